This design comes from an exercise in tuning for small area on the open sky130 flow, not from production work.
The RTL was checked by simulation tests, not by an equivalence proof against the original design.
The runs stand in the order in which they began. Some may have run side by side, so a run need not build on the results above it, and the first need not be the original design.
Not every run is shown, and edits may drop behaviour that the tests do not exercise.
Power and IR drop assume default switching activity. The clock port is modelled as an ideal driver; clocking choices that lean on that would not hold on a real chip.

==> design.v <==
package sensorPkg;
  typedef logic [11:0] rawPixel;
  typedef logic [15:0] pixelCoord;
  typedef logic [31:0] frameCount;
  localparam int rawLineLength = 64;
  localparam int grayLineLength = rawLineLength / 2;
endpackage
package filterPkg;
  localparam int grayBits = 12;
  typedef logic [grayBits-1:0] grayPixel;
  typedef logic [107:0] grayWindow;
  localparam grayPixel grayMax = 12'hfff;
  localparam int gaussShift = 4;
  typedef enum logic [2:0] {
    viewGray,
    viewGauss,
    viewVertEdge,
    viewHorizEdge,
    viewBothEdge,
    viewLaplace
  } viewMode;
endpackage
`timescale 1ns/1ps
module frameCapture (
  input  logic                 D5M_PIXLCLK,
  input  logic                 rstN,
  input  sensorPkg::rawPixel   sensorData,
  input  logic                 frameValid,
  input  logic                 lineValid,
  input  logic                 captureStart,
  input  logic                 captureEnd,
  output sensorPkg::rawPixel   rawOut,
  output logic                 rawValid,
  output sensorPkg::pixelCoord column,
  output sensorPkg::pixelCoord row,
  output logic                 frameStart,
  output sensorPkg::frameCount frameTotal,
  output logic                 capturing
);
  sensorPkg::rawPixel   dataReg;
  logic                 fvalReg;
  logic                 lvalReg;
  logic                 startReg;
  logic                 endReg;
  logic                 fvalPrev;
  logic                 lvalPrev;
  logic                 startPending;
  logic                 endPending;
  sensorPkg::pixelCoord colCount;
  sensorPkg::pixelCoord rowCount;
  logic                 frameRise;
  logic                 frameFall;
  logic                 lineFall;
  logic                 sampleValid;
  assign frameRise   = fvalReg && !fvalPrev;
  assign frameFall   = !fvalReg && fvalPrev;
  assign lineFall    = !lvalReg && lvalPrev;
  assign sampleValid = fvalReg && lvalReg;
  always_ff @(posedge D5M_PIXLCLK)
  begin
    dataReg <= sensorData;
    rawOut  <= dataReg;
    if (sampleValid)
    begin
      column <= colCount;
      row    <= rowCount;
    end
  end
  always_ff @(posedge D5M_PIXLCLK or negedge rstN)
  begin
    if (!rstN)
    begin
      fvalReg      <= 1'b0;
      lvalReg      <= 1'b0;
      startReg     <= 1'b0;
      endReg       <= 1'b0;
      fvalPrev     <= 1'b0;
      lvalPrev     <= 1'b0;
      startPending <= 1'b0;
      endPending   <= 1'b0;
      capturing    <= 1'b0;
      frameStart   <= 1'b0;
      rawValid     <= 1'b0;
      frameTotal   <= '0;
      colCount     <= '0;
      rowCount     <= '0;
    end
    else
    begin
      fvalReg  <= frameValid;
      lvalReg  <= lineValid;
      startReg <= captureStart;
      endReg   <= captureEnd;
      fvalPrev <= fvalReg;
      lvalPrev <= lvalReg;
      startPending <= startReg || (startPending && !frameRise);
      endPending   <= endReg || (endPending && !frameFall);
      if (frameRise && startPending)
        capturing <= 1'b1;
      else if (frameFall && endPending)
        capturing <= 1'b0;
      frameStart <= frameRise && (capturing || startPending);
      rawValid   <= capturing && sampleValid;
      if (frameFall && capturing)
        frameTotal <= frameTotal + 1'b1;
      if (!fvalReg)
      begin
        colCount <= '0;
        rowCount <= '0;
      end
      else if (sampleValid)
        colCount <= colCount + 1'b1;
      else if (lineFall)
      begin
        colCount <= '0;
        rowCount <= rowCount + 1'b1;
      end
    end
  end
endmodule
`timescale 1ns/1ps
module bayerGray (
  input  logic                 D5M_PIXLCLK,
  input  logic                 rstN,
  input  sensorPkg::rawPixel   rawIn,
  input  logic                 rawValid,
  input  sensorPkg::pixelCoord column,
  input  sensorPkg::pixelCoord row,
  output filterPkg::grayPixel  grayOut,
  output logic                 grayValid
);
  sensorPkg::rawPixel lineMem [sensorPkg::rawLineLength];
  sensorPkg::rawPixel prevSample;
  logic [$clog2(sensorPkg::rawLineLength)-1:0] colAddr;
  logic [$clog2(sensorPkg::rawLineLength)-1:0] leftAddr;
  logic [13:0] quadSum;
  logic        quadDone;
  assign colAddr  = column[$clog2(sensorPkg::rawLineLength)-1:0];
  assign leftAddr = {colAddr[$clog2(sensorPkg::rawLineLength)-1:1], 1'b0};
  assign quadDone = rawValid && row[0] && column[0];
  assign quadSum = 14'(lineMem[leftAddr]) + 14'(lineMem[colAddr])
                 + 14'(prevSample) + 14'(rawIn);
  always_ff @(posedge D5M_PIXLCLK)
  begin
    if (rawValid)
    begin
      prevSample <= rawIn;
      if (!row[0])
        lineMem[colAddr] <= rawIn;
    end
    if (quadDone)
      grayOut <= quadSum[13:2];
  end
  always_ff @(posedge D5M_PIXLCLK or negedge rstN)
  begin
    if (!rstN)
      grayValid <= 1'b0;
    else
      grayValid <= quadDone;
  end
endmodule
`timescale 1ns/1ps
module windowBuffer #(
  parameter int lineLength = sensorPkg::grayLineLength
) (
  input  logic                 D5M_PIXLCLK,
  input  logic                 rstN,
  input  logic                 frameStart,
  input  filterPkg::grayPixel  pixelIn,
  input  logic                 pixelValid,
  output filterPkg::grayWindow window,
  output logic                 windowValid
);
  filterPkg::grayPixel lineOne [lineLength];
  filterPkg::grayPixel lineTwo [lineLength];
  filterPkg::grayPixel topTap [3];
  filterPkg::grayPixel midTap [3];
  filterPkg::grayPixel botTap [3];
  logic [$clog2(lineLength)-1:0] colCount;
  sensorPkg::pixelCoord          rowCount;
  logic                          lastColumn;
  assign lastColumn = (colCount == $clog2(lineLength)'(lineLength - 1));
  assign window = {topTap[0], topTap[1], topTap[2],
                   midTap[0], midTap[1], midTap[2],
                   botTap[0], botTap[1], botTap[2]};
  always_ff @(posedge D5M_PIXLCLK)
  begin
    if (pixelValid)
    begin
      lineTwo[colCount] <= lineOne[colCount];
      lineOne[colCount] <= pixelIn;
      for (int i = 0; i < 2; i++)
      begin
        topTap[i] <= topTap[i + 1];
        midTap[i] <= midTap[i + 1];
        botTap[i] <= botTap[i + 1];
      end
      topTap[2] <= lineTwo[colCount];
      midTap[2] <= lineOne[colCount];
      botTap[2] <= pixelIn;
    end
  end
  always_ff @(posedge D5M_PIXLCLK or negedge rstN)
  begin
    if (!rstN)
    begin
      colCount    <= '0;
      rowCount    <= '0;
      windowValid <= 1'b0;
    end
    else
    begin
      windowValid <= pixelValid && (colCount >= 2) && (rowCount >= 2);
      if (frameStart)
      begin
        colCount <= '0;
        rowCount <= '0;
      end
      else if (pixelValid)
      begin
        if (lastColumn)
        begin
          colCount <= '0;
          rowCount <= rowCount + 1'b1;
        end
        else
          colCount <= colCount + 1'b1;
      end
    end
  end
endmodule
`timescale 1ns/1ps
module gaussianBlur (
  input  logic                 D5M_PIXLCLK,
  input  logic                 rstN,
  input  filterPkg::grayWindow window,
  input  logic                 windowValid,
  output filterPkg::grayPixel  gaussOut,
  output logic                 gaussValid
);
  filterPkg::grayPixel px [9];
  logic [15:0]         weighted;
  always_comb
  begin
    for (int i = 0; i < 9; i++)
      px[i] = window[(8 - i) * filterPkg::grayBits +: filterPkg::grayBits];
  end
  assign weighted = 16'(px[0]) + 16'(px[2]) + 16'(px[6]) + 16'(px[8])
                  + ((16'(px[1]) + 16'(px[3]) + 16'(px[5]) + 16'(px[7])) << 1)
                  + (16'(px[4]) << 2);
  always_ff @(posedge D5M_PIXLCLK)
  begin
    if (windowValid)
      gaussOut <= filterPkg::grayPixel'(weighted >> filterPkg::gaussShift);
  end
  always_ff @(posedge D5M_PIXLCLK or negedge rstN)
  begin
    if (!rstN)
      gaussValid <= 1'b0;
    else
      gaussValid <= windowValid;
  end
endmodule
`timescale 1ns/1ps
module edgeLaplace (
  input  logic                 D5M_PIXLCLK,
  input  logic                 rstN,
  input  filterPkg::grayWindow window,
  input  logic                 windowValid,
  output filterPkg::grayPixel  vertEdge,
  output filterPkg::grayPixel  horizEdge,
  output filterPkg::grayPixel  laplace,
  output logic                 edgeValid
);
  logic signed [17:0] sx [9];
  logic signed [17:0] vertSum;
  logic signed [17:0] horizSum;
  logic signed [17:0] lapSum;
  function automatic logic [11:0] clampMag(input logic signed [17:0] value);
    logic [17:0] mag;
    mag = value[17] ? 18'(-value) : 18'(value);
    if (mag > 18'(filterPkg::grayMax))
      clampMag = filterPkg::grayMax;
    else
      clampMag = mag[11:0];
  endfunction
  always_comb
  begin
    for (int i = 0; i < 9; i++)
      sx[i] = 18'(window[(8 - i) * filterPkg::grayBits +: filterPkg::grayBits]);
  end
  assign vertSum = (sx[2] + (sx[5] <<< 1) + sx[8]) - (sx[0] + (sx[3] <<< 1) + sx[6]);
  assign horizSum = (sx[6] + (sx[7] <<< 1) + sx[8]) - (sx[0] + (sx[1] <<< 1) + sx[2]);
  assign lapSum = (sx[4] <<< 3)
                - (sx[0] + sx[1] + sx[2] + sx[3] + sx[5] + sx[6] + sx[7] + sx[8]);
  always_ff @(posedge D5M_PIXLCLK)
  begin
    if (windowValid)
    begin
      vertEdge  <= clampMag(vertSum);
      horizEdge <= clampMag(horizSum);
      laplace   <= clampMag(lapSum);
    end
  end
  always_ff @(posedge D5M_PIXLCLK or negedge rstN)
  begin
    if (!rstN)
      edgeValid <= 1'b0;
    else
      edgeValid <= windowValid;
  end
endmodule
`timescale 1ns/1ps
module cameraFilterTop (
  input  logic                 D5M_PIXLCLK,
  input  logic                 rstN,
  input  sensorPkg::rawPixel   sensorData,
  input  logic                 frameValid,
  input  logic                 lineValid,
  input  logic                 captureStart,
  input  logic                 captureEnd,
  input  filterPkg::viewMode   mode,
  output filterPkg::grayPixel  viewPixel,
  output logic                 viewValid,
  output sensorPkg::frameCount frameTotal,
  output logic                 capturing
);
  sensorPkg::rawPixel   rawOut;
  logic                 rawValid;
  sensorPkg::pixelCoord column;
  sensorPkg::pixelCoord row;
  logic                 frameStart;
  filterPkg::grayPixel  grayOut;
  logic                 grayValid;
  filterPkg::grayWindow gaussWindow;
  logic                 gaussWindowValid;
  filterPkg::grayPixel  gaussOut;
  logic                 gaussValid;
  filterPkg::grayWindow edgeWindow;
  logic                 edgeWindowValid;
  filterPkg::grayPixel  vertEdge;
  filterPkg::grayPixel  horizEdge;
  filterPkg::grayPixel  laplace;
  logic                 edgeValid;
  filterPkg::grayPixel  selPixel;
  logic                 selValid;
  frameCapture capture (
    .D5M_PIXLCLK(D5M_PIXLCLK), .rstN(rstN), .sensorData(sensorData),
    .frameValid(frameValid), .lineValid(lineValid),
    .captureStart(captureStart), .captureEnd(captureEnd),
    .rawOut(rawOut), .rawValid(rawValid), .column(column), .row(row),
    .frameStart(frameStart), .frameTotal(frameTotal), .capturing(capturing)
  );
  bayerGray gray (
    .D5M_PIXLCLK(D5M_PIXLCLK), .rstN(rstN), .rawIn(rawOut), .rawValid(rawValid),
    .column(column), .row(row), .grayOut(grayOut), .grayValid(grayValid)
  );
  windowBuffer #(.lineLength(sensorPkg::grayLineLength)) gaussLines (
    .D5M_PIXLCLK(D5M_PIXLCLK), .rstN(rstN), .frameStart(frameStart),
    .pixelIn(grayOut), .pixelValid(grayValid),
    .window(gaussWindow), .windowValid(gaussWindowValid)
  );
  gaussianBlur gauss (
    .D5M_PIXLCLK(D5M_PIXLCLK), .rstN(rstN), .window(gaussWindow),
    .windowValid(gaussWindowValid), .gaussOut(gaussOut), .gaussValid(gaussValid)
  );
  windowBuffer #(.lineLength(sensorPkg::grayLineLength - 2)) edgeLines (
    .D5M_PIXLCLK(D5M_PIXLCLK), .rstN(rstN), .frameStart(frameStart),
    .pixelIn(gaussOut), .pixelValid(gaussValid),
    .window(edgeWindow), .windowValid(edgeWindowValid)
  );
  edgeLaplace edges (
    .D5M_PIXLCLK(D5M_PIXLCLK), .rstN(rstN), .window(edgeWindow),
    .windowValid(edgeWindowValid), .vertEdge(vertEdge), .horizEdge(horizEdge),
    .laplace(laplace), .edgeValid(edgeValid)
  );
  always_comb
  begin
    selPixel = '0;
    selValid = 1'b0;
    case (mode)
      filterPkg::viewGray:
      begin
        selPixel = grayOut;
        selValid = grayValid;
      end
      filterPkg::viewGauss:
      begin
        selPixel = gaussOut;
        selValid = gaussValid;
      end
      filterPkg::viewVertEdge:
      begin
        selPixel = vertEdge;
        selValid = edgeValid;
      end
      filterPkg::viewHorizEdge:
      begin
        selPixel = horizEdge;
        selValid = edgeValid;
      end
      filterPkg::viewBothEdge:
      begin
        selPixel = vertEdge | horizEdge;
        selValid = edgeValid;
      end
      filterPkg::viewLaplace:
      begin
        selPixel = laplace;
        selValid = edgeValid;
      end
      default:
      begin
        selPixel = '0;
        selValid = 1'b0;
      end
    endcase
  end
  always_ff @(posedge D5M_PIXLCLK)
  begin
    if (selValid)
      viewPixel <= selPixel;
  end
  always_ff @(posedge D5M_PIXLCLK or negedge rstN)
  begin
    if (!rstN)
      viewValid <= 1'b0;
    else
      viewValid <= selValid;
  end
endmodule
==> run.sh <==
#!/bin/bash
# synth_recipe.tcl (not shown) runs the flow's synth.tcl, then flattens the netlist and writes it again
# the make line also repeats each setting of config.mk as NAME=value (left out here)
make -C /OpenROAD-flow-scripts/flow DESIGN_CONFIG=/design/flow/config.mk WORK_HOME=/design/flow/orfs CLKGATE_MAP_FILE= SYNTH_SCRIPT=/design/flow/synth_recipe.tcl finish
==> config.mk <==
export PLATFORM = sky130hd
export DESIGN_NAME = cameraFilterTop
export DESIGN_NICKNAME = cameraFilterTop
export VERILOG_FILES = /design/flow/design.v
export SDC_FILE = /design/flow/constraint.sdc
export NUM_CORES = 4
export LEC_CHECK = 0
export CAP_MARGIN = 20
export CORE_MARGIN = 2
export CORE_UTILIZATION = 40
export SLEW_MARGIN = 20
==> constraint.sdc <==
create_clock -name core_clock -period 10.0 [get_ports {D5M_PIXLCLK}]
set_input_delay 2.0000 -clock core_clock [delete_from_list [all_inputs] [get_ports {D5M_PIXLCLK}]]
set_output_delay 2.0000 -clock core_clock [all_outputs]
set_load 0.01 [all_outputs]
==> flow_metrics.env, run 1 <==
export IMPL_core_area_um2=282800
export IMPL_drive_gt1_share_pct=19.20
export IMPL_cts_tree="done"
export IMPL_timing_max_cap_violations=0
export IMPL_ant_nets=0
export IMPL_endpoint_kind="flop"
export IMPL_synth_warnings=15
export IMPL_wl_mm=287.4
export IMPL_synth_cell_types=73
export IMPL_whs_path_depth=0
export IMPL_rows=195
export IMPL_syn_to_final_growth_pct=14.00
export IMPL_fin_cells=10670
export IMPL_drt_iter0_drc=6439
export IMPL_post_place_ws_ns=2.674
export IMPL_fin_crit_ns=7.373
export IMPL_slew_limit_headroom_pct=23.14
export IMPL_synth_fp_nets=6811
export IMPL_dr_total_vias=59840
export IMPL_layout_common_cells="edfxtp_1, mux4_2, inv_1"
export IMPL_placed_cell_area_um2=120400
export IMPL_numCtsBuffers=294
export IMPL_die_area_um2=289100
export IMPL_drc=0
export IMPL_avgSynthCellArea_um2=17.82
export IMPL_max_vdd_ir_drop_uv=119.8
export IMPL_postCtsHoldBufs=0
export IMPL_synth_cells=6394
export IMPL_min_delay_worst_endpoint="capture.rawOut[11]$_DFF_P_"
export IMPL_r2r_slack_ns=2.63
export IMPL_slowest_delay_ns=0.54
export IMPL_layout_worst_path_cycle_share_pct=73.73
export IMPL_wl_per_cell_um=26.93
export IMPL_min_from="capture.dataReg[11]$_DFF_P_"
export IMPL_async_reset_ff_share_pct=3.642
export IMPL_cp_max_fo=12
export IMPL_nets=7107
export IMPL_rsz0062_at_grt="no"
export IMPL_die_h_um=537.7
export IMPL_r2r_end="edges.vertEdge[1]$_SDFFCE_PN1P_"
export IMPL_netlist_area_um2=113900
export IMPL_arrival_ns=7.94
export IMPL_grt_antenna_before_repair=9
export IMPL_grt_ovfl_total=0
export IMPL_ios=67
export IMPL_synth_flop_cell="edfxtp_1"
export IMPL_clock_sinks=2691
export IMPL_ctsResizeCount=0
export IMPL_p_leak_uw=0.04257
export IMPL_postCtsSetupBuffers=0
export IMPL_first_global_vias=60670
export IMPL_tightest_slew_ns=1.150
export IMPL_io_buffers=66
export IMPL_die_width_um=537.7
export IMPL_finClkSkew_ns=0.06243
export IMPL_max_freq_ghz=0.1356
export IMPL_r2r_start="edgeLines.topTap[2][1]$_DFFE_PP_"
export IMPL_hold_viol=0
export IMPL_fillers=23710
export IMPL_status="timing/DRC/antenna clean"
export IMPL_place_inst=10130
export IMPL_fin_tns_setup_ns=0
export IMPL_track_usage_pct=19.70
export IMPL_timing_hold_ws_ns=0.3247
export IMPL_grt_max_degree=146
export IMPL_vias_per_cell=5.607
export IMPL_cp_required_ns=10.56
export IMPL_clock_tree_buffer_depth=4
export IMPL_stdcell_area_um2=129900
export IMPL_clock_latency_ns=0.91
export IMPL_synth_edf_count=2563
export IMPL_cts_root_buf="clkbuf_16"
export IMPL_dp_hpwl_mm=174.0
export IMPL_clk_pin_slew_ns=0.05
export IMPL_hold_class="reg2reg"
export IMPL_htree_levels=5
export IMPL_crit_path_start_kind="flop"
export IMPL_final_common_cell="edfxtp_1"
export IMPL_cp_slowest_cell="fa_1"
export IMPL_place_congestion=0.8588
export IMPL_start_util_pct=40.30
export IMPL_ys_seq_area_share_pct=70.22
export IMPL_drv_slew=0
export IMPL_r2r_cells=25
export IMPL_power_density_nw_per_um2=186.0
export IMPL_grt_pass1_wl_mm=417.4
export IMPL_ys_ff_latch=2691
export IMPL_setup_slack_ns=2.627
export IMPL_critPathKind="reg2reg"
export IMPL_setup_violations=0
export IMPL_firstDrtPassIters=6
logic make-up after synthesis:
family | count (synthesis) | synth area share (%)
fa+ha+maj | 396 | 5.561
compound gates | 869 | 5.024
flops | 2691 | 70.22
xor+xnor | 222 | 1.706
buf+inv | 614 | 2.039
mux | 747 | 11.93
simple gates | 855 | 3.514
power by group:
part	switching (uW)	total, uW	internal [uW]
clock network	4480	10500	5990
registers	55.2	12400	12300
logic	760	1290	534
total	5290	24200	18900
worst max path at each step:
stage / from / end / slack, ns / cells past startpoint
floorplan: flop / gray.grayOut[11]$_DFFE_PP_ / 3.44 / 23
global placement: edgeLines.topTap[1][0]$_DFFE_PP_ / edges.laplace[7]$_SDFFCE_PN1P_ / 2.63 / 24
detailed placement: edgeLines.topTap[1][0]$_DFFE_PP_ / edges.laplace[7]$_SDFFCE_PN1P_ / 2.67 / 24
CTS: edgeLines.topTap[1][0]$_DFFE_PP_ / edges.laplace[7]$_SDFFCE_PN1P_ / 2.67 / 24
global route: edgeLines.topTap[1][0]$_DFFE_PP_ / edges.laplace[7]$_SDFFCE_PN1P_ / 2.14 / 24
finish: edgeLines.topTap[2][1]$_DFFE_PP_ / edges.vertEdge[1]$_SDFFCE_PN1P_ / 2.63 / 25
final cells by class:
cell class                      count  area (um2)  share of cell area (%)
Multi-Input combinational cell   3089       32240                   24.82
Antenna cell                        3       7.507                0.005779
Timing Repair Buffer              266        2342                   1.803
Clock inverter                    144        1316                   1.013
Tap cell                         3743        4683                   3.605
Sequential cell                  2691       80070                   61.64
Clock buffer                      388        7935                   6.109
Inverter                          348        1306                   1.006
routing by layer:
metal | GRT usage, % | up-vias | part of all wire [%]
met3 | 2.972 | 422 | 6.7
met1 | 28.16 | 31520 | 43
met2 | 31.53 | 2067 | 48
li1 | - | 25820 | -
met4 | 5.360 | 0 | 2.6
met5 | 0 | - | 0
state kept, by name (all words and copies together) (netlist names), 32 cells and up, named ones only:
signal,flops
capture.frameTotal,32
edgeLines.botTap,36
edgeLines.lineOne,360
edgeLines.lineTwo,360
edgeLines.midTap,36
edgeLines.topTap,36
gaussLines.botTap,36
gaussLines.lineOne,384
gaussLines.lineTwo,384
gaussLines.midTap,36
gaussLines.topTap,36
gray.lineMem,768
critical path: cells and delay by family (launching register included):
kind	cells	cell delay (ns)
DFF	1	0.43
muxes	2	0.86
and+or+nand+nor	3	0.52
adders and majority gates	5	1.98
AOI/OAI and AO/OA	12	3.13
buffers and inverters	3	0.15
per-stage QoR:
step                      power [uW]  util, %
after floorplan                13510        -
after global placement         13900    42.53
after detailed placement       13920    42.57
after CTS                      24370    45.85
after global routing           24930    45.94
final                          24160    45.94
synth_stat cells, drive strengths merged, types with 28 or more instances:
library cell | number | area [um2]
nand3 | 81 | 405.4
dfrtp | 98 | 2452
dfxtp | 30 | 600.6
a211oi | 28 | 210.2
buf | 74 | 296.5
o21bai | 32 | 240.2
o211ai | 30 | 225.2
nor2 | 336 | 1261
xor2 | 76 | 665.6
nor3 | 31 | 155.2
mux2i | 185 | 1852
a21oi | 184 | 928.4
a221oi | 50 | 437.9
edfxtp | 2563 | 76960
o21ai | 189 | 945.9
fa | 184 | 3684
ha | 212 | 2653
xnor2 | 146 | 1279
a21o | 34 | 256.5
nand4 | 65 | 406.6
clkbuf | 192 | 720.7
inv | 348 | 1306
a22oi | 219 | 1644
mux4 | 481 | 10830
nand2 | 183 | 686.9
mux2 | 81 | 912.1
==> inputs of run 2 (changes only) <==
==> design.v (replaced) <==
package sensorPkg;
  typedef logic [11:0] rawPixel;
  typedef logic [15:0] pixelCoord;
  typedef logic [31:0] frameCount;
  localparam int rawLineLength = 64;
  localparam int grayLineLength = rawLineLength / 2;
endpackage
package filterPkg;
  localparam int grayBits = 12;
  typedef logic [grayBits-1:0] grayPixel;
  typedef logic [107:0] grayWindow;
  localparam grayPixel grayMax = 12'hfff;
  localparam int gaussShift = 4;
  typedef enum logic [2:0] {
    viewGray,
    viewGauss,
    viewVertEdge,
    viewHorizEdge,
    viewBothEdge,
    viewLaplace
  } viewMode;
endpackage
`timescale 1ns/1ps
module frameCapture (
  input  logic                 D5M_PIXLCLK,
  input  logic                 rstN,
  input  logic                 frameValid,
  input  logic                 lineValid,
  input  logic                 captureStart,
  input  logic                 captureEnd,
  output logic                 sampleValid,
  output logic                 colOdd,
  output logic                 quadDone,
  output logic                 gaussWin,
  output logic                 edgeWin,
  output sensorPkg::frameCount frameTotal,
  output logic                 capturing
);
  logic       fvalReg;
  logic       lvalReg;
  logic       startReg;
  logic       endReg;
  logic       fvalPrev;
  logic       lvalPrev;
  logic       startPending;
  logic       endPending;
  logic       rowOdd;
  logic [2:0] colHalf;
  logic [2:0] rowHalf;
  logic       frameRise;
  logic       frameFall;
  logic       lineFall;
  assign frameRise   = fvalReg && !fvalPrev;
  assign frameFall   = !fvalReg && fvalPrev;
  assign lineFall    = !lvalReg && lvalPrev;
  assign sampleValid = fvalReg && lvalReg;
  assign quadDone = capturing && sampleValid && rowOdd && colOdd;
  assign gaussWin = quadDone && (colHalf[2] || colHalf[1]) && (rowHalf[2] || rowHalf[1]);
  assign edgeWin  = quadDone && colHalf[2] && rowHalf[2];
  always_ff @(posedge D5M_PIXLCLK or negedge rstN)
  begin
    if (!rstN)
    begin
      fvalReg      <= 1'b0;
      lvalReg      <= 1'b0;
      startReg     <= 1'b0;
      endReg       <= 1'b0;
      fvalPrev     <= 1'b0;
      lvalPrev     <= 1'b0;
      startPending <= 1'b0;
      endPending   <= 1'b0;
      capturing    <= 1'b0;
      frameTotal   <= '0;
      colOdd       <= 1'b0;
      rowOdd       <= 1'b0;
      colHalf      <= '0;
      rowHalf      <= '0;
    end
    else
    begin
      fvalReg  <= frameValid;
      lvalReg  <= lineValid;
      startReg <= captureStart;
      endReg   <= captureEnd;
      fvalPrev <= fvalReg;
      lvalPrev <= lvalReg;
      startPending <= startReg || (startPending && !frameRise);
      endPending   <= endReg || (endPending && !frameFall);
      if (frameRise && startPending)
        capturing <= 1'b1;
      else if (frameFall && endPending)
        capturing <= 1'b0;
      if (frameFall && capturing)
        frameTotal <= frameTotal + 1'b1;
      if (!fvalReg)
      begin
        colOdd  <= 1'b0;
        colHalf <= '0;
        rowOdd  <= 1'b0;
        rowHalf <= '0;
      end
      else if (sampleValid)
      begin
        colOdd <= !colOdd;
        if (colOdd && !colHalf[2])
          colHalf <= colHalf + 1'b1;
      end
      else if (lineFall)
      begin
        colOdd  <= 1'b0;
        colHalf <= '0;
        rowOdd  <= !rowOdd;
        if (rowOdd && !rowHalf[2])
          rowHalf <= rowHalf + 1'b1;
      end
    end
  end
endmodule
`timescale 1ns/1ps
module bayerGray (
  input  logic                 D5M_PIXLCLK,
  input  sensorPkg::rawPixel   sensorData,
  input  logic                 pairDone,
  output filterPkg::grayPixel  grayOut
);
  localparam int pairs = sensorPkg::grayLineLength;
  sensorPkg::rawPixel dataReg;
  sensorPkg::rawPixel prevSample;
  logic [12:0]        pairMem [pairs];
  logic [12:0]        pairSum;
  logic [13:0]        quadSum;
  assign pairSum = 13'(prevSample) + 13'(dataReg);
  assign quadSum = 14'(pairMem[pairs - 1]) + 14'(pairSum);
  assign grayOut = quadSum[13:2];
  always_ff @(posedge D5M_PIXLCLK)
  begin
    dataReg    <= sensorData;
    prevSample <= dataReg;
    if (pairDone)
    begin
      pairMem[0] <= pairSum;
      for (int i = 1; i < pairs; i++)
        pairMem[i] <= pairMem[i - 1];
    end
  end
endmodule
`timescale 1ns/1ps
module windowBuffer #(
  parameter int lineLength = sensorPkg::grayLineLength
) (
  input  logic                 D5M_PIXLCLK,
  input  filterPkg::grayPixel  pixelIn,
  input  logic                 pixelValid,
  output filterPkg::grayWindow window
);
  localparam int depth = 2 * lineLength + 3;
  filterPkg::grayPixel taps [depth];
  assign window = {taps[2 * lineLength + 2], taps[2 * lineLength + 1], taps[2 * lineLength],
                   taps[lineLength + 2],     taps[lineLength + 1],     taps[lineLength],
                   taps[2],                  taps[1],                  taps[0]};
  always_ff @(posedge D5M_PIXLCLK)
  begin
    if (pixelValid)
    begin
      taps[0] <= pixelIn;
      for (int i = 1; i < depth; i++)
        taps[i] <= taps[i - 1];
    end
  end
endmodule
`timescale 1ns/1ps
module gaussianBlur (
  input  filterPkg::grayWindow window,
  output filterPkg::grayPixel  gaussSum
);
  filterPkg::grayPixel px [9];
  logic [15:0]         weighted;
  always_comb
  begin
    for (int i = 0; i < 9; i++)
      px[i] = window[(8 - i) * filterPkg::grayBits +: filterPkg::grayBits];
  end
  assign weighted = 16'(px[0]) + 16'(px[2]) + 16'(px[6]) + 16'(px[8])
                  + ((16'(px[1]) + 16'(px[3]) + 16'(px[5]) + 16'(px[7])) << 1)
                  + (16'(px[4]) << 2);
  assign gaussSum = weighted[15:4];
endmodule
`timescale 1ns/1ps
module edgeLaplace (
  input  filterPkg::grayWindow window,
  output filterPkg::grayPixel  vertEdge,
  output filterPkg::grayPixel  horizEdge,
  output filterPkg::grayPixel  laplace
);
  logic signed [17:0] sx [9];
  logic signed [17:0] vertSum;
  logic signed [17:0] horizSum;
  logic signed [17:0] lapSum;
  function automatic logic [11:0] clampMag(input logic signed [17:0] value);
    logic [17:0] mag;
    mag = value[17] ? 18'(-value) : 18'(value);
    if (mag > 18'(filterPkg::grayMax))
      clampMag = filterPkg::grayMax;
    else
      clampMag = mag[11:0];
  endfunction
  always_comb
  begin
    for (int i = 0; i < 9; i++)
      sx[i] = 18'(window[(8 - i) * filterPkg::grayBits +: filterPkg::grayBits]);
  end
  assign vertSum = (sx[2] + (sx[5] <<< 1) + sx[8]) - (sx[0] + (sx[3] <<< 1) + sx[6]);
  assign horizSum = (sx[6] + (sx[7] <<< 1) + sx[8]) - (sx[0] + (sx[1] <<< 1) + sx[2]);
  assign lapSum = (sx[4] <<< 3)
                - (sx[0] + sx[1] + sx[2] + sx[3] + sx[5] + sx[6] + sx[7] + sx[8]);
  assign vertEdge  = clampMag(vertSum);
  assign horizEdge = clampMag(horizSum);
  assign laplace   = clampMag(lapSum);
endmodule
`timescale 1ns/1ps
module cameraFilterTop (
  input  logic                 D5M_PIXLCLK,
  input  logic                 rstN,
  input  sensorPkg::rawPixel   sensorData,
  input  logic                 frameValid,
  input  logic                 lineValid,
  input  logic                 captureStart,
  input  logic                 captureEnd,
  input  logic [2:0]           mode,
  output filterPkg::grayPixel  viewPixel,
  output logic                 viewValid,
  output sensorPkg::frameCount frameTotal,
  output logic                 capturing
);
  logic                 sampleValid;
  logic                 colOdd;
  logic                 quadDone;
  logic                 gaussWin;
  logic                 edgeWin;
  filterPkg::grayPixel  grayOut;
  filterPkg::grayWindow gaussWindow;
  filterPkg::grayPixel  gaussSum;
  filterPkg::grayPixel  gaussOut;
  filterPkg::grayWindow edgeWindow;
  filterPkg::grayPixel  vertEdge;
  filterPkg::grayPixel  horizEdge;
  filterPkg::grayPixel  laplace;
  filterPkg::grayPixel  selPixel;
  logic                 selValid;
  logic [1:0]           grayPipe;
  logic [3:0]           gaussPipe;
  logic [5:0]           edgePipe;
  logic                 grayValid;
  logic                 gaussValid;
  logic                 edgeValid;
  assign grayValid  = grayPipe[1];
  assign gaussValid = gaussPipe[3];
  assign edgeValid  = edgePipe[5];
  frameCapture capture (
    .D5M_PIXLCLK(D5M_PIXLCLK), .rstN(rstN),
    .frameValid(frameValid), .lineValid(lineValid),
    .captureStart(captureStart), .captureEnd(captureEnd),
    .sampleValid(sampleValid), .colOdd(colOdd), .quadDone(quadDone),
    .gaussWin(gaussWin), .edgeWin(edgeWin),
    .frameTotal(frameTotal), .capturing(capturing)
  );
  bayerGray gray (
    .D5M_PIXLCLK(D5M_PIXLCLK), .sensorData(sensorData),
    .pairDone(sampleValid && colOdd), .grayOut(grayOut)
  );
  windowBuffer #(.lineLength(sensorPkg::grayLineLength)) gaussLines (
    .D5M_PIXLCLK(D5M_PIXLCLK), .pixelIn(grayOut), .pixelValid(quadDone),
    .window(gaussWindow)
  );
  gaussianBlur gauss (.window(gaussWindow), .gaussSum(gaussSum));
  windowBuffer #(.lineLength(sensorPkg::grayLineLength - 2)) edgeLines (
    .D5M_PIXLCLK(D5M_PIXLCLK), .pixelIn(gaussOut), .pixelValid(gaussValid),
    .window(edgeWindow)
  );
  edgeLaplace edges (
    .window(edgeWindow), .vertEdge(vertEdge), .horizEdge(horizEdge),
    .laplace(laplace)
  );
  always_ff @(posedge D5M_PIXLCLK)
  begin
    if (grayValid)
      gaussOut <= gaussSum;
  end
  always_ff @(posedge D5M_PIXLCLK or negedge rstN)
  begin
    if (!rstN)
    begin
      grayPipe  <= '0;
      gaussPipe <= '0;
      edgePipe  <= '0;
    end
    else
    begin
      grayPipe  <= {grayPipe[0], quadDone};
      gaussPipe <= {gaussPipe[2:0], gaussWin};
      edgePipe  <= {edgePipe[4:0], edgeWin};
    end
  end
  always_comb
  begin
    selPixel = '0;
    selValid = 1'b0;
    case (mode)
      3'd0:
      begin
        selPixel = gaussWindow[11:0];
        selValid = grayValid;
      end
      3'd1:
      begin
        selPixel = gaussOut;
        selValid = gaussValid;
      end
      3'd2:
      begin
        selPixel = vertEdge;
        selValid = edgeValid;
      end
      3'd3:
      begin
        selPixel = horizEdge;
        selValid = edgeValid;
      end
      3'd4:
      begin
        selPixel = vertEdge | horizEdge;
        selValid = edgeValid;
      end
      3'd5:
      begin
        selPixel = laplace;
        selValid = edgeValid;
      end
      default:
      begin
        selPixel = '0;
        selValid = 1'b0;
      end
    endcase
  end
  always_ff @(posedge D5M_PIXLCLK)
  begin
    viewPixel <= selPixel;
  end
  always_ff @(posedge D5M_PIXLCLK or negedge rstN)
  begin
    if (!rstN)
      viewValid <= 1'b0;
    else
      viewValid <= selValid;
  end
endmodule
==> run 2 against run 1 <==
Compared with the run above: power down 29%; design area shrank 34%; sequential power shrank 23%; via count decreased by 47%; clock power fell by about 30%; routed wire length down 59%; combinational power is about 80% lower; first-iteration DRC count decreased by 60%; fmax is 4.1% higher; sequential share of layout area increased by 10 points; sequential cell count fell by 605; largest cell class unchanged; largest power group unchanged.
==> flow_metrics.env, run 2 <==
export IMPL_numCtsBuffers=201
export IMPL_power_share_combinational_pct=1.5
export IMPL_ys_seq_area_share_pct=81.73
export IMPL_stdcell_area_um2=86200
export IMPL_synth_xor_area_share_pct=2.172
export IMPL_nets=4488
export IMPL_largest_registers="gaussLines.taps x804, edgeLines.taps x756, gray.pairMem x416"
export IMPL_start_util_pct=40.33
export IMPL_swShare_pct=19.67
export IMPL_clock_tree_buffer_depth=3
export IMPL_multi_input_area_um2=12400
export IMPL_postCtsSetupBuffers=0
export IMPL_layout_common_cells="edfxtp_1, inv_1, clkbuf_16"
export IMPL_grt_ovfl_total=0
export IMPL_syn_to_final_growth_pct=13.69
export IMPL_arrival_ns=7.73
export IMPL_die_width_um=439.4
export IMPL_clk_pin_slew_ns=0.07
export IMPL_synth_fp_nets=4225
export IMPL_die_area_um2=193100
export IMPL_r2r_slack_ns=2.92
export IMPL_avgSynthCellArea_um2=19.78
export IMPL_synth_simple_gate_area_share_pct=2.714
export IMPL_total_power_uw=17130
export IMPL_yosysMostFrequentCell="edfxtp_1"
export IMPL_core_area_um2=188000
export IMPL_crit_path_start_kind="flop"
export IMPL_clock_sinks=2086
export IMPL_ios=67
export IMPL_drv_slew=0
export IMPL_fillers=15790
export IMPL_hold_class="reg2reg"
export IMPL_crit_path_start="edgeLines.taps[61][0]$_DFFE_PP_"
export IMPL_first_global_vias=31790
export IMPL_htree_levels=4
export IMPL_vias_per_cell=4.708
export IMPL_wl_met1_mm=58.29
export IMPL_ctsResizeCount=0
export IMPL_drive_gt1_share_pct=8.083
export IMPL_drc=0
export IMPL_synth_flop_cell="edfxtp_1"
export IMPL_synth_edf_count=1988
export IMPL_io_buffers=66
export IMPL_rows=159
export IMPL_sequentialPowerShare_pct=55.7
export IMPL_synth_comb_area_leader="adder cells"
export IMPL_regArea_um2=61970
export IMPL_timing_max_cap_violations=0
export IMPL_placed_cell_area_um2=79690
export IMPL_cts_tree="done"
export IMPL_slew_limit_headroom_pct=29.09
export IMPL_p_sw_uw=3369
export IMPL_final_common_cell="edfxtp_1"
export IMPL_ys_ff_latch=2086
export IMPL_synthTopCellsByArea="edfxtp_1, fa_1, ha_1, dfrtp_1, inv_1"
export IMPL_async_reset_ff_share_pct=2.972
export IMPL_largest_reg_flops=804
export IMPL_dr_total_vias=31840
export IMPL_status="timing/DRC/antenna clean"
export IMPL_setup_violations=0
export IMPL_cp_max_fo=11
export IMPL_netlist_area_um2=75820
export IMPL_wl_mm=116.8
export IMPL_place_inst=6388
export IMPL_synth_compound_area_share_pct=3.322
export IMPL_grt_max_degree=200
export IMPL_synth_largest_area_cell="edfxtp_1"
export IMPL_layout_worst_path_cycle_share_pct=70.81
export IMPL_max_freq_ghz=0.1412
export IMPL_utilization_pct=45.85
export IMPL_cp_required_ns=10.65
export IMPL_hold_viol=0
export IMPL_intPower_uw=13760
export IMPL_place_congestion=0.8560
export IMPL_highest_layer="met4"
export IMPL_tightest_slew_ns=1.064
export IMPL_firstDrtPassIters=5
export IMPL_min_from="grayPipe[0]$_DFF_PN0_"
export IMPL_synth_cells=3834
export IMPL_synth_mux_area_fraction_pct=0.3267
export IMPL_die_h_um=439.4
export IMPL_p_leak_uw=0.02806
export IMPL_power_density_nw_per_um2=198.7
export IMPL_grt_antenna_before_repair=2
export IMPL_wl_per_cell_um=17.27
export IMPL_endpoint_kind="flop"
export IMPL_drt_iter0_drc=2593
export IMPL_synth_cell_types=89
export IMPL_r2r_start="edgeLines.taps[61][0]$_DFFE_PP_"
export IMPL_dr_wl_met3_mm=4.931
export IMPL_max_vdd_ir_drop_uv=177.5
export IMPL_diodes=0
export IMPL_yosys_area_top_type_share_pct=78.73
export IMPL_clock_power_share_pct=42.8
export IMPL_ant_nets=0
export IMPL_fin_crit_ns=7.081
export IMPL_regMostFlops="gaussLines.taps"
export IMPL_clock_latency_ns=0.83
export IMPL_yosys_area_share_adder_pct=7.808
export IMPL_critPathKind="reg2reg"
export IMPL_grt_pass1_wl_mm=182.2
export IMPL_dp_hpwl_mm=71.43
export IMPL_route_met2_wl_mm=50.28
export IMPL_fin_cells=6763
export IMPL_postCtsHoldBufs=0
export IMPL_cts_root_buf="clkbuf_16"
export IMPL_rsz0062_at_grt="no"
export IMPL_finClkSkew_ns=0.07641
export IMPL_synth_warnings=12
export IMPL_ys_top_cells_by_count="edfxtp_1, inv_1, ha_1"
export IMPL_track_usage_pct=12.13
[run 2: changes by cell type in the layout (fill, tap and decap cells not counted), moves of 75 or more]
cell	change
edfxtp_1	-575
mux4_2	-481
a22oi_1	-216
buf_4	-175
mux2i_1	-167
o21ai_0	-122
nor2_1	-111
clkbuf_16	-98
nand2_1	-89
mux2_2	-75
[run 2: final timing paths]
check                                                     end  cells past startpoint
setup reg to reg                         viewPixel[2]$_DFF_P_                     27
hold / removal                          grayPipe[1]$_DFF_PN0_                      0
max in group asynchronous              gaussPipe[3]$_DFF_PN0_                      2
setup / recovery                         viewPixel[2]$_DFF_P_                     27
hold reg to reg                         grayPipe[1]$_DFF_PN0_                      0
min in group asynchronous  capture.frameTotal[21]$_DFFE_PN0P_                      2
[run 2: area by class of cell]
class	instances	share of cell area, %
sequential	2086	71.89
multi-input combinational	1375	14.39
clock buffer	250	6.119
tap	2495	3.621
inverter	348	1.515
clock inverter	124	1.398
timing repair buffer	85	1.065
[run 2: metal layers]
layer / global-route usage, % / vias up
met5: 0 / -
met4: 4.445 / 0
met3: 2.587 / 229
met2: 17.03 / 555
met1: 18.53 / 16190
li1: - / 14870
[run 2: cells by family after synthesis]
group	after synthesis
muxes	24
and+or+nand+nor	415
DFF	2086
buffers and inverters	373
AOI/OAI and AO/OA	378
xor gates and xnor gates	188
adders and majority gates	370
[run 2: worst max-delay path: stages (launching register included)]
cell	delay [ns]
edfxtp_1	0.37
ha_1	0.18
inv_1	0.05
fa_1	0.40
nor2b_1	0.12
o21ai_0	0.11
a21boi_0	0.27
o21ai_0	0.16
a21boi_0	0.25
o21ai_0	0.16
a21oi_1	0.25
o21a_1	0.14
nor2_1	0.05
xnor2_1	0.22
fa_1	0.47
fa_1	0.48
fa_1	0.55
inv_1	0.04
ha_1	0.37
a21oi_1	0.16
nor2_1	0.06
a211oi_1	0.29
o21ai_0	0.18
a21oi_1	0.29
xnor2_1	0.15
a31oi_1	0.19
a22oi_1	0.74
nand3_1	0.19
[run 2: power groups by stage]
stage | Sequential (uW) | Clock (uW) | Combinational, uW
after detailed placement | 9730 | 0 | 258
after CTS | 9550 | 7600 | 260
after floorplan | 9730 | 0 | 156
after global placement | 9730 | 0 | 254
final | 9550 | 7330 | 255
after global routing | 9550 | 7930 | 286
[run 2: metrics by stage]
step	worst slack [ns]	hold slack [ns]	setup TNS [ns]
finish	2.919	0.3468	0
global route	2.169	0.3568	0
CTS	2.855	0.3490	0
detailed placement	2.884	0.3355	0
global placement	3.145	0.3330	0
floorplan	-4.627	0.3311	-3145.25
==> inputs of run 3 (changes only) <==
--- a/design.v
+++ b/design.v
@@ -50,6 +50,17 @@
   logic       frameRise;
   logic       frameFall;
   logic       lineFall;
+  sensorPkg::frameCount frameNext;
+  always_comb
+  begin
+    logic c;
+    c = frameFall && capturing;
+    for (int i = 0; i < 32; i++)
+    begin
+      frameNext[i] = frameTotal[i] ^ c;
+      c = frameTotal[i] & c;
+    end
+  end
   assign frameRise   = fvalReg && !fvalPrev;
   assign frameFall   = !fvalReg && fvalPrev;
   assign lineFall    = !lvalReg && lvalPrev;
@@ -90,8 +101,7 @@
         capturing <= 1'b1;
       else if (frameFall && endPending)
         capturing <= 1'b0;
-      if (frameFall && capturing)
-        frameTotal <= frameTotal + 1'b1;
+      frameTotal <= frameNext;
       if (!fvalReg)
       begin
         colOdd  <= 1'b0;
@@ -129,8 +139,24 @@
   logic [12:0]        pairMem [pairs];
   logic [12:0]        pairSum;
   logic [13:0]        quadSum;
-  assign pairSum = 13'(prevSample) + 13'(dataReg);
-  assign quadSum = 14'(pairMem[pairs - 1]) + 14'(pairSum);
+  always_comb
+  begin
+    logic c;
+    c = 1'b0;
+    for (int i = 0; i < 12; i++)
+    begin
+      pairSum[i] = prevSample[i] ^ dataReg[i] ^ c;
+      c = (prevSample[i] & dataReg[i]) | (prevSample[i] & c) | (dataReg[i] & c);
+    end
+    pairSum[12] = c;
+    c = 1'b0;
+    for (int i = 0; i < 13; i++)
+    begin
+      quadSum[i] = pairMem[pairs - 1][i] ^ pairSum[i] ^ c;
+      c = (pairMem[pairs - 1][i] & pairSum[i]) | (pairMem[pairs - 1][i] & c) | (pairSum[i] & c);
+    end
+    quadSum[13] = c;
+  end
   assign grayOut = quadSum[13:2];
   always_ff @(posedge D5M_PIXLCLK)
   begin
@@ -173,16 +199,37 @@
   input  filterPkg::grayWindow window,
   output filterPkg::grayPixel  gaussSum
 );
-  filterPkg::grayPixel px [9];
-  logic [15:0]         weighted;
+  logic [11:0] px [9];
+  logic [15:0] weighted;
+  logic [31:0] g1, g2, g3, g4, g5, g6, g7;
+  function automatic logic [31:0] csa(input logic [15:0] a, input logic [15:0] b, input logic [15:0] c);
+    logic [15:0] s, cy;
+    s  = a ^ b ^ c;
+    cy = (a & b) | (a & c) | (b & c);
+    csa = {cy[14:0], 1'b0, s};
+  endfunction
+  function automatic logic [15:0] rca(input logic [15:0] a, input logic [15:0] b);
+    logic c;
+    c = 1'b0;
+    for (int i = 0; i < 16; i++)
+    begin
+      rca[i] = a[i] ^ b[i] ^ c;
+      c = (a[i] & b[i]) | (a[i] & c) | (b[i] & c);
+    end
+  endfunction
   always_comb
   begin
     for (int i = 0; i < 9; i++)
       px[i] = window[(8 - i) * filterPkg::grayBits +: filterPkg::grayBits];
   end
-  assign weighted = 16'(px[0]) + 16'(px[2]) + 16'(px[6]) + 16'(px[8])
-                  + ((16'(px[1]) + 16'(px[3]) + 16'(px[5]) + 16'(px[7])) << 1)
-                  + (16'(px[4]) << 2);
+  assign g1 = csa(16'(px[0]), 16'(px[2]), 16'(px[6]));
+  assign g2 = csa(16'(px[8]), {3'b0, px[1], 1'b0}, {3'b0, px[3], 1'b0});
+  assign g3 = csa({3'b0, px[5], 1'b0}, {3'b0, px[7], 1'b0}, {2'b0, px[4], 2'b0});
+  assign g4 = csa(g1[15:0], g1[31:16], g2[15:0]);
+  assign g5 = csa(g2[31:16], g3[15:0], g3[31:16]);
+  assign g6 = csa(g4[15:0], g4[31:16], g5[15:0]);
+  assign g7 = csa(g6[15:0], g6[31:16], g5[31:16]);
+  assign weighted = rca(g7[15:0], g7[31:16]);
   assign gaussSum = weighted[15:4];
 endmodule
 `timescale 1ns/1ps
@@ -192,27 +239,59 @@
   output filterPkg::grayPixel  horizEdge,
   output filterPkg::grayPixel  laplace
 );
-  logic signed [17:0] sx [9];
-  logic signed [17:0] vertSum;
-  logic signed [17:0] horizSum;
-  logic signed [17:0] lapSum;
-  function automatic logic [11:0] clampMag(input logic signed [17:0] value);
-    logic [17:0] mag;
-    mag = value[17] ? 18'(-value) : 18'(value);
-    if (mag > 18'(filterPkg::grayMax))
-      clampMag = filterPkg::grayMax;
-    else
-      clampMag = mag[11:0];
-  endfunction
+  logic [11:0] px [9];
   always_comb
-  begin
     for (int i = 0; i < 9; i++)
-      sx[i] = 18'(window[(8 - i) * filterPkg::grayBits +: filterPkg::grayBits]);
-  end
-  assign vertSum = (sx[2] + (sx[5] <<< 1) + sx[8]) - (sx[0] + (sx[3] <<< 1) + sx[6]);
-  assign horizSum = (sx[6] + (sx[7] <<< 1) + sx[8]) - (sx[0] + (sx[1] <<< 1) + sx[2]);
-  assign lapSum = (sx[4] <<< 3)
-                - (sx[0] + sx[1] + sx[2] + sx[3] + sx[5] + sx[6] + sx[7] + sx[8]);
+      px[i] = window[(8 - i) * 12 +: 12];
+  function automatic logic [31:0] csa(input logic [15:0] a, input logic [15:0] b, input logic [15:0] c);
+    logic [15:0] s, cy;
+    s  = a ^ b ^ c;
+    cy = (a & b) | (a & c) | (b & c);
+    csa = {cy[14:0], 1'b0, s};
+  endfunction
+  function automatic logic [15:0] rca(input logic [15:0] a, input logic [15:0] b, input logic cin);
+    logic c;
+    c = cin;
+    for (int i = 0; i < 16; i++)
+    begin
+      rca[i] = a[i] ^ b[i] ^ c;
+      c = (a[i] & b[i]) | (a[i] & c) | (b[i] & c);
+    end
+  endfunction
+  function automatic logic [11:0] clampMag(input logic [15:0] value);
+    logic [15:0] r;
+    logic [11:0] inc;
+    logic c;
+    r = value ^ {16{value[15]}};
+    c = value[15];
+    for (int i = 0; i < 12; i++)
+    begin
+      inc[i] = r[i] ^ c;
+      c = r[i] & c;
+    end
+    clampMag = (r[14:12] != 3'd0 || c) ? 12'hfff : inc;
+  endfunction
+  logic [15:0] vertSum, horizSum, lapSum;
+  logic [31:0] v1, v2, v3, v4, h1, h2, h3, h4;
+  logic [31:0] l1, l2, l3, l4, l5, l6, l7;
+  assign v1 = csa({4'b0, px[2]}, {4'b0, px[8]}, {3'b0, px[5], 1'b0});
+  assign v2 = csa({4'b0, px[0]}, {4'b0, px[6]}, {3'b0, px[3], 1'b0});
+  assign v3 = csa(v1[15:0], v1[31:16], ~v2[15:0]);
+  assign v4 = csa(v3[15:0], v3[31:16], ~v2[31:16]);
+  assign vertSum = rca(v4[15:0], v4[31:16] | 16'd1, 1'b1);
+  assign h1 = csa({4'b0, px[6]}, {4'b0, px[8]}, {3'b0, px[7], 1'b0});
+  assign h2 = csa({4'b0, px[0]}, {4'b0, px[2]}, {3'b0, px[1], 1'b0});
+  assign h3 = csa(h1[15:0], h1[31:16], ~h2[15:0]);
+  assign h4 = csa(h3[15:0], h3[31:16], ~h2[31:16]);
+  assign horizSum = rca(h4[15:0], h4[31:16] | 16'd1, 1'b1);
+  assign l1 = csa({4'b0, px[0]}, {4'b0, px[1]}, {4'b0, px[2]});
+  assign l2 = csa({4'b0, px[3]}, {4'b0, px[5]}, {4'b0, px[6]});
+  assign l3 = csa(l1[15:0], l1[31:16], l2[15:0]);
+  assign l4 = csa(l3[15:0], l3[31:16], l2[31:16]);
+  assign l5 = csa(l4[15:0], l4[31:16], {4'b0, px[7]});
+  assign l6 = csa(l5[15:0], l5[31:16], {4'b0, px[8]});
+  assign l7 = csa({1'b0, px[4], 3'b0}, ~l6[15:0], ~l6[31:16]);
+  assign lapSum = rca(l7[15:0], l7[31:16] | 16'd1, 1'b1);
   assign vertEdge  = clampMag(vertSum);
   assign horizEdge = clampMag(horizSum);
   assign laplace   = clampMag(lapSum);
--- a/config.mk
+++ b/config.mk
@@ -8,4 +8,6 @@
 export CAP_MARGIN = 20
 export CORE_MARGIN = 2
 export CORE_UTILIZATION = 40
+export CTS_CLUSTER_DIAMETER = 100
+export CTS_CLUSTER_SIZE = 25
 export SLEW_MARGIN = 20
==> run 3 against run 2 <==
Compared with the run above: the layout now fails its checks (setup timing); via count fell by 18%; sequential power hardly changed; fmax is 35% lower; synthesized cell count decreased by 18%; synthesized area fell by 4.3%; clock-buffer cell count fell by 105; largest power group unchanged; hold slack improved by 0.0071 ns.
==> flow_metrics.env, run 3 <==
export IMPL_status="complete, but fails checks"
export IMPL_violatedChecks="setup timing"
export IMPL_cpMostUsedCell="fa_2"
export IMPL_clock_power_share_pct=30.8
export IMPL_firstDrtPassIters=5
export IMPL_placed_cell_area_um2=76780
export IMPL_cp_slowest_cell="fa_1"
export IMPL_wl_met1_mm=48.55
export IMPL_drc=0
export IMPL_timing_hold_ws_ns=0.3539
export IMPL_numCtsBuffers=94
export IMPL_r2r_cells=41
export IMPL_ios=67
export IMPL_endpoint_kind="flop"
export IMPL_largest_reg_flops=804
export IMPL_yosys_area_top_type_share_pct=82.31
export IMPL_route_met2_wl_mm=41.77
export IMPL_synth_warnings=12
export IMPL_fin_crit_ns=10.95
export IMPL_yosysMostFrequentCell="edfxtp_1"
export IMPL_die_width_um=429.8
export IMPL_max_freq_ghz=0.09128
export IMPL_layout_common_cells="edfxtp_1, inv_1, fa_1"
export IMPL_swShare_pct=18.89
export IMPL_power_density_nw_per_um2=175.5
export IMPL_slew_limit_headroom_pct=29.36
export IMPL_highest_layer="met5"
export IMPL_netlist_area_um2=72530
export IMPL_critPathBufInv=5
export IMPL_ys_top_cells_by_count="edfxtp_1, inv_1, fa_1"
export IMPL_max_vdd_ir_drop_uv=153.5
export IMPL_sequentialPowerShare_pct=67.8
export IMPL_p_leak_uw=0.02562
export IMPL_regMostFlops="gaussLines.taps"
export IMPL_grt_ovfl_total=0
export IMPL_wl_per_cell_um=16.55
export IMPL_final_common_cell="edfxtp_1"
export IMPL_htree_levels=3
export IMPL_drv_slew=0
export IMPL_wl_mm=96.20
export IMPL_cts_root_buf="clkbuf_16"
export IMPL_synth_fp_nets=3571
export IMPL_setup_violations=12
export IMPL_ys_ff_latch=2086
export IMPL_vias_per_cell=4.468
export IMPL_rsz0062_at_grt="yes"
export IMPL_synth_cell_types=41
export IMPL_synthTopCellsByArea="edfxtp_1, fa_1, inv_1, dfrtp_1, ha_1"
export IMPL_fillers=15100
export IMPL_stdcell_area_um2=79970
export IMPL_drive_gt1_share_pct=7.699
export IMPL_ys_seq_area_share_pct=85.44
export IMPL_r2r_start="edgeLines.taps[32][2]$_DFFE_PP_"
export IMPL_die_area_um2=184700
export IMPL_synth_edf_count=1988
export IMPL_clock_tree_buffer_depth=3
export IMPL_synth_largest_area_cell="edfxtp_1"
export IMPL_fin_tns_setup_ns=-11.08
export IMPL_clk_pin_slew_ns=0.10
export IMPL_grt_max_degree=226
export IMPL_dr_total_vias=25970
export IMPL_place_congestion=0.7854
export IMPL_layout_worst_path_cycle_share_pct=109.5
export IMPL_finClkSkew_ns=0.03649
export IMPL_async_reset_ff_share_pct=2.972
export IMPL_syn_to_final_growth_pct=10.26
export IMPL_whs_path_depth=0
export IMPL_cts_tree="done"
export IMPL_p_sw_uw=2652
export IMPL_first_global_vias=26180
export IMPL_critPathKind="reg2reg"
export IMPL_nets=3815
export IMPL_r2r_slack_ns=-0.95
export IMPL_power_share_combinational_pct=1.4
export IMPL_post_place_ws_ns=-2.230
export IMPL_tightest_slew_ns=1.060
export IMPL_start_util_pct=40.17
export IMPL_crit_path_start_kind="flop"
export IMPL_timing_max_cap_violations=0
export IMPL_largest_registers="gaussLines.taps x804, edgeLines.taps x756, gray.pairMem x416"
export IMPL_track_usage_pct=10.46
export IMPL_cp_required_ns=10.62
export IMPL_arrival_ns=11.58
export IMPL_clock_sinks=2086
export IMPL_io_buffers=66
export IMPL_synth_flop_cell="edfxtp_1"
export IMPL_r2r_end="viewPixel[10]$_DFF_P_"
export IMPL_avgSynthCellArea_um2=23.11
export IMPL_cp_max_fo=3
export IMPL_ant_nets=0
export IMPL_dr_wl_met3_mm=3.214
export IMPL_grt_pass1_wl_mm=151.6
export IMPL_drt_iter0_drc=2349
export IMPL_rows=156
export IMPL_postCtsHoldBufs=0
export IMPL_grt_antenna_before_repair=6
export IMPL_path_delay_family="adder cells"
export IMPL_synth_cells=3139
export IMPL_hold_viol=0
export IMPL_clock_latency_ns=0.75
export IMPL_setup_slack_ns=-0.9550
export IMPL_dp_hpwl_mm=56.52
export IMPL_hold_class="reg2reg"
export IMPL_min_from="gray.dataReg[2]$_DFF_P_"
export IMPL_min_delay_worst_endpoint="gray.prevSample[2]$_DFF_P_"
export IMPL_die_h_um=429.8
export IMPL_total_power_uw=14040
export IMPL_slowest_delay_ns=0.56
export IMPL_intPower_uw=11390
export IMPL_core_area_um2=180500
## run 3: worst register-to-register path: cells and delay by family (launching register included)
| kind | cells | cell delay, ns |
|---|---|---|
| AND/OR/NAND/NOR | 2 | 0.49 |
| AO/OA/AOI/OAI | 1 | 0.11 |
| XOR/XNOR | 2 | 0.25 |
| adder cells (fa/ha/maj) | 30 | 9.02 |
| buffers and inverters | 5 | 0.37 |
| flip-flops | 1 | 0.43 |
| multiplexers | 1 | 0.16 |
## run 3: cells by family after synthesis
| group | Yosys count | synth area share (%) |
|---|---|---|
| xor gates and xnor gates | 39 | 0.4813 |
| adders and majority gates | 411 | 10.40 |
| and+or+nand+nor | 69 | 0.5244 |
| DFF | 2086 | 85.44 |
| AOI/OAI and AO/OA | 87 | 0.7625 |
| buffers and inverters | 442 | 2.317 |
| muxes | 5 | 0.06901 |
## run 3: layer usage
metal	up-vias	global-route usage [%]
met4	2	3.042
li1	11840	-
met1	13640	16.68
met2	343	14.61
met3	151	1.942
met5	-	0
## run 3: per-stage QoR
step           cells  util (%)
2_1_floorplan   3139         -
3_3_place_gp    5642     42.53
3_5_place_dp    5642     42.53
4_1_cts         5805     44.19
5_1_grt         5812     44.29
6_report        5813     44.29
## run 3: worst max path at each step
| stage | cells after the start | from | slack [ns] | end |
|---|---|---|---|---|
| 3_3_place_gp | 43 | edgeLines.taps[62][2]$_DFFE_PP_ | -1.95 | viewPixel[7]$_DFF_P_ |
| 2_1_floorplan | 3 | capture.lvalReg$_DFF_PN0_ | -4.56 | gaussPipe[0]$_DFF_PN0_ |
| 3_5_place_dp | 43 | edgeLines.taps[62][2]$_DFFE_PP_ | -2.23 | viewPixel[1]$_DFF_P_ |
| 4_1_cts | 43 | edgeLines.taps[60][2]$_DFFE_PP_ | -1.35 | viewPixel[3]$_DFF_P_ |
| 6_report | 41 | edgeLines.taps[32][2]$_DFFE_PP_ | -0.95 | viewPixel[10]$_DFF_P_ |
| 5_1_grt | 43 | edgeLines.taps[60][2]$_DFFE_PP_ | -1.25 | viewPixel[5]$_DFF_P_ |
## run 3: repair_timing
item,in CTS,in global routing
pin swaps,35,25
gates resized for setup,46,17
cloned,1,0
setup buffers,7,4
setup endpoints to repair,12,12
## run 3: power by group through the flow
stage,clock [uW],sequential [uW],combinational [uW]
3_3_place_gp,0,9720,195
4_1_cts,4570,9520,199
3_5_place_dp,0,9720,198
6_report,4320,9520,194
5_1_grt,4840,9530,220
2_1_floorplan,0,9730,95.5
## run 3: area by class of cell
cell class / instances / area, um2 / area share (%)
flip-flops and latches: 2086 / 61970 / 77.49
multi-input cells: 611 / 9141 / 11.43
well taps: 2370 / 2965 / 3.708
clock buffers: 145 / 2565 / 3.207
inverters: 422 / 1584 / 1.981
repair buffers: 168 / 1555 / 1.945
clock inverters: 10 / 185.2 / 0.2316
diodes: 1 / 2.502 / 0.003129
==> inputs of run 4 (changes only) <==
--- a/design.v
+++ b/design.v
@@ -240,9 +240,6 @@
   output filterPkg::grayPixel  laplace
 );
   logic [11:0] px [9];
-  always_comb
-    for (int i = 0; i < 9; i++)
-      px[i] = window[(8 - i) * 12 +: 12];
   function automatic logic [31:0] csa(input logic [15:0] a, input logic [15:0] b, input logic [15:0] c);
     logic [15:0] s, cy;
     s  = a ^ b ^ c;
@@ -258,43 +255,90 @@
       c = (a[i] & b[i]) | (a[i] & c) | (b[i] & c);
     end
   endfunction
-  function automatic logic [11:0] clampMag(input logic [15:0] value);
-    logic [15:0] r;
-    logic [11:0] inc;
+  function automatic logic [15:0] cia(input logic [15:0] a, input logic [15:0] b);
+    logic c;
+    logic lowCarry;
+    logic allOnes;
+    c = 1'b0;
+    for (int i = 0; i < 8; i++)
+    begin
+      cia[i] = a[i] ^ b[i] ^ c;
+      c = (a[i] & b[i]) | (a[i] & c) | (b[i] & c);
+    end
+    lowCarry = c;
+    c = 1'b0;
+    for (int i = 8; i < 16; i++)
+    begin
+      cia[i] = a[i] ^ b[i] ^ c;
+      c = (a[i] & b[i]) | (a[i] & c) | (b[i] & c);
+    end
+    allOnes = 1'b1;
+    for (int i = 8; i < 16; i++)
+    begin
+      c = cia[i];
+      cia[i] = c ^ (lowCarry & allOnes);
+      allOnes = allOnes & c;
+    end
+  endfunction
+  function automatic logic [15:0] diff(input logic [11:0] p, input logic [11:0] q);
+    logic [12:0] d;
     logic c;
-    r = value ^ {16{value[15]}};
-    c = value[15];
+    c = 1'b1;
+    for (int i = 0; i < 12; i++)
+    begin
+      d[i] = p[i] ^ ~q[i] ^ c;
+      c = (p[i] & ~q[i]) | (p[i] & c) | (~q[i] & c);
+    end
+    d[12] = ~c;
+    diff = {{3{d[12]}}, d};
+  endfunction
+  function automatic logic [11:0] clampMag(input logic [15:0] value, input int width);
+    logic neg;
+    logic anyLow;
+    logic big;
+    neg = value[width - 1];
+    anyLow = 1'b0;
     for (int i = 0; i < 12; i++)
     begin
-      inc[i] = r[i] ^ c;
-      c = r[i] & c;
+      clampMag[i] = value[i] ^ (neg & anyLow);
+      anyLow = anyLow | value[i];
     end
-    clampMag = (r[14:12] != 3'd0 || c) ? 12'hfff : inc;
+    big = 1'b0;
+    for (int i = 12; i < width - 1; i++)
+      big = big | (value[i] ^ neg);
+    if (neg && !anyLow)
+      big = 1'b1;
+    if (big)
+      clampMag = 12'hfff;
   endfunction
-  logic [15:0] vertSum, horizSum, lapSum;
-  logic [31:0] v1, v2, v3, v4, h1, h2, h3, h4;
+  logic [15:0] diagDown, diagUp, midRow, midCol;
+  logic [15:0] vertSum, horizSum, lapNeg;
+  logic [31:0] vc, hc;
   logic [31:0] l1, l2, l3, l4, l5, l6, l7;
-  assign v1 = csa({4'b0, px[2]}, {4'b0, px[8]}, {3'b0, px[5], 1'b0});
-  assign v2 = csa({4'b0, px[0]}, {4'b0, px[6]}, {3'b0, px[3], 1'b0});
-  assign v3 = csa(v1[15:0], v1[31:16], ~v2[15:0]);
-  assign v4 = csa(v3[15:0], v3[31:16], ~v2[31:16]);
-  assign vertSum = rca(v4[15:0], v4[31:16] | 16'd1, 1'b1);
-  assign h1 = csa({4'b0, px[6]}, {4'b0, px[8]}, {3'b0, px[7], 1'b0});
-  assign h2 = csa({4'b0, px[0]}, {4'b0, px[2]}, {3'b0, px[1], 1'b0});
-  assign h3 = csa(h1[15:0], h1[31:16], ~h2[15:0]);
-  assign h4 = csa(h3[15:0], h3[31:16], ~h2[31:16]);
-  assign horizSum = rca(h4[15:0], h4[31:16] | 16'd1, 1'b1);
-  assign l1 = csa({4'b0, px[0]}, {4'b0, px[1]}, {4'b0, px[2]});
-  assign l2 = csa({4'b0, px[3]}, {4'b0, px[5]}, {4'b0, px[6]});
-  assign l3 = csa(l1[15:0], l1[31:16], l2[15:0]);
-  assign l4 = csa(l3[15:0], l3[31:16], l2[31:16]);
-  assign l5 = csa(l4[15:0], l4[31:16], {4'b0, px[7]});
-  assign l6 = csa(l5[15:0], l5[31:16], {4'b0, px[8]});
-  assign l7 = csa({1'b0, px[4], 3'b0}, ~l6[15:0], ~l6[31:16]);
-  assign lapSum = rca(l7[15:0], l7[31:16] | 16'd1, 1'b1);
-  assign vertEdge  = clampMag(vertSum);
-  assign horizEdge = clampMag(horizSum);
-  assign laplace   = clampMag(lapSum);
+  always_comb
+  begin
+    for (int i = 0; i < 9; i++)
+      px[i] = window[(8 - i) * filterPkg::grayBits +: filterPkg::grayBits];
+  end
+  assign diagDown = diff(px[8], px[0]);
+  assign diagUp   = diff(px[2], px[6]);
+  assign midRow   = diff(px[5], px[3]);
+  assign midCol   = diff(px[7], px[1]);
+  assign vc = csa(diagDown, diagUp, {midRow[14:0], 1'b0});
+  assign vertSum = rca(vc[15:0], vc[31:16], 1'b0);
+  assign hc = csa(diagDown, ~diagUp, {midCol[14:0], 1'b0});
+  assign horizSum = rca(hc[15:0], hc[31:16] | 16'd1, 1'b0);
+  assign l1 = csa(16'(px[0]), 16'(px[1]), 16'(px[2]));
+  assign l2 = csa(16'(px[3]), 16'(px[5]), 16'(px[6]));
+  assign l3 = csa(16'(px[7]), 16'(px[8]), ~{1'b0, px[4], 3'b000});
+  assign l4 = csa(l1[15:0], l1[31:16], l2[15:0]);
+  assign l5 = csa(l2[31:16], l3[15:0], l3[31:16]);
+  assign l6 = csa(l4[15:0], l4[31:16], l5[15:0]);
+  assign l7 = csa(l6[15:0], l6[31:16], l5[31:16]);
+  assign lapNeg = cia(l7[15:0], l7[31:16] | 16'd1);
+  assign vertEdge  = clampMag(vertSum, 15);
+  assign horizEdge = clampMag(horizSum, 15);
+  assign laplace   = clampMag(lapNeg, 16);
 endmodule
 `timescale 1ns/1ps
 module cameraFilterTop (
@@ -326,15 +370,15 @@
   filterPkg::grayPixel  laplace;
   filterPkg::grayPixel  selPixel;
   logic                 selValid;
-  logic [1:0]           grayPipe;
-  logic [3:0]           gaussPipe;
-  logic [5:0]           edgePipe;
+  logic [1:0]           pixelCode [2];
+  logic [1:0]           gaussPipe [2];
+  logic [1:0]           edgePipe;
   logic                 grayValid;
   logic                 gaussValid;
   logic                 edgeValid;
-  assign grayValid  = grayPipe[1];
-  assign gaussValid = gaussPipe[3];
-  assign edgeValid  = edgePipe[5];
+  assign grayValid  = pixelCode[1][1] || pixelCode[1][0];
+  assign gaussValid = gaussPipe[1][1];
+  assign edgeValid  = edgePipe[1];
   frameCapture capture (
     .D5M_PIXLCLK(D5M_PIXLCLK), .rstN(rstN),
     .frameValid(frameValid), .lineValid(lineValid),
@@ -369,15 +413,19 @@
   begin
     if (!rstN)
     begin
-      grayPipe  <= '0;
-      gaussPipe <= '0;
-      edgePipe  <= '0;
+      pixelCode[0] <= '0;
+      pixelCode[1] <= '0;
+      gaussPipe[0] <= '0;
+      gaussPipe[1] <= '0;
+      edgePipe     <= '0;
     end
     else
     begin
-      grayPipe  <= {grayPipe[0], quadDone};
-      gaussPipe <= {gaussPipe[2:0], gaussWin};
-      edgePipe  <= {edgePipe[4:0], edgeWin};
+      pixelCode[0] <= {gaussWin, quadDone && (edgeWin || !gaussWin)};
+      pixelCode[1] <= pixelCode[0];
+      gaussPipe[0] <= {pixelCode[1][1], pixelCode[1][1] && pixelCode[1][0]};
+      gaussPipe[1] <= gaussPipe[0];
+      edgePipe     <= {edgePipe[0], gaussPipe[1][0]};
     end
   end
   always_comb
==> run 4 against run 3 <==
Compared with the run above: the run now finishes clean; clock-buffer cell count decreased by 12; worst setup slack gained 1.5 ns; sequential cell count decreased by 2; routed wire length down 1.8%; combinational power up 4%; register-to-register slack gained 1.5 ns; sequential share of layout area up 1.3 points; clock power is 1% lower; largest cell class unchanged; largest power group unchanged.
==> flow_metrics.env, run 4 <==
export IMPL_wl_mm=94.51
export IMPL_clk_pin_slew_ns=0.10
export IMPL_nets=3692
export IMPL_setup_violations=0
export IMPL_cp_max_fo=11
export IMPL_swShare_pct=18.75
export IMPL_drv_slew=0
export IMPL_utilization_pct=43.94
export IMPL_drt_iter0_drc=2313
export IMPL_yosys_area_top_type_share_pct=82.83
export IMPL_max_freq_ghz=0.1062
export IMPL_critPathKind="reg2reg"
export IMPL_endpoint_kind="flop"
export IMPL_grt_ovfl_total=0
export IMPL_rows=155
export IMPL_crit_path_start_kind="flop"
export IMPL_track_usage_pct=10.24
export IMPL_synth_xor_area_share_pct=0.5851
export IMPL_largest_registers="gaussLines.taps x804, edgeLines.taps x756, gray.pairMem x416"
export IMPL_die_area_um2=183600
export IMPL_cts_root_buf="clkbuf_16"
export IMPL_dp_hpwl_mm=55.10
export IMPL_power_share_combinational_pct=1.4
export IMPL_min_from="gray.dataReg[4]$_DFF_P_"
export IMPL_clock_tree_buffer_depth=3
export IMPL_first_global_vias=25640
export IMPL_netlist_area_um2=72070
export IMPL_layout_worst_path_cycle_share_pct=94.15
export IMPL_crit_path_start="edgeLines.taps[60][0]$_DFFE_PP_"
export IMPL_dr_total_vias=25540
export IMPL_synth_warnings=14
export IMPL_rsz0062_at_grt="no"
export IMPL_p_sw_uw=2619
export IMPL_die_width_um=428.5
export IMPL_synthTopCellsByArea="edfxtp_1, fa_1, inv_1, dfrtp_1, ha_1"
export IMPL_whs_path_depth=0
export IMPL_postCtsHoldBufs=0
export IMPL_ys_seq_area_share_pct=85.92
export IMPL_final_common_cell="edfxtp_1"
export IMPL_grt_max_degree=198
export IMPL_async_reset_ff_share_pct=2.879
export IMPL_clock_sinks=2084
export IMPL_r2r_start="edgeLines.taps[60][0]$_DFFE_PP_"
export IMPL_syn_to_final_growth_pct=9.016
export IMPL_grt_pass1_wl_mm=147.2
export IMPL_timing_max_cap_violations=0
export IMPL_status="timing/DRC/antenna clean"
export IMPL_hold_class="reg2reg"
export IMPL_grt_antenna_before_repair=2
export IMPL_finClkSkew_ns=0.04069
export IMPL_arrival_ns=10.01
export IMPL_largest_reg_flops=804
export IMPL_tightest_slew_ns=1.109
export IMPL_slew_limit_headroom_pct=25.80
export IMPL_cts_tree="done"
export IMPL_synth_comb_area_leader="adder cells"
export IMPL_power_density_nw_per_um2=177.8
export IMPL_total_power_uw=13970
export IMPL_regMostFlops="gaussLines.taps"
export IMPL_synth_cell_types=64
export IMPL_sequentialPowerShare_pct=68.1
export IMPL_r2r_slack_ns=0.59
export IMPL_ios=67
export IMPL_slowest_delay_ns=0.65
export IMPL_drive_gt1_share_pct=4.230
export IMPL_fin_crit_ns=9.415
export IMPL_cp_slowest_cell="xor3_1"
export IMPL_core_area_um2=178800
export IMPL_synth_simple_gate_area_share_pct=0.8680
export IMPL_clock_power_share_pct=30.5
export IMPL_layout_common_cells="edfxtp_1, inv_1, fa_1"
export IMPL_timing_hold_ws_ns=0.3527
export IMPL_synth_fp_nets=3519
export IMPL_clock_latency_ns=0.74
export IMPL_synth_mux_area_fraction_pct=0.2222
export IMPL_numCtsBuffers=94
export IMPL_ant_nets=0
export IMPL_place_congestion=0.7753
export IMPL_drc=0
export IMPL_die_h_um=428.5
export IMPL_r2r_cells=29
export IMPL_yosysMostFrequentCell="edfxtp_1"
export IMPL_start_util_pct=40.31
export IMPL_cp_required_ns=10.60
export IMPL_max_vdd_ir_drop_uv=130.0
export IMPL_io_buffers=66
export IMPL_synth_cells=3139
export IMPL_cpMostUsedCell="fa_1"
export IMPL_postCtsSetupBuffers=0
export IMPL_ctsResizeCount=0
export IMPL_ys_top_cells_by_count="edfxtp_1, inv_1, fa_1"
export IMPL_yosys_area_share_adder_pct=9.285
export IMPL_synth_compound_area_share_pct=0.8246
export IMPL_p_leak_uw=0.02491
export IMPL_hold_viol=0
export IMPL_ys_ff_latch=2084
export IMPL_wl_per_cell_um=16.54
export IMPL_avgSynthCellArea_um2=22.96
export IMPL_synth_largest_area_cell="edfxtp_1"
export IMPL_intPower_uw=11350
export IMPL_htree_levels=3
export IMPL_synth_flop_cell="edfxtp_1"
export IMPL_synth_edf_count=1988
export IMPL_vias_per_cell=4.470
export IMPL_firstDrtPassIters=6
==> run 4: cell types whose count changed after synthesis, moves of 12 or more <==
cell and delta:
fa_1 -27, buf_2 -12, nor2_1 +13, o21ai_1 -17, a22o_1 -12, ha_1 -25
==> run 4: per-layer routing <==
metal,share of wire (%),global-route usage [%],routed length [um]
met1,50,15.90,47440
met2,44,14.65,41410
met3,3.3,2.004,3085
met4,2.7,3.006,2573
met5,0,0,0
==> run 4: layout make-up <==
type,instances,area (um2)
diodes,1,2.502
repair buffers,84,914.6
fillers,15120,100200
clock buffers,133,2520
clock inverters,8,137.6
multi-input cells,616,8498
inverters,432,1625
flip-flops and latches,2084,61920
well taps,2355,2947
==> run 4: per-stage QoR <==
stage	area, um2	instances	setup TNS, ns	setup WS (ns)
final	78570	5713	0	0.5853
after global routing	78570	5712	0	0.03130
after CTS	78510	5710	0	0.4949
after detailed placement	75860	5569	0	0.4959
after global placement	75860	5569	0	0.5834
after floorplan	72080	3139	-3995.05	-4.969
==> run 4: logic make-up after synthesis <==
| logic type | Yosys count |
|---|---|
| DFF | 2084 |
| buffers and inverters | 439 |
| xor gates and xnor gates | 44 |
| AOI/OAI and AO/OA | 86 |
| adders and majority gates | 359 |
| muxes | 16 |
| and+or+nand+nor | 111 |
==> run 4: final timing paths <==
path                                                         end
worst max-delay path                        viewPixel[7]$_DFF_P_
worst min-delay path                  gray.prevSample[4]$_DFF_P_
worst max register to register              viewPixel[7]$_DFF_P_
worst min register to register        gray.prevSample[4]$_DFF_P_
max in group asynchronous              gaussPipe[1][1]$_DFF_PN0_
min in group asynchronous       capture.frameTotal[10]$_DFF_PN0_
==> run 4: critical path: cells and delay by family (launching register included) <==
| family | cells | cell delay [ns] |
|---|---|---|
| flops | 1 | 0.44 |
| buf+inv | 6 | 0.39 |
| xor+xnor | 1 | 0.65 |
| compound gates | 5 | 1.11 |
| fa+ha+maj | 15 | 6.34 |
| simple gates | 2 | 0.33 |
==> run 4: power groups by stage <==
stage | registers [uW] | logic [uW] | clock network [uW]
after global placement | 9710 | 207 | 0
after global routing | 9520 | 227 | 4760
after floorplan | 9720 | 96.2 | 0
after CTS | 9510 | 209 | 4480
after detailed placement | 9710 | 209 | 0
final | 9510 | 201 | 4260
==> inputs of run 5 (changes only) <==
--- a/design.v
+++ b/design.v
@@ -200,39 +200,165 @@
   output filterPkg::grayPixel  gaussSum
 );
   logic [11:0] px [9];
-  logic [15:0] weighted;
-  logic [31:0] g1, g2, g3, g4, g5, g6, g7;
-  function automatic logic [31:0] csa(input logic [15:0] a, input logic [15:0] b, input logic [15:0] c);
-    logic [15:0] s, cy;
-    s  = a ^ b ^ c;
-    cy = (a & b) | (a & c) | (b & c);
-    csa = {cy[14:0], 1'b0, s};
-  endfunction
-  function automatic logic [15:0] rca(input logic [15:0] a, input logic [15:0] b);
-    logic c;
-    c = 1'b0;
-    for (int i = 0; i < 16; i++)
-    begin
-      rca[i] = a[i] ^ b[i] ^ c;
-      c = (a[i] & b[i]) | (a[i] & c) | (b[i] & c);
-    end
-  endfunction
   always_comb
   begin
     for (int i = 0; i < 9; i++)
       px[i] = window[(8 - i) * filterPkg::grayBits +: filterPkg::grayBits];
   end
-  assign g1 = csa(16'(px[0]), 16'(px[2]), 16'(px[6]));
-  assign g2 = csa(16'(px[8]), {3'b0, px[1], 1'b0}, {3'b0, px[3], 1'b0});
-  assign g3 = csa({3'b0, px[5], 1'b0}, {3'b0, px[7], 1'b0}, {2'b0, px[4], 2'b0});
-  assign g4 = csa(g1[15:0], g1[31:16], g2[15:0]);
-  assign g5 = csa(g2[31:16], g3[15:0], g3[31:16]);
-  assign g6 = csa(g4[15:0], g4[31:16], g5[15:0]);
-  assign g7 = csa(g6[15:0], g6[31:16], g5[31:16]);
-  assign weighted = rca(g7[15:0], g7[31:16]);
-  assign gaussSum = weighted[15:4];
+  logic g0, g1, g2, g3, g4, g5, g6, g7;
+  logic g8, g9, g10, g11, g12, g13, g14, g15;
+  logic g16, g17, g18, g19, g20, g21, g22, g23;
+  logic g24, g25, g26, g27, g28, g29, g30, g31;
+  logic g32, g33, g34, g35, g36, g37, g38, g39;
+  logic g40, g41, g42, g43, g44, g45, g46, g47;
+  logic g48, g49, g50, g51, g52, g53, g54, g55;
+  logic g56, g57, g58, g59, g60, g61, g62, g63;
+  logic g64, g65, g66, g67, g68, g69, g70, g71;
+  logic g72, g73, g74, g75, g76, g77, g78, g79;
+  logic g80, g81, g82, g83, g84, g85, g86, g87;
+  logic g88, g89, g90, g91, g92, g93, g94, g95;
+  logic g96, g97, g98, g99, g100, g101, g102, g103;
+  logic g104, g105, g106, g107, g108, g109, g110, g111;
+  logic g112, g113, g114, g115, g116, g117, g118, g119;
+  logic g120, g121, g122, g123, g124, g125, g126, g127;
+  logic g128, g129, g130, g131, g132, g133, g134, g135;
+  logic g136, g137, g138, g139, g140, g141, g142, g143;
+  logic g144, g145, g146, g147, g148, g149, g150, g151;
+  logic g152, g153, g154, g155, g156, g157, g158, g159;
+  logic g160, g161, g162, g163, g164, g165, g166, g167;
+  logic g168, g169, g170, g171, g172, g173, g174, g175;
+  logic g176, g177, g178, g179, g180, g181, g182, g183;
+  logic g184, g185, g186, g187, g188, g189;
+  fullAdd g0_fa (.a(px[0][1]), .b(px[2][1]), .c(px[6][1]), .s(g0), .co(g1));
+  fullAdd g2_fa (.a(px[0][2]), .b(px[2][2]), .c(px[6][2]), .s(g2), .co(g3));
+  fullAdd g4_fa (.a(px[8][2]), .b(px[1][1]), .c(px[3][1]), .s(g4), .co(g5));
+  fullAdd g6_fa (.a(px[0][3]), .b(px[2][3]), .c(px[6][3]), .s(g6), .co(g7));
+  fullAdd g8_fa (.a(px[8][3]), .b(px[1][2]), .c(px[3][2]), .s(g8), .co(g9));
+  halfAdd g10_ha (.a(px[5][2]), .b(px[7][2]), .s(g10), .co(g11));
+  fullAdd g12_fa (.a(px[0][4]), .b(px[2][4]), .c(px[6][4]), .s(g12), .co(g13));
+  fullAdd g14_fa (.a(px[8][4]), .b(px[1][3]), .c(px[3][3]), .s(g14), .co(g15));
+  fullAdd g16_fa (.a(px[5][3]), .b(px[7][3]), .c(px[4][2]), .s(g16), .co(g17));
+  fullAdd g18_fa (.a(px[0][5]), .b(px[2][5]), .c(px[6][5]), .s(g18), .co(g19));
+  fullAdd g20_fa (.a(px[8][5]), .b(px[1][4]), .c(px[3][4]), .s(g20), .co(g21));
+  fullAdd g22_fa (.a(px[5][4]), .b(px[7][4]), .c(px[4][3]), .s(g22), .co(g23));
+  fullAdd g24_fa (.a(px[0][6]), .b(px[2][6]), .c(px[6][6]), .s(g24), .co(g25));
+  fullAdd g26_fa (.a(px[8][6]), .b(px[1][5]), .c(px[3][5]), .s(g26), .co(g27));
+  fullAdd g28_fa (.a(px[5][5]), .b(px[7][5]), .c(px[4][4]), .s(g28), .co(g29));
+  fullAdd g30_fa (.a(px[0][7]), .b(px[2][7]), .c(px[6][7]), .s(g30), .co(g31));
+  fullAdd g32_fa (.a(px[8][7]), .b(px[1][6]), .c(px[3][6]), .s(g32), .co(g33));
+  fullAdd g34_fa (.a(px[5][6]), .b(px[7][6]), .c(px[4][5]), .s(g34), .co(g35));
+  fullAdd g36_fa (.a(px[0][8]), .b(px[2][8]), .c(px[6][8]), .s(g36), .co(g37));
+  fullAdd g38_fa (.a(px[8][8]), .b(px[1][7]), .c(px[3][7]), .s(g38), .co(g39));
+  fullAdd g40_fa (.a(px[5][7]), .b(px[7][7]), .c(px[4][6]), .s(g40), .co(g41));
+  fullAdd g42_fa (.a(px[0][9]), .b(px[2][9]), .c(px[6][9]), .s(g42), .co(g43));
+  fullAdd g44_fa (.a(px[8][9]), .b(px[1][8]), .c(px[3][8]), .s(g44), .co(g45));
+  fullAdd g46_fa (.a(px[5][8]), .b(px[7][8]), .c(px[4][7]), .s(g46), .co(g47));
+  fullAdd g48_fa (.a(px[0][10]), .b(px[2][10]), .c(px[6][10]), .s(g48), .co(g49));
+  fullAdd g50_fa (.a(px[8][10]), .b(px[1][9]), .c(px[3][9]), .s(g50), .co(g51));
+  fullAdd g52_fa (.a(px[5][9]), .b(px[7][9]), .c(px[4][8]), .s(g52), .co(g53));
+  fullAdd g54_fa (.a(px[0][11]), .b(px[2][11]), .c(px[6][11]), .s(g54), .co(g55));
+  fullAdd g56_fa (.a(px[8][11]), .b(px[1][10]), .c(px[3][10]), .s(g56), .co(g57));
+  fullAdd g58_fa (.a(px[5][10]), .b(px[7][10]), .c(px[4][9]), .s(g58), .co(g59));
+  fullAdd g60_fa (.a(px[1][11]), .b(px[3][11]), .c(px[5][11]), .s(g60), .co(g61));
+  fullAdd g62_fa (.a(px[8][1]), .b(px[1][0]), .c(px[3][0]), .s(g62), .co(g63));
+  fullAdd g64_fa (.a(px[5][1]), .b(px[7][1]), .c(px[4][0]), .s(g64), .co(g65));
+  halfAdd g66_ha (.a(g1), .b(g2), .s(g66), .co(g67));
+  fullAdd g68_fa (.a(px[4][1]), .b(g3), .c(g5), .s(g68), .co(g69));
+  fullAdd g70_fa (.a(g6), .b(g8), .c(g10), .s(g70), .co(g71));
+  fullAdd g72_fa (.a(g7), .b(g9), .c(g11), .s(g72), .co(g73));
+  fullAdd g74_fa (.a(g12), .b(g14), .c(g16), .s(g74), .co(g75));
+  fullAdd g76_fa (.a(g13), .b(g15), .c(g17), .s(g76), .co(g77));
+  fullAdd g78_fa (.a(g18), .b(g20), .c(g22), .s(g78), .co(g79));
+  fullAdd g80_fa (.a(g19), .b(g21), .c(g23), .s(g80), .co(g81));
+  fullAdd g82_fa (.a(g24), .b(g26), .c(g28), .s(g82), .co(g83));
+  fullAdd g84_fa (.a(g25), .b(g27), .c(g29), .s(g84), .co(g85));
+  fullAdd g86_fa (.a(g30), .b(g32), .c(g34), .s(g86), .co(g87));
+  fullAdd g88_fa (.a(g31), .b(g33), .c(g35), .s(g88), .co(g89));
+  fullAdd g90_fa (.a(g36), .b(g38), .c(g40), .s(g90), .co(g91));
+  fullAdd g92_fa (.a(g37), .b(g39), .c(g41), .s(g92), .co(g93));
+  fullAdd g94_fa (.a(g42), .b(g44), .c(g46), .s(g94), .co(g95));
+  fullAdd g96_fa (.a(g43), .b(g45), .c(g47), .s(g96), .co(g97));
+  fullAdd g98_fa (.a(g48), .b(g50), .c(g52), .s(g98), .co(g99));
+  fullAdd g100_fa (.a(g49), .b(g51), .c(g53), .s(g100), .co(g101));
+  fullAdd g102_fa (.a(g54), .b(g56), .c(g58), .s(g102), .co(g103));
+  fullAdd g104_fa (.a(px[7][11]), .b(px[4][10]), .c(g55), .s(g104), .co(g105));
+  fullAdd g106_fa (.a(g57), .b(g59), .c(g60), .s(g106), .co(g107));
+  halfAdd g108_ha (.a(px[0][0]), .b(px[2][0]), .s(g108), .co(g109));
+  fullAdd g110_fa (.a(px[5][0]), .b(px[7][0]), .c(g0), .s(g110), .co(g111));
+  fullAdd g112_fa (.a(g4), .b(g63), .c(g64), .s(g112), .co(g113));
+  fullAdd g114_fa (.a(g65), .b(g67), .c(g68), .s(g114), .co(g115));
+  fullAdd g116_fa (.a(g69), .b(g71), .c(g72), .s(g116), .co(g117));
+  fullAdd g118_fa (.a(g73), .b(g75), .c(g76), .s(g118), .co(g119));
+  fullAdd g120_fa (.a(g77), .b(g79), .c(g80), .s(g120), .co(g121));
+  fullAdd g122_fa (.a(g81), .b(g83), .c(g84), .s(g122), .co(g123));
+  fullAdd g124_fa (.a(g85), .b(g87), .c(g88), .s(g124), .co(g125));
+  fullAdd g126_fa (.a(g89), .b(g91), .c(g92), .s(g126), .co(g127));
+  fullAdd g128_fa (.a(g93), .b(g95), .c(g96), .s(g128), .co(g129));
+  fullAdd g130_fa (.a(g97), .b(g99), .c(g100), .s(g130), .co(g131));
+  fullAdd g132_fa (.a(g101), .b(g103), .c(g104), .s(g132), .co(g133));
+  fullAdd g134_fa (.a(px[4][11]), .b(g61), .c(g105), .s(g134), .co(g135));
+  halfAdd g136_ha (.a(px[6][0]), .b(px[8][0]), .s(g136), .co(g137));
+  fullAdd g138_fa (.a(g62), .b(g109), .c(g110), .s(g138), .co(g139));
+  fullAdd g140_fa (.a(g66), .b(g111), .c(g112), .s(g140), .co(g141));
+  fullAdd g142_fa (.a(g70), .b(g113), .c(g114), .s(g142), .co(g143));
+  fullAdd g144_fa (.a(g74), .b(g115), .c(g116), .s(g144), .co(g145));
+  fullAdd g146_fa (.a(g78), .b(g117), .c(g118), .s(g146), .co(g147));
+  fullAdd g148_fa (.a(g82), .b(g119), .c(g120), .s(g148), .co(g149));
+  fullAdd g150_fa (.a(g86), .b(g121), .c(g122), .s(g150), .co(g151));
+  fullAdd g152_fa (.a(g90), .b(g123), .c(g124), .s(g152), .co(g153));
+  fullAdd g154_fa (.a(g94), .b(g125), .c(g126), .s(g154), .co(g155));
+  fullAdd g156_fa (.a(g98), .b(g127), .c(g128), .s(g156), .co(g157));
+  fullAdd g158_fa (.a(g102), .b(g129), .c(g130), .s(g158), .co(g159));
+  fullAdd g160_fa (.a(g106), .b(g131), .c(g132), .s(g160), .co(g161));
+  fullAdd g162_fa (.a(g107), .b(g133), .c(g134), .s(g162), .co(g163));
+  assign g164 = g108 & g136;
+  assign g165 = (g137 & g138) | (g137 & g164) | (g138 & g164);
+  assign g166 = (g139 & g140) | (g139 & g165) | (g140 & g165);
+  assign g167 = (g141 & g142) | (g141 & g166) | (g142 & g166);
+  fullAdd g168_fa (.a(g143), .b(g144), .c(g167), .s(g168), .co(g169));
+  fullAdd g170_fa (.a(g145), .b(g146), .c(g169), .s(g170), .co(g171));
+  fullAdd g172_fa (.a(g147), .b(g148), .c(g171), .s(g172), .co(g173));
+  fullAdd g174_fa (.a(g149), .b(g150), .c(g173), .s(g174), .co(g175));
+  fullAdd g176_fa (.a(g151), .b(g152), .c(g175), .s(g176), .co(g177));
+  fullAdd g178_fa (.a(g153), .b(g154), .c(g177), .s(g178), .co(g179));
+  fullAdd g180_fa (.a(g155), .b(g156), .c(g179), .s(g180), .co(g181));
+  fullAdd g182_fa (.a(g157), .b(g158), .c(g181), .s(g182), .co(g183));
+  fullAdd g184_fa (.a(g159), .b(g160), .c(g183), .s(g184), .co(g185));
+  fullAdd g186_fa (.a(g161), .b(g162), .c(g185), .s(g186), .co(g187));
+  fullAdd g188_fa (.a(g135), .b(g163), .c(g187), .s(g188), .co(g189));
+  assign gaussSum[0] = g168;
+  assign gaussSum[1] = g170;
+  assign gaussSum[2] = g172;
+  assign gaussSum[3] = g174;
+  assign gaussSum[4] = g176;
+  assign gaussSum[5] = g178;
+  assign gaussSum[6] = g180;
+  assign gaussSum[7] = g182;
+  assign gaussSum[8] = g184;
+  assign gaussSum[9] = g186;
+  assign gaussSum[10] = g188;
+  assign gaussSum[11] = g189;
 endmodule
 `timescale 1ns/1ps
+module fullAdd (
+  input  logic a,
+  input  logic b,
+  input  logic c,
+  output logic s,
+  output logic co
+);
+  assign s  = a ^ b ^ c;
+  assign co = (a & b) | (a & c) | (b & c);
+endmodule
+module halfAdd (
+  input  logic a,
+  input  logic b,
+  output logic s,
+  output logic co
+);
+  assign s  = a ^ b;
+  assign co = a & b;
+endmodule
 module edgeLaplace (
   input  filterPkg::grayWindow window,
   output filterPkg::grayPixel  vertEdge,
@@ -240,58 +366,9 @@
   output filterPkg::grayPixel  laplace
 );
   logic [11:0] px [9];
-  function automatic logic [31:0] csa(input logic [15:0] a, input logic [15:0] b, input logic [15:0] c);
-    logic [15:0] s, cy;
-    s  = a ^ b ^ c;
-    cy = (a & b) | (a & c) | (b & c);
-    csa = {cy[14:0], 1'b0, s};
-  endfunction
-  function automatic logic [15:0] rca(input logic [15:0] a, input logic [15:0] b, input logic cin);
-    logic c;
-    c = cin;
-    for (int i = 0; i < 16; i++)
-    begin
-      rca[i] = a[i] ^ b[i] ^ c;
-      c = (a[i] & b[i]) | (a[i] & c) | (b[i] & c);
-    end
-  endfunction
-  function automatic logic [15:0] cia(input logic [15:0] a, input logic [15:0] b);
-    logic c;
-    logic lowCarry;
-    logic allOnes;
-    c = 1'b0;
-    for (int i = 0; i < 8; i++)
-    begin
-      cia[i] = a[i] ^ b[i] ^ c;
-      c = (a[i] & b[i]) | (a[i] & c) | (b[i] & c);
-    end
-    lowCarry = c;
-    c = 1'b0;
-    for (int i = 8; i < 16; i++)
-    begin
-      cia[i] = a[i] ^ b[i] ^ c;
-      c = (a[i] & b[i]) | (a[i] & c) | (b[i] & c);
-    end
-    allOnes = 1'b1;
-    for (int i = 8; i < 16; i++)
-    begin
-      c = cia[i];
-      cia[i] = c ^ (lowCarry & allOnes);
-      allOnes = allOnes & c;
-    end
-  endfunction
-  function automatic logic [15:0] diff(input logic [11:0] p, input logic [11:0] q);
-    logic [12:0] d;
-    logic c;
-    c = 1'b1;
-    for (int i = 0; i < 12; i++)
-    begin
-      d[i] = p[i] ^ ~q[i] ^ c;
-      c = (p[i] & ~q[i]) | (p[i] & c) | (~q[i] & c);
-    end
-    d[12] = ~c;
-    diff = {{3{d[12]}}, d};
-  endfunction
+  logic [14:0] vertSum;
+  logic [14:0] horizSum;
+  logic [15:0] lapNeg;
   function automatic logic [11:0] clampMag(input logic [15:0] value, input int width);
     logic neg;
     logic anyLow;
@@ -311,33 +388,363 @@
     if (big)
       clampMag = 12'hfff;
   endfunction
-  logic [15:0] diagDown, diagUp, midRow, midCol;
-  logic [15:0] vertSum, horizSum, lapNeg;
-  logic [31:0] vc, hc;
-  logic [31:0] l1, l2, l3, l4, l5, l6, l7;
   always_comb
   begin
     for (int i = 0; i < 9; i++)
       px[i] = window[(8 - i) * filterPkg::grayBits +: filterPkg::grayBits];
   end
-  assign diagDown = diff(px[8], px[0]);
-  assign diagUp   = diff(px[2], px[6]);
-  assign midRow   = diff(px[5], px[3]);
-  assign midCol   = diff(px[7], px[1]);
-  assign vc = csa(diagDown, diagUp, {midRow[14:0], 1'b0});
-  assign vertSum = rca(vc[15:0], vc[31:16], 1'b0);
-  assign hc = csa(diagDown, ~diagUp, {midCol[14:0], 1'b0});
-  assign horizSum = rca(hc[15:0], hc[31:16] | 16'd1, 1'b0);
-  assign l1 = csa(16'(px[0]), 16'(px[1]), 16'(px[2]));
-  assign l2 = csa(16'(px[3]), 16'(px[5]), 16'(px[6]));
-  assign l3 = csa(16'(px[7]), 16'(px[8]), ~{1'b0, px[4], 3'b000});
-  assign l4 = csa(l1[15:0], l1[31:16], l2[15:0]);
-  assign l5 = csa(l2[31:16], l3[15:0], l3[31:16]);
-  assign l6 = csa(l4[15:0], l4[31:16], l5[15:0]);
-  assign l7 = csa(l6[15:0], l6[31:16], l5[31:16]);
-  assign lapNeg = cia(l7[15:0], l7[31:16] | 16'd1);
-  assign vertEdge  = clampMag(vertSum, 15);
-  assign horizEdge = clampMag(horizSum, 15);
+  logic e0, e1, e2, e3, e4, e5, e6, e7;
+  logic e8, e9, e10, e11, e12, e13, e14, e15;
+  logic e16, e17, e18, e19, e20, e21, e22, e23;
+  logic e24, e25, e26, e27, e28, e29, e30, e31;
+  logic e32, e33, e34, e35, e36, e37, e38, e39;
+  logic e40, e41, e42, e43, e44, e45, e46, e47;
+  logic e48, e49, e50, e51, e52, e53, e54, e55;
+  logic e56, e57, e58, e59, e60, e61, e62, e63;
+  logic e64, e65, e66, e67, e68, e69, e70, e71;
+  logic e72, e73, e74, e75, e76, e77, e78, e79;
+  logic e80, e81, e82, e83, e84, e85, e86, e87;
+  logic e88, e89, e90, e91, e92, e93, e94, e95;
+  logic e96, e97, e98, e99, e100, e101, e102, e103;
+  logic e104, e105, e106, e107, e108, e109, e110, e111;
+  logic e112, e113, e114, e115, e116, e117, e118, e119;
+  logic e120, e121, e122, e123, e124, e125, e126, e127;
+  logic e128, e129, e130, e131, e132, e133, e134, e135;
+  logic e136, e137, e138, e139, e140, e141, e142, e143;
+  logic e144, e145, e146, e147, e148, e149, e150, e151;
+  logic e152, e153, e154, e155, e156, e157, e158, e159;
+  logic e160, e161, e162, e163, e164, e165, e166, e167;
+  logic e168, e169, e170, e171, e172, e173, e174, e175;
+  logic e176, e177, e178, e179, e180, e181, e182, e183;
+  logic e184, e185, e186, e187, e188, e189, e190, e191;
+  logic e192, e193, e194, e195, e196, e197, e198, e199;
+  logic e200, e201, e202, e203, e204, e205, e206, e207;
+  logic e208, e209, e210, e211, e212, e213, e214, e215;
+  logic e216, e217, e218, e219, e220, e221, e222, e223;
+  logic e224, e225, e226, e227, e228, e229, e230, e231;
+  logic e232, e233, e234, e235, e236, e237, e238, e239;
+  logic e240, e241, e242, e243, e244, e245, e246, e247;
+  logic e248, e249, e250, e251, e252, e253, e254, e255;
+  logic e256, e257, e258, e259, e260, e261, e262, e263;
+  logic e264, e265, e266, e267, e268, e269, e270, e271;
+  logic e272, e273, e274, e275, e276, e277, e278, e279;
+  logic e280, e281, e282, e283, e284, e285, e286, e287;
+  logic e288, e289, e290, e291, e292, e293, e294, e295;
+  logic e296, e297, e298, e299, e300, e301, e302, e303;
+  logic e304, e305, e306, e307, e308, e309, e310, e311;
+  logic e312, e313, e314, e315, e316, e317, e318, e319;
+  logic e320, e321, e322, e323, e324, e325, e326, e327;
+  logic e328, e329, e330, e331, e332, e333, e334, e335;
+  logic e336, e337, e338, e339, e340, e341, e342, e343;
+  logic e344, e345, e346, e347, e348, e349, e350, e351;
+  logic e352, e353, e354, e355, e356, e357, e358, e359;
+  logic e360, e361, e362, e363, e364, e365, e366, e367;
+  logic e368, e369, e370, e371, e372, e373, e374, e375;
+  logic e376, e377, e378, e379, e380, e381, e382, e383;
+  logic e384, e385, e386, e387, e388, e389, e390, e391;
+  logic e392, e393, e394, e395, e396, e397, e398, e399;
+  logic e400, e401, e402, e403, e404, e405, e406, e407;
+  logic e408, e409, e410, e411, e412, e413, e414, e415;
+  logic e416, e417, e418, e419, e420, e421, e422, e423;
+  logic e424, e425, e426, e427, e428, e429, e430, e431;
+  logic e432, e433, e434, e435, e436, e437, e438, e439;
+  logic e440, e441, e442, e443, e444, e445, e446, e447;
+  logic e448, e449, e450, e451, e452, e453, e454, e455;
+  logic e456, e457, e458, e459, e460, e461, e462, e463;
+  logic e464;
+  assign e0 = px[8][0] ^ px[0][0];
+  assign e1 = px[8][0] | ~px[0][0];
+  fullAdd e2_fa (.a(px[8][1]), .b(~px[0][1]), .c(e1), .s(e2), .co(e3));
+  fullAdd e4_fa (.a(px[8][2]), .b(~px[0][2]), .c(e3), .s(e4), .co(e5));
+  fullAdd e6_fa (.a(px[8][3]), .b(~px[0][3]), .c(e5), .s(e6), .co(e7));
+  fullAdd e8_fa (.a(px[8][4]), .b(~px[0][4]), .c(e7), .s(e8), .co(e9));
+  fullAdd e10_fa (.a(px[8][5]), .b(~px[0][5]), .c(e9), .s(e10), .co(e11));
+  fullAdd e12_fa (.a(px[8][6]), .b(~px[0][6]), .c(e11), .s(e12), .co(e13));
+  fullAdd e14_fa (.a(px[8][7]), .b(~px[0][7]), .c(e13), .s(e14), .co(e15));
+  fullAdd e16_fa (.a(px[8][8]), .b(~px[0][8]), .c(e15), .s(e16), .co(e17));
+  fullAdd e18_fa (.a(px[8][9]), .b(~px[0][9]), .c(e17), .s(e18), .co(e19));
+  fullAdd e20_fa (.a(px[8][10]), .b(~px[0][10]), .c(e19), .s(e20), .co(e21));
+  fullAdd e22_fa (.a(px[8][11]), .b(~px[0][11]), .c(e21), .s(e22), .co(e23));
+  assign e24 = px[2][0] ^ px[6][0];
+  assign e25 = px[2][0] | ~px[6][0];
+  fullAdd e26_fa (.a(px[2][1]), .b(~px[6][1]), .c(e25), .s(e26), .co(e27));
+  fullAdd e28_fa (.a(px[2][2]), .b(~px[6][2]), .c(e27), .s(e28), .co(e29));
+  fullAdd e30_fa (.a(px[2][3]), .b(~px[6][3]), .c(e29), .s(e30), .co(e31));
+  fullAdd e32_fa (.a(px[2][4]), .b(~px[6][4]), .c(e31), .s(e32), .co(e33));
+  fullAdd e34_fa (.a(px[2][5]), .b(~px[6][5]), .c(e33), .s(e34), .co(e35));
+  fullAdd e36_fa (.a(px[2][6]), .b(~px[6][6]), .c(e35), .s(e36), .co(e37));
+  fullAdd e38_fa (.a(px[2][7]), .b(~px[6][7]), .c(e37), .s(e38), .co(e39));
+  fullAdd e40_fa (.a(px[2][8]), .b(~px[6][8]), .c(e39), .s(e40), .co(e41));
+  fullAdd e42_fa (.a(px[2][9]), .b(~px[6][9]), .c(e41), .s(e42), .co(e43));
+  fullAdd e44_fa (.a(px[2][10]), .b(~px[6][10]), .c(e43), .s(e44), .co(e45));
+  fullAdd e46_fa (.a(px[2][11]), .b(~px[6][11]), .c(e45), .s(e46), .co(e47));
+  assign e48 = px[5][0] ^ px[3][0];
+  assign e49 = px[5][0] | ~px[3][0];
+  fullAdd e50_fa (.a(px[5][1]), .b(~px[3][1]), .c(e49), .s(e50), .co(e51));
+  fullAdd e52_fa (.a(px[5][2]), .b(~px[3][2]), .c(e51), .s(e52), .co(e53));
+  fullAdd e54_fa (.a(px[5][3]), .b(~px[3][3]), .c(e53), .s(e54), .co(e55));
+  fullAdd e56_fa (.a(px[5][4]), .b(~px[3][4]), .c(e55), .s(e56), .co(e57));
+  fullAdd e58_fa (.a(px[5][5]), .b(~px[3][5]), .c(e57), .s(e58), .co(e59));
+  fullAdd e60_fa (.a(px[5][6]), .b(~px[3][6]), .c(e59), .s(e60), .co(e61));
+  fullAdd e62_fa (.a(px[5][7]), .b(~px[3][7]), .c(e61), .s(e62), .co(e63));
+  fullAdd e64_fa (.a(px[5][8]), .b(~px[3][8]), .c(e63), .s(e64), .co(e65));
+  fullAdd e66_fa (.a(px[5][9]), .b(~px[3][9]), .c(e65), .s(e66), .co(e67));
+  fullAdd e68_fa (.a(px[5][10]), .b(~px[3][10]), .c(e67), .s(e68), .co(e69));
+  fullAdd e70_fa (.a(px[5][11]), .b(~px[3][11]), .c(e69), .s(e70), .co(e71));
+  assign e72 = px[7][0] ^ px[1][0];
+  assign e73 = px[7][0] | ~px[1][0];
+  fullAdd e74_fa (.a(px[7][1]), .b(~px[1][1]), .c(e73), .s(e74), .co(e75));
+  fullAdd e76_fa (.a(px[7][2]), .b(~px[1][2]), .c(e75), .s(e76), .co(e77));
+  fullAdd e78_fa (.a(px[7][3]), .b(~px[1][3]), .c(e77), .s(e78), .co(e79));
+  fullAdd e80_fa (.a(px[7][4]), .b(~px[1][4]), .c(e79), .s(e80), .co(e81));
+  fullAdd e82_fa (.a(px[7][5]), .b(~px[1][5]), .c(e81), .s(e82), .co(e83));
+  fullAdd e84_fa (.a(px[7][6]), .b(~px[1][6]), .c(e83), .s(e84), .co(e85));
+  fullAdd e86_fa (.a(px[7][7]), .b(~px[1][7]), .c(e85), .s(e86), .co(e87));
+  fullAdd e88_fa (.a(px[7][8]), .b(~px[1][8]), .c(e87), .s(e88), .co(e89));
+  fullAdd e90_fa (.a(px[7][9]), .b(~px[1][9]), .c(e89), .s(e90), .co(e91));
+  fullAdd e92_fa (.a(px[7][10]), .b(~px[1][10]), .c(e91), .s(e92), .co(e93));
+  fullAdd e94_fa (.a(px[7][11]), .b(~px[1][11]), .c(e93), .s(e94), .co(e95));
+  halfAdd e96_ha (.a(e2), .b(e26), .s(e96), .co(e97));
+  fullAdd e98_fa (.a(e4), .b(e28), .c(e50), .s(e98), .co(e99));
+  fullAdd e100_fa (.a(e6), .b(e30), .c(e52), .s(e100), .co(e101));
+  fullAdd e102_fa (.a(e8), .b(e32), .c(e54), .s(e102), .co(e103));
+  fullAdd e104_fa (.a(e10), .b(e34), .c(e56), .s(e104), .co(e105));
+  fullAdd e106_fa (.a(e12), .b(e36), .c(e58), .s(e106), .co(e107));
+  fullAdd e108_fa (.a(e14), .b(e38), .c(e60), .s(e108), .co(e109));
+  fullAdd e110_fa (.a(e16), .b(e40), .c(e62), .s(e110), .co(e111));
+  fullAdd e112_fa (.a(e18), .b(e42), .c(e64), .s(e112), .co(e113));
+  fullAdd e114_fa (.a(e20), .b(e44), .c(e66), .s(e114), .co(e115));
+  fullAdd e116_fa (.a(e22), .b(e46), .c(e68), .s(e116), .co(e117));
+  fullAdd e118_fa (.a(e23), .b(e47), .c(e70), .s(e118), .co(e119));
+  halfAdd e120_ha (.a(e0), .b(e24), .s(e120), .co(e121));
+  fullAdd e122_fa (.a(e48), .b(e96), .c(e121), .s(e122), .co(e123));
+  fullAdd e124_fa (.a(e97), .b(e98), .c(e123), .s(e124), .co(e125));
+  fullAdd e126_fa (.a(e99), .b(e100), .c(e125), .s(e126), .co(e127));
+  fullAdd e128_fa (.a(e101), .b(e102), .c(e127), .s(e128), .co(e129));
+  fullAdd e130_fa (.a(e103), .b(e104), .c(e129), .s(e130), .co(e131));
+  fullAdd e132_fa (.a(e105), .b(e106), .c(e131), .s(e132), .co(e133));
+  fullAdd e134_fa (.a(e107), .b(e108), .c(e133), .s(e134), .co(e135));
+  fullAdd e136_fa (.a(e109), .b(e110), .c(e135), .s(e136), .co(e137));
+  fullAdd e138_fa (.a(e111), .b(e112), .c(e137), .s(e138), .co(e139));
+  fullAdd e140_fa (.a(e113), .b(e114), .c(e139), .s(e140), .co(e141));
+  fullAdd e142_fa (.a(e115), .b(e116), .c(e141), .s(e142), .co(e143));
+  fullAdd e144_fa (.a(e117), .b(e118), .c(e143), .s(e144), .co(e145));
+  fullAdd e146_fa (.a(e71), .b(e119), .c(e145), .s(e146), .co(e147));
+  halfAdd e148_ha (.a(e2), .b(~e26), .s(e148), .co(e149));
+  halfAdd e150_ha (.a(e4), .b(~e28), .s(e150), .co(e151));
+  halfAdd e152_ha (.a(e6), .b(~e30), .s(e152), .co(e153));
+  halfAdd e154_ha (.a(e8), .b(~e32), .s(e154), .co(e155));
+  halfAdd e156_ha (.a(e10), .b(~e34), .s(e156), .co(e157));
+  halfAdd e158_ha (.a(e12), .b(~e36), .s(e158), .co(e159));
+  halfAdd e160_ha (.a(e14), .b(~e38), .s(e160), .co(e161));
+  halfAdd e162_ha (.a(e16), .b(~e40), .s(e162), .co(e163));
+  halfAdd e164_ha (.a(e18), .b(~e42), .s(e164), .co(e165));
+  halfAdd e166_ha (.a(e20), .b(~e44), .s(e166), .co(e167));
+  halfAdd e168_ha (.a(e22), .b(~e46), .s(e168), .co(e169));
+  halfAdd e170_ha (.a(e23), .b(~e47), .s(e170), .co(e171));
+  halfAdd e172_ha (.a(e72), .b(e0), .s(e172), .co(e173));
+  fullAdd e174_fa (.a(e74), .b(e149), .c(e150), .s(e174), .co(e175));
+  fullAdd e176_fa (.a(e76), .b(e151), .c(e152), .s(e176), .co(e177));
+  fullAdd e178_fa (.a(e78), .b(e153), .c(e154), .s(e178), .co(e179));
+  fullAdd e180_fa (.a(e80), .b(e155), .c(e156), .s(e180), .co(e181));
+  fullAdd e182_fa (.a(e82), .b(e157), .c(e158), .s(e182), .co(e183));
+  fullAdd e184_fa (.a(e84), .b(e159), .c(e160), .s(e184), .co(e185));
+  fullAdd e186_fa (.a(e86), .b(e161), .c(e162), .s(e186), .co(e187));
+  fullAdd e188_fa (.a(e88), .b(e163), .c(e164), .s(e188), .co(e189));
+  fullAdd e190_fa (.a(e90), .b(e165), .c(e166), .s(e190), .co(e191));
+  fullAdd e192_fa (.a(e92), .b(e167), .c(e168), .s(e192), .co(e193));
+  fullAdd e194_fa (.a(e94), .b(e169), .c(e170), .s(e194), .co(e195));
+  fullAdd e196_fa (.a(1'b1), .b(~e95), .c(e171), .s(e196), .co(e197));
+  halfAdd e198_ha (.a(e95), .b(~1'b1), .s(e198), .co(e199));
+  halfAdd e200_ha (.a(~e24), .b(~e0), .s(e200), .co(e201));
+  fullAdd e202_fa (.a(e148), .b(e172), .c(e201), .s(e202), .co(e203));
+  fullAdd e204_fa (.a(e173), .b(e174), .c(e203), .s(e204), .co(e205));
+  fullAdd e206_fa (.a(e175), .b(e176), .c(e205), .s(e206), .co(e207));
+  fullAdd e208_fa (.a(e177), .b(e178), .c(e207), .s(e208), .co(e209));
+  fullAdd e210_fa (.a(e179), .b(e180), .c(e209), .s(e210), .co(e211));
+  fullAdd e212_fa (.a(e181), .b(e182), .c(e211), .s(e212), .co(e213));
+  fullAdd e214_fa (.a(e183), .b(e184), .c(e213), .s(e214), .co(e215));
+  fullAdd e216_fa (.a(e185), .b(e186), .c(e215), .s(e216), .co(e217));
+  fullAdd e218_fa (.a(e187), .b(e188), .c(e217), .s(e218), .co(e219));
+  fullAdd e220_fa (.a(e189), .b(e190), .c(e219), .s(e220), .co(e221));
+  fullAdd e222_fa (.a(e191), .b(e192), .c(e221), .s(e222), .co(e223));
+  fullAdd e224_fa (.a(e193), .b(e194), .c(e223), .s(e224), .co(e225));
+  fullAdd e226_fa (.a(e195), .b(e196), .c(e225), .s(e226), .co(e227));
+  fullAdd e228_fa (.a(e197), .b(e198), .c(e227), .s(e228), .co(e229));
+  halfAdd e230_ha (.a(px[0][4]), .b(px[1][4]), .s(e230), .co(e231));
+  halfAdd e232_ha (.a(px[0][5]), .b(px[1][5]), .s(e232), .co(e233));
+  halfAdd e234_ha (.a(px[0][6]), .b(px[1][6]), .s(e234), .co(e235));
+  halfAdd e236_ha (.a(px[0][7]), .b(px[1][7]), .s(e236), .co(e237));
+  halfAdd e238_ha (.a(px[0][8]), .b(px[1][8]), .s(e238), .co(e239));
+  halfAdd e240_ha (.a(px[0][9]), .b(px[1][9]), .s(e240), .co(e241));
+  halfAdd e242_ha (.a(px[0][10]), .b(px[1][10]), .s(e242), .co(e243));
+  halfAdd e244_ha (.a(px[0][11]), .b(px[1][11]), .s(e244), .co(e245));
+  fullAdd e246_fa (.a(px[0][0]), .b(px[1][0]), .c(px[2][0]), .s(e246), .co(e247));
+  fullAdd e248_fa (.a(px[0][1]), .b(px[1][1]), .c(px[2][1]), .s(e248), .co(e249));
+  halfAdd e250_ha (.a(px[3][1]), .b(px[5][1]), .s(e250), .co(e251));
+  fullAdd e252_fa (.a(px[0][2]), .b(px[1][2]), .c(px[2][2]), .s(e252), .co(e253));
+  fullAdd e254_fa (.a(px[3][2]), .b(px[5][2]), .c(px[6][2]), .s(e254), .co(e255));
+  fullAdd e256_fa (.a(px[1][3]), .b(px[2][3]), .c(px[3][3]), .s(e256), .co(e257));
+  fullAdd e258_fa (.a(px[5][3]), .b(px[6][3]), .c(px[7][3]), .s(e258), .co(e259));
+  halfAdd e260_ha (.a(px[8][3]), .b(~px[4][0]), .s(e260), .co(e261));
+  fullAdd e262_fa (.a(px[2][4]), .b(px[3][4]), .c(px[5][4]), .s(e262), .co(e263));
+  fullAdd e264_fa (.a(px[6][4]), .b(px[7][4]), .c(px[8][4]), .s(e264), .co(e265));
+  fullAdd e266_fa (.a(~px[4][1]), .b(px[0][3]), .c(e230), .s(e266), .co(e267));
+  fullAdd e268_fa (.a(px[2][5]), .b(px[3][5]), .c(px[5][5]), .s(e268), .co(e269));
+  fullAdd e270_fa (.a(px[6][5]), .b(px[7][5]), .c(px[8][5]), .s(e270), .co(e271));
+  fullAdd e272_fa (.a(~px[4][2]), .b(e231), .c(e232), .s(e272), .co(e273));
+  fullAdd e274_fa (.a(px[2][6]), .b(px[3][6]), .c(px[5][6]), .s(e274), .co(e275));
+  fullAdd e276_fa (.a(px[6][6]), .b(px[7][6]), .c(px[8][6]), .s(e276), .co(e277));
+  fullAdd e278_fa (.a(~px[4][3]), .b(e233), .c(e234), .s(e278), .co(e279));
+  fullAdd e280_fa (.a(px[2][7]), .b(px[3][7]), .c(px[5][7]), .s(e280), .co(e281));
+  fullAdd e282_fa (.a(px[6][7]), .b(px[7][7]), .c(px[8][7]), .s(e282), .co(e283));
+  fullAdd e284_fa (.a(~px[4][4]), .b(e235), .c(e236), .s(e284), .co(e285));
+  fullAdd e286_fa (.a(px[2][8]), .b(px[3][8]), .c(px[5][8]), .s(e286), .co(e287));
+  fullAdd e288_fa (.a(px[6][8]), .b(px[7][8]), .c(px[8][8]), .s(e288), .co(e289));
+  fullAdd e290_fa (.a(~px[4][5]), .b(e237), .c(e238), .s(e290), .co(e291));
+  fullAdd e292_fa (.a(px[2][9]), .b(px[3][9]), .c(px[5][9]), .s(e292), .co(e293));
+  fullAdd e294_fa (.a(px[6][9]), .b(px[7][9]), .c(px[8][9]), .s(e294), .co(e295));
+  fullAdd e296_fa (.a(~px[4][6]), .b(e239), .c(e240), .s(e296), .co(e297));
+  fullAdd e298_fa (.a(px[2][10]), .b(px[3][10]), .c(px[5][10]), .s(e298), .co(e299));
+  fullAdd e300_fa (.a(px[6][10]), .b(px[7][10]), .c(px[8][10]), .s(e300), .co(e301));
+  fullAdd e302_fa (.a(~px[4][7]), .b(e241), .c(e242), .s(e302), .co(e303));
+  fullAdd e304_fa (.a(px[2][11]), .b(px[3][11]), .c(px[5][11]), .s(e304), .co(e305));
+  fullAdd e306_fa (.a(px[6][11]), .b(px[7][11]), .c(px[8][11]), .s(e306), .co(e307));
+  fullAdd e308_fa (.a(~px[4][8]), .b(e243), .c(e244), .s(e308), .co(e309));
+  fullAdd e310_fa (.a(px[3][0]), .b(px[5][0]), .c(px[6][0]), .s(e310), .co(e311));
+  fullAdd e312_fa (.a(px[6][1]), .b(px[7][1]), .c(px[8][1]), .s(e312), .co(e313));
+  halfAdd e314_ha (.a(e247), .b(e248), .s(e314), .co(e315));
+  fullAdd e316_fa (.a(px[7][2]), .b(px[8][2]), .c(e249), .s(e316), .co(e317));
+  fullAdd e318_fa (.a(e251), .b(e252), .c(e254), .s(e318), .co(e319));
+  fullAdd e320_fa (.a(~px[0][3]), .b(e253), .c(e255), .s(e320), .co(e321));
+  fullAdd e322_fa (.a(e256), .b(e258), .c(e260), .s(e322), .co(e323));
+  fullAdd e324_fa (.a(e257), .b(e259), .c(e261), .s(e324), .co(e325));
+  fullAdd e326_fa (.a(e262), .b(e264), .c(e266), .s(e326), .co(e327));
+  fullAdd e328_fa (.a(e263), .b(e265), .c(e267), .s(e328), .co(e329));
+  fullAdd e330_fa (.a(e268), .b(e270), .c(e272), .s(e330), .co(e331));
+  fullAdd e332_fa (.a(e269), .b(e271), .c(e273), .s(e332), .co(e333));
+  fullAdd e334_fa (.a(e274), .b(e276), .c(e278), .s(e334), .co(e335));
+  fullAdd e336_fa (.a(e275), .b(e277), .c(e279), .s(e336), .co(e337));
+  fullAdd e338_fa (.a(e280), .b(e282), .c(e284), .s(e338), .co(e339));
+  fullAdd e340_fa (.a(e281), .b(e283), .c(e285), .s(e340), .co(e341));
+  fullAdd e342_fa (.a(e286), .b(e288), .c(e290), .s(e342), .co(e343));
+  fullAdd e344_fa (.a(e287), .b(e289), .c(e291), .s(e344), .co(e345));
+  fullAdd e346_fa (.a(e292), .b(e294), .c(e296), .s(e346), .co(e347));
+  fullAdd e348_fa (.a(e293), .b(e295), .c(e297), .s(e348), .co(e349));
+  fullAdd e350_fa (.a(e298), .b(e300), .c(e302), .s(e350), .co(e351));
+  fullAdd e352_fa (.a(e299), .b(e301), .c(e303), .s(e352), .co(e353));
+  fullAdd e354_fa (.a(e304), .b(e306), .c(e308), .s(e354), .co(e355));
+  fullAdd e356_fa (.a(~px[4][9]), .b(e245), .c(e305), .s(e356), .co(e357));
+  halfAdd e358_ha (.a(e307), .b(e309), .s(e358), .co(e359));
+  halfAdd e360_ha (.a(px[7][0]), .b(px[8][0]), .s(e360), .co(e361));
+  fullAdd e362_fa (.a(e250), .b(e311), .c(e312), .s(e362), .co(e363));
+  fullAdd e364_fa (.a(e313), .b(e315), .c(e316), .s(e364), .co(e365));
+  fullAdd e366_fa (.a(e317), .b(e319), .c(e320), .s(e366), .co(e367));
+  fullAdd e368_fa (.a(e321), .b(e323), .c(e324), .s(e368), .co(e369));
+  fullAdd e370_fa (.a(e325), .b(e327), .c(e328), .s(e370), .co(e371));
+  fullAdd e372_fa (.a(e329), .b(e331), .c(e332), .s(e372), .co(e373));
+  fullAdd e374_fa (.a(e333), .b(e335), .c(e336), .s(e374), .co(e375));
+  fullAdd e376_fa (.a(e337), .b(e339), .c(e340), .s(e376), .co(e377));
+  fullAdd e378_fa (.a(e341), .b(e343), .c(e344), .s(e378), .co(e379));
+  fullAdd e380_fa (.a(e345), .b(e347), .c(e348), .s(e380), .co(e381));
+  fullAdd e382_fa (.a(e349), .b(e351), .c(e352), .s(e382), .co(e383));
+  fullAdd e384_fa (.a(e353), .b(e355), .c(e356), .s(e384), .co(e385));
+  halfAdd e386_ha (.a(~px[4][10]), .b(e357), .s(e386), .co(e387));
+  halfAdd e388_ha (.a(e246), .b(e310), .s(e388), .co(e389));
+  fullAdd e390_fa (.a(e314), .b(e361), .c(e362), .s(e390), .co(e391));
+  fullAdd e392_fa (.a(e318), .b(e363), .c(e364), .s(e392), .co(e393));
+  fullAdd e394_fa (.a(e322), .b(e365), .c(e366), .s(e394), .co(e395));
+  fullAdd e396_fa (.a(e326), .b(e367), .c(e368), .s(e396), .co(e397));
+  fullAdd e398_fa (.a(e330), .b(e369), .c(e370), .s(e398), .co(e399));
+  fullAdd e400_fa (.a(e334), .b(e371), .c(e372), .s(e400), .co(e401));
+  fullAdd e402_fa (.a(e338), .b(e373), .c(e374), .s(e402), .co(e403));
+  fullAdd e404_fa (.a(e342), .b(e375), .c(e376), .s(e404), .co(e405));
+  fullAdd e406_fa (.a(e346), .b(e377), .c(e378), .s(e406), .co(e407));
+  fullAdd e408_fa (.a(e350), .b(e379), .c(e380), .s(e408), .co(e409));
+  fullAdd e410_fa (.a(e354), .b(e381), .c(e382), .s(e410), .co(e411));
+  fullAdd e412_fa (.a(e358), .b(e383), .c(e384), .s(e412), .co(e413));
+  fullAdd e414_fa (.a(e359), .b(e385), .c(e386), .s(e414), .co(e415));
+  halfAdd e416_ha (.a(~px[4][11]), .b(e387), .s(e416), .co(e417));
+  halfAdd e418_ha (.a(e360), .b(e388), .s(e418), .co(e419));
+  fullAdd e420_fa (.a(e389), .b(e390), .c(e419), .s(e420), .co(e421));
+  fullAdd e422_fa (.a(e391), .b(e392), .c(e421), .s(e422), .co(e423));
+  fullAdd e424_fa (.a(e393), .b(e394), .c(e423), .s(e424), .co(e425));
+  fullAdd e426_fa (.a(e395), .b(e396), .c(e425), .s(e426), .co(e427));
+  fullAdd e428_fa (.a(e397), .b(e398), .c(e427), .s(e428), .co(e429));
+  fullAdd e430_fa (.a(e399), .b(e400), .c(e429), .s(e430), .co(e431));
+  fullAdd e432_fa (.a(e401), .b(e402), .c(e431), .s(e432), .co(e433));
+  halfAdd e434_ha (.a(e403), .b(e404), .s(e434), .co(e435));
+  fullAdd e436_fa (.a(e405), .b(e406), .c(e435), .s(e436), .co(e437));
+  fullAdd e438_fa (.a(e407), .b(e408), .c(e437), .s(e438), .co(e439));
+  fullAdd e440_fa (.a(e409), .b(e410), .c(e439), .s(e440), .co(e441));
+  fullAdd e442_fa (.a(e411), .b(e412), .c(e441), .s(e442), .co(e443));
+  fullAdd e444_fa (.a(e413), .b(e414), .c(e443), .s(e444), .co(e445));
+  fullAdd e446_fa (.a(e415), .b(e416), .c(e445), .s(e446), .co(e447));
+  assign e448 = ~(e417 ^ e447);
+  assign e449 = e417 | e447;
+  assign e450 = e434 ^ e433;
+  assign e451 = e436 ^ (e433 & e434);
+  assign e452 = e434 & e436;
+  assign e453 = e438 ^ (e433 & e452);
+  assign e454 = e452 & e438;
+  assign e455 = e440 ^ (e433 & e454);
+  assign e456 = e454 & e440;
+  assign e457 = e442 ^ (e433 & e456);
+  assign e458 = e456 & e442;
+  assign e459 = e444 ^ (e433 & e458);
+  assign e460 = e458 & e444;
+  assign e461 = e446 ^ (e433 & e460);
+  assign e462 = e460 & e446;
+  assign e463 = e448 ^ (e433 & e462);
+  assign e464 = e462 & e448;
+  assign vertSum[0] = e120;
+  assign vertSum[1] = e122;
+  assign vertSum[2] = e124;
+  assign vertSum[3] = e126;
+  assign vertSum[4] = e128;
+  assign vertSum[5] = e130;
+  assign vertSum[6] = e132;
+  assign vertSum[7] = e134;
+  assign vertSum[8] = e136;
+  assign vertSum[9] = e138;
+  assign vertSum[10] = e140;
+  assign vertSum[11] = e142;
+  assign vertSum[12] = e144;
+  assign vertSum[13] = e146;
+  assign vertSum[14] = ~e147;
+  assign horizSum[0] = e200;
+  assign horizSum[1] = e202;
+  assign horizSum[2] = e204;
+  assign horizSum[3] = e206;
+  assign horizSum[4] = e208;
+  assign horizSum[5] = e210;
+  assign horizSum[6] = e212;
+  assign horizSum[7] = e214;
+  assign horizSum[8] = e216;
+  assign horizSum[9] = e218;
+  assign horizSum[10] = e220;
+  assign horizSum[11] = e222;
+  assign horizSum[12] = e224;
+  assign horizSum[13] = e226;
+  assign horizSum[14] = e228;
+  assign lapNeg[0] = e418;
+  assign lapNeg[1] = e420;
+  assign lapNeg[2] = e422;
+  assign lapNeg[3] = e424;
+  assign lapNeg[4] = e426;
+  assign lapNeg[5] = e428;
+  assign lapNeg[6] = e430;
+  assign lapNeg[7] = e432;
+  assign lapNeg[8] = e450;
+  assign lapNeg[9] = e451;
+  assign lapNeg[10] = e453;
+  assign lapNeg[11] = e455;
+  assign lapNeg[12] = e457;
+  assign lapNeg[13] = e459;
+  assign lapNeg[14] = e461;
+  assign lapNeg[15] = e463;
+  assign vertEdge  = clampMag(16'(vertSum), 15);
+  assign horizEdge = clampMag(16'(horizSum), 15);
   assign laplace   = clampMag(lapNeg, 16);
 endmodule
 `timescale 1ns/1ps
--- a/config.mk
+++ b/config.mk
@@ -8,6 +8,8 @@
 export CAP_MARGIN = 20
 export CORE_MARGIN = 2
 export CORE_UTILIZATION = 40
-export CTS_CLUSTER_DIAMETER = 100
-export CTS_CLUSTER_SIZE = 25
+export CTS_CLUSTER_DIAMETER = 90
+export CTS_CLUSTER_SIZE = 30
 export SLEW_MARGIN = 20
+export SYNTH_HIERARCHICAL = 1
+export SYNTH_MINIMUM_KEEP_SIZE = 0
==> run 5 against run 4 <==
Compared with the run above: critical endpoint is now viewPixel[6]$_DFF_P_; synthesized cell count down 7.8%; largest cell class unchanged; sequential cell count unchanged; largest power group unchanged; register-to-register slack better by 0.12 ns; critical path depth down 1; still clean on timing, DRC and antenna; power down 0.67%.
==> flow_metrics.env, run 5 <==
export IMPL_clock_latency_ns=0.74
export IMPL_layout_common_cells="edfxtp_1, fa_1, inv_1"
export IMPL_die_area_um2=181900
export IMPL_endpoint_kind="flop"
export IMPL_cp_max_fo=12
export IMPL_drc=0
export IMPL_slowest_delay_ns=0.55
export IMPL_clk_pin_slew_ns=0.11
export IMPL_grt_max_degree=217
export IMPL_finClkSkew_ns=0.07483
export IMPL_die_width_um=426.4
export IMPL_numCtsBuffers=84
export IMPL_slew_limit_headroom_pct=25.03
export IMPL_die_h_um=426.4
export IMPL_dp_hpwl_mm=55.51
export IMPL_rows=155
export IMPL_nets=3427
export IMPL_grt_antenna_before_repair=4
export IMPL_firstDrtPassIters=5
export IMPL_r2r_cells=28
export IMPL_tightest_slew_ns=1.125
export IMPL_r2r_start="edgeLines.taps[60][0]$_DFFE_PP_"
export IMPL_rsz0062_at_grt="no"
export IMPL_drive_gt1_share_pct=4.865
export IMPL_cp_slowest_cell="fa_1"
export IMPL_grt_ovfl_total=0
export IMPL_status="timing/DRC/antenna clean"
export IMPL_synth_cell_types=63
export IMPL_htree_levels=3
export IMPL_r2r_end="viewPixel[6]$_DFF_P_"
export IMPL_synth_fp_nets=3288
export IMPL_vias_per_cell=4.576
export IMPL_setup_violations=0
export IMPL_max_freq_ghz=0.1076
export IMPL_track_usage_pct=10.38
export IMPL_p_leak_uw=0.02313
export IMPL_wl_mm=94.03
export IMPL_cts_tree="done"
export IMPL_synth_cells=2893
export IMPL_core_area_um2=177800
export IMPL_ant_nets=0
export IMPL_start_util_pct=40.14
export IMPL_cts_root_buf="clkbuf_16"
export IMPL_dr_total_vias=24900
export IMPL_avgSynthCellArea_um2=24.67
export IMPL_syn_to_final_growth_pct=8.816
export IMPL_fillers=14850
export IMPL_place_congestion=0.8076
export IMPL_crit_path_start_kind="flop"
export IMPL_ys_top_cells_by_count="edfxtp_1, fa_1, inv_1"
export IMPL_grt_pass1_wl_mm=146.7
export IMPL_ctsResizeCount=0
export IMPL_power_density_nw_per_um2=178.7
export IMPL_netlist_area_um2=71380
export IMPL_cpMostUsedCell="fa_1"
export IMPL_fin_tns_setup_ns=0
export IMPL_yosys_area_top_type_share_pct=83.63
export IMPL_regArea_um2=61930
export IMPL_synth_flop_cell="edfxtp_1"
export IMPL_timing_max_cap_violations=0
export IMPL_drv_slew=0
export IMPL_cp_required_ns=10.65
export IMPL_r2r_slack_ns=0.71
export IMPL_clock_sinks=2084
export IMPL_clock_tree_buffer_depth=3
export IMPL_max_vdd_ir_drop_uv=129.7
export IMPL_postCtsSetupBuffers=0
export IMPL_wl_per_cell_um=17.28
export IMPL_drt_iter0_drc=2427
export IMPL_multi_input_area_um2=8925
export IMPL_ios=67
export IMPL_first_global_vias=24810
export IMPL_regMostFlops="gaussLines.taps"
export IMPL_largest_reg_flops=804
export IMPL_fin_crit_ns=9.291
export IMPL_whs_path_depth=0
export IMPL_critPathKind="reg2reg"
export IMPL_ys_seq_area_share_pct=86.74
export IMPL_ys_ff_latch=2084
export IMPL_postCtsHoldBufs=0
export IMPL_synth_largest_area_cell="edfxtp_1"
export IMPL_post_place_ws_ns=0.4723
export IMPL_yosysMostFrequentCell="edfxtp_1"
export IMPL_synthTopCellsByArea="edfxtp_1, fa_1, dfrtp_1, ha_1, dfxtp_1"
export IMPL_io_buffers=66
export IMPL_hold_class="reg2reg"
export IMPL_synth_warnings=22
export IMPL_min_from="gaussPipe[0][1]$_DFF_PN0_"
export IMPL_largest_registers="gaussLines.taps x804, edgeLines.taps x756, gray.pairMem x416"
export IMPL_layout_worst_path_cycle_share_pct=92.91
export IMPL_async_reset_ff_share_pct=2.879
export IMPL_hold_viol=0
export IMPL_final_common_cell="edfxtp_1"
export IMPL_min_delay_worst_endpoint="gaussPipe[1][1]$_DFF_PN0_"
export IMPL_synth_edf_count=1988
export IMPL_arrival_ns=9.94
export IMPL_setup_slack_ns=0.7089
==> run 5: per-module statistics from Yosys (local to each module, per instance), excerpt <==
| module | times used | cell area (um2) |
|---|---|---|
| cameraFilterTop | 1 | 1604 |
| frameCapture | 1 | 1884 |
| edgeLaplace | 1 | 1491 |
| fullAdd | 274 | 20.02 |
| halfAdd | 39 | 12.51 |
| gaussianBlur | 1 | 146.4 |
==> run 5: area by class of cell <==
class	count	share of cell area, %
Timing Repair Buffer	85	1.232
Multi-Input combinational cell	687	11.49
Clock inverter	17	0.3882
Inverter	90	0.4349
Tap cell	2355	3.793
Antenna cell	2	0.006443
Clock buffer	120	2.935
Sequential cell	2084	79.72
==> run 5: worst max-delay path by stage <==
| stage | from | to |
|---|---|---|
| floorplan | capture.capturing$_DFFE_PN0P_ | pixelCode[0][0]$_DFF_PN0_ |
| global route | edgeLines.taps[60][0]$_DFFE_PP_ | viewPixel[2]$_DFF_P_ |
| detailed placement | edgeLines.taps[60][0]$_DFFE_PP_ | viewPixel[6]$_DFF_P_ |
| CTS | edgeLines.taps[60][0]$_DFFE_PP_ | viewPixel[6]$_DFF_P_ |
| finish | edgeLines.taps[60][0]$_DFFE_PP_ | viewPixel[6]$_DFF_P_ |
| global placement | edgeLines.taps[60][0]$_DFFE_PP_ | viewPixel[6]$_DFF_P_ |
==> run 5: cell families after synthesis <==
| logic type | after synthesis | share of synthesized area (%) |
|---|---|---|
| AO/OA/AOI/OAI | 132 | 1.185 |
| XOR/XNOR | 18 | 0.2208 |
| adder cells (fa/ha/maj) | 374 | 9.668 |
| buffers and inverters | 122 | 0.7887 |
| flip-flops | 2084 | 86.74 |
| multiplexers | 28 | 0.3944 |
| other | 2 | 0.01052 |
| AND/OR/NAND/NOR | 133 | 0.9920 |
==> run 5: power breakdown <==
part           total (uW)  switching, uW  internal (uW)
registers            9520           28.0           9490
clock network        4180           2510           1670
logic                 187            110           76.4
total               13900           2650          11200
==> run 5: worst max-delay path: cells and delay by family, from the launching register on <==
family,cells,cell delay [ns]
fa+ha+maj,18,7.14
compound gates,5,1.01
flops,1,0.45
simple gates,1,0.26
buf+inv,3,0.19
mux,1,0.17
==> run 5: per-layer routing <==
layer,part of all wire (%),track usage (%),wire (um)
met1,52,16.83,48450
met4,2.0,2.597,1877
met5,0,0,0
met3,2.9,1.838,2766
met2,44,14.45,40930
==> run 5: through the flow <==
stage | power, uW | area (um2) | hold slack, ns | utilization (%) | instances
3_3_place_gp | 9903 | 75010 | 0.3328 | 42.18 | 5298
4_1_cts | 14110 | 77590 | 0.3612 | 43.63 | 5435
2_1_floorplan | 9830 | 71410 | 0.3311 | - | 2893
6_report | 13880 | 77680 | 0.3600 | 43.68 | 5440
3_5_place_dp | 9909 | 75010 | 0.3355 | 42.18 | 5298
5_1_grt | 14400 | 77670 | 0.3664 | 43.68 | 5438
==> inputs of run 6 (changes only) <==
==> flow/run.sh (new file) <==
#!/bin/bash
# The standard layout (standard.sh, unchanged synthesis and steps), with two
# arguments of its own: ports are buffered with the smallest buffer, and the
# clock tree is built from larger sink clusters without dummy balancing loads.
# The whole make output goes to layout.log in the work folder; ORFS keeps each
# step's log under orfs/logs/.
set -euo pipefail
cd "$(dirname "$0")/.."
export BUFFER_PORTS_ARGS="-buffer_cell sky130_fd_sc_hd__buf_1"
export CTS_ARGS="-sink_clustering_enable -repair_clock_nets -sink_clustering_size 30 -sink_clustering_max_diameter 90 -dont_use_dummy_load"
status=0
bash standard.sh > layout.log 2>&1 || status=$?
tail -n 20 layout.log
exit $status
==> standard.sh (new file) <==
#!/bin/bash
# synth_recipe.tcl (not shown) runs the flow's synth.tcl, then flattens the netlist and writes it again
# the make line also repeats each setting of config.mk as NAME=value (left out here)
make -C /OpenROAD-flow-scripts/flow DESIGN_CONFIG=/design/flow/config.mk WORK_HOME=/design/flow/orfs CLKGATE_MAP_FILE= SYNTH_SCRIPT=/design/flow/synth_recipe.tcl "${@:-finish}"
removed: run.sh
==> run 6 against run 5 <==
Compared with the run above: register-to-register slack worse by 0.10 ns; utilization is 0.54 points lower; highest routed layer unchanged; via count down 0.16%; hold slack lost 0.00096 ns; worst setup slack lost 0.10 ns; critical endpoint unchanged; largest cell class unchanged; clock-buffer cell count is 38 lower; critical path depth stayed put; fmax shrank 1.1%; clock power down 9.1%; sequential share of layout area grew 1.0 points.
==> flow_metrics.env, run 6 <==
export IMPL_status="timing/DRC/antenna clean"
export IMPL_timing_hold_ws_ns=0.3590
export IMPL_synth_largest_area_cell="edfxtp_1"
export IMPL_rsz0062_at_grt="no"
export IMPL_largest_reg_flops=804
export IMPL_synth_edf_count=1988
export IMPL_drive_gt1_share_pct=4.292
export IMPL_crit_path_start="edgeLines.taps[60][0]$_DFFE_PP_"
export IMPL_synth_flop_cell="edfxtp_1"
export IMPL_synth_fp_nets=3288
export IMPL_fillers=14940
export IMPL_finClkSkew_ns=0.1080
export IMPL_min_from="pixelCode[0][0]$_DFF_PN0_"
export IMPL_place_inst=5301
export IMPL_postCtsHoldBufs=0
export IMPL_power_density_nw_per_um2=175.8
export IMPL_placed_cell_area_um2=74630
export IMPL_cts_root_buf="clkbuf_16"
export IMPL_ios=67
export IMPL_die_h_um=426.4
export IMPL_cp_slowest_cell="fa_1"
export IMPL_p_leak_uw=0.02275
export IMPL_fin_cells=5386
export IMPL_synth_xor_area_share_pct=0.2208
export IMPL_setup_violations=0
export IMPL_htree_levels=3
export IMPL_start_util_pct=40.14
export IMPL_ys_top_cells_by_count="edfxtp_1, fa_1, inv_1"
export IMPL_synth_simple_gate_area_share_pct=0.9921
export IMPL_layout_worst_path_cycle_share_pct=93.93
export IMPL_yosys_area_top_type_share_pct=83.63
export IMPL_grt_antenna_before_repair=5
export IMPL_hold_class="reg2reg"
export IMPL_final_common_cell="edfxtp_1"
export IMPL_grt_max_degree=201
export IMPL_largest_registers="gaussLines.taps x804, edgeLines.taps x756, gray.pairMem x416"
export IMPL_cts_tree="done"
export IMPL_numCtsBuffers=82
export IMPL_yosysMostFrequentCell="edfxtp_1"
export IMPL_synth_mux_area_fraction_pct=0.3944
export IMPL_track_usage_pct=10.30
export IMPL_async_reset_ff_share_pct=2.879
export IMPL_slowest_delay_ns=0.54
export IMPL_cpMostUsedCell="fa_1"
export IMPL_first_global_vias=24810
export IMPL_max_freq_ghz=0.1065
export IMPL_regArea_um2=61930
export IMPL_clock_latency_ns=0.73
export IMPL_synth_cells=2893
export IMPL_postCtsSetupBuffers=0
export IMPL_netlist_area_um2=71380
export IMPL_nets=3426
export IMPL_clock_tree_buffer_depth=3
export IMPL_wl_per_cell_um=17.41
export IMPL_ys_seq_area_share_pct=86.74
export IMPL_grt_ovfl_total=0
export IMPL_wl_mm=93.77
export IMPL_arrival_ns=10.00
export IMPL_synth_cell_types=63
export IMPL_grt_pass1_wl_mm=145.6
export IMPL_synthTopCellsByArea="edfxtp_1, fa_1, dfrtp_1, ha_1, dfxtp_1"
export IMPL_tightest_slew_ns=1.254
export IMPL_path_delay_family="adder cells"
export IMPL_synth_compound_area_share_pct=1.185
export IMPL_slew_limit_headroom_pct=16.37
export IMPL_critPathKind="reg2reg"
export IMPL_layout_common_cells="edfxtp_1, fa_1, inv_1"
export IMPL_hold_viol=0
export IMPL_rows=155
export IMPL_r2r_start="edgeLines.taps[60][0]$_DFFE_PP_"
export IMPL_yosys_area_share_adder_pct=9.668
export IMPL_clock_sinks=2084
export IMPL_dr_total_vias=24860
export IMPL_drv_slew=0
export IMPL_die_area_um2=181900
export IMPL_max_vdd_ir_drop_uv=140.9
export IMPL_drt_iter0_drc=2378
export IMPL_vias_per_cell=4.615
export IMPL_ant_nets=0
export IMPL_stdcell_area_um2=76720
export IMPL_die_width_um=426.4
export IMPL_cp_required_ns=10.60
export IMPL_synth_warnings=22
export IMPL_place_congestion=0.8008
export IMPL_io_buffers=66
export IMPL_firstDrtPassIters=5
export IMPL_crit_path_start_kind="flop"
export IMPL_avgSynthCellArea_um2=24.67
export IMPL_cp_max_fo=12
export IMPL_fin_crit_ns=9.393
export IMPL_utilization_pct=43.14
export IMPL_critPathBufInv=3
export IMPL_ctsResizeCount=0
export IMPL_drc=0
export IMPL_regMostFlops="gaussLines.taps"
export IMPL_timing_max_cap_violations=0
export IMPL_multi_input_area_um2=8925
export IMPL_endpoint_kind="flop"
export IMPL_clk_pin_slew_ns=0.10
export IMPL_syn_to_final_growth_pct=7.469
export IMPL_synth_comb_area_leader="adder cells"
export IMPL_dp_hpwl_mm=55.19
export IMPL_ys_ff_latch=2084
export IMPL_core_area_um2=177800
[run 6: cell counts after synthesis]
No cell type changed its count.
[run 6: stage by stage]
stage	setup slack, ns	setup TNS (ns)	power (uW)
6_report	0.6068	0	13490
5_1_grt	0.1455	0	14000
4_1_cts	0.3895	0	13720
3_5_place_dp	0.4013	0	9890
3_3_place_gp	0.5962	0	9885
2_1_floorplan	-3.239	-2646.11	9830
[run 6: cell families after synthesis]
group / after synthesis
flip-flops: 2084
adder cells (fa/ha/maj): 374
XOR/XNOR: 18
AO/OA/AOI/OAI: 132
buffers and inverters: 122
other: 2
AND/OR/NAND/NOR: 133
multiplexers: 28
[run 6: layout make-up]
cell class,count,area share [%]
inverters,90,0.4404
diodes,2,0.006524
multi-input cells,687,11.63
well taps,2355,3.841
repair buffers,86,0.6834
clock buffers,82,2.675
flip-flops and latches,2084,80.72
[run 6: final timing paths]
kind / slack (ns) / cells past startpoint / to
min reg2reg: 0.36 / 0 / pixelCode[1][0]$_DFF_PN0_
max in group asynchronous: 7.99 / 2 / gaussPipe[1][1]$_DFF_PN0_
min in group asynchronous: 1.39 / 2 / capture.frameTotal[15]$_DFF_PN0_
min: 0.36 / 0 / pixelCode[1][0]$_DFF_PN0_
max reg2reg: 0.61 / 28 / viewPixel[6]$_DFF_P_
max: 0.61 / 28 / viewPixel[6]$_DFF_P_
[run 6: worst reg2reg max path, delay by kind of cell (launching register included)]
kind                       cells  cell delay [ns]
adders and majority gates     18             7.16
AOI/OAI and AO/OA              5             1.09
DFF                            1             0.45
and+or+nand+nor                1             0.26
buffers and inverters          3             0.19
muxes                          1             0.17
[run 6: Yosys stat by module, one instance, submodules excluded, excerpt]
module / times used / cells
bayerGray: 1 / 466
cameraFilterTop: 1 / 141
edgeLaplace: 1 / 272
frameCapture: 1 / 120
fullAdd: 274 / 1
gaussianBlur: 1 / 21
halfAdd: 39 / 1
[run 6: report_power, final]
| part | internal [uW] | switching (uW) | total [uW] |
|---|---|---|---|
| sequential | 9490 | 24.3 | 9510 |
| combinational | 56.0 | 114 | 170 |
| clock | 1480 | 2320 | 3800 |
| total | 11000 | 2460 | 13500 |
[run 6: routing by layer]
metal	track usage, %	routed length (um)
met2	14.33	40300
met1	16.36	47820
met5	0	0
met3	1.948	2970
met4	3.121	2676
==> inputs of run 7 (changes only) <==
--- a/design.v
+++ b/design.v
@@ -82,10 +82,6 @@
       endPending   <= 1'b0;
       capturing    <= 1'b0;
       frameTotal   <= '0;
-      colOdd       <= 1'b0;
-      rowOdd       <= 1'b0;
-      colHalf      <= '0;
-      rowHalf      <= '0;
     end
     else
     begin
@@ -102,27 +98,30 @@
       else if (frameFall && endPending)
         capturing <= 1'b0;
       frameTotal <= frameNext;
-      if (!fvalReg)
-      begin
-        colOdd  <= 1'b0;
-        colHalf <= '0;
-        rowOdd  <= 1'b0;
-        rowHalf <= '0;
-      end
-      else if (sampleValid)
-      begin
-        colOdd <= !colOdd;
-        if (colOdd && !colHalf[2])
-          colHalf <= colHalf + 1'b1;
-      end
-      else if (lineFall)
-      begin
-        colOdd  <= 1'b0;
-        colHalf <= '0;
-        rowOdd  <= !rowOdd;
-        if (rowOdd && !rowHalf[2])
-          rowHalf <= rowHalf + 1'b1;
-      end
+    end
+  end
+  always_ff @(posedge D5M_PIXLCLK)
+  begin
+    if (!fvalReg)
+    begin
+      colOdd  <= 1'b0;
+      colHalf <= '0;
+      rowOdd  <= 1'b0;
+      rowHalf <= '0;
+    end
+    else if (sampleValid)
+    begin
+      colOdd <= !colOdd;
+      if (colOdd && !colHalf[2])
+        colHalf <= colHalf + 1'b1;
+    end
+    else if (lineFall)
+    begin
+      colOdd  <= 1'b0;
+      colHalf <= '0;
+      rowOdd  <= !rowOdd;
+      if (rowOdd && !rowHalf[2])
+        rowHalf <= rowHalf + 1'b1;
     end
   end
 endmodule
--- a/flow/run.sh
+++ b/flow/run.sh
@@ -7,7 +7,7 @@
 set -euo pipefail
 cd "$(dirname "$0")/.."
 export BUFFER_PORTS_ARGS="-buffer_cell sky130_fd_sc_hd__buf_1"
-export CTS_ARGS="-sink_clustering_enable -repair_clock_nets -sink_clustering_size 30 -sink_clustering_max_diameter 90 -dont_use_dummy_load"
+export CTS_ARGS="-sink_clustering_enable -repair_clock_nets -sink_clustering_size 32 -sink_clustering_max_diameter 100 -dont_use_dummy_load"
 status=0
 bash standard.sh > layout.log 2>&1 || status=$?
 tail -n 20 layout.log
==> run 7 against run 6 <==
Compared with the run above: sequential power barely moved; cell count hardly changed; clock skew increased by 0.0013 ns; synthesized cell count rose by 0.21%; clock-buffer cell count shrank 4; die area about the same; combinational power decreased by 2%; critical path depth stayed put; still clean; global-route usage about the same; hold slack improved by 0.0023 ns.
==> flow_metrics.env, run 7 <==
export IMPL_layout_worst_path_cycle_share_pct=93.60
export IMPL_fin_cells=5388
export IMPL_postCtsHoldBufs=0
export IMPL_htree_levels=3
export IMPL_clock_sinks=2084
export IMPL_ys_seq_area_share_pct=86.71
export IMPL_hold_viol=0
export IMPL_synth_cell_types=64
export IMPL_cpMostUsedCell="fa_1"
export IMPL_yosysMostFrequentCell="edfxtp_1"
export IMPL_cp_slowest_cell="fa_1"
export IMPL_max_vdd_ir_drop_uv=173.6
export IMPL_drc=0
export IMPL_drv_slew=0
export IMPL_avgSynthCellArea_um2=24.62
export IMPL_crit_path_start_kind="flop"
export IMPL_vias_per_cell=4.606
export IMPL_layout_common_cells="edfxtp_1, fa_1, inv_1"
export IMPL_grt_pass1_wl_mm=144.8
export IMPL_timing_hold_ws_ns=0.3613
export IMPL_cts_tree="done"
export IMPL_ios=67
export IMPL_finClkSkew_ns=0.1093
export IMPL_ys_ff_latch=2084
export IMPL_post_place_ws_ns=0.4396
export IMPL_first_global_vias=24630
export IMPL_syn_to_final_growth_pct=7.320
export IMPL_busiest_layer="met1"
export IMPL_dp_hpwl_mm=55.09
export IMPL_track_usage_pct=10.29
export IMPL_ant_nets=0
export IMPL_place_congestion=0.8021
export IMPL_p_sw_uw=2443
export IMPL_die_h_um=426.4
export IMPL_gr_usage_met3_pct=1.927
export IMPL_dr_total_vias=24820
export IMPL_fin_crit_ns=9.360
export IMPL_regMostFlops="gaussLines.taps"
export IMPL_setup_violations=0
export IMPL_largest_registers="gaussLines.taps x804, edgeLines.taps x756, gray.pairMem x416"
export IMPL_final_common_cell="edfxtp_1"
export IMPL_grt_max_degree=222
export IMPL_slowest_delay_ns=0.54
export IMPL_io_buffers=66
export IMPL_postCtsSetupBuffers=0
export IMPL_cp_required_ns=10.58
export IMPL_largest_reg_flops=804
export IMPL_max_freq_ghz=0.1068
export IMPL_clock_tree_buffer_depth=3
export IMPL_tightest_slew_ns=1.063
export IMPL_clk_pin_slew_ns=0.11
export IMPL_die_width_um=426.4
export IMPL_numCtsBuffers=78
export IMPL_rows=155
export IMPL_grt_util_met2_pct=14.48
export IMPL_swShare_pct=18.23
export IMPL_synth_warnings=22
export IMPL_die_area_um2=181800
export IMPL_arrival_ns=9.94
export IMPL_drt_iter0_drc=2438
export IMPL_sequentialPowerShare_pct=71.0
export IMPL_power_density_nw_per_um2=174.9
export IMPL_setup_slack_ns=0.6397
export IMPL_slew_limit_headroom_pct=29.14
export IMPL_core_area_um2=177800
export IMPL_grt_ovfl_total=0
export IMPL_power_share_combinational_pct=1.2
export IMPL_fin_tns_setup_ns=0
export IMPL_async_reset_ff_share_pct=2.495
export IMPL_critPathKind="reg2reg"
export IMPL_grt_antenna_before_repair=3
export IMPL_clock_power_share_pct=27.8
export IMPL_firstDrtPassIters=5
export IMPL_start_util_pct=40.13
export IMPL_synth_edf_count=1988
export IMPL_cp_max_fo=12
export IMPL_synthTopCellsByArea="edfxtp_1, fa_1, dfrtp_1, ha_1, dfxtp_1"
export IMPL_synth_largest_area_cell="edfxtp_1"
export IMPL_nets=3427
export IMPL_use_met1_pct=16.41
export IMPL_intPower_uw=10950
export IMPL_yosys_area_top_type_share_pct=83.66
export IMPL_netlist_area_um2=71360
export IMPL_timing_max_cap_violations=0
export IMPL_stdcell_area_um2=76580
export IMPL_status="timing/DRC/antenna clean"
export IMPL_ctsResizeCount=0
export IMPL_synth_cells=2899
export IMPL_wl_mm=93.29
export IMPL_wl_per_cell_um=17.31
export IMPL_p_leak_uw=0.02264
export IMPL_synth_flop_cell="edfxtp_1"
export IMPL_synth_fp_nets=3294
export IMPL_cts_root_buf="clkbuf_16"
export IMPL_ys_top_cells_by_count="edfxtp_1, fa_1, inv_1"
export IMPL_endpoint_kind="flop"
export IMPL_rsz0062_at_grt="no"
export IMPL_hold_class="reg2reg"
export IMPL_drive_gt1_share_pct=4.059
export IMPL_clock_latency_ns=0.73
export IMPL_placed_cell_area_um2=74570
export IMPL_place_inst=5305
## run 7: changes by cell type in the layout (fill, tap and decap cells not counted), sizes merged, moves of 3 or more
cell / previous run / this run
clkbuf: 84 / 80
dfrtp: 60 / 52
dfxtp: 36 / 44
nand2: 36 / 39
## run 7: critical path: cells and delay by family (launching register included)
| family | cells | cell delay [ns] |
|---|---|---|
| compound gates | 5 | 1.01 |
| fa+ha+maj | 18 | 7.18 |
| buf+inv | 3 | 0.18 |
| flops | 1 | 0.45 |
| mux | 1 | 0.16 |
| simple gates | 1 | 0.26 |
## run 7: cell families after synthesis
| group | share of synthesized area [%] |
|---|---|
| other | 0.01052 |
| flip-flops | 86.71 |
| AND/OR/NAND/NOR | 1.029 |
| XOR/XNOR | 0.2209 |
| AO/OA/AOI/OAI | 1.169 |
| buffers and inverters | 0.8048 |
| multiplexers | 0.3805 |
| adder cells (fa/ha/maj) | 9.671 |
## run 7: layer usage
layer  vias up  part of all wire (%)
li1      11270                     -
met1     13130                    51
met2       298                    43
met3       115                   3.4
met4         0                   2.2
met5         -                     0
## run 7: metrics by stage
stage | power (uW) | util, %
6_report | 13400 | 43.06
4_1_cts | 13630 | 43.03
3_3_place_gp | 9876 | 41.93
5_1_grt | 13900 | 43.06
2_1_floorplan | 9824 | -
3_5_place_dp | 9882 | 41.93
## run 7: layout make-up
class                           instances  area [um2]
Fill cell                           14930      101300
Clock buffer                           78        1952
Antenna cell                            3       7.507
Timing Repair Buffer                   87       535.5
Tap cell                             2355        2947
Sequential cell                      2084       61880
Inverter                               89       334.1
Multi-Input combinational cell        692        8925
## run 7: worst paths after layout
check	from	end	cells after the start	slack, ns
min in group asynchronous	rstN	capture.frameTotal[17]$_DFF_PN0_	2	1.37
hold reg to reg	gaussPipe[0][1]$_DFF_PN0_	gaussPipe[1][1]$_DFF_PN0_	0	0.36
hold / removal	gaussPipe[0][1]$_DFF_PN0_	gaussPipe[1][1]$_DFF_PN0_	0	0.36
max in group asynchronous	rstN	gaussPipe[1][1]$_DFF_PN0_	2	8.12
setup / recovery	edgeLines.taps[60][0]$_DFFE_PP_	viewPixel[6]$_DFF_P_	28	0.64
setup reg to reg	edgeLines.taps[60][0]$_DFFE_PP_	viewPixel[6]$_DFF_P_	28	0.64
## run 7: power by group through the flow
stage	sequential (uW)	clock (uW)	combinational, uW
after floorplan	9730	0	94.9
after global placement	9710	0	168
after detailed placement	9710	0	173
after CTS	9510	3940	173
after global routing	9520	4200	188
final	9510	3720	166
## run 7: per-module statistics from Yosys (local to each module, per instance), excerpt
module,area [um2],times used,flip-flops and latches
bayerGray,13440,1,440
cameraFilterTop,1604,1,35
edgeLaplace,1491,1,0
frameCapture,1861,1,49
fullAdd,20.02,274,0
gaussianBlur,146.4,1,0
halfAdd,12.51,39,0
==> inputs of run 8 (changes only) <==
--- a/design.v
+++ b/design.v
@@ -443,14 +443,7 @@
   logic e384, e385, e386, e387, e388, e389, e390, e391;
   logic e392, e393, e394, e395, e396, e397, e398, e399;
   logic e400, e401, e402, e403, e404, e405, e406, e407;
-  logic e408, e409, e410, e411, e412, e413, e414, e415;
-  logic e416, e417, e418, e419, e420, e421, e422, e423;
-  logic e424, e425, e426, e427, e428, e429, e430, e431;
-  logic e432, e433, e434, e435, e436, e437, e438, e439;
-  logic e440, e441, e442, e443, e444, e445, e446, e447;
-  logic e448, e449, e450, e451, e452, e453, e454, e455;
-  logic e456, e457, e458, e459, e460, e461, e462, e463;
-  logic e464;
+  logic e408, e409, e410;
   assign e0 = px[8][0] ^ px[0][0];
   assign e1 = px[8][0] | ~px[0][0];
   fullAdd e2_fa (.a(px[8][1]), .b(~px[0][1]), .c(e1), .s(e2), .co(e3));
@@ -529,173 +522,146 @@
   fullAdd e142_fa (.a(e115), .b(e116), .c(e141), .s(e142), .co(e143));
   fullAdd e144_fa (.a(e117), .b(e118), .c(e143), .s(e144), .co(e145));
   fullAdd e146_fa (.a(e71), .b(e119), .c(e145), .s(e146), .co(e147));
-  halfAdd e148_ha (.a(e2), .b(~e26), .s(e148), .co(e149));
-  halfAdd e150_ha (.a(e4), .b(~e28), .s(e150), .co(e151));
-  halfAdd e152_ha (.a(e6), .b(~e30), .s(e152), .co(e153));
-  halfAdd e154_ha (.a(e8), .b(~e32), .s(e154), .co(e155));
-  halfAdd e156_ha (.a(e10), .b(~e34), .s(e156), .co(e157));
-  halfAdd e158_ha (.a(e12), .b(~e36), .s(e158), .co(e159));
-  halfAdd e160_ha (.a(e14), .b(~e38), .s(e160), .co(e161));
-  halfAdd e162_ha (.a(e16), .b(~e40), .s(e162), .co(e163));
-  halfAdd e164_ha (.a(e18), .b(~e42), .s(e164), .co(e165));
-  halfAdd e166_ha (.a(e20), .b(~e44), .s(e166), .co(e167));
-  halfAdd e168_ha (.a(e22), .b(~e46), .s(e168), .co(e169));
-  halfAdd e170_ha (.a(e23), .b(~e47), .s(e170), .co(e171));
-  halfAdd e172_ha (.a(e72), .b(e0), .s(e172), .co(e173));
-  fullAdd e174_fa (.a(e74), .b(e149), .c(e150), .s(e174), .co(e175));
-  fullAdd e176_fa (.a(e76), .b(e151), .c(e152), .s(e176), .co(e177));
-  fullAdd e178_fa (.a(e78), .b(e153), .c(e154), .s(e178), .co(e179));
-  fullAdd e180_fa (.a(e80), .b(e155), .c(e156), .s(e180), .co(e181));
-  fullAdd e182_fa (.a(e82), .b(e157), .c(e158), .s(e182), .co(e183));
-  fullAdd e184_fa (.a(e84), .b(e159), .c(e160), .s(e184), .co(e185));
-  fullAdd e186_fa (.a(e86), .b(e161), .c(e162), .s(e186), .co(e187));
-  fullAdd e188_fa (.a(e88), .b(e163), .c(e164), .s(e188), .co(e189));
-  fullAdd e190_fa (.a(e90), .b(e165), .c(e166), .s(e190), .co(e191));
-  fullAdd e192_fa (.a(e92), .b(e167), .c(e168), .s(e192), .co(e193));
-  fullAdd e194_fa (.a(e94), .b(e169), .c(e170), .s(e194), .co(e195));
-  fullAdd e196_fa (.a(1'b1), .b(~e95), .c(e171), .s(e196), .co(e197));
-  halfAdd e198_ha (.a(e95), .b(~1'b1), .s(e198), .co(e199));
-  halfAdd e200_ha (.a(~e24), .b(~e0), .s(e200), .co(e201));
-  fullAdd e202_fa (.a(e148), .b(e172), .c(e201), .s(e202), .co(e203));
-  fullAdd e204_fa (.a(e173), .b(e174), .c(e203), .s(e204), .co(e205));
-  fullAdd e206_fa (.a(e175), .b(e176), .c(e205), .s(e206), .co(e207));
-  fullAdd e208_fa (.a(e177), .b(e178), .c(e207), .s(e208), .co(e209));
-  fullAdd e210_fa (.a(e179), .b(e180), .c(e209), .s(e210), .co(e211));
-  fullAdd e212_fa (.a(e181), .b(e182), .c(e211), .s(e212), .co(e213));
-  fullAdd e214_fa (.a(e183), .b(e184), .c(e213), .s(e214), .co(e215));
-  fullAdd e216_fa (.a(e185), .b(e186), .c(e215), .s(e216), .co(e217));
-  fullAdd e218_fa (.a(e187), .b(e188), .c(e217), .s(e218), .co(e219));
-  fullAdd e220_fa (.a(e189), .b(e190), .c(e219), .s(e220), .co(e221));
-  fullAdd e222_fa (.a(e191), .b(e192), .c(e221), .s(e222), .co(e223));
-  fullAdd e224_fa (.a(e193), .b(e194), .c(e223), .s(e224), .co(e225));
-  fullAdd e226_fa (.a(e195), .b(e196), .c(e225), .s(e226), .co(e227));
-  fullAdd e228_fa (.a(e197), .b(e198), .c(e227), .s(e228), .co(e229));
-  halfAdd e230_ha (.a(px[0][4]), .b(px[1][4]), .s(e230), .co(e231));
-  halfAdd e232_ha (.a(px[0][5]), .b(px[1][5]), .s(e232), .co(e233));
-  halfAdd e234_ha (.a(px[0][6]), .b(px[1][6]), .s(e234), .co(e235));
-  halfAdd e236_ha (.a(px[0][7]), .b(px[1][7]), .s(e236), .co(e237));
-  halfAdd e238_ha (.a(px[0][8]), .b(px[1][8]), .s(e238), .co(e239));
-  halfAdd e240_ha (.a(px[0][9]), .b(px[1][9]), .s(e240), .co(e241));
-  halfAdd e242_ha (.a(px[0][10]), .b(px[1][10]), .s(e242), .co(e243));
-  halfAdd e244_ha (.a(px[0][11]), .b(px[1][11]), .s(e244), .co(e245));
-  fullAdd e246_fa (.a(px[0][0]), .b(px[1][0]), .c(px[2][0]), .s(e246), .co(e247));
-  fullAdd e248_fa (.a(px[0][1]), .b(px[1][1]), .c(px[2][1]), .s(e248), .co(e249));
-  halfAdd e250_ha (.a(px[3][1]), .b(px[5][1]), .s(e250), .co(e251));
-  fullAdd e252_fa (.a(px[0][2]), .b(px[1][2]), .c(px[2][2]), .s(e252), .co(e253));
-  fullAdd e254_fa (.a(px[3][2]), .b(px[5][2]), .c(px[6][2]), .s(e254), .co(e255));
-  fullAdd e256_fa (.a(px[1][3]), .b(px[2][3]), .c(px[3][3]), .s(e256), .co(e257));
-  fullAdd e258_fa (.a(px[5][3]), .b(px[6][3]), .c(px[7][3]), .s(e258), .co(e259));
-  halfAdd e260_ha (.a(px[8][3]), .b(~px[4][0]), .s(e260), .co(e261));
-  fullAdd e262_fa (.a(px[2][4]), .b(px[3][4]), .c(px[5][4]), .s(e262), .co(e263));
-  fullAdd e264_fa (.a(px[6][4]), .b(px[7][4]), .c(px[8][4]), .s(e264), .co(e265));
-  fullAdd e266_fa (.a(~px[4][1]), .b(px[0][3]), .c(e230), .s(e266), .co(e267));
-  fullAdd e268_fa (.a(px[2][5]), .b(px[3][5]), .c(px[5][5]), .s(e268), .co(e269));
-  fullAdd e270_fa (.a(px[6][5]), .b(px[7][5]), .c(px[8][5]), .s(e270), .co(e271));
-  fullAdd e272_fa (.a(~px[4][2]), .b(e231), .c(e232), .s(e272), .co(e273));
-  fullAdd e274_fa (.a(px[2][6]), .b(px[3][6]), .c(px[5][6]), .s(e274), .co(e275));
-  fullAdd e276_fa (.a(px[6][6]), .b(px[7][6]), .c(px[8][6]), .s(e276), .co(e277));
-  fullAdd e278_fa (.a(~px[4][3]), .b(e233), .c(e234), .s(e278), .co(e279));
-  fullAdd e280_fa (.a(px[2][7]), .b(px[3][7]), .c(px[5][7]), .s(e280), .co(e281));
-  fullAdd e282_fa (.a(px[6][7]), .b(px[7][7]), .c(px[8][7]), .s(e282), .co(e283));
-  fullAdd e284_fa (.a(~px[4][4]), .b(e235), .c(e236), .s(e284), .co(e285));
-  fullAdd e286_fa (.a(px[2][8]), .b(px[3][8]), .c(px[5][8]), .s(e286), .co(e287));
-  fullAdd e288_fa (.a(px[6][8]), .b(px[7][8]), .c(px[8][8]), .s(e288), .co(e289));
-  fullAdd e290_fa (.a(~px[4][5]), .b(e237), .c(e238), .s(e290), .co(e291));
-  fullAdd e292_fa (.a(px[2][9]), .b(px[3][9]), .c(px[5][9]), .s(e292), .co(e293));
-  fullAdd e294_fa (.a(px[6][9]), .b(px[7][9]), .c(px[8][9]), .s(e294), .co(e295));
-  fullAdd e296_fa (.a(~px[4][6]), .b(e239), .c(e240), .s(e296), .co(e297));
-  fullAdd e298_fa (.a(px[2][10]), .b(px[3][10]), .c(px[5][10]), .s(e298), .co(e299));
-  fullAdd e300_fa (.a(px[6][10]), .b(px[7][10]), .c(px[8][10]), .s(e300), .co(e301));
-  fullAdd e302_fa (.a(~px[4][7]), .b(e241), .c(e242), .s(e302), .co(e303));
-  fullAdd e304_fa (.a(px[2][11]), .b(px[3][11]), .c(px[5][11]), .s(e304), .co(e305));
-  fullAdd e306_fa (.a(px[6][11]), .b(px[7][11]), .c(px[8][11]), .s(e306), .co(e307));
-  fullAdd e308_fa (.a(~px[4][8]), .b(e243), .c(e244), .s(e308), .co(e309));
-  fullAdd e310_fa (.a(px[3][0]), .b(px[5][0]), .c(px[6][0]), .s(e310), .co(e311));
-  fullAdd e312_fa (.a(px[6][1]), .b(px[7][1]), .c(px[8][1]), .s(e312), .co(e313));
-  halfAdd e314_ha (.a(e247), .b(e248), .s(e314), .co(e315));
-  fullAdd e316_fa (.a(px[7][2]), .b(px[8][2]), .c(e249), .s(e316), .co(e317));
-  fullAdd e318_fa (.a(e251), .b(e252), .c(e254), .s(e318), .co(e319));
-  fullAdd e320_fa (.a(~px[0][3]), .b(e253), .c(e255), .s(e320), .co(e321));
-  fullAdd e322_fa (.a(e256), .b(e258), .c(e260), .s(e322), .co(e323));
-  fullAdd e324_fa (.a(e257), .b(e259), .c(e261), .s(e324), .co(e325));
-  fullAdd e326_fa (.a(e262), .b(e264), .c(e266), .s(e326), .co(e327));
-  fullAdd e328_fa (.a(e263), .b(e265), .c(e267), .s(e328), .co(e329));
-  fullAdd e330_fa (.a(e268), .b(e270), .c(e272), .s(e330), .co(e331));
-  fullAdd e332_fa (.a(e269), .b(e271), .c(e273), .s(e332), .co(e333));
-  fullAdd e334_fa (.a(e274), .b(e276), .c(e278), .s(e334), .co(e335));
-  fullAdd e336_fa (.a(e275), .b(e277), .c(e279), .s(e336), .co(e337));
-  fullAdd e338_fa (.a(e280), .b(e282), .c(e284), .s(e338), .co(e339));
-  fullAdd e340_fa (.a(e281), .b(e283), .c(e285), .s(e340), .co(e341));
-  fullAdd e342_fa (.a(e286), .b(e288), .c(e290), .s(e342), .co(e343));
-  fullAdd e344_fa (.a(e287), .b(e289), .c(e291), .s(e344), .co(e345));
-  fullAdd e346_fa (.a(e292), .b(e294), .c(e296), .s(e346), .co(e347));
-  fullAdd e348_fa (.a(e293), .b(e295), .c(e297), .s(e348), .co(e349));
-  fullAdd e350_fa (.a(e298), .b(e300), .c(e302), .s(e350), .co(e351));
-  fullAdd e352_fa (.a(e299), .b(e301), .c(e303), .s(e352), .co(e353));
-  fullAdd e354_fa (.a(e304), .b(e306), .c(e308), .s(e354), .co(e355));
-  fullAdd e356_fa (.a(~px[4][9]), .b(e245), .c(e305), .s(e356), .co(e357));
-  halfAdd e358_ha (.a(e307), .b(e309), .s(e358), .co(e359));
-  halfAdd e360_ha (.a(px[7][0]), .b(px[8][0]), .s(e360), .co(e361));
-  fullAdd e362_fa (.a(e250), .b(e311), .c(e312), .s(e362), .co(e363));
-  fullAdd e364_fa (.a(e313), .b(e315), .c(e316), .s(e364), .co(e365));
-  fullAdd e366_fa (.a(e317), .b(e319), .c(e320), .s(e366), .co(e367));
-  fullAdd e368_fa (.a(e321), .b(e323), .c(e324), .s(e368), .co(e369));
-  fullAdd e370_fa (.a(e325), .b(e327), .c(e328), .s(e370), .co(e371));
-  fullAdd e372_fa (.a(e329), .b(e331), .c(e332), .s(e372), .co(e373));
-  fullAdd e374_fa (.a(e333), .b(e335), .c(e336), .s(e374), .co(e375));
-  fullAdd e376_fa (.a(e337), .b(e339), .c(e340), .s(e376), .co(e377));
-  fullAdd e378_fa (.a(e341), .b(e343), .c(e344), .s(e378), .co(e379));
-  fullAdd e380_fa (.a(e345), .b(e347), .c(e348), .s(e380), .co(e381));
-  fullAdd e382_fa (.a(e349), .b(e351), .c(e352), .s(e382), .co(e383));
-  fullAdd e384_fa (.a(e353), .b(e355), .c(e356), .s(e384), .co(e385));
-  halfAdd e386_ha (.a(~px[4][10]), .b(e357), .s(e386), .co(e387));
-  halfAdd e388_ha (.a(e246), .b(e310), .s(e388), .co(e389));
-  fullAdd e390_fa (.a(e314), .b(e361), .c(e362), .s(e390), .co(e391));
-  fullAdd e392_fa (.a(e318), .b(e363), .c(e364), .s(e392), .co(e393));
-  fullAdd e394_fa (.a(e322), .b(e365), .c(e366), .s(e394), .co(e395));
-  fullAdd e396_fa (.a(e326), .b(e367), .c(e368), .s(e396), .co(e397));
-  fullAdd e398_fa (.a(e330), .b(e369), .c(e370), .s(e398), .co(e399));
-  fullAdd e400_fa (.a(e334), .b(e371), .c(e372), .s(e400), .co(e401));
-  fullAdd e402_fa (.a(e338), .b(e373), .c(e374), .s(e402), .co(e403));
-  fullAdd e404_fa (.a(e342), .b(e375), .c(e376), .s(e404), .co(e405));
-  fullAdd e406_fa (.a(e346), .b(e377), .c(e378), .s(e406), .co(e407));
-  fullAdd e408_fa (.a(e350), .b(e379), .c(e380), .s(e408), .co(e409));
-  fullAdd e410_fa (.a(e354), .b(e381), .c(e382), .s(e410), .co(e411));
-  fullAdd e412_fa (.a(e358), .b(e383), .c(e384), .s(e412), .co(e413));
-  fullAdd e414_fa (.a(e359), .b(e385), .c(e386), .s(e414), .co(e415));
-  halfAdd e416_ha (.a(~px[4][11]), .b(e387), .s(e416), .co(e417));
-  halfAdd e418_ha (.a(e360), .b(e388), .s(e418), .co(e419));
-  fullAdd e420_fa (.a(e389), .b(e390), .c(e419), .s(e420), .co(e421));
-  fullAdd e422_fa (.a(e391), .b(e392), .c(e421), .s(e422), .co(e423));
-  fullAdd e424_fa (.a(e393), .b(e394), .c(e423), .s(e424), .co(e425));
-  fullAdd e426_fa (.a(e395), .b(e396), .c(e425), .s(e426), .co(e427));
-  fullAdd e428_fa (.a(e397), .b(e398), .c(e427), .s(e428), .co(e429));
-  fullAdd e430_fa (.a(e399), .b(e400), .c(e429), .s(e430), .co(e431));
-  fullAdd e432_fa (.a(e401), .b(e402), .c(e431), .s(e432), .co(e433));
-  halfAdd e434_ha (.a(e403), .b(e404), .s(e434), .co(e435));
-  fullAdd e436_fa (.a(e405), .b(e406), .c(e435), .s(e436), .co(e437));
-  fullAdd e438_fa (.a(e407), .b(e408), .c(e437), .s(e438), .co(e439));
-  fullAdd e440_fa (.a(e409), .b(e410), .c(e439), .s(e440), .co(e441));
-  fullAdd e442_fa (.a(e411), .b(e412), .c(e441), .s(e442), .co(e443));
-  fullAdd e444_fa (.a(e413), .b(e414), .c(e443), .s(e444), .co(e445));
-  fullAdd e446_fa (.a(e415), .b(e416), .c(e445), .s(e446), .co(e447));
-  assign e448 = ~(e417 ^ e447);
-  assign e449 = e417 | e447;
-  assign e450 = e434 ^ e433;
-  assign e451 = e436 ^ (e433 & e434);
-  assign e452 = e434 & e436;
-  assign e453 = e438 ^ (e433 & e452);
-  assign e454 = e452 & e438;
-  assign e455 = e440 ^ (e433 & e454);
-  assign e456 = e454 & e440;
-  assign e457 = e442 ^ (e433 & e456);
-  assign e458 = e456 & e442;
-  assign e459 = e444 ^ (e433 & e458);
-  assign e460 = e458 & e444;
-  assign e461 = e446 ^ (e433 & e460);
-  assign e462 = e460 & e446;
-  assign e463 = e448 ^ (e433 & e462);
-  assign e464 = e462 & e448;
+  fullAdd e148_fa (.a(e2), .b(~e26), .c(e72), .s(e148), .co(e149));
+  fullAdd e150_fa (.a(e4), .b(~e28), .c(e74), .s(e150), .co(e151));
+  fullAdd e152_fa (.a(e6), .b(~e30), .c(e76), .s(e152), .co(e153));
+  fullAdd e154_fa (.a(e8), .b(~e32), .c(e78), .s(e154), .co(e155));
+  fullAdd e156_fa (.a(e10), .b(~e34), .c(e80), .s(e156), .co(e157));
+  fullAdd e158_fa (.a(e12), .b(~e36), .c(e82), .s(e158), .co(e159));
+  fullAdd e160_fa (.a(e14), .b(~e38), .c(e84), .s(e160), .co(e161));
+  fullAdd e162_fa (.a(e16), .b(~e40), .c(e86), .s(e162), .co(e163));
+  fullAdd e164_fa (.a(e18), .b(~e42), .c(e88), .s(e164), .co(e165));
+  fullAdd e166_fa (.a(e20), .b(~e44), .c(e90), .s(e166), .co(e167));
+  fullAdd e168_fa (.a(e22), .b(~e46), .c(e92), .s(e168), .co(e169));
+  fullAdd e170_fa (.a(e23), .b(~e47), .c(e94), .s(e170), .co(e171));
+  halfAdd e172_ha (.a(~e24), .b(~e0), .s(e172), .co(e173));
+  fullAdd e174_fa (.a(e0), .b(e148), .c(e173), .s(e174), .co(e175));
+  fullAdd e176_fa (.a(e149), .b(e150), .c(e175), .s(e176), .co(e177));
+  fullAdd e178_fa (.a(e151), .b(e152), .c(e177), .s(e178), .co(e179));
+  fullAdd e180_fa (.a(e153), .b(e154), .c(e179), .s(e180), .co(e181));
+  fullAdd e182_fa (.a(e155), .b(e156), .c(e181), .s(e182), .co(e183));
+  fullAdd e184_fa (.a(e157), .b(e158), .c(e183), .s(e184), .co(e185));
+  fullAdd e186_fa (.a(e159), .b(e160), .c(e185), .s(e186), .co(e187));
+  fullAdd e188_fa (.a(e161), .b(e162), .c(e187), .s(e188), .co(e189));
+  fullAdd e190_fa (.a(e163), .b(e164), .c(e189), .s(e190), .co(e191));
+  fullAdd e192_fa (.a(e165), .b(e166), .c(e191), .s(e192), .co(e193));
+  fullAdd e194_fa (.a(e167), .b(e168), .c(e193), .s(e194), .co(e195));
+  fullAdd e196_fa (.a(e169), .b(e170), .c(e195), .s(e196), .co(e197));
+  fullAdd e198_fa (.a(e95), .b(e171), .c(e197), .s(e198), .co(e199));
+  fullAdd e200_fa (.a(px[0][0]), .b(px[1][0]), .c(px[2][0]), .s(e200), .co(e201));
+  fullAdd e202_fa (.a(px[0][1]), .b(px[1][1]), .c(px[2][1]), .s(e202), .co(e203));
+  halfAdd e204_ha (.a(px[3][1]), .b(px[5][1]), .s(e204), .co(e205));
+  fullAdd e206_fa (.a(px[0][2]), .b(px[1][2]), .c(px[2][2]), .s(e206), .co(e207));
+  fullAdd e208_fa (.a(px[3][2]), .b(px[5][2]), .c(px[6][2]), .s(e208), .co(e209));
+  assign e210 = ~(px[0][3] ^ px[1][3]);
+  assign e211 = px[0][3] | px[1][3];
+  fullAdd e212_fa (.a(px[2][3]), .b(px[3][3]), .c(px[5][3]), .s(e212), .co(e213));
+  fullAdd e214_fa (.a(px[6][3]), .b(px[7][3]), .c(px[8][3]), .s(e214), .co(e215));
+  fullAdd e216_fa (.a(px[0][4]), .b(px[1][4]), .c(px[2][4]), .s(e216), .co(e217));
+  fullAdd e218_fa (.a(px[3][4]), .b(px[5][4]), .c(px[6][4]), .s(e218), .co(e219));
+  fullAdd e220_fa (.a(px[7][4]), .b(px[8][4]), .c(~px[4][1]), .s(e220), .co(e221));
+  fullAdd e222_fa (.a(px[0][5]), .b(px[1][5]), .c(px[2][5]), .s(e222), .co(e223));
+  fullAdd e224_fa (.a(px[3][5]), .b(px[5][5]), .c(px[6][5]), .s(e224), .co(e225));
+  fullAdd e226_fa (.a(px[7][5]), .b(px[8][5]), .c(~px[4][2]), .s(e226), .co(e227));
+  fullAdd e228_fa (.a(px[0][6]), .b(px[1][6]), .c(px[2][6]), .s(e228), .co(e229));
+  fullAdd e230_fa (.a(px[3][6]), .b(px[5][6]), .c(px[6][6]), .s(e230), .co(e231));
+  fullAdd e232_fa (.a(px[7][6]), .b(px[8][6]), .c(~px[4][3]), .s(e232), .co(e233));
+  fullAdd e234_fa (.a(px[0][7]), .b(px[1][7]), .c(px[2][7]), .s(e234), .co(e235));
+  fullAdd e236_fa (.a(px[3][7]), .b(px[5][7]), .c(px[6][7]), .s(e236), .co(e237));
+  fullAdd e238_fa (.a(px[7][7]), .b(px[8][7]), .c(~px[4][4]), .s(e238), .co(e239));
+  fullAdd e240_fa (.a(px[0][8]), .b(px[1][8]), .c(px[2][8]), .s(e240), .co(e241));
+  fullAdd e242_fa (.a(px[3][8]), .b(px[5][8]), .c(px[6][8]), .s(e242), .co(e243));
+  fullAdd e244_fa (.a(px[7][8]), .b(px[8][8]), .c(~px[4][5]), .s(e244), .co(e245));
+  fullAdd e246_fa (.a(px[0][9]), .b(px[1][9]), .c(px[2][9]), .s(e246), .co(e247));
+  fullAdd e248_fa (.a(px[3][9]), .b(px[5][9]), .c(px[6][9]), .s(e248), .co(e249));
+  fullAdd e250_fa (.a(px[7][9]), .b(px[8][9]), .c(~px[4][6]), .s(e250), .co(e251));
+  fullAdd e252_fa (.a(px[0][10]), .b(px[1][10]), .c(px[2][10]), .s(e252), .co(e253));
+  fullAdd e254_fa (.a(px[3][10]), .b(px[5][10]), .c(px[6][10]), .s(e254), .co(e255));
+  fullAdd e256_fa (.a(px[7][10]), .b(px[8][10]), .c(~px[4][7]), .s(e256), .co(e257));
+  fullAdd e258_fa (.a(px[0][11]), .b(px[1][11]), .c(px[2][11]), .s(e258), .co(e259));
+  fullAdd e260_fa (.a(px[3][11]), .b(px[5][11]), .c(px[6][11]), .s(e260), .co(e261));
+  fullAdd e262_fa (.a(px[7][11]), .b(px[8][11]), .c(~px[4][8]), .s(e262), .co(e263));
+  fullAdd e264_fa (.a(px[3][0]), .b(px[5][0]), .c(px[6][0]), .s(e264), .co(e265));
+  fullAdd e266_fa (.a(px[6][1]), .b(px[7][1]), .c(px[8][1]), .s(e266), .co(e267));
+  halfAdd e268_ha (.a(e201), .b(e202), .s(e268), .co(e269));
+  fullAdd e270_fa (.a(px[7][2]), .b(px[8][2]), .c(e203), .s(e270), .co(e271));
+  fullAdd e272_fa (.a(e205), .b(e206), .c(e208), .s(e272), .co(e273));
+  fullAdd e274_fa (.a(~px[4][0]), .b(e207), .c(e209), .s(e274), .co(e275));
+  fullAdd e276_fa (.a(e210), .b(e212), .c(e214), .s(e276), .co(e277));
+  fullAdd e278_fa (.a(e211), .b(e213), .c(e215), .s(e278), .co(e279));
+  fullAdd e280_fa (.a(e216), .b(e218), .c(e220), .s(e280), .co(e281));
+  fullAdd e282_fa (.a(e217), .b(e219), .c(e221), .s(e282), .co(e283));
+  fullAdd e284_fa (.a(e222), .b(e224), .c(e226), .s(e284), .co(e285));
+  fullAdd e286_fa (.a(e223), .b(e225), .c(e227), .s(e286), .co(e287));
+  fullAdd e288_fa (.a(e228), .b(e230), .c(e232), .s(e288), .co(e289));
+  fullAdd e290_fa (.a(e229), .b(e231), .c(e233), .s(e290), .co(e291));
+  fullAdd e292_fa (.a(e234), .b(e236), .c(e238), .s(e292), .co(e293));
+  fullAdd e294_fa (.a(e235), .b(e237), .c(e239), .s(e294), .co(e295));
+  fullAdd e296_fa (.a(e240), .b(e242), .c(e244), .s(e296), .co(e297));
+  fullAdd e298_fa (.a(e241), .b(e243), .c(e245), .s(e298), .co(e299));
+  fullAdd e300_fa (.a(e246), .b(e248), .c(e250), .s(e300), .co(e301));
+  fullAdd e302_fa (.a(e247), .b(e249), .c(e251), .s(e302), .co(e303));
+  fullAdd e304_fa (.a(e252), .b(e254), .c(e256), .s(e304), .co(e305));
+  fullAdd e306_fa (.a(e253), .b(e255), .c(e257), .s(e306), .co(e307));
+  fullAdd e308_fa (.a(e258), .b(e260), .c(e262), .s(e308), .co(e309));
+  fullAdd e310_fa (.a(~px[4][9]), .b(e259), .c(e261), .s(e310), .co(e311));
+  halfAdd e312_ha (.a(px[7][0]), .b(px[8][0]), .s(e312), .co(e313));
+  fullAdd e314_fa (.a(e204), .b(e265), .c(e266), .s(e314), .co(e315));
+  fullAdd e316_fa (.a(e267), .b(e269), .c(e270), .s(e316), .co(e317));
+  fullAdd e318_fa (.a(e271), .b(e273), .c(e274), .s(e318), .co(e319));
+  fullAdd e320_fa (.a(e275), .b(e277), .c(e278), .s(e320), .co(e321));
+  fullAdd e322_fa (.a(e279), .b(e281), .c(e282), .s(e322), .co(e323));
+  fullAdd e324_fa (.a(e283), .b(e285), .c(e286), .s(e324), .co(e325));
+  fullAdd e326_fa (.a(e287), .b(e289), .c(e290), .s(e326), .co(e327));
+  fullAdd e328_fa (.a(e291), .b(e293), .c(e294), .s(e328), .co(e329));
+  fullAdd e330_fa (.a(e295), .b(e297), .c(e298), .s(e330), .co(e331));
+  fullAdd e332_fa (.a(e299), .b(e301), .c(e302), .s(e332), .co(e333));
+  fullAdd e334_fa (.a(e303), .b(e305), .c(e306), .s(e334), .co(e335));
+  fullAdd e336_fa (.a(e263), .b(e307), .c(e309), .s(e336), .co(e337));
+  halfAdd e338_ha (.a(e200), .b(e264), .s(e338), .co(e339));
+  fullAdd e340_fa (.a(e268), .b(e313), .c(e314), .s(e340), .co(e341));
+  fullAdd e342_fa (.a(e272), .b(e315), .c(e316), .s(e342), .co(e343));
+  fullAdd e344_fa (.a(e276), .b(e317), .c(e318), .s(e344), .co(e345));
+  fullAdd e346_fa (.a(e280), .b(e319), .c(e320), .s(e346), .co(e347));
+  fullAdd e348_fa (.a(e284), .b(e321), .c(e322), .s(e348), .co(e349));
+  fullAdd e350_fa (.a(e288), .b(e323), .c(e324), .s(e350), .co(e351));
+  fullAdd e352_fa (.a(e292), .b(e325), .c(e326), .s(e352), .co(e353));
+  fullAdd e354_fa (.a(e296), .b(e327), .c(e328), .s(e354), .co(e355));
+  fullAdd e356_fa (.a(e300), .b(e329), .c(e330), .s(e356), .co(e357));
+  fullAdd e358_fa (.a(e304), .b(e331), .c(e332), .s(e358), .co(e359));
+  fullAdd e360_fa (.a(e308), .b(e333), .c(e334), .s(e360), .co(e361));
+  fullAdd e362_fa (.a(e310), .b(e335), .c(e336), .s(e362), .co(e363));
+  fullAdd e364_fa (.a(~px[4][10]), .b(e311), .c(e337), .s(e364), .co(e365));
+  halfAdd e366_ha (.a(e312), .b(e338), .s(e366), .co(e367));
+  fullAdd e368_fa (.a(e339), .b(e340), .c(e367), .s(e368), .co(e369));
+  fullAdd e370_fa (.a(e341), .b(e342), .c(e369), .s(e370), .co(e371));
+  fullAdd e372_fa (.a(e343), .b(e344), .c(e371), .s(e372), .co(e373));
+  fullAdd e374_fa (.a(e345), .b(e346), .c(e373), .s(e374), .co(e375));
+  fullAdd e376_fa (.a(e347), .b(e348), .c(e375), .s(e376), .co(e377));
+  fullAdd e378_fa (.a(e349), .b(e350), .c(e377), .s(e378), .co(e379));
+  fullAdd e380_fa (.a(e351), .b(e352), .c(e379), .s(e380), .co(e381));
+  halfAdd e382_ha (.a(e353), .b(e354), .s(e382), .co(e383));
+  fullAdd e384_fa (.a(e355), .b(e356), .c(e383), .s(e384), .co(e385));
+  fullAdd e386_fa (.a(e357), .b(e358), .c(e385), .s(e386), .co(e387));
+  fullAdd e388_fa (.a(e359), .b(e360), .c(e387), .s(e388), .co(e389));
+  fullAdd e390_fa (.a(e361), .b(e362), .c(e389), .s(e390), .co(e391));
+  fullAdd e392_fa (.a(e363), .b(e364), .c(e391), .s(e392), .co(e393));
+  fullAdd e394_fa (.a(~px[4][11]), .b(e365), .c(e393), .s(e394), .co(e395));
+  assign e396 = e382 ^ e381;
+  assign e397 = e384 ^ (e381 & e382);
+  assign e398 = e382 & e384;
+  assign e399 = e386 ^ (e381 & e398);
+  assign e400 = e398 & e386;
+  assign e401 = e388 ^ (e381 & e400);
+  assign e402 = e400 & e388;
+  assign e403 = e390 ^ (e381 & e402);
+  assign e404 = e402 & e390;
+  assign e405 = e392 ^ (e381 & e404);
+  assign e406 = e404 & e392;
+  assign e407 = e394 ^ (e381 & e406);
+  assign e408 = e406 & e394;
+  assign e409 = ~e395 ^ (e381 & e408);
+  assign e410 = e408 & ~e395;
   assign vertSum[0] = e120;
   assign vertSum[1] = e122;
   assign vertSum[2] = e124;
@@ -711,37 +677,37 @@
   assign vertSum[12] = e144;
   assign vertSum[13] = e146;
   assign vertSum[14] = ~e147;
-  assign horizSum[0] = e200;
-  assign horizSum[1] = e202;
-  assign horizSum[2] = e204;
-  assign horizSum[3] = e206;
-  assign horizSum[4] = e208;
-  assign horizSum[5] = e210;
-  assign horizSum[6] = e212;
-  assign horizSum[7] = e214;
-  assign horizSum[8] = e216;
-  assign horizSum[9] = e218;
-  assign horizSum[10] = e220;
-  assign horizSum[11] = e222;
-  assign horizSum[12] = e224;
-  assign horizSum[13] = e226;
-  assign horizSum[14] = e228;
-  assign lapNeg[0] = e418;
-  assign lapNeg[1] = e420;
-  assign lapNeg[2] = e422;
-  assign lapNeg[3] = e424;
-  assign lapNeg[4] = e426;
-  assign lapNeg[5] = e428;
-  assign lapNeg[6] = e430;
-  assign lapNeg[7] = e432;
-  assign lapNeg[8] = e450;
-  assign lapNeg[9] = e451;
-  assign lapNeg[10] = e453;
-  assign lapNeg[11] = e455;
-  assign lapNeg[12] = e457;
-  assign lapNeg[13] = e459;
-  assign lapNeg[14] = e461;
-  assign lapNeg[15] = e463;
+  assign horizSum[0] = e172;
+  assign horizSum[1] = e174;
+  assign horizSum[2] = e176;
+  assign horizSum[3] = e178;
+  assign horizSum[4] = e180;
+  assign horizSum[5] = e182;
+  assign horizSum[6] = e184;
+  assign horizSum[7] = e186;
+  assign horizSum[8] = e188;
+  assign horizSum[9] = e190;
+  assign horizSum[10] = e192;
+  assign horizSum[11] = e194;
+  assign horizSum[12] = e196;
+  assign horizSum[13] = e198;
+  assign horizSum[14] = ~e199;
+  assign lapNeg[0] = e366;
+  assign lapNeg[1] = e368;
+  assign lapNeg[2] = e370;
+  assign lapNeg[3] = e372;
+  assign lapNeg[4] = e374;
+  assign lapNeg[5] = e376;
+  assign lapNeg[6] = e378;
+  assign lapNeg[7] = e380;
+  assign lapNeg[8] = e396;
+  assign lapNeg[9] = e397;
+  assign lapNeg[10] = e399;
+  assign lapNeg[11] = e401;
+  assign lapNeg[12] = e403;
+  assign lapNeg[13] = e405;
+  assign lapNeg[14] = e407;
+  assign lapNeg[15] = e409;
   assign vertEdge  = clampMag(16'(vertSum), 15);
   assign horizEdge = clampMag(16'(horizSum), 15);
   assign laplace   = clampMag(lapNeg, 16);
--- a/flow/run.sh
+++ b/flow/run.sh
@@ -7,7 +7,7 @@
 set -euo pipefail
 cd "$(dirname "$0")/.."
 export BUFFER_PORTS_ARGS="-buffer_cell sky130_fd_sc_hd__buf_1"
-export CTS_ARGS="-sink_clustering_enable -repair_clock_nets -sink_clustering_size 32 -sink_clustering_max_diameter 100 -dont_use_dummy_load"
+export CTS_ARGS="-sink_clustering_enable -repair_clock_nets -sink_clustering_size 32 -sink_clustering_max_diameter 100 -dont_use_dummy_load -sink_clustering_buffer sky130_fd_sc_hd__clkbuf_16 -buf_list sky130_fd_sc_hd__clkbuf_8"
 status=0
 bash standard.sh > layout.log 2>&1 || status=$?
 tail -n 20 layout.log
==> run 8 against run 7 <==
Compared with the run above: still clean on timing, DRC and antenna; design area down 0.66%; sequential share of layout area up 0.53 points; first-iteration DRC count fell by 8.7%; hold slack improved by 0.0011 ns.
==> flow_metrics.env, run 8 <==
export IMPL_status="timing/DRC/antenna clean"
export IMPL_timing_max_cap_violations=0
export IMPL_ys_seq_area_share_pct=87.20
export IMPL_clock_latency_ns=0.88
export IMPL_drc=0
export IMPL_critPathKind="reg2reg"
export IMPL_hold_class="reg2reg"
export IMPL_synth_cells=2866
export IMPL_largest_reg_flops=804
export IMPL_htree_levels=3
export IMPL_grt_ovfl_total=0
export IMPL_io_buffers=66
export IMPL_grt_antenna_before_repair=6
export IMPL_track_usage_pct=10.42
export IMPL_tightest_slew_ns=1.111
export IMPL_drive_gt1_share_pct=4.028
export IMPL_largest_registers="gaussLines.taps x804, edgeLines.taps x756, gray.pairMem x416"
export IMPL_fin_crit_ns=8.813
export IMPL_setup_violations=0
export IMPL_nets=3375
export IMPL_hold_viol=0
export IMPL_regArea_um2=61880
export IMPL_start_util_pct=40.29
export IMPL_rows=154
export IMPL_die_area_um2=180800
export IMPL_drv_slew=0
export IMPL_clk_pin_slew_ns=0.11
export IMPL_ys_top_cells_by_count="edfxtp_1, fa_1, inv_1"
export IMPL_power_density_nw_per_um2=174.9
export IMPL_layout_common_cells="edfxtp_1, fa_1, inv_1"
export IMPL_die_h_um=425.2
export IMPL_ios=67
export IMPL_p_leak_uw=0.02229
export IMPL_cp_required_ns=10.70
export IMPL_drt_iter0_drc=2225
export IMPL_ys_ff_latch=2084
export IMPL_firstDrtPassIters=5
export IMPL_ant_nets=0
export IMPL_layout_worst_path_cycle_share_pct=88.13
export IMPL_postCtsHoldBufs=0
export IMPL_dp_hpwl_mm=55.31
export IMPL_max_freq_ghz=0.1135
export IMPL_grt_pass1_wl_mm=146.3
export IMPL_finClkSkew_ns=0.09280
export IMPL_synth_fp_nets=3235
export IMPL_cts_tree="done"
export IMPL_core_area_um2=176100
export IMPL_synthTopCellsByArea="edfxtp_1, fa_1, dfrtp_1, dfxtp_1, ha_1"
export IMPL_yosysMostFrequentCell="edfxtp_1"
export IMPL_r2r_slack_ns=1.19
export IMPL_cts_root_buf="clkbuf_8"
export IMPL_first_global_vias=24500
export IMPL_place_congestion=0.7798
export IMPL_slew_limit_headroom_pct=25.92
export IMPL_wl_per_cell_um=17.53
export IMPL_stdcell_area_um2=76080
export IMPL_slowest_delay_ns=0.63
export IMPL_ctsResizeCount=0
export IMPL_crit_path_start_kind="flop"
export IMPL_final_common_cell="edfxtp_1"
export IMPL_dr_total_vias=24450
export IMPL_synth_flop_cell="edfxtp_1"
export IMPL_netlist_area_um2=70960
export IMPL_async_reset_ff_share_pct=2.495
export IMPL_arrival_ns=9.51
export IMPL_die_width_um=425.2
export IMPL_syn_to_final_growth_pct=7.219
export IMPL_synth_cell_types=54
export IMPL_total_power_uw=13310
export IMPL_clock_tree_buffer_depth=3
export IMPL_clock_sinks=2084
export IMPL_rsz0062_at_grt="no"
export IMPL_grt_max_degree=192
export IMPL_wl_mm=93.77
export IMPL_timing_hold_ws_ns=0.3624
export IMPL_postCtsSetupBuffers=0
export IMPL_yosys_area_top_type_share_pct=84.13
export IMPL_cp_slowest_cell="fa_1"
export IMPL_cpMostUsedCell="fa_1"
export IMPL_numCtsBuffers=78
export IMPL_fin_tns_setup_ns=0
export IMPL_vias_per_cell=4.570
export IMPL_synth_largest_area_cell="edfxtp_1"
export IMPL_max_vdd_ir_drop_uv=135.2
export IMPL_multi_input_area_um2=8547
export IMPL_synth_warnings=22
export IMPL_synth_edf_count=1988
export IMPL_placed_cell_area_um2=74200
export IMPL_cp_max_fo=13
export IMPL_avgSynthCellArea_um2=24.76
export IMPL_fillers=14870
export IMPL_regMostFlops="gaussLines.taps"
export IMPL_endpoint_kind="flop"
## run 8: cell count changes after synthesis, moves of 8 or more
cell / previous run / this run
ha_1: 78 / 53
nand2_1: 39 / 47
nor2_1: 31 / 51
nor2b_1: 4 / 15
o21ai_0: 48 / 16
xnor2_1: 5 / 31
xor2_1: 13 / 3
## run 8: per-module statistics from Yosys (local to each module, per instance), a selection
module,cells,cell area (um2),flops+latches,copies in the design
bayerGray,466,13440,440,1
frameCapture,126,1861,49,1
cameraFilterTop,141,1604,35,1
edgeLaplace,266,1436,0,1
gaussianBlur,21,146.4,0,1
fullAdd,1,20.02,0,273
halfAdd,1,12.51,0,13
## run 8: worst max-delay path, delay by kind of cell, from the launching register on
kind	cells	cell delay (ns)
AO/OA/AOI/OAI	4	0.88
adder cells (fa/ha/maj)	16	6.59
buffers and inverters	3	0.20
flip-flops	1	0.44
multiplexers	1	0.18
AND/OR/NAND/NOR	2	0.39
## run 8: final cells by class
cell class / instances / share of cell area [%]
timing repair buffer: 89 / 0.6923
clock buffer: 78 / 2.432
multi-input combinational: 664 / 11.23
tap: 2340 / 3.848
inverter: 89 / 0.4391
antenna: 5 / 0.01645
sequential: 2084 / 81.34
## run 8: layer usage
metal / GRT usage, % / up-vias / share of wire [%]
met2: 14.75 / 265 / 44
met1: 16.72 / 13010 / 51
met5: 0 / - / 0
met3: 1.886 / 105 / 3.3
met4: 2.423 / 0 / 1.9
li1: - / 11070 / -
## run 8: through the flow
step	setup WS (ns)	instances	utilization [%]
finish	1.187	5349	43.20
global route	0.6780	5348	43.20
CTS	1.071	5343	43.18
detailed placement	1.067	5265	42.13
global placement	1.257	5264	42.13
floorplan	-3.263	2866	-
## run 8: where the power goes
group / total, uW / internal, uW / switching (uW)
logic: 158 / 51.9 / 106
clock network: 3640 / 1320 / 2320
registers: 9510 / 9490 / 26.9
total: 13300 / 10900 / 2450
## run 8: logic make-up after synthesis
group | share of synthesized area (%)
compound gates | 0.7212
simple gates | 1.254
fa+ha+maj | 9.257
flops | 87.20
xor+xnor | 0.4197
mux | 0.3685
buf+inv | 0.7776
## run 8: path summary, 6_finish.rpt
kind,from,to,cells after the start
hold / removal,gaussLines.taps[43][10]$_DFFE_PP_,gaussLines.taps[44][10]$_DFFE_PP_,0
setup reg to reg,edgeLines.taps[60][0]$_DFFE_PP_,viewPixel[7]$_DFF_P_,26
max in group asynchronous,rstN,gaussPipe[1][1]$_DFF_PN0_,2
hold reg to reg,gaussLines.taps[43][10]$_DFFE_PP_,gaussLines.taps[44][10]$_DFFE_PP_,0
setup / recovery,edgeLines.taps[60][0]$_DFFE_PP_,viewPixel[7]$_DFF_P_,26
min in group asynchronous,rstN,capture.frameTotal[20]$_DFF_PN0_,2
==> inputs of run 9 (changes only) <==
==> run.sh (new file) <==
#!/bin/bash
# synth_recipe.tcl (not shown) runs the flow's synth.tcl, then flattens the netlist and writes it again
# the make line also repeats each setting of config.mk as NAME=value (left out here)
make -C /OpenROAD-flow-scripts/flow DESIGN_CONFIG=/design/flow/config.mk WORK_HOME=/design/flow/orfs CLKGATE_MAP_FILE= SYNTH_SCRIPT=/design/flow/synth_recipe.tcl finish
removed: flow/run.sh
removed: standard.sh
==> run 9 against run 8 <==
Compared with the run above: still clean; sequential power about the same; clock-buffer cell count grew 30; first-iteration DRC count increased by 11%; combinational power up 13%; routed wire length shrank 0.49%; largest cell class unchanged; largest power group unchanged.
==> flow_metrics.env, run 9 <==
export IMPL_place_inst=5260
export IMPL_regMostFlops="gaussLines.taps"
export IMPL_avgSynthCellArea_um2=24.76
export IMPL_yosys_area_top_type_share_pct=84.13
export IMPL_power_density_nw_per_um2=178.8
export IMPL_synth_cells=2866
export IMPL_dr_total_vias=24570
export IMPL_arrival_ns=9.61
export IMPL_timing_max_cap_violations=0
export IMPL_max_freq_ghz=0.1118
export IMPL_place_congestion=0.7922
export IMPL_ant_nets=0
export IMPL_crit_path_start="edgeLines.taps[0][0]$_DFFE_PP_"
export IMPL_r2r_start="edgeLines.taps[0][0]$_DFFE_PP_"
export IMPL_firstDrtPassIters=5
export IMPL_ios=67
export IMPL_die_h_um=425.2
export IMPL_ys_seq_area_share_pct=87.20
export IMPL_synth_cell_types=54
export IMPL_cpMostUsedCell="fa_1"
export IMPL_cp_slowest_cell="a21oi_1"
export IMPL_finClkSkew_ns=0.07161
export IMPL_fin_cells=5389
export IMPL_synth_warnings=22
export IMPL_multi_input_area_um2=8554
export IMPL_min_from="gaussPipe[0][0]$_DFF_PN0_"
export IMPL_layout_common_cells="edfxtp_1, fa_1, inv_1"
export IMPL_clock_tree_buffer_depth=3
export IMPL_p_leak_uw=0.02270
export IMPL_tightest_slew_ns=1.185
export IMPL_cts_root_buf="clkbuf_16"
export IMPL_drive_gt1_share_pct=4.531
export IMPL_yosysMostFrequentCell="edfxtp_1"
export IMPL_ctsResizeCount=0
export IMPL_grt_max_degree=210
export IMPL_rsz0062_at_grt="no"
export IMPL_hold_viol=0
export IMPL_grt_pass1_wl_mm=144.8
export IMPL_critPathBufInv=2
export IMPL_first_global_vias=24540
export IMPL_wl_mm=93.31
export IMPL_critPathKind="reg2reg"
export IMPL_core_area_um2=176100
export IMPL_nets=3375
export IMPL_drt_iter0_drc=2478
export IMPL_path_delay_family="adder cells"
export IMPL_cp_required_ns=10.66
export IMPL_htree_levels=3
export IMPL_fin_tns_setup_ns=0
export IMPL_status="timing/DRC/antenna clean"
export IMPL_die_width_um=425.2
export IMPL_synth_largest_area_cell="edfxtp_1"
export IMPL_postCtsHoldBufs=0
export IMPL_slew_limit_headroom_pct=21.02
export IMPL_clock_sinks=2084
export IMPL_regArea_um2=61880
export IMPL_async_reset_ff_share_pct=2.495
export IMPL_hold_class="reg2reg"
export IMPL_cp_max_fo=13
export IMPL_start_util_pct=40.29
export IMPL_clock_latency_ns=0.75
export IMPL_io_buffers=66
export IMPL_track_usage_pct=10.35
export IMPL_drv_slew=0
export IMPL_dp_hpwl_mm=54.90
export IMPL_synth_flop_cell="edfxtp_1"
export IMPL_postCtsSetupBuffers=0
export IMPL_max_vdd_ir_drop_uv=161.2
export IMPL_drc=0
export IMPL_ys_top_cells_by_count="edfxtp_1, fa_1, inv_1"
export IMPL_fillers=14810
export IMPL_ys_ff_latch=2084
export IMPL_timing_hold_ws_ns=0.3613
export IMPL_fin_crit_ns=8.945
export IMPL_endpoint_kind="flop"
export IMPL_wl_per_cell_um=17.32
export IMPL_largest_reg_flops=804
export IMPL_final_common_cell="edfxtp_1"
export IMPL_cts_tree="done"
export IMPL_synthTopCellsByArea="edfxtp_1, fa_1, dfrtp_1, dfxtp_1, ha_1"
export IMPL_netlist_area_um2=70960
export IMPL_grt_antenna_before_repair=2
export IMPL_syn_to_final_growth_pct=8.620
export IMPL_slowest_delay_ns=0.69
export IMPL_numCtsBuffers=82
export IMPL_post_place_ws_ns=1.025
export IMPL_setup_slack_ns=1.055
export IMPL_grt_ovfl_total=0
export IMPL_die_area_um2=180800
export IMPL_synth_edf_count=1988
export IMPL_crit_path_start_kind="flop"
export IMPL_clk_pin_slew_ns=0.11
export IMPL_rows=154
export IMPL_setup_violations=0
export IMPL_largest_registers="gaussLines.taps x804, edgeLines.taps x756, gray.pairMem x416"
export IMPL_vias_per_cell=4.559
export IMPL_layout_worst_path_cycle_share_pct=89.45
export IMPL_synth_fp_nets=3235
run 9: cell counts after synthesis:
Identical to the previous run, type by type.
run 9: worst paths after layout:
check	slack, ns	to	cells after the start
setup reg to reg	1.06	viewPixel[2]$_DFF_P_	25
min in group asynchronous	1.37	capture.frameTotal[16]$_DFF_PN0_	2
hold reg to reg	0.36	gaussPipe[1][0]$_DFF_PN0_	0
setup / recovery	1.06	viewPixel[2]$_DFF_P_	25
max in group asynchronous	8.08	capture.capturing$_DFFE_PN0P_	2
hold / removal	0.36	gaussPipe[1][0]$_DFF_PN0_	0
run 9: per-stage QoR:
| stage | area, um2 | power [uW] | utilization (%) |
|---|---|---|---|
| 2_1_floorplan | 70980 | 9818 | - |
| 3_3_place_gp | 74570 | 9892 | 42.34 |
| 3_5_place_dp | 74580 | 9899 | 42.35 |
| 4_1_cts | 77020 | 14020 | 43.73 |
| 5_1_grt | 77070 | 14310 | 43.76 |
| 6_report | 77080 | 13780 | 43.77 |
run 9: layer usage:
metal | track usage (%) | share of wire, %
met4 | 3.215 | 2.7
met1 | 16.37 | 51
met3 | 1.865 | 3.1
met2 | 14.55 | 44
met5 | 0 | 0
run 9: cells by family (layout without fill, tap and decap cells):
family	Yosys count	in the layout	share of synthesized area (%)
AOI/OAI and AO/OA	81	81	0.7212
xor gates and xnor gates	34	34	0.4197
adders and majority gates	348	348	9.257
buffers and inverters	118	298	0.7776
DFF	2084	2084	87.20
muxes	26	26	0.3685
other	0	3	0
and+or+nand+nor	175	175	1.254
run 9: report_power, final:
group          internal [uW]  total (uW)  switching (uW)  leakage [uW]
Clock                   1620        4090            2470       0.00117
Combinational           73.7         179             105       0.00423
Sequential              9490        9510            28.0        0.0173
run 9: area by class of cell:
type / instances / area share [%]
antenna: 3 / 0.009740
clock buffer: 108 / 2.816
clock inverter: 16 / 0.3441
inverter: 89 / 0.4334
multi-input combinational: 664 / 11.10
sequential: 2084 / 80.29
tap: 2340 / 3.799
timing repair buffer: 85 / 1.211
run 9: Yosys stat by module, one instance, submodules excluded, a selection:
module           flip-flops and latches  times used  area (um2)
frameCapture                         49           1        1861
edgeLaplace                           0           1        1436
bayerGray                           440           1       13440
cameraFilterTop                      35           1        1604
halfAdd                               0          13       12.51
fullAdd                               0         273       20.02
gaussianBlur                          0           1       146.4

## afterwards: timing with drivers on the ports
In the flow no input, the clock included, has a driving cell. The finished layouts below were timed again as built, in two steps.
Step 1, drivers: a clkbuf_16 drives D5M_PIXLCLK and a buf_2 each remaining input, both assumed.
Step 2 also shifts input and output timing later by t, the mid clock arrival at the registers, as if the neighbouring blocks saw the same clock.
Three values: no drivers, after step 1, after step 2; two values: the first two.
run | t (ns) | slack for setup (ns) | worst hold slack (ns) | worst setup path after step 2 | worst data-port slew with drivers (ns)
run 1 | 0.964 | 2.627 / 2.627 / 2.627 | 0.325 / 0.325 / 0.325 | register to register | 0.14
run 2 | 0.871 | 2.919 / 2.919 / 2.919 | 0.347 / 0.347 / 0.347 | register to register | 0.04
run 3 | 0.814 | -0.955 / -0.955 / -0.955 | 0.354 / 0.354 / 0.354 | register to register | 0.05
run 4 | 0.804 | 0.585 / 0.585 / 0.585 | 0.353 / 0.353 / 0.353 | register to register | 0.08
run 5 | 0.780 | 0.709 / 0.709 / 0.709 | 0.360 / 0.360 / 0.360 | register to register | 0.10
run 6 | 0.761 | 0.607 / 0.607 / 0.607 | 0.359 / 0.359 / 0.359 | register to register | 0.10
run 7 | 0.759 | 0.640 / 0.640 / 0.640 | 0.361 / 0.361 / 0.361 | register to register | 0.09
run 8 | 0.905 | 1.187 / 1.187 / 1.187 | 0.362 / 0.362 / 0.362 | register to register | 0.08
run 9 | 0.793 | 1.055 / 1.055 / 1.055 | 0.361 / 0.361 / 0.361 | register to register | 0.11
